Background: an optimization exercise with open tools, aiming at small area, a short achievable clock period and few clock cycles per item. Do not read the settings as production practice. Where RTL was checked, it was by simulation tests only, not by an equivalence proof against the original. Order is by start time. A run may have started before the one above it ended, and the first run may already hold edits. Some runs may be left out. An edit can pass the tests and still lose a function that they never use. For runs 3 and 4, only the layout was checked, not whether the RTL still works.

$ cat design/flow/constraint.sdc
create_clock -name core_clock -period 13.5 [get_ports {clk}]
set_input_delay 2.7000 -clock core_clock [delete_from_list [all_inputs] [get_ports {clk}]]
set_output_delay 2.7000 -clock core_clock [all_outputs]
set_load 0.01 [all_outputs]
$ cat design/flow/config.mk
export PLATFORM = sky130hd
export DESIGN_NAME = anc_top
export DESIGN_NICKNAME = anc_top
export VERILOG_FILES = /design/flow/design.v
export SDC_FILE = /design/flow/constraint.sdc
export NUM_CORES = 4
export LEC_CHECK = 0
export CAP_MARGIN = 20
export CORE_MARGIN = 2
export CORE_UTILIZATION = 40
export SLEW_MARGIN = 20
$ cat design/flow/design.v
package anc_data_pkg;
    localparam int TAPS        = 8;
    localparam int WEIGHT_FRAC = 12;  
    localparam int MU_SHIFT    = 10;  
    localparam int SAMPLE_BITS = 14;
    localparam int SAMPLE_MAX  = 2 ** (SAMPLE_BITS - 1) - 1;
    localparam int SAMPLE_MIN  = -(2 ** (SAMPLE_BITS - 1));
    typedef logic signed [SAMPLE_BITS-1:0] sample_t;
    typedef logic signed [SAMPLE_BITS:0] err_t;
    typedef logic signed [23:0] weight_t;  
    typedef logic signed [47:0] acc_t;
    typedef logic [$clog2(TAPS)-1:0] tap_idx_t;
    localparam tap_idx_t LAST_TAP = tap_idx_t'(TAPS - 1);
    typedef logic [TAPS*SAMPLE_BITS-1:0] tap_vec_t;
endpackage
package anc_ctrl_pkg;
    typedef enum logic [2:0] {
        ST_IDLE,
        ST_FILTER,
        ST_UPDATE,
        ST_SHIFT,
        ST_HOLD
    } frame_state_t;
endpackage
`timescale 1ns/1ps
module frame_sequencer (
    input  logic            clk,
    input  logic            rstn,
    input  logic            head_flag,
    output logic            busy,
    output logic            filter_en,
    output logic            update_en,
    output logic            shift_en,
    output anc_data_pkg::tap_idx_t tap_index
);
    anc_ctrl_pkg::frame_state_t state;
    anc_ctrl_pkg::frame_state_t state_next;
    anc_data_pkg::tap_idx_t     tap_cnt;
    anc_data_pkg::tap_idx_t     tap_cnt_next;
    logic         tap_last;
    logic         tap_phase;
    assign tap_last  = (tap_cnt == anc_data_pkg::LAST_TAP);
    assign tap_phase = (state == anc_ctrl_pkg::ST_FILTER) || (state == anc_ctrl_pkg::ST_UPDATE);
    always_comb
    begin
        state_next = state;
        case (state)
            anc_ctrl_pkg::ST_IDLE:
            begin
                if (head_flag)
                begin
                    state_next = anc_ctrl_pkg::ST_FILTER;
                end
            end
            anc_ctrl_pkg::ST_FILTER:
            begin
                if (tap_last)
                begin
                    state_next = anc_ctrl_pkg::ST_UPDATE;
                end
            end
            anc_ctrl_pkg::ST_UPDATE:
            begin
                if (tap_last)
                begin
                    state_next = anc_ctrl_pkg::ST_SHIFT;
                end
            end
            anc_ctrl_pkg::ST_SHIFT:
            begin
                state_next = anc_ctrl_pkg::ST_HOLD;
            end
            anc_ctrl_pkg::ST_HOLD:
            begin
                if (!head_flag)
                begin
                    state_next = anc_ctrl_pkg::ST_IDLE;  
                end
            end
            default:
            begin
                state_next = anc_ctrl_pkg::ST_IDLE;
            end
        endcase
    end
    always_comb
    begin
        if (tap_phase && !tap_last)
        begin
            tap_cnt_next = tap_cnt + anc_data_pkg::tap_idx_t'(1);
        end
        else
        begin
            tap_cnt_next = '0;
        end
    end
    always_ff @(posedge clk or negedge rstn)
    begin
        if (!rstn)
        begin
            state   <= anc_ctrl_pkg::ST_IDLE;
            tap_cnt <= '0;
            busy    <= 1'b0;
        end
        else
        begin
            state   <= state_next;
            tap_cnt <= tap_cnt_next;
            busy    <= (state_next != anc_ctrl_pkg::ST_IDLE);
        end
    end
    assign filter_en = (state == anc_ctrl_pkg::ST_FILTER);
    assign update_en = (state == anc_ctrl_pkg::ST_UPDATE);
    assign shift_en  = (state == anc_ctrl_pkg::ST_SHIFT);  
    assign tap_index = tap_cnt;
endmodule
`timescale 1ns/1ps
module sample_line (
    input  logic                   clk,
    input  logic                   rstn,
    input  anc_data_pkg::sample_t  reff,
    input  anc_data_pkg::sample_t  buffer_2,
    input  anc_data_pkg::sample_t  buffer_3,
    input  logic                   shift_en,
    output anc_data_pkg::tap_vec_t ref_taps,
    output anc_data_pkg::sample_t  prim_2,
    output anc_data_pkg::sample_t  prim_3
);
    anc_data_pkg::sample_t taps [anc_data_pkg::TAPS];
    always_ff @(posedge clk or negedge rstn)
    begin
        if (!rstn)
        begin
            for (int i = 0; i < anc_data_pkg::TAPS; i++)
            begin
                taps[i] <= '0;
            end
            prim_2 <= '0;
            prim_3 <= '0;
        end
        else if (shift_en)
        begin
            taps[0] <= reff;  
            for (int i = 1; i < anc_data_pkg::TAPS; i++)
            begin
                taps[i] <= taps[i-1];
            end
            prim_2 <= buffer_2;
            prim_3 <= buffer_3;
        end
    end
    always_comb
    begin
        for (int i = 0; i < anc_data_pkg::TAPS; i++)
        begin
            ref_taps[i*anc_data_pkg::SAMPLE_BITS +: anc_data_pkg::SAMPLE_BITS] = taps[i];
        end
    end
endmodule
`timescale 1ns/1ps
module lms_channel (
    input  logic                   clk,
    input  logic                   rstn,
    input  logic                   filter_en,
    input  logic                   update_en,
    input  anc_data_pkg::tap_idx_t tap_index,
    input  anc_data_pkg::tap_vec_t ref_taps,
    input  anc_data_pkg::sample_t  prim,
    output anc_data_pkg::sample_t  y
);
    anc_data_pkg::weight_t weights [anc_data_pkg::TAPS];
    anc_data_pkg::acc_t    acc;
    anc_data_pkg::sample_t ref_sel;
    anc_data_pkg::weight_t w_sel;
    anc_data_pkg::acc_t    mac_prod;
    anc_data_pkg::acc_t    mac_base;
    anc_data_pkg::acc_t    mac_sum;
    anc_data_pkg::acc_t    y_full;
    anc_data_pkg::sample_t y_sat;
    anc_data_pkg::err_t    err;
    anc_data_pkg::acc_t    upd_prod;
    anc_data_pkg::weight_t upd_step;
    logic    last_tap;
    assign last_tap = (tap_index == anc_data_pkg::LAST_TAP);  
    assign ref_sel = ref_taps[tap_index*anc_data_pkg::SAMPLE_BITS +: anc_data_pkg::SAMPLE_BITS];
    assign w_sel   = weights[tap_index];
    assign mac_prod = anc_data_pkg::acc_t'(w_sel) * anc_data_pkg::acc_t'(ref_sel);
    always_comb
    begin
        if (tap_index == '0)
        begin
            mac_base = '0;  
        end
        else
        begin
            mac_base = acc;
        end
    end
    assign mac_sum = mac_base + mac_prod;
    assign y_full  = mac_sum >>> anc_data_pkg::WEIGHT_FRAC;
    always_comb
    begin
        if (y_full > anc_data_pkg::acc_t'(anc_data_pkg::SAMPLE_MAX))
        begin
            y_sat = anc_data_pkg::sample_t'(anc_data_pkg::SAMPLE_MAX);
        end
        else if (y_full < anc_data_pkg::acc_t'(anc_data_pkg::SAMPLE_MIN))
        begin
            y_sat = anc_data_pkg::sample_t'(anc_data_pkg::SAMPLE_MIN);
        end
        else
        begin
            y_sat = anc_data_pkg::sample_t'(y_full);
        end
    end
    assign err = anc_data_pkg::err_t'(prim) - anc_data_pkg::err_t'(y);
    assign upd_prod = anc_data_pkg::acc_t'(err) * anc_data_pkg::acc_t'(ref_sel);
    assign upd_step = anc_data_pkg::weight_t'(upd_prod >>> anc_data_pkg::MU_SHIFT);
    always_ff @(posedge clk or negedge rstn)
    begin
        if (!rstn)
        begin
            for (int i = 0; i < anc_data_pkg::TAPS; i++)
            begin
                weights[i] <= '0;
            end
            acc <= '0;
            y   <= '0;
        end
        else
        begin
            if (filter_en)
            begin
                acc <= mac_sum;
                if (last_tap)
                begin
                    y <= y_sat;  
                end
            end
            if (update_en)
            begin
                weights[tap_index] <= w_sel + upd_step;  
            end
        end
    end
endmodule
`timescale 1ns/1ps
module output_mixer (
    input  logic                  clk,
    input  logic                  rstn,
    input  anc_data_pkg::sample_t y_2,
    input  anc_data_pkg::sample_t y_3,
    output anc_data_pkg::sample_t dout
);
    anc_data_pkg::err_t    sum;
    anc_data_pkg::sample_t sum_sat;
    assign sum = anc_data_pkg::err_t'(y_2) + anc_data_pkg::err_t'(y_3);  
    always_comb
    begin
        if (sum > anc_data_pkg::err_t'(anc_data_pkg::SAMPLE_MAX))
        begin
            sum_sat = anc_data_pkg::sample_t'(anc_data_pkg::SAMPLE_MAX);
        end
        else if (sum < anc_data_pkg::err_t'(anc_data_pkg::SAMPLE_MIN))
        begin
            sum_sat = anc_data_pkg::sample_t'(anc_data_pkg::SAMPLE_MIN);
        end
        else
        begin
            sum_sat = anc_data_pkg::sample_t'(sum);
        end
    end
    always_ff @(posedge clk or negedge rstn)
    begin
        if (!rstn)
        begin
            dout <= '0;
        end
        else
        begin
            dout <= sum_sat;
        end
    end
endmodule
`timescale 1ns/1ps
module anc_top (
    input  logic                  clk,
    input  logic                  rstn,
    input  logic                  head_flag,
    input  anc_data_pkg::sample_t buffer_2,
    input  anc_data_pkg::sample_t buffer_3,
    input  anc_data_pkg::sample_t reff,
    output anc_data_pkg::sample_t dout,
    output logic                  busy
);
    anc_data_pkg::tap_vec_t ref_taps;
    anc_data_pkg::sample_t  prim_2;
    anc_data_pkg::sample_t  prim_3;
    anc_data_pkg::sample_t  y_2;
    anc_data_pkg::sample_t  y_3;
    logic     filter_en;
    logic     update_en;
    logic     shift_en;
    anc_data_pkg::tap_idx_t tap_index;
    frame_sequencer u_sequencer (
        .clk       (clk),
        .rstn      (rstn),
        .head_flag (head_flag),
        .busy      (busy),
        .filter_en (filter_en),
        .update_en (update_en),
        .shift_en  (shift_en),
        .tap_index (tap_index)
    );
    sample_line u_sample_line (
        .clk      (clk),
        .rstn     (rstn),
        .reff     (reff),
        .buffer_2 (buffer_2),
        .buffer_3 (buffer_3),
        .shift_en (shift_en),
        .ref_taps (ref_taps),
        .prim_2   (prim_2),
        .prim_3   (prim_3)
    );
    lms_channel u_channel_2 (
        .clk      (clk),
        .rstn     (rstn),
        .filter_en (filter_en),
        .update_en (update_en),
        .tap_index (tap_index),
        .ref_taps (ref_taps),
        .prim     (prim_2),
        .y        (y_2)
    );
    lms_channel u_channel_3 (
        .clk      (clk),
        .rstn     (rstn),
        .filter_en (filter_en),
        .update_en (update_en),
        .tap_index (tap_index),
        .ref_taps (ref_taps),
        .prim     (prim_3),
        .y        (y_3)
    );
    output_mixer u_output_mixer (
        .clk  (clk),
        .rstn (rstn),
        .y_2  (y_2),
        .y_3  (y_3),
        .dout (dout)
    );
endmodule
$ cat design/flow/run.sh
#!/bin/bash
# synth_recipe.tcl (not shown) runs the flow's synth.tcl, then flattens the netlist and writes it again
# the make line also repeats each setting of config.mk as NAME=value (left out here)
make -C /OpenROAD-flow-scripts/flow DESIGN_CONFIG=/design/flow/config.mk WORK_HOME=/design/flow/orfs CLKGATE_MAP_FILE= SYNTH_SCRIPT=/design/flow/synth_recipe.tcl finish
==> results of run 1 <==
[area by class of cell]
type	instances	area, µm²
fill	18720	109600
clock buffer	111	2290
clock inverter	37	509.2
timing repair buffer	217	1892
tap	2542	3181
inverter	1489	5589
sequential	669	16750
antenna	5	12.51
multi-input combinational	5834	54600
[per-stage QoR]
| step | setup slack [ns] | hold WS [ns] | cell area, µm² | utilization, % | cells |
|---|---|---|---|---|---|
| 6_report | 1.575 | 0.4658 | 84820 | 43.64 | 10900 |
| 5_1_grt | 0.7941 | 0.4803 | 84810 | 43.63 | 10900 |
| 4_1_cts | 1.647 | 0.4706 | 84710 | 43.58 | 10900 |
| 3_5_place_dp | 1.679 | 0.4557 | 81910 | 42.14 | 10750 |
| 3_3_place_gp | 1.654 | 0.4520 | 81910 | 42.14 | 10750 |
| 2_1_floorplan | 3.043 | 0.4374 | 78090 | - | 8376 |
[critical path: cells and delay by family, from the launching register on]
family                     cells  cell delay (ns)
AOI/OAI and AO/OA             22             4.88
adders and majority gates     10             4.12
xor gates and xnor gates       4             1.29
and+or+nand+nor                3             0.76
DFF                            1             0.37
buffers and inverters          6             0.32
[synthesized netlist by cell type (all sizes together) (25+ instances only)]
cell | number | share of area [%]
inv | 1478 | 7.1
nand2 | 1454 | 7.0
fa | 1263 | 32
dfrtp | 669 | 21
o21ai | 530 | 3.4
ha | 472 | 7.6
nor2 | 465 | 2.2
clkbuf | 349 | 1.7
mux2 | 254 | 3.7
and2 | 207 | 1.7
a21oi | 205 | 1.3
xnor2 | 139 | 1.6
xor2 | 76 | 0.85
a21o | 68 | 0.65
nor3 | 65 | 0.42
a222oi | 47 | 0.60
nor2b | 41 | 0.33
nand3 | 39 | 0.26
nand4 | 38 | 0.30
buf | 35 | 0.21
a41oi | 33 | 0.38
mux4 | 28 | 0.84
a31oi | 27 | 0.22
o31ai | 26 | 0.29
nand2b | 25 | 0.20
[routing by layer]
layer  routed length, µm  vias up  share of wire, %
li1                    -    26080                 -
met1              102700    29850                43
met2              107800     1879                46
met3               18160      375               7.7
met4                8150        2               3.4
met5                  11        -            0.0046
[final timing paths]
path | slack, ns | end | start | depth (start not counted)
hold / removal | 0.47 | u_channel_3.acc[25] | u_channel_3.acc[25] | 2
hold reg to reg | 0.47 | u_channel_3.acc[25] | u_channel_3.acc[25] | 2
min in group asynchronous | 1.89 | u_channel_2.weights[1][14] | rstn | 1
setup / recovery | 1.57 | u_channel_3.weights[4][23] | u_sample_line.prim_3[0] | 45
max in group asynchronous | 9.57 | u_channel_3.acc[36] | rstn | 3
setup reg to reg | 1.57 | u_channel_3.weights[4][23] | u_sample_line.prim_3[0] | 45
[flip-flops by register name, indices dropped and copies added, names as in the netlist]
name                  cells
u_channel_2.weights     192
u_channel_3.weights     192
u_sample_line.taps      112
u_channel_2.acc          48
u_channel_3.acc          48
u_channel_2.y            14
u_channel_3.y            14
u_output_mixer.dout      14
u_sample_line.prim_2     14
u_sample_line.prim_3     14
u_sequencer.state         3
u_sequencer.tap_cnt       3
u_sequencer.busy          1
[cell families after synthesis]
group | share of synthesized area [%]
compound gates | 8.964
xor+xnor | 2.474
fa+ha+maj | 39.94
buf+inv | 9.046
flops | 21.44
mux | 4.555
simple gates | 13.58
==> summary.txt, run 1 <==
- Once detail routing completed, the nets flagged for antenna violations numbered 0.
- Number of synthesized flops with an enable pin: 0
- In this run, synthesis produced a sequential element count of roughly 670.
- For the worst setup path, the data required time is between 10 and 15 ns.
* TritonCTS clock tree: done
* Number of DRC violations after detailed routing: 0
- Highest attainable clock frequency: between 80 and 90 MHz
- Once the floorplan was initialized, standard cells occupied ~40% of the core.
- CTS clk-pin slew, worst paths: ~0.070 ns
- Period minus WS final: 11.93 ns
- Gr busiest metal: met2
* Slowest stage delay, CP: 0.70 ns
- First-pass iteration count of the detailed router: 8
* Synthesized net count: slightly above 10000
- In the routed layout, each cell is associated on average with a via count of approximately 5.3.
- In this run the core area contains 162 standard-cell rows.
- Status: finished clean
* Skew-Pair Late Insertion Delay: ~0.75 ns
- Postcts setup bufs: 0
- The number of antenna violations at the first check in global routing was 16.
- Post-synthesis to final-layout area growth: 8.617%
- In the final design database the tool counted ~10000 nets.
- Most frequent standard cell in the layout excluding fill and tap cells: sky130_fd_sc_hd__inv_1
* Total die area: between 150000 and 200000 µm²
- Most frequent cells in the layout: sky130_fd_sc_hd__inv_1, sky130_fd_sc_hd__nand2_1, sky130_fd_sc_hd__fa_1
- Among the stages of the critical path, the cell type that occurs most often is sky130_fd_sc_hd__a21oi_1.
* GRT met3 Usage: roughly 4.6%
- The tree built by TritonCTS fans out to 669 sinks.
* Vias in the first global route: a little over 60000
- Routed WL per cell: ~22 µm
- Synthesis handed over a netlist of 8376 instances.
- Across the routed clock network, the largest skew measured is 0.03823 ns.
- The final hold violation count was 0.
* Measured slew at the worst slew-check pin: about 1.2 ns
- Summed over all nets, the half-perimeter wirelength after detailed placement is about 180 mm.
- In this run, CTS created clock tree buffers numbering between 80 and 90.
- Grt ovf: 0
- Max stage delay cell, worst path: sky130_fd_sc_hd__xor2_1
- STA puts the critical path data arrival time at about 13 ns.
- Setup tns final: 0 ns
- The number of gates resized after CTS was 0.
- CTS placed an instance of sky130_fd_sc_hd__clkbuf_16 at the clock tree root.
- Of all nets on the critical path, the largest fanout is 9.
* Detailed Route WL: about 240 mm
* Global Route met1 Usage: between 30% and 40%
* Count of final setup violators: 0
- The share of the Yosys chip area taken by registers is 21.44%.
- Classification of the worst setup path: reg2reg
- Leading register cell type out of synthesis: sky130_fd_sc_hd__dfrtp_1
* Count of boundary I/O pins: 60
* Die Wd: approximately 450 µm
- Placer's final routability congestion estimate: ~0.94
- Share of cells above drive strength 1: under 10%
- Vias post-DR: around 58000
- Setup repair after global routing left no endpoint under its margin.
* Initial detailed-routing violation count: between 4000 and 5000
* Max_slew headroom: 21.93%
* Met2 usage: between 30% and 40%
- Port Buf Inserts: 59
* Yosys warns: 6
* Max cap viols: 0
- After synthesis, the netlist uses 99 different library cells.
* Vert. Die Dim: 445.9 µm
* Share of synthesized registers carrying an async set or reset: between 90% and 100%
* Nature of the critical path endpoint: flop
- Share of the clock period used by the worst path: between 80% and 90%
* Class of the worst hold path: reg2reg
- CTS built an H-tree with a depth of 3.
* First-pass GRT wire length: 372.1 mm
* Summed instance area of the synthesized netlist: approximately 78000 µm²
- GR Util All Layers: 24.41%
- Maximum number of pins on one net before global-route repair: 197
* Number of hold buffers added after CTS: 0
* Max-slew violation count: 0
* Buffers from clock root to sink, at most: 3
* Post-synthesis area per instance: between 9 and 10 µm²
- The worst setup path is launched from a flop.
- Placeable core area: between 150000 and 200000 µm²
Testbench counts, summed over its fixed seeds: cycles 24,320, frames 1,280.
Power of run 1 is left out: the tool's default activity adds up to more than one toggle a clock period on the data nets, which glitch-free logic cannot reach.
--- run 2: outline of the changes from run 1 ---
design/flow/design.v: 353 -> 3408 lines; modules unchanged: 0
  frame_sequencer: edited, 91 -> 37 lines
  sample_line: edited, 42 -> 37 lines
  booth_enc: new, 19 lines
  lms_upd_tree: new, 668 lines, not shown
  lms_fir_tree: new, 1873 lines, shown in part
  lms_acc_tree: new, 500 lines
  output_mixer: edited, 37 -> 28 lines
  anc_top: edited, 68 -> 226 lines
  removed: lms_channel
  code outside the modules changed too, not shown
==> module frame_sequencer as of run 2 <==
module frame_sequencer (
    input  logic        clk,
    input  logic        rstn,
    input  logic        head_flag,
    output logic        busy,
    output logic [2:0]  ph,
    output logic [11:0] act,
    output logic        g2,
    output logic        g3
);
    logic pend;
    logic go;
    logic start;
    assign go    = (head_flag & ~busy) | pend;
    assign start = go & (ph == 3'd7);
    always_ff @(posedge clk or negedge rstn)
    begin
        if (!rstn)
        begin
            ph   <= '0;
            act  <= '0;
            pend <= 1'b0;
            busy <= 1'b0;
            g2   <= 1'b0;
            g3   <= 1'b0;
        end
        else
        begin
            ph   <= ph + 3'd1;
            act  <= {act[10:0], start};
            pend <= go & ~start;
            busy <= (go & ~start) | start | (|act[5:0]);
            g2   <= start | (|act[2:0]);
            g3   <= |act[6:3];
        end
    end
endmodule
==> module sample_line as of run 2 <==
module sample_line (
    input  logic                  clk,
    input  logic                  rstn,
    input  anc_data_pkg::sample_t reff,
    input  anc_data_pkg::sample_t buffer_2,
    input  anc_data_pkg::sample_t buffer_3,
    input  logic                  cap_ref,
    input  logic                  cap_prim,
    input  logic                  shift_en,
    output logic [8*14-1:0]       line,
    output anc_data_pkg::sample_t rnew,
    output anc_data_pkg::sample_t prim_2,
    output anc_data_pkg::sample_t prim_3
);
    always_ff @(posedge clk or negedge rstn)
    begin
        if (!rstn)
        begin
            line   <= '0;
            rnew   <= '0;
            prim_2 <= '0;
            prim_3 <= '0;
        end
        else
        begin
            if (cap_ref)
                rnew <= reff;
            if (shift_en)
                line <= {line[7*14-1:0], rnew};
            if (cap_prim)
            begin
                prim_2 <= buffer_2;
                prim_3 <= buffer_3;
            end
        end
    end
endmodule
==> module booth_enc as of run 2 <==
module booth_enc (
    input  logic        en,
    input  logic [13:0] x,
    output logic [6:0]  n,
    output logic [6:0]  o,
    output logic [6:0]  t
);
    logic [14:0] xe;
    assign xe = {x, 1'b0};
    always_comb
    begin
        for (int j = 0; j < 7; j++)
        begin
            n[j] = en & xe[2*j+2] & ~(xe[2*j+1] & xe[2*j]);
            o[j] = en & (xe[2*j+1] ^ xe[2*j]);
            t[j] = en & ((xe[2*j+2] & ~xe[2*j+1] & ~xe[2*j]) | (~xe[2*j+2] & xe[2*j+1] & xe[2*j]));
        end
    end
endmodule
==> module lms_fir_tree as of run 2, first 105 of 1873 lines <==
module lms_fir_tree (
    input  logic [23:0] w0,
    input  logic [6:0] an,
    input  logic [6:0] a1,
    input  logic [6:0] a2,
    input  logic [23:0] w1,
    input  logic [6:0] bn,
    input  logic [6:0] b1,
    input  logic [6:0] b2,
    output logic [40:0] r0,
    output logic [40:0] r1,
    output logic [40:0] r2
);
    logic f_0;
    logic f_1;
    logic f_2;
    logic f_3;
    logic f_4;
    logic f_5;
    logic f_6;
    logic f_7;
    logic f_8;
    logic f_9;
    logic f_10;
    logic f_11;
    logic f_12;
    logic f_13;
    logic f_14;
    logic f_15;
    logic f_16;
    logic f_17;
    logic f_18;
    logic f_19;
    logic f_20;
    logic f_21;
    logic f_22;
    logic f_23;
    logic f_24;
    logic f_25;
    logic f_26;
    logic f_27;
    logic f_28;
    logic f_29;
    logic f_30;
    logic f_31;
    logic f_32;
    logic f_33;
    logic f_34;
    logic f_35;
    logic f_36;
    logic f_37;
    logic f_38;
    logic f_39;
    logic f_40;
    logic f_41;
    logic f_42;
    logic f_43;
    logic f_44;
    logic f_45;
    logic f_46;
    logic f_47;
    logic f_48;
    logic f_49;
    logic f_50;
    logic f_51;
    logic f_52;
    logic f_53;
    logic f_54;
    logic f_55;
    logic f_56;
    logic f_57;
    logic f_58;
    logic f_59;
    logic f_60;
    logic f_61;
    logic f_62;
    logic f_63;
    logic f_64;
    logic f_65;
    logic f_66;
    logic f_67;
    logic f_68;
    logic f_69;
    logic f_70;
    logic f_71;
    logic f_72;
    logic f_73;
    logic f_74;
    logic f_75;
    logic f_76;
    logic f_77;
    logic f_78;
    logic f_79;
    logic f_80;
    logic f_81;
    logic f_82;
    logic f_83;
    logic f_84;
    logic f_85;
    logic f_86;
    logic f_87;
    logic f_88;
    logic f_89;
    logic f_90;
    logic f_91;
==> module lms_acc_tree as of run 2 <==
module lms_acc_tree (
    input  logic [40:0] r0,
    input  logic [40:0] r1,
    input  logic [40:0] r2,
    input  logic [40:0] s,
    input  logic [40:0] c,
    output logic [40:0] so,
    output logic [40:0] co
);
    logic a_0;
    logic a_1;
    logic a_2;
    logic a_3;
    logic a_4;
    logic a_5;
    logic a_6;
    logic a_7;
    logic a_8;
    logic a_9;
    logic a_10;
    logic a_11;
    logic a_12;
    logic a_13;
    logic a_14;
    logic a_15;
    logic a_16;
    logic a_17;
    logic a_18;
    logic a_19;
    logic a_20;
    logic a_21;
    logic a_22;
    logic a_23;
    logic a_24;
    logic a_25;
    logic a_26;
    logic a_27;
    logic a_28;
    logic a_29;
    logic a_30;
    logic a_31;
    logic a_32;
    logic a_33;
    logic a_34;
    logic a_35;
    logic a_36;
    logic a_37;
    logic a_38;
    logic a_39;
    logic a_40;
    logic a_41;
    logic a_42;
    logic a_43;
    logic a_44;
    logic a_45;
    logic a_46;
    logic a_47;
    logic a_48;
    logic a_49;
    logic a_50;
    logic a_51;
    logic a_52;
    logic a_53;
    logic a_54;
    logic a_55;
    logic a_56;
    logic a_57;
    logic a_58;
    logic a_59;
    logic a_60;
    logic a_61;
    logic a_62;
    logic a_63;
    logic a_64;
    logic a_65;
    logic a_66;
    logic a_67;
    logic a_68;
    logic a_69;
    logic a_70;
    logic a_71;
    logic a_72;
    logic a_73;
    logic a_74;
    logic a_75;
    logic a_76;
    logic a_77;
    logic a_78;
    logic a_79;
    logic a_80;
    logic a_81;
    logic a_82;
    logic a_83;
    logic a_84;
    logic a_85;
    logic a_86;
    logic a_87;
    logic a_88;
    logic a_89;
    logic a_90;
    logic a_91;
    logic a_92;
    logic a_93;
    logic a_94;
    logic a_95;
    logic a_96;
    logic a_97;
    logic a_98;
    logic a_99;
    logic a_100;
    logic a_101;
    logic a_102;
    logic a_103;
    logic a_104;
    logic a_105;
    logic a_106;
    logic a_107;
    logic a_108;
    logic a_109;
    logic a_110;
    logic a_111;
    logic a_112;
    logic a_113;
    logic a_114;
    logic a_115;
    logic a_116;
    logic a_117;
    logic a_118;
    logic a_119;
    logic a_120;
    logic a_121;
    logic a_122;
    logic a_123;
    logic a_124;
    logic a_125;
    logic a_126;
    logic a_127;
    logic a_128;
    logic a_129;
    logic a_130;
    logic a_131;
    logic a_132;
    logic a_133;
    logic a_134;
    logic a_135;
    logic a_136;
    logic a_137;
    logic a_138;
    logic a_139;
    logic a_140;
    logic a_141;
    logic a_142;
    logic a_143;
    logic a_144;
    logic a_145;
    logic a_146;
    logic a_147;
    logic a_148;
    logic a_149;
    logic a_150;
    logic a_151;
    logic a_152;
    logic a_153;
    logic a_154;
    logic a_155;
    logic a_156;
    logic a_157;
    logic a_158;
    logic a_159;
    logic a_160;
    logic a_161;
    logic a_162;
    logic a_163;
    logic a_164;
    logic a_165;
    logic a_166;
    logic a_167;
    logic a_168;
    logic a_169;
    logic a_170;
    logic a_171;
    logic a_172;
    logic a_173;
    logic a_174;
    logic a_175;
    logic a_176;
    logic a_177;
    logic a_178;
    logic a_179;
    logic a_180;
    logic a_181;
    logic a_182;
    logic a_183;
    logic a_184;
    logic a_185;
    logic a_186;
    logic a_187;
    logic a_188;
    logic a_189;
    logic a_190;
    logic a_191;
    logic a_192;
    logic a_193;
    logic a_194;
    logic a_195;
    logic a_196;
    logic a_197;
    logic a_198;
    logic a_199;
    logic a_200;
    logic a_201;
    logic a_202;
    logic a_203;
    logic a_204;
    logic a_205;
    logic a_206;
    logic a_207;
    logic a_208;
    logic a_209;
    logic a_210;
    logic a_211;
    logic a_212;
    logic a_213;
    logic a_214;
    logic a_215;
    logic a_216;
    logic a_217;
    logic a_218;
    logic a_219;
    logic a_220;
    logic a_221;
    logic a_222;
    logic a_223;
    logic a_224;
    logic a_225;
    logic a_226;
    logic a_227;
    logic a_228;
    logic a_229;
    logic a_230;
    logic a_231;
    logic a_232;
    logic a_233;
    logic a_234;
    logic a_235;
    logic a_236;
    logic a_237;
    logic a_238;
    logic a_239;
    logic a_240;
    logic a_241;
    logic a_242;
    logic a_243;
    assign a_0 = r0[0] ^ r1[0] ^ r2[0];
    assign a_1 = (r0[0] & r1[0]) | (r0[0] & r2[0]) | (r1[0] & r2[0]);
    assign a_2 = s[0] ^ c[0];
    assign a_3 = s[0] & c[0];
    assign a_4 = r0[1] ^ r1[1] ^ r2[1];
    assign a_5 = (r0[1] & r1[1]) | (r0[1] & r2[1]) | (r1[1] & r2[1]);
    assign a_6 = s[1] ^ c[1] ^ a_1;
    assign a_7 = (s[1] & c[1]) | (s[1] & a_1) | (c[1] & a_1);
    assign a_8 = a_3 ^ a_4;
    assign a_9 = a_3 & a_4;
    assign a_10 = r0[2] ^ r1[2] ^ r2[2];
    assign a_11 = (r0[2] & r1[2]) | (r0[2] & r2[2]) | (r1[2] & r2[2]);
    assign a_12 = s[2] ^ c[2] ^ a_5;
    assign a_13 = (s[2] & c[2]) | (s[2] & a_5) | (c[2] & a_5);
    assign a_14 = a_10 ^ a_7 ^ a_9;
    assign a_15 = (a_10 & a_7) | (a_10 & a_9) | (a_7 & a_9);
    assign a_16 = r0[3] ^ r1[3] ^ r2[3];
    assign a_17 = (r0[3] & r1[3]) | (r0[3] & r2[3]) | (r1[3] & r2[3]);
    assign a_18 = s[3] ^ c[3] ^ a_11;
    assign a_19 = (s[3] & c[3]) | (s[3] & a_11) | (c[3] & a_11);
    assign a_20 = a_16 ^ a_13 ^ a_18;
    assign a_21 = (a_16 & a_13) | (a_16 & a_18) | (a_13 & a_18);
    assign a_22 = r0[4] ^ r1[4] ^ r2[4];
    assign a_23 = (r0[4] & r1[4]) | (r0[4] & r2[4]) | (r1[4] & r2[4]);
    assign a_24 = s[4] ^ c[4] ^ a_17;
    assign a_25 = (s[4] & c[4]) | (s[4] & a_17) | (c[4] & a_17);
    assign a_26 = a_22 ^ a_19 ^ a_24;
    assign a_27 = (a_22 & a_19) | (a_22 & a_24) | (a_19 & a_24);
    assign a_28 = r0[5] ^ r1[5] ^ r2[5];
    assign a_29 = (r0[5] & r1[5]) | (r0[5] & r2[5]) | (r1[5] & r2[5]);
    assign a_30 = s[5] ^ c[5] ^ a_23;
    assign a_31 = (s[5] & c[5]) | (s[5] & a_23) | (c[5] & a_23);
    assign a_32 = a_28 ^ a_25 ^ a_30;
    assign a_33 = (a_28 & a_25) | (a_28 & a_30) | (a_25 & a_30);
    assign a_34 = r0[6] ^ r1[6] ^ r2[6];
    assign a_35 = (r0[6] & r1[6]) | (r0[6] & r2[6]) | (r1[6] & r2[6]);
    assign a_36 = s[6] ^ c[6] ^ a_29;
    assign a_37 = (s[6] & c[6]) | (s[6] & a_29) | (c[6] & a_29);
    assign a_38 = a_34 ^ a_31 ^ a_36;
    assign a_39 = (a_34 & a_31) | (a_34 & a_36) | (a_31 & a_36);
    assign a_40 = r0[7] ^ r1[7] ^ r2[7];
    assign a_41 = (r0[7] & r1[7]) | (r0[7] & r2[7]) | (r1[7] & r2[7]);
    assign a_42 = s[7] ^ c[7] ^ a_35;
    assign a_43 = (s[7] & c[7]) | (s[7] & a_35) | (c[7] & a_35);
    assign a_44 = a_40 ^ a_37 ^ a_42;
    assign a_45 = (a_40 & a_37) | (a_40 & a_42) | (a_37 & a_42);
    assign a_46 = r0[8] ^ r1[8] ^ r2[8];
    assign a_47 = (r0[8] & r1[8]) | (r0[8] & r2[8]) | (r1[8] & r2[8]);
    assign a_48 = s[8] ^ c[8] ^ a_41;
    assign a_49 = (s[8] & c[8]) | (s[8] & a_41) | (c[8] & a_41);
    assign a_50 = a_46 ^ a_43 ^ a_48;
    assign a_51 = (a_46 & a_43) | (a_46 & a_48) | (a_43 & a_48);
    assign a_52 = r0[9] ^ r1[9] ^ r2[9];
    assign a_53 = (r0[9] & r1[9]) | (r0[9] & r2[9]) | (r1[9] & r2[9]);
    assign a_54 = s[9] ^ c[9] ^ a_47;
    assign a_55 = (s[9] & c[9]) | (s[9] & a_47) | (c[9] & a_47);
    assign a_56 = a_52 ^ a_49 ^ a_54;
    assign a_57 = (a_52 & a_49) | (a_52 & a_54) | (a_49 & a_54);
    assign a_58 = r0[10] ^ r1[10] ^ r2[10];
    assign a_59 = (r0[10] & r1[10]) | (r0[10] & r2[10]) | (r1[10] & r2[10]);
    assign a_60 = s[10] ^ c[10] ^ a_53;
    assign a_61 = (s[10] & c[10]) | (s[10] & a_53) | (c[10] & a_53);
    assign a_62 = a_58 ^ a_55 ^ a_60;
    assign a_63 = (a_58 & a_55) | (a_58 & a_60) | (a_55 & a_60);
    assign a_64 = r0[11] ^ r1[11] ^ r2[11];
    assign a_65 = (r0[11] & r1[11]) | (r0[11] & r2[11]) | (r1[11] & r2[11]);
    assign a_66 = s[11] ^ c[11] ^ a_59;
    assign a_67 = (s[11] & c[11]) | (s[11] & a_59) | (c[11] & a_59);
    assign a_68 = a_64 ^ a_61 ^ a_66;
    assign a_69 = (a_64 & a_61) | (a_64 & a_66) | (a_61 & a_66);
    assign a_70 = r0[12] ^ r1[12] ^ r2[12];
    assign a_71 = (r0[12] & r1[12]) | (r0[12] & r2[12]) | (r1[12] & r2[12]);
    assign a_72 = s[12] ^ c[12] ^ a_65;
    assign a_73 = (s[12] & c[12]) | (s[12] & a_65) | (c[12] & a_65);
    assign a_74 = a_70 ^ a_67 ^ a_72;
    assign a_75 = (a_70 & a_67) | (a_70 & a_72) | (a_67 & a_72);
    assign a_76 = r0[13] ^ r1[13] ^ r2[13];
    assign a_77 = (r0[13] & r1[13]) | (r0[13] & r2[13]) | (r1[13] & r2[13]);
    assign a_78 = s[13] ^ c[13] ^ a_71;
    assign a_79 = (s[13] & c[13]) | (s[13] & a_71) | (c[13] & a_71);
    assign a_80 = a_76 ^ a_73 ^ a_78;
    assign a_81 = (a_76 & a_73) | (a_76 & a_78) | (a_73 & a_78);
    assign a_82 = r0[14] ^ r1[14] ^ r2[14];
    assign a_83 = (r0[14] & r1[14]) | (r0[14] & r2[14]) | (r1[14] & r2[14]);
    assign a_84 = s[14] ^ c[14] ^ a_77;
    assign a_85 = (s[14] & c[14]) | (s[14] & a_77) | (c[14] & a_77);
    assign a_86 = a_82 ^ a_79 ^ a_84;
    assign a_87 = (a_82 & a_79) | (a_82 & a_84) | (a_79 & a_84);
    assign a_88 = r0[15] ^ r1[15] ^ r2[15];
    assign a_89 = (r0[15] & r1[15]) | (r0[15] & r2[15]) | (r1[15] & r2[15]);
    assign a_90 = s[15] ^ c[15] ^ a_83;
    assign a_91 = (s[15] & c[15]) | (s[15] & a_83) | (c[15] & a_83);
    assign a_92 = a_88 ^ a_85 ^ a_90;
    assign a_93 = (a_88 & a_85) | (a_88 & a_90) | (a_85 & a_90);
    assign a_94 = r0[16] ^ r1[16] ^ r2[16];
    assign a_95 = (r0[16] & r1[16]) | (r0[16] & r2[16]) | (r1[16] & r2[16]);
    assign a_96 = s[16] ^ c[16] ^ a_89;
    assign a_97 = (s[16] & c[16]) | (s[16] & a_89) | (c[16] & a_89);
    assign a_98 = a_94 ^ a_91 ^ a_96;
    assign a_99 = (a_94 & a_91) | (a_94 & a_96) | (a_91 & a_96);
    assign a_100 = r0[17] ^ r1[17] ^ r2[17];
    assign a_101 = (r0[17] & r1[17]) | (r0[17] & r2[17]) | (r1[17] & r2[17]);
    assign a_102 = s[17] ^ c[17] ^ a_95;
    assign a_103 = (s[17] & c[17]) | (s[17] & a_95) | (c[17] & a_95);
    assign a_104 = a_100 ^ a_97 ^ a_102;
    assign a_105 = (a_100 & a_97) | (a_100 & a_102) | (a_97 & a_102);
    assign a_106 = r0[18] ^ r1[18] ^ r2[18];
    assign a_107 = (r0[18] & r1[18]) | (r0[18] & r2[18]) | (r1[18] & r2[18]);
    assign a_108 = s[18] ^ c[18] ^ a_101;
    assign a_109 = (s[18] & c[18]) | (s[18] & a_101) | (c[18] & a_101);
    assign a_110 = a_106 ^ a_103 ^ a_108;
    assign a_111 = (a_106 & a_103) | (a_106 & a_108) | (a_103 & a_108);
    assign a_112 = r0[19] ^ r1[19] ^ r2[19];
    assign a_113 = (r0[19] & r1[19]) | (r0[19] & r2[19]) | (r1[19] & r2[19]);
    assign a_114 = s[19] ^ c[19] ^ a_107;
    assign a_115 = (s[19] & c[19]) | (s[19] & a_107) | (c[19] & a_107);
    assign a_116 = a_112 ^ a_109 ^ a_114;
    assign a_117 = (a_112 & a_109) | (a_112 & a_114) | (a_109 & a_114);
    assign a_118 = r0[20] ^ r1[20] ^ r2[20];
    assign a_119 = (r0[20] & r1[20]) | (r0[20] & r2[20]) | (r1[20] & r2[20]);
    assign a_120 = s[20] ^ c[20] ^ a_113;
    assign a_121 = (s[20] & c[20]) | (s[20] & a_113) | (c[20] & a_113);
    assign a_122 = a_118 ^ a_115 ^ a_120;
    assign a_123 = (a_118 & a_115) | (a_118 & a_120) | (a_115 & a_120);
    assign a_124 = r0[21] ^ r1[21] ^ r2[21];
    assign a_125 = (r0[21] & r1[21]) | (r0[21] & r2[21]) | (r1[21] & r2[21]);
    assign a_126 = s[21] ^ c[21] ^ a_119;
    assign a_127 = (s[21] & c[21]) | (s[21] & a_119) | (c[21] & a_119);
    assign a_128 = a_124 ^ a_121 ^ a_126;
    assign a_129 = (a_124 & a_121) | (a_124 & a_126) | (a_121 & a_126);
    assign a_130 = r0[22] ^ r1[22] ^ r2[22];
    assign a_131 = (r0[22] & r1[22]) | (r0[22] & r2[22]) | (r1[22] & r2[22]);
    assign a_132 = s[22] ^ c[22] ^ a_125;
    assign a_133 = (s[22] & c[22]) | (s[22] & a_125) | (c[22] & a_125);
    assign a_134 = a_130 ^ a_127 ^ a_132;
    assign a_135 = (a_130 & a_127) | (a_130 & a_132) | (a_127 & a_132);
    assign a_136 = r0[23] ^ r1[23] ^ r2[23];
    assign a_137 = (r0[23] & r1[23]) | (r0[23] & r2[23]) | (r1[23] & r2[23]);
    assign a_138 = s[23] ^ c[23] ^ a_131;
    assign a_139 = (s[23] & c[23]) | (s[23] & a_131) | (c[23] & a_131);
    assign a_140 = a_136 ^ a_133 ^ a_138;
    assign a_141 = (a_136 & a_133) | (a_136 & a_138) | (a_133 & a_138);
    assign a_142 = r0[24] ^ r1[24] ^ r2[24];
    assign a_143 = (r0[24] & r1[24]) | (r0[24] & r2[24]) | (r1[24] & r2[24]);
    assign a_144 = s[24] ^ c[24] ^ a_137;
    assign a_145 = (s[24] & c[24]) | (s[24] & a_137) | (c[24] & a_137);
    assign a_146 = a_142 ^ a_139 ^ a_144;
    assign a_147 = (a_142 & a_139) | (a_142 & a_144) | (a_139 & a_144);
    assign a_148 = r0[25] ^ r1[25] ^ r2[25];
    assign a_149 = (r0[25] & r1[25]) | (r0[25] & r2[25]) | (r1[25] & r2[25]);
    assign a_150 = s[25] ^ c[25] ^ a_143;
    assign a_151 = (s[25] & c[25]) | (s[25] & a_143) | (c[25] & a_143);
    assign a_152 = a_148 ^ a_145 ^ a_150;
    assign a_153 = (a_148 & a_145) | (a_148 & a_150) | (a_145 & a_150);
    assign a_154 = r0[26] ^ r1[26] ^ r2[26];
    assign a_155 = (r0[26] & r1[26]) | (r0[26] & r2[26]) | (r1[26] & r2[26]);
    assign a_156 = s[26] ^ c[26] ^ a_149;
    assign a_157 = (s[26] & c[26]) | (s[26] & a_149) | (c[26] & a_149);
    assign a_158 = a_154 ^ a_151 ^ a_156;
    assign a_159 = (a_154 & a_151) | (a_154 & a_156) | (a_151 & a_156);
    assign a_160 = r0[27] ^ r1[27] ^ r2[27];
    assign a_161 = (r0[27] & r1[27]) | (r0[27] & r2[27]) | (r1[27] & r2[27]);
    assign a_162 = s[27] ^ c[27] ^ a_155;
    assign a_163 = (s[27] & c[27]) | (s[27] & a_155) | (c[27] & a_155);
    assign a_164 = a_160 ^ a_157 ^ a_162;
    assign a_165 = (a_160 & a_157) | (a_160 & a_162) | (a_157 & a_162);
    assign a_166 = r0[28] ^ r1[28] ^ r2[28];
    assign a_167 = (r0[28] & r1[28]) | (r0[28] & r2[28]) | (r1[28] & r2[28]);
    assign a_168 = s[28] ^ c[28] ^ a_161;
    assign a_169 = (s[28] & c[28]) | (s[28] & a_161) | (c[28] & a_161);
    assign a_170 = a_166 ^ a_163 ^ a_168;
    assign a_171 = (a_166 & a_163) | (a_166 & a_168) | (a_163 & a_168);
    assign a_172 = r0[29] ^ r1[29] ^ r2[29];
    assign a_173 = (r0[29] & r1[29]) | (r0[29] & r2[29]) | (r1[29] & r2[29]);
    assign a_174 = s[29] ^ c[29] ^ a_167;
    assign a_175 = (s[29] & c[29]) | (s[29] & a_167) | (c[29] & a_167);
    assign a_176 = a_172 ^ a_169 ^ a_174;
    assign a_177 = (a_172 & a_169) | (a_172 & a_174) | (a_169 & a_174);
    assign a_178 = r0[30] ^ r1[30] ^ r2[30];
    assign a_179 = (r0[30] & r1[30]) | (r0[30] & r2[30]) | (r1[30] & r2[30]);
    assign a_180 = s[30] ^ c[30] ^ a_173;
    assign a_181 = (s[30] & c[30]) | (s[30] & a_173) | (c[30] & a_173);
    assign a_182 = a_178 ^ a_175 ^ a_180;
    assign a_183 = (a_178 & a_175) | (a_178 & a_180) | (a_175 & a_180);
    assign a_184 = r0[31] ^ r1[31] ^ r2[31];
    assign a_185 = (r0[31] & r1[31]) | (r0[31] & r2[31]) | (r1[31] & r2[31]);
    assign a_186 = s[31] ^ c[31] ^ a_179;
    assign a_187 = (s[31] & c[31]) | (s[31] & a_179) | (c[31] & a_179);
    assign a_188 = a_184 ^ a_181 ^ a_186;
    assign a_189 = (a_184 & a_181) | (a_184 & a_186) | (a_181 & a_186);
    assign a_190 = r0[32] ^ r1[32] ^ r2[32];
    assign a_191 = (r0[32] & r1[32]) | (r0[32] & r2[32]) | (r1[32] & r2[32]);
    assign a_192 = s[32] ^ c[32] ^ a_185;
    assign a_193 = (s[32] & c[32]) | (s[32] & a_185) | (c[32] & a_185);
    assign a_194 = a_190 ^ a_187 ^ a_192;
    assign a_195 = (a_190 & a_187) | (a_190 & a_192) | (a_187 & a_192);
    assign a_196 = r0[33] ^ r1[33] ^ r2[33];
    assign a_197 = (r0[33] & r1[33]) | (r0[33] & r2[33]) | (r1[33] & r2[33]);
    assign a_198 = s[33] ^ c[33] ^ a_191;
    assign a_199 = (s[33] & c[33]) | (s[33] & a_191) | (c[33] & a_191);
    assign a_200 = a_196 ^ a_193 ^ a_198;
    assign a_201 = (a_196 & a_193) | (a_196 & a_198) | (a_193 & a_198);
    assign a_202 = r0[34] ^ r1[34] ^ r2[34];
    assign a_203 = (r0[34] & r1[34]) | (r0[34] & r2[34]) | (r1[34] & r2[34]);
    assign a_204 = s[34] ^ c[34] ^ a_197;
    assign a_205 = (s[34] & c[34]) | (s[34] & a_197) | (c[34] & a_197);
    assign a_206 = a_202 ^ a_199 ^ a_204;
    assign a_207 = (a_202 & a_199) | (a_202 & a_204) | (a_199 & a_204);
    assign a_208 = r0[35] ^ r1[35] ^ r2[35];
    assign a_209 = (r0[35] & r1[35]) | (r0[35] & r2[35]) | (r1[35] & r2[35]);
    assign a_210 = s[35] ^ c[35] ^ a_203;
    assign a_211 = (s[35] & c[35]) | (s[35] & a_203) | (c[35] & a_203);
    assign a_212 = a_208 ^ a_205 ^ a_210;
    assign a_213 = (a_208 & a_205) | (a_208 & a_210) | (a_205 & a_210);
    assign a_214 = r0[36] ^ r1[36] ^ r2[36];
    assign a_215 = (r0[36] & r1[36]) | (r0[36] & r2[36]) | (r1[36] & r2[36]);
    assign a_216 = s[36] ^ c[36] ^ a_209;
    assign a_217 = (s[36] & c[36]) | (s[36] & a_209) | (c[36] & a_209);
    assign a_218 = a_214 ^ a_211 ^ a_216;
    assign a_219 = (a_214 & a_211) | (a_214 & a_216) | (a_211 & a_216);
    assign a_220 = r0[37] ^ r1[37] ^ r2[37];
    assign a_221 = (r0[37] & r1[37]) | (r0[37] & r2[37]) | (r1[37] & r2[37]);
    assign a_222 = s[37] ^ c[37] ^ a_215;
    assign a_223 = (s[37] & c[37]) | (s[37] & a_215) | (c[37] & a_215);
    assign a_224 = a_220 ^ a_217 ^ a_222;
    assign a_225 = (a_220 & a_217) | (a_220 & a_222) | (a_217 & a_222);
    assign a_226 = r0[38] ^ r1[38] ^ r2[38];
    assign a_227 = (r0[38] & r1[38]) | (r0[38] & r2[38]) | (r1[38] & r2[38]);
    assign a_228 = s[38] ^ c[38] ^ a_221;
    assign a_229 = (s[38] & c[38]) | (s[38] & a_221) | (c[38] & a_221);
    assign a_230 = a_226 ^ a_223 ^ a_228;
    assign a_231 = (a_226 & a_223) | (a_226 & a_228) | (a_223 & a_228);
    assign a_232 = r0[39] ^ r1[39] ^ r2[39];
    assign a_233 = (r0[39] & r1[39]) | (r0[39] & r2[39]) | (r1[39] & r2[39]);
    assign a_234 = s[39] ^ c[39] ^ a_227;
    assign a_235 = (s[39] & c[39]) | (s[39] & a_227) | (c[39] & a_227);
    assign a_236 = a_232 ^ a_229 ^ a_234;
    assign a_237 = (a_232 & a_229) | (a_232 & a_234) | (a_229 & a_234);
    assign a_238 = r0[40] ^ r1[40] ^ r2[40];
    assign a_239 = (r0[40] & r1[40]) | (r0[40] & r2[40]) | (r1[40] & r2[40]);
    assign a_240 = s[40] ^ c[40] ^ a_233;
    assign a_241 = (s[40] & c[40]) | (s[40] & a_233) | (c[40] & a_233);
    assign a_242 = a_238 ^ a_235 ^ a_240;
    assign a_243 = (a_238 & a_235) | (a_238 & a_240) | (a_235 & a_240);
    assign so = {a_237, a_231, a_225, a_219, a_213, a_207, a_201, a_195, a_189, a_183, a_177, a_171, a_165, a_159, a_153, a_147, a_141, a_135, a_129, a_123, a_117, a_111, a_105, a_99, a_93, a_87, a_81, a_75, a_69, a_63, a_57, a_51, a_45, a_39, a_33, a_27, a_21, a_15, a_12, a_6, a_0};
    assign co = {a_242, a_236, a_230, a_224, a_218, a_212, a_206, a_200, a_194, a_188, a_182, a_176, a_170, a_164, a_158, a_152, a_146, a_140, a_134, a_128, a_122, a_116, a_110, a_104, a_98, a_92, a_86, a_80, a_74, a_68, a_62, a_56, a_50, a_44, a_38, a_32, a_26, a_20, a_14, a_8, a_2};
endmodule
==> module output_mixer as of run 2 <==
module output_mixer (
    input  logic                  clk,
    input  logic                  rstn,
    input  logic                  load,
    input  anc_data_pkg::sample_t y_2,
    input  anc_data_pkg::sample_t y_3,
    output anc_data_pkg::sample_t dout
);
    anc_data_pkg::err_t    sum;
    anc_data_pkg::sample_t sum_sat;
    assign sum = anc_data_pkg::err_t'(y_2) + anc_data_pkg::err_t'(y_3);
    always_comb
    begin
        if (sum > anc_data_pkg::err_t'(anc_data_pkg::SAMPLE_MAX))
            sum_sat = anc_data_pkg::sample_t'(anc_data_pkg::SAMPLE_MAX);
        else if (sum < anc_data_pkg::err_t'(anc_data_pkg::SAMPLE_MIN))
            sum_sat = anc_data_pkg::sample_t'(anc_data_pkg::SAMPLE_MIN);
        else
            sum_sat = anc_data_pkg::sample_t'(sum);
    end
    always_ff @(posedge clk or negedge rstn)
    begin
        if (!rstn)
            dout <= '0;
        else if (load)
            dout <= sum_sat;
    end
endmodule
==> module anc_top as of run 2 <==
module anc_top (
    input  logic                  clk,
    input  logic                  rstn,
    input  logic                  head_flag,
    input  anc_data_pkg::sample_t buffer_2,
    input  anc_data_pkg::sample_t buffer_3,
    input  anc_data_pkg::sample_t reff,
    output anc_data_pkg::sample_t dout,
    output logic                  busy
);
    localparam int AW = anc_data_pkg::ACC_BITS;
    logic [2:0]  ph;
    logic [11:0] act;
    logic        g2, g3;
    frame_sequencer u_sequencer (
        .clk       (clk),
        .rstn      (rstn),
        .head_flag (head_flag),
        .busy      (busy),
        .ph        (ph),
        .act       (act),
        .g2        (g2),
        .g3        (g3)
    );
    logic [8*14-1:0]       line;
    anc_data_pkg::sample_t rnew;
    anc_data_pkg::sample_t prim_2;
    anc_data_pkg::sample_t prim_3;
    sample_line u_sample_line (
        .clk      (clk),
        .rstn     (rstn),
        .reff     (reff),
        .buffer_2 (buffer_2),
        .buffer_3 (buffer_3),
        .cap_ref  (act[0]),
        .cap_prim (act[6]),
        .shift_en (act[7]),
        .line     (line),
        .rnew     (rnew),
        .prim_2   (prim_2),
        .prim_3   (prim_3)
    );
    logic [13:0] xl [8];
    always_comb
    begin
        for (int i = 0; i < 8; i++)
            xl[i] = line[i*14 +: 14];
    end
    logic [13:0] xn_l [8];
    logic [1:0]  uj_n, fj_n;
    logic        upost_n;
    logic        uen_n;
    logic [13:0] ux0_n, ux1_n, fx0_n, fx1_n;
    always_comb
    begin
        for (int i = 0; i < 8; i++)
            xn_l[i] = xl[i];
        if (act[7])
        begin
            xn_l[0] = rnew;
            for (int i = 1; i < 8; i++)
                xn_l[i] = xl[i-1];
        end
    end
    assign uj_n    = ph[1:0] + 2'd1;     
    assign fj_n    = ph[1:0] + 2'd3;     
    assign upost_n = act[7] | act[8];    
    assign uen_n   = 1'b1;
    always_comb
    begin
        case (uj_n)
            2'd0: begin ux0_n = xn_l[0]; ux1_n = xn_l[1]; end
            2'd1: begin ux0_n = xn_l[2]; ux1_n = xn_l[3]; end
            2'd2: begin ux0_n = xn_l[4]; ux1_n = xn_l[5]; end
            default: begin ux0_n = xn_l[6]; ux1_n = xn_l[7]; end
        endcase
        case (fj_n)
            2'd0: begin fx0_n = rnew;    fx1_n = xn_l[0]; end
            2'd1: begin fx0_n = xn_l[1]; fx1_n = xn_l[2]; end
            2'd2: begin
                if (upost_n) begin fx0_n = xn_l[4]; fx1_n = xn_l[5]; end
                else         begin fx0_n = xn_l[3]; fx1_n = xn_l[4]; end
            end
            default: begin
                if (upost_n) begin fx0_n = xn_l[6]; fx1_n = xn_l[7]; end
                else         begin fx0_n = xn_l[5]; fx1_n = xn_l[6]; end
            end
        endcase
    end
    logic [6:0] ua_n_n, ua_o_n, ua_t_n, ub_n_n, ub_o_n, ub_t_n;
    logic [6:0] fa_n_n, fa_o_n, fa_t_n, fb_n_n, fb_o_n, fb_t_n;
    logic [6:0] ua_n, ua_o, ua_t, ub_n, ub_o, ub_t;
    logic [6:0] fa_n, fa_o, fa_t, fb_n, fb_o, fb_t;
    booth_enc u_enc_ua (.en(uen_n), .x(ux0_n), .n(ua_n_n), .o(ua_o_n), .t(ua_t_n));
    booth_enc u_enc_ub (.en(uen_n), .x(ux1_n), .n(ub_n_n), .o(ub_o_n), .t(ub_t_n));
    booth_enc u_enc_fa (.en(1'b1),  .x(fx0_n), .n(fa_n_n), .o(fa_o_n), .t(fa_t_n));
    booth_enc u_enc_fb (.en(1'b1),  .x(fx1_n), .n(fb_n_n), .o(fb_o_n), .t(fb_t_n));
    always_ff @(posedge clk)
    begin
        ua_n <= ua_n_n; ua_o <= ua_o_n; ua_t <= ua_t_n;
        ub_n <= ub_n_n; ub_o <= ub_o_n; ub_t <= ub_t_n;
        fa_n <= fa_n_n; fa_o <= fa_o_n; fa_t <= fa_t_n;
        fb_n <= fb_n_n; fb_o <= fb_o_n; fb_t <= fb_t_n;
    end
    logic [47:0] q [7];           
    logic [33:0] upd_s [2];       
    logic [33:0] upd_c [2];
    anc_data_pkg::err_t e_2, e_3;
    logic [14:0] e_sel;
    logic [33:0] us0, uc0, us1, uc1;
    assign e_sel = ({15{g2}} & e_2) | ({15{g3}} & e_3);
    lms_upd_tree u_upd0 (.w(q[6][23:0]),  .e(e_sel), .xn(ua_n), .x1(ua_o), .x2(ua_t), .s(us0), .c(uc0));
    lms_upd_tree u_upd1 (.w(q[6][47:24]), .e(e_sel), .xn(ub_n), .x1(ub_o), .x2(ub_t), .s(us1), .c(uc1));
    logic [33:0] wsum0, wsum1;
    assign wsum0 = upd_s[0] + upd_c[0];
    assign wsum1 = upd_s[1] + upd_c[1];
    always_ff @(posedge clk or negedge rstn)
    begin
        if (!rstn)
        begin
            for (int i = 0; i < 7; i++)
                q[i] <= '0;
            upd_s[0] <= '0;
            upd_c[0] <= '0;
            upd_s[1] <= '0;
            upd_c[1] <= '0;
        end
        else
        begin
            upd_s[0] <= us0;
            upd_c[0] <= uc0;
            upd_s[1] <= us1;
            upd_c[1] <= uc1;
            q[0] <= {wsum1[33:10], wsum0[33:10]};
            for (int i = 1; i < 7; i++)
                q[i] <= q[i-1];
        end
    end
    logic [AW-1:0] f0, f1, f2, fr0, fr1, fr2, acc_s, acc_c, a_s, a_c, n_s, n_c;
    logic          fresh;
    lms_fir_tree u_fir (
        .w0(q[0][23:0]),  .an(fa_n), .a1(fa_o), .a2(fa_t),
        .w1(q[0][47:24]), .bn(fb_n), .b1(fb_o), .b2(fb_t),
        .r0(f0), .r1(f1), .r2(f2)
    );
    assign fresh = act[3] | act[7];
    assign a_s   = fresh ? '0 : acc_s;
    assign a_c   = fresh ? '0 : acc_c;
    lms_acc_tree u_acc (.r0(fr0), .r1(fr1), .r2(fr2), .s(a_s), .c(a_c), .so(n_s), .co(n_c));
    always_ff @(posedge clk)
    begin
        fr0   <= f0;
        fr1   <= f1;
        fr2   <= f2;
        acc_s <= n_s;
        acc_c <= n_c;
    end
    logic [AW-1:0]         acc;
    logic signed [AW-13:0] yv;
    logic                  sat_hi, sat_lo;
    anc_data_pkg::sample_t y_new;
    anc_data_pkg::sample_t y_2, y_3;
    anc_data_pkg::sample_t p_sel;
    anc_data_pkg::err_t    e_new, e_hi, e_lo;
    logic [AW-1:0]         ep, es, ec, esum;
    assign acc    = acc_s + acc_c;
    assign yv     = acc[AW-1:12];
    assign sat_hi = ~yv[AW-13] & (|yv[AW-14:13]);
    assign sat_lo =  yv[AW-13] & ~(&yv[AW-14:13]);
    always_comb
    begin
        if (sat_hi)
            y_new = anc_data_pkg::sample_t'(anc_data_pkg::SAMPLE_MAX);
        else if (sat_lo)
            y_new = anc_data_pkg::sample_t'(anc_data_pkg::SAMPLE_MIN);
        else
            y_new = yv[13:0];
    end
    assign p_sel = act[7] ? prim_2 : prim_3;
    assign e_hi  = anc_data_pkg::err_t'(p_sel) - anc_data_pkg::err_t'(anc_data_pkg::SAMPLE_MAX);
    assign e_lo  = anc_data_pkg::err_t'(p_sel) - anc_data_pkg::err_t'(anc_data_pkg::SAMPLE_MIN);
    assign ep   = {{(AW-26){p_sel[13]}}, p_sel, 12'hfff};
    assign es   = ep ^ ~acc_s ^ ~acc_c;
    assign ec   = {((ep[AW-2:0] & ~acc_s[AW-2:0]) | (ep[AW-2:0] & ~acc_c[AW-2:0]) | (~acc_s[AW-2:0] & ~acc_c[AW-2:0])), 1'b0};
    assign esum = es + ec + AW'(2);
    always_comb
    begin
        if (sat_hi)
            e_new = e_hi;
        else if (sat_lo)
            e_new = e_lo;
        else
            e_new = esum[26:12];
    end
    always_ff @(posedge clk or negedge rstn)
    begin
        if (!rstn)
        begin
            y_2 <= '0;
            y_3 <= '0;
            e_2 <= '0;
            e_3 <= '0;
        end
        else
        begin
            if (act[7])
            begin
                y_2 <= y_new;
                e_2 <= e_new;
            end
            if (act[11])
            begin
                y_3 <= y_new;
                e_3 <= e_new;
            end
        end
    end
    output_mixer u_output_mixer (
        .clk  (clk),
        .rstn (rstn),
        .load (act[6]),
        .y_2  (y_2),
        .y_3  (y_3),
        .dout (dout)
    );
endmodule
==> run 2 against run 1 <==
  * Wire length fell by 29%
  * Hold slack got worse by 0.13 ns
  * Still clean on timing, DRC and antenna
  * Critical path depth fell by 28
  * Register-to-register slack improved by 6.7 ns
  * Global-route usage fell by 2.8 points
  * Die area fell by 20%
  * Clock skew rose by 0.0010 ns
==> summary.txt, run 2 <==
- The run finished with no timing, DRC or antenna violations.
- Total die area: 158500 µm² (-20%)
- The worst hold path belongs to the class reg2reg.
* CTS clk-pin slew, worst paths: 0.06 ns (about the same)
- Area post-placement: 64590 µm² (-21%)
- The width of the die is 398.1 µm (-11%).
- Maximum clock skew at final layout: 0.03927 ns (+0.001041 ns)
* Top Family by Delay on Critical Path: compound AO/OA/AOI/OAI gates
* Register area: 23470 µm² (+40%)
- Max_slew headroom: 22.85% (+0.92 points)
* Starting utilization of the core area: 40.28% (+0.10 points)
- Post-synthesis instance total: 5830 (-30%)
* Post-synthesis to final-layout area growth: 10.25%
- Post-CTS resize count: 0 (unchanged)
- For this run, the leading register cell type out of synthesis is sky130_fd_sc_hd__dfrtp_1.
- The count of boundary I/O pins was 60 (unchanged).
* Skew-Pair Late Insertion Delay: 0.76 ns (about the same)
* Nature of the critical path endpoint: flop
* Final Instance Area: 68490 µm² (-19%)
- Number of nets still failing antenna checks after routing: 0 (unchanged)
- The required time of the worst setup path came to 14.07 ns (about the same).
* Row count: 144 (-11%)
- The worst setup path is of the reg2reg kind.
* Synth area leader: sky130_fd_sc_hd__dfrtp_1
- Combined buffer and inverter count along the critical path: 2 (-4)
- Setup repair after global routing left no endpoint under its margin.
- The height of the chip was 398.1 µm (-11%).
- TritonCTS built the clock tree.
- The total nets after synthesis is 6704 (-34%).
* Setup slack after placement: 8.280 ns (+6.601 ns)
* Max cap viols: 0 (unchanged)
- The number of remaining DRC errors was 0 (unchanged).
* CP arrival: 5.76 ns (-6.74 ns)
* Top post-synthesis cells by count: sky130_fd_sc_hd__inv_1, sky130_fd_sc_hd__dfrtp_1, sky130_fd_sc_hd__fa_1
* Count of final setup violators: 0 (unchanged)
- The logic depth of the worst register-to-register path is 17 (-62%).
- The number of vias per cell was 5.473 (+2.6%).
- Number of levels the H-tree was split into: 3 (unchanged)
* Placeable core area: 154200 µm² (-21%)
- The number of logic stages on the critical path including buffering is 17 (-62%).
* Vias post-DR: 42900 (-26%)
- Share of the clock period used by the worst path: 38.42% (-50 points)
- The largest net degree at the start of global routing came to 169 (-14%).
* RR Startpoint: u_sequencer.act[7]
* Max stage delay cell, worst path: sky130_fd_sc_hd__dfrtp_4
- The final global-route overflow total is 0 (unchanged).
- The top achievable clock speed came to 192.8 MHz (+130%).
- The most common cell in the synthesized netlist is sky130_fd_sc_hd__inv_1.
- Final WS setup: 8.313 ns (+6.738 ns)
* Final hold viol count: 0 (unchanged)
- Instance count after placement with tap cells included: 7640 (-29%)
- First-pass GRT wire length: 265.6 mm (-29%)
- The cell that appears most often on the critical path is sky130_fd_sc_hd__a21o_1.
- Leaving out fill and tap cells, the most frequent cell in the layout is sky130_fd_sc_hd__inv_1.
* Share of synthesized registers carrying an async set or reset: 72.00% (-28 points)
- The count of synthesis-stage warnings from yosys is 15 (+9).
- The fill cell total of the finished layout is 14470 (-23%).
- The post-synthesis average cell area was 10.66 µm² (+14%).
* Capture instance of the worst register-to-register path: e_2[12]
- Leaving out fill and tap cells, the most frequent cells in the layout are sky130_fd_sc_hd__inv_1, sky130_fd_sc_hd__dfrtp_1, sky130_fd_sc_hd__fa_1.
* Summed instance area of the synthesized netlist: 62120 µm² (-20%)
- Buffer cell driving the clock tree root: sky130_fd_sc_hd__clkbuf_16
- The number of antenna violations at the first check in global routing came to 4 (-12).
- Proportion of netlist area held by the largest area contributor: 28.80% (-3.6 points)
- Ranked by flip-flop count, first place goes to q.
- Critical Path Source: u_sequencer.act[7]
- Buffers from clock root to sink, at most: 3 (unchanged)
* Placer's final routability congestion estimate: 0.8964 (-5.1%)
* Postcts setup bufs: 0 (unchanged)
- The via count of the first global-routing pass was 44190 (-28%).
- The final net count was 6577 (-35%).
- The transition time of the tightest slew-check pin is 1.145 ns (-0.02626 ns).
- Reg2reg setup slack: 8.31 ns (+6.74 ns)
- The number of buffers created by CTS was 105 (+30%).
* FF+latch count, synth: 993 (+48%)
- Period minus WS final: 5.187 ns (-6.738 ns)
- Fraction of the yosys area taken by sequential cells: 37.76% (+16 points)
- Following the worst setup path forward leads to its endpoint at e_2[12].
- The detailed placer's ending HPWL came to 117.6 mm (-35%).
* Worst Path Max Fanout: 60 (+51)
* Setup tns final: 0 ns (unchanged)
* Detailed Route WL: 169.1 mm (-29%)
* Crit path cell chain: buf_4, mux2i_1, fa_1, inv_1, ha_1, ha_1, a21o_1, a21o_1, a21o_1, a21oi_1, o31ai_1, a21oi_1, a211oi_1, o31ai_1, nand2_1, o211ai_1, a221oi_1
- The worst setup path is launched from a flop.
- The first-pass detailed-route iteration total came to 9 (+1).
* GR Util All Layers: 21.63% (-2.8 points)
* Port Buf Inserts: 59 (unchanged)
- Number of synthesized flops with an enable pin: 0 (unchanged)
- Share of cells above drive strength 1: 7.939% (-0.16 points)
- The final instance count without filler cells came to 7839 (-28%).
- The post-synthesis cell type count was 89 (-10%).
- Flip-flop count of the largest register, all copies and words added: around 340
- The first-iteration detailed-routing DRC count is 4238 (-15%).
* Area of the multi-input gates: 34230 µm² (-37%)
- The post-cts hold buffer count is 0 (unchanged).
- The largest registers in the layout are q x336, u_sample_line.line x112, upd_s x68.
- Slowest stage delay, CP: 0.85 ns (+0.15 ns)
* Clk sinks: 993 (+48%)
* Max-slew violation count: 0 (unchanged)
- Routed WL per cell: 21.57 µm (-0.66%)
- By area the synthesized netlist is led by sky130_fd_sc_hd__dfrtp_1, sky130_fd_sc_hd__fa_1, sky130_fd_sc_hd__dfxtp_1.
## run 2: changes by cell type after synthesis, moves of 169 or more
cell	previous run	this run
sky130_fd_sc_hd__fa_1	1263	526
sky130_fd_sc_hd__inv_1	1473	808
sky130_fd_sc_hd__xor2_1	76	337
sky130_fd_sc_hd__o21ai_0	478	108
sky130_fd_sc_hd__xnor2_1	137	323
sky130_fd_sc_hd__ha_1	472	303
sky130_fd_sc_hd__nand2_1	1454	340
sky130_fd_sc_hd__nor2_1	464	200
sky130_fd_sc_hd__dfxtp_1	0	278
sky130_fd_sc_hd__a22oi_1	2	518
## run 2: through the flow
step	utilization (%)	hold WS [ns]
finish	44.41	0.3316
global route	44.41	0.3333
CTS	44.40	0.3318
detailed placement	41.88	0.3347
global placement	41.88	0.3310
floorplan	-	0.3290
## run 2: cell families after synthesis
kind of cell    count (synthesis)  share of synthesized area (%)
mux                           204                          3.589
flops                         993                          37.76
simple gates                  847                          6.260
fa+ha+maj                     829                          23.05
compound gates               1105                          12.78
buf+inv                      1192                          7.253
xor+xnor                      660                          9.305
## run 2: worst min-delay path by stage
stage	startpoint	endpoint	slack [ns]	depth (start not counted)
2_1_floorplan	fb_n[1]	fr0[2]	0.33	0
3_3_place_gp	q[1][33]	q[2][33]	0.33	0
3_5_place_dp	q[1][26]	q[2][26]	0.33	0
4_1_cts	q[2][12]	q[3][12]	0.33	0
5_1_grt	q[2][45]	q[3][45]	0.33	0
6_report	q[2][45]	q[3][45]	0.33	0
## run 2: layer usage
| layer | part of all wire [%] | up-vias | routed length, µm | GRT usage, % |
|---|---|---|---|---|
| li1 | - | 19010 | - | - |
| met1 | 45 | 21700 | 75430 | 30.84 |
| met2 | 44 | 1805 | 74460 | 32.87 |
| met5 | 0 | - | 0 | 0 |
| met4 | 3.3 | 0 | 5656 | 7.244 |
| met3 | 8.0 | 390 | 13560 | 4.324 |
## run 2: final cells by class
type	count	share of cell area, %
clock inverter	59	1.345
multi-input combinational	3645	49.98
sequential	993	34.26
clock buffer	139	4.335
timing repair buffer	148	1.900
antenna	1	0.003654
inverter	810	4.439
tap	2044	3.734
Testbench counts for the RTL of run 2, summed over its fixed seeds: cycles 10,288, frames 1,280.
Power of run 2 is not shown: the default activity estimate is doubtful for this run.
==> run 3: changes to the inputs <==
--- a/design/flow/design.v
+++ b/design/flow/design.v
@@ -22,7 +22,9 @@
     output logic [2:0]  ph,
     output logic [11:0] act,
     output logic        g2,
-    output logic        g3
+    output logic        g3,
+    output logic        fresh,
+    output logic        armed
 );
     logic pend;
     logic go;
@@ -39,6 +41,8 @@
             busy <= 1'b0;
             g2   <= 1'b0;
             g3   <= 1'b0;
+            fresh <= 1'b0;
+            armed <= 1'b0;
         end
         else
         begin
@@ -48,6 +52,8 @@
             busy <= (go & ~start) | start | (|act[5:0]);
             g2   <= start | (|act[2:0]);
             g3   <= |act[6:3];
+            fresh <= act[2] | act[6];
+            armed <= armed | (ph == 3'd7);
         end
     end
 endmodule
@@ -63,30 +69,27 @@
     input  logic                  shift_en,
     output logic [8*14-1:0]       line,
     output anc_data_pkg::sample_t rnew,
-    output anc_data_pkg::sample_t prim_2,
-    output anc_data_pkg::sample_t prim_3
+    output anc_data_pkg::sample_t p_cur
 );
+    anc_data_pkg::sample_t p3_hold;
     always_ff @(posedge clk or negedge rstn)
     begin
         if (!rstn)
+            line <= '0;
+        else if (shift_en)
+            line <= {line[7*14-1:0], rnew};
+    end
+    always_ff @(posedge clk)
+    begin
+        if (cap_ref)
+            rnew <= reff;
+        if (cap_prim)
         begin
-            line   <= '0;
-            rnew   <= '0;
-            prim_2 <= '0;
-            prim_3 <= '0;
-        end
-        else
-        begin
-            if (cap_ref)
-                rnew <= reff;
-            if (shift_en)
-                line <= {line[7*14-1:0], rnew};
-            if (cap_prim)
-            begin
-                prim_2 <= buffer_2;
-                prim_3 <= buffer_3;
-            end
+            p_cur   <= buffer_2;
+            p3_hold <= buffer_3;
         end
+        else if (shift_en)
+            p_cur <= p3_hold;
     end
 endmodule
 module booth_enc (
@@ -3194,6 +3197,8 @@
     logic [2:0]  ph;
     logic [11:0] act;
     logic        g2, g3;
+    logic        fresh;
+    logic        armed;
     frame_sequencer u_sequencer (
         .clk       (clk),
         .rstn      (rstn),
@@ -3202,12 +3207,13 @@
         .ph        (ph),
         .act       (act),
         .g2        (g2),
-        .g3        (g3)
+        .g3        (g3),
+        .fresh     (fresh),
+        .armed     (armed)
     );
     logic [8*14-1:0]       line;
     anc_data_pkg::sample_t rnew;
-    anc_data_pkg::sample_t prim_2;
-    anc_data_pkg::sample_t prim_3;
+    anc_data_pkg::sample_t p_sel;
     sample_line u_sample_line (
         .clk      (clk),
         .rstn     (rstn),
@@ -3219,8 +3225,7 @@
         .shift_en (act[7]),
         .line     (line),
         .rnew     (rnew),
-        .prim_2   (prim_2),
-        .prim_3   (prim_3)
+        .p_cur    (p_sel)
     );
     logic [13:0] xl [8];
     always_comb
@@ -3285,47 +3290,42 @@
         fb_n <= fb_n_n; fb_o <= fb_o_n; fb_t <= fb_t_n;
     end
     logic [47:0] q [7];           
-    logic [33:0] upd_s [2];       
-    logic [33:0] upd_c [2];
+    logic [23:0] upd_s [2];       
+    logic [23:0] upd_c [2];       
+    logic        upd_k [2];
     anc_data_pkg::err_t e_2, e_3;
     logic [14:0] e_sel;
     logic [33:0] us0, uc0, us1, uc1;
+    logic [10:0] lo0, lo1;
     assign e_sel = ({15{g2}} & e_2) | ({15{g3}} & e_3);
     lms_upd_tree u_upd0 (.w(q[6][23:0]),  .e(e_sel), .xn(ua_n), .x1(ua_o), .x2(ua_t), .s(us0), .c(uc0));
     lms_upd_tree u_upd1 (.w(q[6][47:24]), .e(e_sel), .xn(ub_n), .x1(ub_o), .x2(ub_t), .s(us1), .c(uc1));
-    logic [33:0] wsum0, wsum1;
-    assign wsum0 = upd_s[0] + upd_c[0];
-    assign wsum1 = upd_s[1] + upd_c[1];
-    always_ff @(posedge clk or negedge rstn)
+    assign lo0 = {1'b0, us0[9:0]} + {1'b0, uc0[9:0]};
+    assign lo1 = {1'b0, us1[9:0]} + {1'b0, uc1[9:0]};
+    logic [24:0] wsum0, wsum1;
+    assign wsum0 = {upd_s[0], 1'b1} + {upd_c[0], upd_k[0]};
+    assign wsum1 = {upd_s[1], 1'b1} + {upd_c[1], upd_k[1]};
+    always_ff @(posedge clk)
     begin
-        if (!rstn)
-        begin
-            for (int i = 0; i < 7; i++)
-                q[i] <= '0;
-            upd_s[0] <= '0;
-            upd_c[0] <= '0;
-            upd_s[1] <= '0;
-            upd_c[1] <= '0;
-        end
-        else
-        begin
-            upd_s[0] <= us0;
-            upd_c[0] <= uc0;
-            upd_s[1] <= us1;
-            upd_c[1] <= uc1;
-            q[0] <= {wsum1[33:10], wsum0[33:10]};
-            for (int i = 1; i < 7; i++)
-                q[i] <= q[i-1];
-        end
+        upd_s[0] <= us0[33:10];
+        upd_c[0] <= uc0[33:10];
+        upd_k[0] <= lo0[10];
+        upd_s[1] <= us1[33:10];
+        upd_c[1] <= uc1[33:10];
+        upd_k[1] <= lo1[10];
+    end
+    always_ff @(posedge clk)
+    begin
+        q[0] <= armed ? {wsum1[24:1], wsum0[24:1]} : 48'd0;
+        for (int i = 1; i < 7; i++)
+            q[i] <= q[i-1];
     end
     logic [AW-1:0] f0, f1, f2, fr0, fr1, fr2, acc_s, acc_c, a_s, a_c, n_s, n_c;
-    logic          fresh;
     lms_fir_tree u_fir (
         .w0(q[0][23:0]),  .an(fa_n), .a1(fa_o), .a2(fa_t),
         .w1(q[0][47:24]), .bn(fb_n), .b1(fb_o), .b2(fb_t),
         .r0(f0), .r1(f1), .r2(f2)
     );
-    assign fresh = act[3] | act[7];
     assign a_s   = fresh ? '0 : acc_s;
     assign a_c   = fresh ? '0 : acc_c;
     lms_acc_tree u_acc (.r0(fr0), .r1(fr1), .r2(fr2), .s(a_s), .c(a_c), .so(n_s), .co(n_c));
@@ -3342,7 +3342,6 @@
     logic                  sat_hi, sat_lo;
     anc_data_pkg::sample_t y_new;
     anc_data_pkg::sample_t y_2, y_3;
-    anc_data_pkg::sample_t p_sel;
     anc_data_pkg::err_t    e_new, e_hi, e_lo;
     logic [AW-1:0]         ep, es, ec, esum;
     assign acc    = acc_s + acc_c;
@@ -3358,7 +3357,6 @@
         else
             y_new = yv[13:0];
     end
-    assign p_sel = act[7] ? prim_2 : prim_3;
     assign e_hi  = anc_data_pkg::err_t'(p_sel) - anc_data_pkg::err_t'(anc_data_pkg::SAMPLE_MAX);
     assign e_lo  = anc_data_pkg::err_t'(p_sel) - anc_data_pkg::err_t'(anc_data_pkg::SAMPLE_MIN);
     assign ep   = {{(AW-26){p_sel[13]}}, p_sel, 12'hfff};
==> run 3 against run 2 <==
  * Synthesized cell count decreased by 3.0%
  * Area after synthesis decreased by 5.5%
  * Sequential share of layout area is 2.5 points lower
  * Hold slack got worse by 0.048 ns
  * Via count is 4.6% lower
  * Flip-flop and latch count down 34
  * Non-clock buffer count is 21 higher
  * Largest cell class unchanged
  * Highest routed layer unchanged
==> summary.txt, run 3 <==
- The flow ran to the end and the layout has no timing, DRC or antenna violations.
- CP arrival: 5.45 ns (-0.31 ns)
* Starting utilization of the core area: 40.29% (about the same)
- Number of synthesized flops with an enable pin: 42 (+42)
* Post-synthesis area per instance: 10.38 µm² (-2.6%)
* Final WS setup: 8.657 ns (+0.3442 ns)
* Measured slew at the worst slew-check pin: 1.242 ns (+0.09695 ns)
- The final hold violation count was 0 (unchanged).
- The area of the core region was 145700 µm² (-5.5%).
* Die Wd: 387.1 µm (-2.8%)
* Post-synthesis to final-layout area growth: 10.67%
- The fraction of the mapped netlist area in compound gates was 13.28% (+0.50 points).
- Flip-flop count of the largest register, all copies and words added: 336 (unchanged)
- The via count of the first global-routing pass was 42250 (-4.4%).
- The number of inserted diodes was 0 (-1).
* Grt ovf: 0 (unchanged)
* Proportion of netlist area held by the largest area contributor: 24.28% (-4.5 points)
- The clock transition at the register clock pins on the worst setup and hold paths after CTS came to 0.06 ns (about the same).
* Max-slew violation count: 0 (unchanged)
- Max_slew headroom: 17.10% (-5.7 points)
* Share of cells above drive strength 1: 8.559% (+0.62 points)
- TritonCTS built the clock tree.
- Max cap viols: 0 (unchanged)
- Placer's final routability congestion estimate: 0.8825 (-1.6%)
- The worst hold-check slack is 0.2833 ns (-0.04831 ns).
* Hold EP: q[4][41]
- Skew-Pair Late Insertion Delay: 0.76 ns (about the same)
- Number of buffers inserted during clock tree synthesis: 106 (+0.95%)
* Initial detailed-routing violation count: 3509 (-17%)
- Port Buf Inserts: 59 (unchanged)
* Mux cell area share after synthesis: 3.461% (-0.13 points)
* Final nets: 6445 (-2.0%)
- Most area-consuming cells after synthesis: sky130_fd_sc_hd__dfxtp_1, sky130_fd_sc_hd__fa_1, sky130_fd_sc_hd__dfrtp_1
- Most frequent standard cell in the layout excluding fill and tap cells: sky130_fd_sc_hd__inv_1
- The required time of the worst setup path is 14.11 ns (+0.04 ns).
* Setup tns final: 0 ns (unchanged)
* Vias/cell: 5.406 (-1.2%)
* Vert. Die Dim: 387.1 µm (-2.8%)
- The share of the synthesized netlist area taken by xor and xnor gates came to 9.651% (+0.35 points).
- Most frequent cells in the layout: sky130_fd_sc_hd__inv_1, sky130_fd_sc_hd__dfxtp_1, sky130_fd_sc_hd__fa_1
* Post-synthesis instance total: 5656 (-3.0%)
- The number of buffers added for setup after CTS came to 0 (unchanged).
- Summed instance area of the synthesized netlist: 58720 µm² (-5.5%)
- Count of boundary I/O pins: 60 (unchanged)
- Buffer cell driving the clock tree root: sky130_fd_sc_hd__clkbuf_16
- Routed WL per cell: 21.46 µm (-0.52%)
- Leading register cell type out of synthesis: sky130_fd_sc_hd__dfxtp_1
- RSZ-0062 raised after global routing: no
* GR Util All Layers: 21.61% (-0.028 points)
* Yosys warns: 17 (+2)
- The minimum period implied by the final worst setup slack was 4.843 ns (-0.3442 ns).
- The worst setup timing slack at the placement stage came to 8.481 ns (+0.2007 ns).
- Number of nets still failing antenna checks after routing: 0 (unchanged)
- Fraction of the yosys area taken by sequential cells: 35.16% (-2.6 points)
- RR Startpoint: acc_s[12]
- The final count of negative-setup-slack endpoints came to 0 (unchanged).
- Yosys instantiated no cell more often than sky130_fd_sc_hd__inv_1.
* Row count: 140 (-2.8%)
- By area, the combinational part of the netlist is dominated by adder cells.
- Number of DRC violations after detailed routing: 0 (unchanged)
- The clock sink count was 959 (-3.4%).
- Most flops, register: q
* Post-CTS resize count: 0 (unchanged)
- Cell count of the worst reg-to-reg path: 14 (-3)
- Cell variety after synth: 98 (+10%)
- Total die area: 149900 µm² (-5.4%)
- The worst setup path is of the reg2reg kind.
- The post-synthesis simple-gate area fraction came to 6.448% (+0.19 points).
- The share of synthesized registers carrying an async set or reset was 21.38% (-51 points).
- The post-cts hold buffer count is 0 (unchanged).
- Vias post-DR: 40940 (-4.6%)
- Share of the clock period used by the worst path: 35.87% (-2.5 points)
- Worst setup SP type: flop
- Area share of fa/ha/maj cells after synthesis: 24.56% (+1.5 points)
* Fillers: 13720 (-5.1%)
- The setup clock skew after layout is 0.08643 ns (+0.04716 ns).
* DP Wirelength: 112.5 mm (-4.3%)
* Capture instance of the worst register-to-register path: e_3[1]
- The number of buffers between clock root and the deepest sink was 3 (unchanged).
- Reg2reg setup slack: 8.66 ns (+0.34 ns)
- Of all cell types, the one taking the most synthesized area is sky130_fd_sc_hd__dfxtp_1.
* Number of cells traversed by the worst hold path: 0 (unchanged)
- Class of the worst hold path: reg2reg
* Maximum number of pins on one net before global-route repair: 82 (-51%)
- Worst Min Path Start: q[3][41]
- The top achievable clock speed came to 206.5 MHz (+7.1%).
- First-pass GRT wire length: 252.5 mm (-4.9%)
* Number of levels the H-tree was split into: 3 (unchanged)
- The largest driver fanout on the critical path is 6 (-90%).
- FF+latch count, synth: 959 (-3.4%)
- The number of antenna violations at the first check in global routing came to 2 (-2).
* Detailed Route WL: 162.5 mm (-3.9%)
* Nature of the critical path endpoint: flop
- Largest registers: q x336, u_sample_line.line x112
- Counting instances in the post-synthesis netlist gives the leading cell types as sky130_fd_sc_hd__inv_1, sky130_fd_sc_hd__dfxtp_1, sky130_fd_sc_hd__fa_1.
- First-pass iteration count of the detailed router: 10 (+1)
- Synthesized net count: 6532 (-2.6%)
[run 3: cell types whose count changed in the layout (fill, tap and decap cells not counted), moves of 23 or more]
| cell | previous run | this run |
|---|---|---|
| sky130_fd_sc_hd__dfrtp_1 | 712 | 201 |
| sky130_fd_sc_hd__dfxtp_1 | 275 | 712 |
| sky130_fd_sc_hd__nand2b_1 | 12 | 86 |
| sky130_fd_sc_hd__nand2_1 | 340 | 271 |
| sky130_fd_sc_hd__edfxtp_1 | 0 | 42 |
| sky130_fd_sc_hd__buf_4 | 86 | 109 |
[run 3: kinds of logic (layout without fill, tap and decap cells)]
kind of cell / count (synthesis) / after routing
buffers and inverters: 1160 / 1159
AO/OA/AOI/OAI: 1080 / 1080
flip-flops: 959 / 959
adder cells (fa/ha/maj): 837 / 837
AND/OR/NAND/NOR: 789 / 789
XOR/XNOR: 647 / 647
multiplexers: 184 / 184
[run 3: area by class of cell]
type / instances / area, µm² / share of cell area, %
clock inverters: 48 / 566.8 / 0.8723
clock buffers: 146 / 3164 / 4.870
well taps: 1917 / 2399 / 3.691
multi-input cells: 3537 / 33770 / 51.97
inverters: 796 / 2988 / 4.598
repair buffers: 169 / 1441 / 2.218
flip-flops and latches: 959 / 20650 / 31.78
[run 3: worst max-delay path by stage]
stage                     slack, ns  cells after the start                endpoint           start
after floorplan                9.62                     12             upd_c[0][5]  u_sequencer.g3
after CTS                      8.57                     14                  e_2[7]        acc_s[7]
after global routing           8.41                     13                  e_3[1]       acc_s[21]
final                          8.66                     14                  e_3[1]       acc_s[12]
after detailed placement       8.48                      3  u_sample_line.line[52]            rstn
after global placement         8.53                      3  u_sample_line.line[52]            rstn
[run 3: stage by stage]
step,instances,utilization (%),cell area (µm²)
3_3_place_gp,7377,41.99,61200
6_report,7572,44.58,64980
4_1_cts,7571,44.55,64930
3_5_place_dp,7377,41.99,61200
2_1_floorplan,5656,-,58720
5_1_grt,7572,44.58,64980
[run 3: per-layer routing]
metal	routed length [µm]	global-route usage (%)
met1	71310	29.59
met2	73070	34.35
met3	13880	4.339
met4	4242	6.761
met5	0	0
[run 3: worst max-delay path: stages, from the launching register on]
cell	delay, ns
sky130_fd_sc_hd__dfxtp_1	0.36
sky130_fd_sc_hd__inv_1	0.09
sky130_fd_sc_hd__ha_1	0.35
sky130_fd_sc_hd__and2_1	0.24
sky130_fd_sc_hd__nand2_1	0.07
sky130_fd_sc_hd__o2bb2ai_1	0.34
sky130_fd_sc_hd__o2111ai_1	0.32
sky130_fd_sc_hd__a211o_1	0.43
sky130_fd_sc_hd__a21oi_2	0.15
sky130_fd_sc_hd__xor2_1	0.12
sky130_fd_sc_hd__a2111oi_2	0.89
sky130_fd_sc_hd__and3_1	0.43
sky130_fd_sc_hd__mux2_2	0.37
sky130_fd_sc_hd__a222oi_1	0.41
sky130_fd_sc_hd__a21oi_1	0.14
Power of run 3 is not shown: the default activity estimate is doubtful for this run.
==> run 4: changes to the inputs <==
--- a/design/flow/design.v
+++ b/design/flow/design.v
@@ -24,11 +24,15 @@
     output logic        g2,
     output logic        g3,
     output logic        fresh,
-    output logic        armed
+    output logic        armed,
+    output logic [4:0]  su,
+    output logic [4:0]  sf
 );
     logic pend;
     logic go;
     logic start;
+    logic [1:0] pu;
+    assign pu    = ph[1:0] + 2'd2;
     assign go    = (head_flag & ~busy) | pend;
     assign start = go & (ph == 3'd7);
     always_ff @(posedge clk or negedge rstn)
@@ -43,6 +47,8 @@
             g3   <= 1'b0;
             fresh <= 1'b0;
             armed <= 1'b0;
+            su    <= '0;
+            sf    <= '0;
         end
         else
         begin
@@ -54,6 +60,9 @@
             g3   <= |act[6:3];
             fresh <= act[2] | act[6];
             armed <= armed | (ph == 3'd7);
+            su <= {pu == 2'd3, pu == 2'd2, pu == 2'd1, (pu == 2'd0) & ~act[6], (pu == 2'd0) & act[6]};
+            sf <= {(ph[1:0] == 2'd3) & act[7], (ph[1:0] == 2'd3) & ~act[7],
+                   ph[1:0] == 2'd2, ph[1:0] == 2'd1, ph[1:0] == 2'd0};
         end
     end
 endmodule
@@ -2657,8 +2666,7 @@
     input  logic [40:0] r0,
     input  logic [40:0] r1,
     input  logic [40:0] r2,
-    input  logic [40:0] s,
-    input  logic [40:0] c,
+    input  logic [40:0] a,
     output logic [40:0] so,
     output logic [40:0] co
 );
@@ -2824,334 +2832,170 @@
     logic a_159;
     logic a_160;
     logic a_161;
-    logic a_162;
-    logic a_163;
-    logic a_164;
-    logic a_165;
-    logic a_166;
-    logic a_167;
-    logic a_168;
-    logic a_169;
-    logic a_170;
-    logic a_171;
-    logic a_172;
-    logic a_173;
-    logic a_174;
-    logic a_175;
-    logic a_176;
-    logic a_177;
-    logic a_178;
-    logic a_179;
-    logic a_180;
-    logic a_181;
-    logic a_182;
-    logic a_183;
-    logic a_184;
-    logic a_185;
-    logic a_186;
-    logic a_187;
-    logic a_188;
-    logic a_189;
-    logic a_190;
-    logic a_191;
-    logic a_192;
-    logic a_193;
-    logic a_194;
-    logic a_195;
-    logic a_196;
-    logic a_197;
-    logic a_198;
-    logic a_199;
-    logic a_200;
-    logic a_201;
-    logic a_202;
-    logic a_203;
-    logic a_204;
-    logic a_205;
-    logic a_206;
-    logic a_207;
-    logic a_208;
-    logic a_209;
-    logic a_210;
-    logic a_211;
-    logic a_212;
-    logic a_213;
-    logic a_214;
-    logic a_215;
-    logic a_216;
-    logic a_217;
-    logic a_218;
-    logic a_219;
-    logic a_220;
-    logic a_221;
-    logic a_222;
-    logic a_223;
-    logic a_224;
-    logic a_225;
-    logic a_226;
-    logic a_227;
-    logic a_228;
-    logic a_229;
-    logic a_230;
-    logic a_231;
-    logic a_232;
-    logic a_233;
-    logic a_234;
-    logic a_235;
-    logic a_236;
-    logic a_237;
-    logic a_238;
-    logic a_239;
-    logic a_240;
-    logic a_241;
-    logic a_242;
-    logic a_243;
     assign a_0 = r0[0] ^ r1[0] ^ r2[0];
     assign a_1 = (r0[0] & r1[0]) | (r0[0] & r2[0]) | (r1[0] & r2[0]);
-    assign a_2 = s[0] ^ c[0];
-    assign a_3 = s[0] & c[0];
-    assign a_4 = r0[1] ^ r1[1] ^ r2[1];
-    assign a_5 = (r0[1] & r1[1]) | (r0[1] & r2[1]) | (r1[1] & r2[1]);
-    assign a_6 = s[1] ^ c[1] ^ a_1;
-    assign a_7 = (s[1] & c[1]) | (s[1] & a_1) | (c[1] & a_1);
-    assign a_8 = a_3 ^ a_4;
-    assign a_9 = a_3 & a_4;
-    assign a_10 = r0[2] ^ r1[2] ^ r2[2];
-    assign a_11 = (r0[2] & r1[2]) | (r0[2] & r2[2]) | (r1[2] & r2[2]);
-    assign a_12 = s[2] ^ c[2] ^ a_5;
-    assign a_13 = (s[2] & c[2]) | (s[2] & a_5) | (c[2] & a_5);
-    assign a_14 = a_10 ^ a_7 ^ a_9;
-    assign a_15 = (a_10 & a_7) | (a_10 & a_9) | (a_7 & a_9);
-    assign a_16 = r0[3] ^ r1[3] ^ r2[3];
-    assign a_17 = (r0[3] & r1[3]) | (r0[3] & r2[3]) | (r1[3] & r2[3]);
-    assign a_18 = s[3] ^ c[3] ^ a_11;
-    assign a_19 = (s[3] & c[3]) | (s[3] & a_11) | (c[3] & a_11);
-    assign a_20 = a_16 ^ a_13 ^ a_18;
-    assign a_21 = (a_16 & a_13) | (a_16 & a_18) | (a_13 & a_18);
-    assign a_22 = r0[4] ^ r1[4] ^ r2[4];
-    assign a_23 = (r0[4] & r1[4]) | (r0[4] & r2[4]) | (r1[4] & r2[4]);
-    assign a_24 = s[4] ^ c[4] ^ a_17;
-    assign a_25 = (s[4] & c[4]) | (s[4] & a_17) | (c[4] & a_17);
-    assign a_26 = a_22 ^ a_19 ^ a_24;
-    assign a_27 = (a_22 & a_19) | (a_22 & a_24) | (a_19 & a_24);
-    assign a_28 = r0[5] ^ r1[5] ^ r2[5];
-    assign a_29 = (r0[5] & r1[5]) | (r0[5] & r2[5]) | (r1[5] & r2[5]);
-    assign a_30 = s[5] ^ c[5] ^ a_23;
-    assign a_31 = (s[5] & c[5]) | (s[5] & a_23) | (c[5] & a_23);
-    assign a_32 = a_28 ^ a_25 ^ a_30;
-    assign a_33 = (a_28 & a_25) | (a_28 & a_30) | (a_25 & a_30);
-    assign a_34 = r0[6] ^ r1[6] ^ r2[6];
-    assign a_35 = (r0[6] & r1[6]) | (r0[6] & r2[6]) | (r1[6] & r2[6]);
-    assign a_36 = s[6] ^ c[6] ^ a_29;
-    assign a_37 = (s[6] & c[6]) | (s[6] & a_29) | (c[6] & a_29);
-    assign a_38 = a_34 ^ a_31 ^ a_36;
-    assign a_39 = (a_34 & a_31) | (a_34 & a_36) | (a_31 & a_36);
-    assign a_40 = r0[7] ^ r1[7] ^ r2[7];
-    assign a_41 = (r0[7] & r1[7]) | (r0[7] & r2[7]) | (r1[7] & r2[7]);
-    assign a_42 = s[7] ^ c[7] ^ a_35;
-    assign a_43 = (s[7] & c[7]) | (s[7] & a_35) | (c[7] & a_35);
-    assign a_44 = a_40 ^ a_37 ^ a_42;
-    assign a_45 = (a_40 & a_37) | (a_40 & a_42) | (a_37 & a_42);
-    assign a_46 = r0[8] ^ r1[8] ^ r2[8];
-    assign a_47 = (r0[8] & r1[8]) | (r0[8] & r2[8]) | (r1[8] & r2[8]);
-    assign a_48 = s[8] ^ c[8] ^ a_41;
-    assign a_49 = (s[8] & c[8]) | (s[8] & a_41) | (c[8] & a_41);
-    assign a_50 = a_46 ^ a_43 ^ a_48;
-    assign a_51 = (a_46 & a_43) | (a_46 & a_48) | (a_43 & a_48);
-    assign a_52 = r0[9] ^ r1[9] ^ r2[9];
-    assign a_53 = (r0[9] & r1[9]) | (r0[9] & r2[9]) | (r1[9] & r2[9]);
-    assign a_54 = s[9] ^ c[9] ^ a_47;
-    assign a_55 = (s[9] & c[9]) | (s[9] & a_47) | (c[9] & a_47);
-    assign a_56 = a_52 ^ a_49 ^ a_54;
-    assign a_57 = (a_52 & a_49) | (a_52 & a_54) | (a_49 & a_54);
-    assign a_58 = r0[10] ^ r1[10] ^ r2[10];
-    assign a_59 = (r0[10] & r1[10]) | (r0[10] & r2[10]) | (r1[10] & r2[10]);
-    assign a_60 = s[10] ^ c[10] ^ a_53;
-    assign a_61 = (s[10] & c[10]) | (s[10] & a_53) | (c[10] & a_53);
-    assign a_62 = a_58 ^ a_55 ^ a_60;
-    assign a_63 = (a_58 & a_55) | (a_58 & a_60) | (a_55 & a_60);
-    assign a_64 = r0[11] ^ r1[11] ^ r2[11];
-    assign a_65 = (r0[11] & r1[11]) | (r0[11] & r2[11]) | (r1[11] & r2[11]);
-    assign a_66 = s[11] ^ c[11] ^ a_59;
-    assign a_67 = (s[11] & c[11]) | (s[11] & a_59) | (c[11] & a_59);
-    assign a_68 = a_64 ^ a_61 ^ a_66;
-    assign a_69 = (a_64 & a_61) | (a_64 & a_66) | (a_61 & a_66);
-    assign a_70 = r0[12] ^ r1[12] ^ r2[12];
-    assign a_71 = (r0[12] & r1[12]) | (r0[12] & r2[12]) | (r1[12] & r2[12]);
-    assign a_72 = s[12] ^ c[12] ^ a_65;
-    assign a_73 = (s[12] & c[12]) | (s[12] & a_65) | (c[12] & a_65);
-    assign a_74 = a_70 ^ a_67 ^ a_72;
-    assign a_75 = (a_70 & a_67) | (a_70 & a_72) | (a_67 & a_72);
-    assign a_76 = r0[13] ^ r1[13] ^ r2[13];
-    assign a_77 = (r0[13] & r1[13]) | (r0[13] & r2[13]) | (r1[13] & r2[13]);
-    assign a_78 = s[13] ^ c[13] ^ a_71;
-    assign a_79 = (s[13] & c[13]) | (s[13] & a_71) | (c[13] & a_71);
-    assign a_80 = a_76 ^ a_73 ^ a_78;
-    assign a_81 = (a_76 & a_73) | (a_76 & a_78) | (a_73 & a_78);
-    assign a_82 = r0[14] ^ r1[14] ^ r2[14];
-    assign a_83 = (r0[14] & r1[14]) | (r0[14] & r2[14]) | (r1[14] & r2[14]);
-    assign a_84 = s[14] ^ c[14] ^ a_77;
-    assign a_85 = (s[14] & c[14]) | (s[14] & a_77) | (c[14] & a_77);
-    assign a_86 = a_82 ^ a_79 ^ a_84;
-    assign a_87 = (a_82 & a_79) | (a_82 & a_84) | (a_79 & a_84);
-    assign a_88 = r0[15] ^ r1[15] ^ r2[15];
-    assign a_89 = (r0[15] & r1[15]) | (r0[15] & r2[15]) | (r1[15] & r2[15]);
-    assign a_90 = s[15] ^ c[15] ^ a_83;
-    assign a_91 = (s[15] & c[15]) | (s[15] & a_83) | (c[15] & a_83);
-    assign a_92 = a_88 ^ a_85 ^ a_90;
-    assign a_93 = (a_88 & a_85) | (a_88 & a_90) | (a_85 & a_90);
-    assign a_94 = r0[16] ^ r1[16] ^ r2[16];
-    assign a_95 = (r0[16] & r1[16]) | (r0[16] & r2[16]) | (r1[16] & r2[16]);
-    assign a_96 = s[16] ^ c[16] ^ a_89;
-    assign a_97 = (s[16] & c[16]) | (s[16] & a_89) | (c[16] & a_89);
-    assign a_98 = a_94 ^ a_91 ^ a_96;
-    assign a_99 = (a_94 & a_91) | (a_94 & a_96) | (a_91 & a_96);
-    assign a_100 = r0[17] ^ r1[17] ^ r2[17];
-    assign a_101 = (r0[17] & r1[17]) | (r0[17] & r2[17]) | (r1[17] & r2[17]);
-    assign a_102 = s[17] ^ c[17] ^ a_95;
-    assign a_103 = (s[17] & c[17]) | (s[17] & a_95) | (c[17] & a_95);
-    assign a_104 = a_100 ^ a_97 ^ a_102;
-    assign a_105 = (a_100 & a_97) | (a_100 & a_102) | (a_97 & a_102);
-    assign a_106 = r0[18] ^ r1[18] ^ r2[18];
-    assign a_107 = (r0[18] & r1[18]) | (r0[18] & r2[18]) | (r1[18] & r2[18]);
-    assign a_108 = s[18] ^ c[18] ^ a_101;
-    assign a_109 = (s[18] & c[18]) | (s[18] & a_101) | (c[18] & a_101);
-    assign a_110 = a_106 ^ a_103 ^ a_108;
-    assign a_111 = (a_106 & a_103) | (a_106 & a_108) | (a_103 & a_108);
-    assign a_112 = r0[19] ^ r1[19] ^ r2[19];
-    assign a_113 = (r0[19] & r1[19]) | (r0[19] & r2[19]) | (r1[19] & r2[19]);
-    assign a_114 = s[19] ^ c[19] ^ a_107;
-    assign a_115 = (s[19] & c[19]) | (s[19] & a_107) | (c[19] & a_107);
-    assign a_116 = a_112 ^ a_109 ^ a_114;
-    assign a_117 = (a_112 & a_109) | (a_112 & a_114) | (a_109 & a_114);
-    assign a_118 = r0[20] ^ r1[20] ^ r2[20];
-    assign a_119 = (r0[20] & r1[20]) | (r0[20] & r2[20]) | (r1[20] & r2[20]);
-    assign a_120 = s[20] ^ c[20] ^ a_113;
-    assign a_121 = (s[20] & c[20]) | (s[20] & a_113) | (c[20] & a_113);
-    assign a_122 = a_118 ^ a_115 ^ a_120;
-    assign a_123 = (a_118 & a_115) | (a_118 & a_120) | (a_115 & a_120);
-    assign a_124 = r0[21] ^ r1[21] ^ r2[21];
-    assign a_125 = (r0[21] & r1[21]) | (r0[21] & r2[21]) | (r1[21] & r2[21]);
-    assign a_126 = s[21] ^ c[21] ^ a_119;
-    assign a_127 = (s[21] & c[21]) | (s[21] & a_119) | (c[21] & a_119);
-    assign a_128 = a_124 ^ a_121 ^ a_126;
-    assign a_129 = (a_124 & a_121) | (a_124 & a_126) | (a_121 & a_126);
-    assign a_130 = r0[22] ^ r1[22] ^ r2[22];
-    assign a_131 = (r0[22] & r1[22]) | (r0[22] & r2[22]) | (r1[22] & r2[22]);
-    assign a_132 = s[22] ^ c[22] ^ a_125;
-    assign a_133 = (s[22] & c[22]) | (s[22] & a_125) | (c[22] & a_125);
-    assign a_134 = a_130 ^ a_127 ^ a_132;
-    assign a_135 = (a_130 & a_127) | (a_130 & a_132) | (a_127 & a_132);
-    assign a_136 = r0[23] ^ r1[23] ^ r2[23];
-    assign a_137 = (r0[23] & r1[23]) | (r0[23] & r2[23]) | (r1[23] & r2[23]);
-    assign a_138 = s[23] ^ c[23] ^ a_131;
-    assign a_139 = (s[23] & c[23]) | (s[23] & a_131) | (c[23] & a_131);
-    assign a_140 = a_136 ^ a_133 ^ a_138;
-    assign a_141 = (a_136 & a_133) | (a_136 & a_138) | (a_133 & a_138);
-    assign a_142 = r0[24] ^ r1[24] ^ r2[24];
-    assign a_143 = (r0[24] & r1[24]) | (r0[24] & r2[24]) | (r1[24] & r2[24]);
-    assign a_144 = s[24] ^ c[24] ^ a_137;
-    assign a_145 = (s[24] & c[24]) | (s[24] & a_137) | (c[24] & a_137);
-    assign a_146 = a_142 ^ a_139 ^ a_144;
-    assign a_147 = (a_142 & a_139) | (a_142 & a_144) | (a_139 & a_144);
-    assign a_148 = r0[25] ^ r1[25] ^ r2[25];
-    assign a_149 = (r0[25] & r1[25]) | (r0[25] & r2[25]) | (r1[25] & r2[25]);
-    assign a_150 = s[25] ^ c[25] ^ a_143;
-    assign a_151 = (s[25] & c[25]) | (s[25] & a_143) | (c[25] & a_143);
-    assign a_152 = a_148 ^ a_145 ^ a_150;
-    assign a_153 = (a_148 & a_145) | (a_148 & a_150) | (a_145 & a_150);
-    assign a_154 = r0[26] ^ r1[26] ^ r2[26];
-    assign a_155 = (r0[26] & r1[26]) | (r0[26] & r2[26]) | (r1[26] & r2[26]);
-    assign a_156 = s[26] ^ c[26] ^ a_149;
-    assign a_157 = (s[26] & c[26]) | (s[26] & a_149) | (c[26] & a_149);
-    assign a_158 = a_154 ^ a_151 ^ a_156;
-    assign a_159 = (a_154 & a_151) | (a_154 & a_156) | (a_151 & a_156);
-    assign a_160 = r0[27] ^ r1[27] ^ r2[27];
-    assign a_161 = (r0[27] & r1[27]) | (r0[27] & r2[27]) | (r1[27] & r2[27]);
-    assign a_162 = s[27] ^ c[27] ^ a_155;
-    assign a_163 = (s[27] & c[27]) | (s[27] & a_155) | (c[27] & a_155);
-    assign a_164 = a_160 ^ a_157 ^ a_162;
-    assign a_165 = (a_160 & a_157) | (a_160 & a_162) | (a_157 & a_162);
-    assign a_166 = r0[28] ^ r1[28] ^ r2[28];
-    assign a_167 = (r0[28] & r1[28]) | (r0[28] & r2[28]) | (r1[28] & r2[28]);
-    assign a_168 = s[28] ^ c[28] ^ a_161;
-    assign a_169 = (s[28] & c[28]) | (s[28] & a_161) | (c[28] & a_161);
-    assign a_170 = a_166 ^ a_163 ^ a_168;
-    assign a_171 = (a_166 & a_163) | (a_166 & a_168) | (a_163 & a_168);
-    assign a_172 = r0[29] ^ r1[29] ^ r2[29];
-    assign a_173 = (r0[29] & r1[29]) | (r0[29] & r2[29]) | (r1[29] & r2[29]);
-    assign a_174 = s[29] ^ c[29] ^ a_167;
-    assign a_175 = (s[29] & c[29]) | (s[29] & a_167) | (c[29] & a_167);
-    assign a_176 = a_172 ^ a_169 ^ a_174;
-    assign a_177 = (a_172 & a_169) | (a_172 & a_174) | (a_169 & a_174);
-    assign a_178 = r0[30] ^ r1[30] ^ r2[30];
-    assign a_179 = (r0[30] & r1[30]) | (r0[30] & r2[30]) | (r1[30] & r2[30]);
-    assign a_180 = s[30] ^ c[30] ^ a_173;
-    assign a_181 = (s[30] & c[30]) | (s[30] & a_173) | (c[30] & a_173);
-    assign a_182 = a_178 ^ a_175 ^ a_180;
-    assign a_183 = (a_178 & a_175) | (a_178 & a_180) | (a_175 & a_180);
-    assign a_184 = r0[31] ^ r1[31] ^ r2[31];
-    assign a_185 = (r0[31] & r1[31]) | (r0[31] & r2[31]) | (r1[31] & r2[31]);
-    assign a_186 = s[31] ^ c[31] ^ a_179;
-    assign a_187 = (s[31] & c[31]) | (s[31] & a_179) | (c[31] & a_179);
-    assign a_188 = a_184 ^ a_181 ^ a_186;
-    assign a_189 = (a_184 & a_181) | (a_184 & a_186) | (a_181 & a_186);
-    assign a_190 = r0[32] ^ r1[32] ^ r2[32];
-    assign a_191 = (r0[32] & r1[32]) | (r0[32] & r2[32]) | (r1[32] & r2[32]);
-    assign a_192 = s[32] ^ c[32] ^ a_185;
-    assign a_193 = (s[32] & c[32]) | (s[32] & a_185) | (c[32] & a_185);
-    assign a_194 = a_190 ^ a_187 ^ a_192;
-    assign a_195 = (a_190 & a_187) | (a_190 & a_192) | (a_187 & a_192);
-    assign a_196 = r0[33] ^ r1[33] ^ r2[33];
-    assign a_197 = (r0[33] & r1[33]) | (r0[33] & r2[33]) | (r1[33] & r2[33]);
-    assign a_198 = s[33] ^ c[33] ^ a_191;
-    assign a_199 = (s[33] & c[33]) | (s[33] & a_191) | (c[33] & a_191);
-    assign a_200 = a_196 ^ a_193 ^ a_198;
-    assign a_201 = (a_196 & a_193) | (a_196 & a_198) | (a_193 & a_198);
-    assign a_202 = r0[34] ^ r1[34] ^ r2[34];
-    assign a_203 = (r0[34] & r1[34]) | (r0[34] & r2[34]) | (r1[34] & r2[34]);
-    assign a_204 = s[34] ^ c[34] ^ a_197;
-    assign a_205 = (s[34] & c[34]) | (s[34] & a_197) | (c[34] & a_197);
-    assign a_206 = a_202 ^ a_199 ^ a_204;
-    assign a_207 = (a_202 & a_199) | (a_202 & a_204) | (a_199 & a_204);
-    assign a_208 = r0[35] ^ r1[35] ^ r2[35];
-    assign a_209 = (r0[35] & r1[35]) | (r0[35] & r2[35]) | (r1[35] & r2[35]);
-    assign a_210 = s[35] ^ c[35] ^ a_203;
-    assign a_211 = (s[35] & c[35]) | (s[35] & a_203) | (c[35] & a_203);
-    assign a_212 = a_208 ^ a_205 ^ a_210;
-    assign a_213 = (a_208 & a_205) | (a_208 & a_210) | (a_205 & a_210);
-    assign a_214 = r0[36] ^ r1[36] ^ r2[36];
-    assign a_215 = (r0[36] & r1[36]) | (r0[36] & r2[36]) | (r1[36] & r2[36]);
-    assign a_216 = s[36] ^ c[36] ^ a_209;
-    assign a_217 = (s[36] & c[36]) | (s[36] & a_209) | (c[36] & a_209);
-    assign a_218 = a_214 ^ a_211 ^ a_216;
-    assign a_219 = (a_214 & a_211) | (a_214 & a_216) | (a_211 & a_216);
-    assign a_220 = r0[37] ^ r1[37] ^ r2[37];
-    assign a_221 = (r0[37] & r1[37]) | (r0[37] & r2[37]) | (r1[37] & r2[37]);
-    assign a_222 = s[37] ^ c[37] ^ a_215;
-    assign a_223 = (s[37] & c[37]) | (s[37] & a_215) | (c[37] & a_215);
-    assign a_224 = a_220 ^ a_217 ^ a_222;
-    assign a_225 = (a_220 & a_217) | (a_220 & a_222) | (a_217 & a_222);
-    assign a_226 = r0[38] ^ r1[38] ^ r2[38];
-    assign a_227 = (r0[38] & r1[38]) | (r0[38] & r2[38]) | (r1[38] & r2[38]);
-    assign a_228 = s[38] ^ c[38] ^ a_221;
-    assign a_229 = (s[38] & c[38]) | (s[38] & a_221) | (c[38] & a_221);
-    assign a_230 = a_226 ^ a_223 ^ a_228;
-    assign a_231 = (a_226 & a_223) | (a_226 & a_228) | (a_223 & a_228);
-    assign a_232 = r0[39] ^ r1[39] ^ r2[39];
-    assign a_233 = (r0[39] & r1[39]) | (r0[39] & r2[39]) | (r1[39] & r2[39]);
-    assign a_234 = s[39] ^ c[39] ^ a_227;
-    assign a_235 = (s[39] & c[39]) | (s[39] & a_227) | (c[39] & a_227);
-    assign a_236 = a_232 ^ a_229 ^ a_234;
-    assign a_237 = (a_232 & a_229) | (a_232 & a_234) | (a_229 & a_234);
-    assign a_238 = r0[40] ^ r1[40] ^ r2[40];
-    assign a_239 = (r0[40] & r1[40]) | (r0[40] & r2[40]) | (r1[40] & r2[40]);
-    assign a_240 = s[40] ^ c[40] ^ a_233;
-    assign a_241 = (s[40] & c[40]) | (s[40] & a_233) | (c[40] & a_233);
-    assign a_242 = a_238 ^ a_235 ^ a_240;
-    assign a_243 = (a_238 & a_235) | (a_238 & a_240) | (a_235 & a_240);
-    assign so = {a_237, a_231, a_225, a_219, a_213, a_207, a_201, a_195, a_189, a_183, a_177, a_171, a_165, a_159, a_153, a_147, a_141, a_135, a_129, a_123, a_117, a_111, a_105, a_99, a_93, a_87, a_81, a_75, a_69, a_63, a_57, a_51, a_45, a_39, a_33, a_27, a_21, a_15, a_12, a_6, a_0};
-    assign co = {a_242, a_236, a_230, a_224, a_218, a_212, a_206, a_200, a_194, a_188, a_182, a_176, a_170, a_164, a_158, a_152, a_146, a_140, a_134, a_128, a_122, a_116, a_110, a_104, a_98, a_92, a_86, a_80, a_74, a_68, a_62, a_56, a_50, a_44, a_38, a_32, a_26, a_20, a_14, a_8, a_2};
+    assign a_2 = r0[1] ^ r1[1] ^ r2[1];
+    assign a_3 = (r0[1] & r1[1]) | (r0[1] & r2[1]) | (r1[1] & r2[1]);
+    assign a_4 = a[1] ^ a_1;
+    assign a_5 = a[1] & a_1;
+    assign a_6 = r0[2] ^ r1[2] ^ r2[2];
+    assign a_7 = (r0[2] & r1[2]) | (r0[2] & r2[2]) | (r1[2] & r2[2]);
+    assign a_8 = a[2] ^ a_3 ^ a_6;
+    assign a_9 = (a[2] & a_3) | (a[2] & a_6) | (a_3 & a_6);
+    assign a_10 = r0[3] ^ r1[3] ^ r2[3];
+    assign a_11 = (r0[3] & r1[3]) | (r0[3] & r2[3]) | (r1[3] & r2[3]);
+    assign a_12 = a[3] ^ a_7 ^ a_10;
+    assign a_13 = (a[3] & a_7) | (a[3] & a_10) | (a_7 & a_10);
+    assign a_14 = r0[4] ^ r1[4] ^ r2[4];
+    assign a_15 = (r0[4] & r1[4]) | (r0[4] & r2[4]) | (r1[4] & r2[4]);
+    assign a_16 = a[4] ^ a_11 ^ a_14;
+    assign a_17 = (a[4] & a_11) | (a[4] & a_14) | (a_11 & a_14);
+    assign a_18 = r0[5] ^ r1[5] ^ r2[5];
+    assign a_19 = (r0[5] & r1[5]) | (r0[5] & r2[5]) | (r1[5] & r2[5]);
+    assign a_20 = a[5] ^ a_15 ^ a_18;
+    assign a_21 = (a[5] & a_15) | (a[5] & a_18) | (a_15 & a_18);
+    assign a_22 = r0[6] ^ r1[6] ^ r2[6];
+    assign a_23 = (r0[6] & r1[6]) | (r0[6] & r2[6]) | (r1[6] & r2[6]);
+    assign a_24 = a[6] ^ a_19 ^ a_22;
+    assign a_25 = (a[6] & a_19) | (a[6] & a_22) | (a_19 & a_22);
+    assign a_26 = r0[7] ^ r1[7] ^ r2[7];
+    assign a_27 = (r0[7] & r1[7]) | (r0[7] & r2[7]) | (r1[7] & r2[7]);
+    assign a_28 = a[7] ^ a_23 ^ a_26;
+    assign a_29 = (a[7] & a_23) | (a[7] & a_26) | (a_23 & a_26);
+    assign a_30 = r0[8] ^ r1[8] ^ r2[8];
+    assign a_31 = (r0[8] & r1[8]) | (r0[8] & r2[8]) | (r1[8] & r2[8]);
+    assign a_32 = a[8] ^ a_27 ^ a_30;
+    assign a_33 = (a[8] & a_27) | (a[8] & a_30) | (a_27 & a_30);
+    assign a_34 = r0[9] ^ r1[9] ^ r2[9];
+    assign a_35 = (r0[9] & r1[9]) | (r0[9] & r2[9]) | (r1[9] & r2[9]);
+    assign a_36 = a[9] ^ a_31 ^ a_34;
+    assign a_37 = (a[9] & a_31) | (a[9] & a_34) | (a_31 & a_34);
+    assign a_38 = r0[10] ^ r1[10] ^ r2[10];
+    assign a_39 = (r0[10] & r1[10]) | (r0[10] & r2[10]) | (r1[10] & r2[10]);
+    assign a_40 = a[10] ^ a_35 ^ a_38;
+    assign a_41 = (a[10] & a_35) | (a[10] & a_38) | (a_35 & a_38);
+    assign a_42 = r0[11] ^ r1[11] ^ r2[11];
+    assign a_43 = (r0[11] & r1[11]) | (r0[11] & r2[11]) | (r1[11] & r2[11]);
+    assign a_44 = a[11] ^ a_39 ^ a_42;
+    assign a_45 = (a[11] & a_39) | (a[11] & a_42) | (a_39 & a_42);
+    assign a_46 = r0[12] ^ r1[12] ^ r2[12];
+    assign a_47 = (r0[12] & r1[12]) | (r0[12] & r2[12]) | (r1[12] & r2[12]);
+    assign a_48 = a[12] ^ a_43 ^ a_46;
+    assign a_49 = (a[12] & a_43) | (a[12] & a_46) | (a_43 & a_46);
+    assign a_50 = r0[13] ^ r1[13] ^ r2[13];
+    assign a_51 = (r0[13] & r1[13]) | (r0[13] & r2[13]) | (r1[13] & r2[13]);
+    assign a_52 = a[13] ^ a_47 ^ a_50;
+    assign a_53 = (a[13] & a_47) | (a[13] & a_50) | (a_47 & a_50);
+    assign a_54 = r0[14] ^ r1[14] ^ r2[14];
+    assign a_55 = (r0[14] & r1[14]) | (r0[14] & r2[14]) | (r1[14] & r2[14]);
+    assign a_56 = a[14] ^ a_51 ^ a_54;
+    assign a_57 = (a[14] & a_51) | (a[14] & a_54) | (a_51 & a_54);
+    assign a_58 = r0[15] ^ r1[15] ^ r2[15];
+    assign a_59 = (r0[15] & r1[15]) | (r0[15] & r2[15]) | (r1[15] & r2[15]);
+    assign a_60 = a[15] ^ a_55 ^ a_58;
+    assign a_61 = (a[15] & a_55) | (a[15] & a_58) | (a_55 & a_58);
+    assign a_62 = r0[16] ^ r1[16] ^ r2[16];
+    assign a_63 = (r0[16] & r1[16]) | (r0[16] & r2[16]) | (r1[16] & r2[16]);
+    assign a_64 = a[16] ^ a_59 ^ a_62;
+    assign a_65 = (a[16] & a_59) | (a[16] & a_62) | (a_59 & a_62);
+    assign a_66 = r0[17] ^ r1[17] ^ r2[17];
+    assign a_67 = (r0[17] & r1[17]) | (r0[17] & r2[17]) | (r1[17] & r2[17]);
+    assign a_68 = a[17] ^ a_63 ^ a_66;
+    assign a_69 = (a[17] & a_63) | (a[17] & a_66) | (a_63 & a_66);
+    assign a_70 = r0[18] ^ r1[18] ^ r2[18];
+    assign a_71 = (r0[18] & r1[18]) | (r0[18] & r2[18]) | (r1[18] & r2[18]);
+    assign a_72 = a[18] ^ a_67 ^ a_70;
+    assign a_73 = (a[18] & a_67) | (a[18] & a_70) | (a_67 & a_70);
+    assign a_74 = r0[19] ^ r1[19] ^ r2[19];
+    assign a_75 = (r0[19] & r1[19]) | (r0[19] & r2[19]) | (r1[19] & r2[19]);
+    assign a_76 = a[19] ^ a_71 ^ a_74;
+    assign a_77 = (a[19] & a_71) | (a[19] & a_74) | (a_71 & a_74);
+    assign a_78 = r0[20] ^ r1[20] ^ r2[20];
+    assign a_79 = (r0[20] & r1[20]) | (r0[20] & r2[20]) | (r1[20] & r2[20]);
+    assign a_80 = a[20] ^ a_75 ^ a_78;
+    assign a_81 = (a[20] & a_75) | (a[20] & a_78) | (a_75 & a_78);
+    assign a_82 = r0[21] ^ r1[21] ^ r2[21];
+    assign a_83 = (r0[21] & r1[21]) | (r0[21] & r2[21]) | (r1[21] & r2[21]);
+    assign a_84 = a[21] ^ a_79 ^ a_82;
+    assign a_85 = (a[21] & a_79) | (a[21] & a_82) | (a_79 & a_82);
+    assign a_86 = r0[22] ^ r1[22] ^ r2[22];
+    assign a_87 = (r0[22] & r1[22]) | (r0[22] & r2[22]) | (r1[22] & r2[22]);
+    assign a_88 = a[22] ^ a_83 ^ a_86;
+    assign a_89 = (a[22] & a_83) | (a[22] & a_86) | (a_83 & a_86);
+    assign a_90 = r0[23] ^ r1[23] ^ r2[23];
+    assign a_91 = (r0[23] & r1[23]) | (r0[23] & r2[23]) | (r1[23] & r2[23]);
+    assign a_92 = a[23] ^ a_87 ^ a_90;
+    assign a_93 = (a[23] & a_87) | (a[23] & a_90) | (a_87 & a_90);
+    assign a_94 = r0[24] ^ r1[24] ^ r2[24];
+    assign a_95 = (r0[24] & r1[24]) | (r0[24] & r2[24]) | (r1[24] & r2[24]);
+    assign a_96 = a[24] ^ a_91 ^ a_94;
+    assign a_97 = (a[24] & a_91) | (a[24] & a_94) | (a_91 & a_94);
+    assign a_98 = r0[25] ^ r1[25] ^ r2[25];
+    assign a_99 = (r0[25] & r1[25]) | (r0[25] & r2[25]) | (r1[25] & r2[25]);
+    assign a_100 = a[25] ^ a_95 ^ a_98;
+    assign a_101 = (a[25] & a_95) | (a[25] & a_98) | (a_95 & a_98);
+    assign a_102 = r0[26] ^ r1[26] ^ r2[26];
+    assign a_103 = (r0[26] & r1[26]) | (r0[26] & r2[26]) | (r1[26] & r2[26]);
+    assign a_104 = a[26] ^ a_99 ^ a_102;
+    assign a_105 = (a[26] & a_99) | (a[26] & a_102) | (a_99 & a_102);
+    assign a_106 = r0[27] ^ r1[27] ^ r2[27];
+    assign a_107 = (r0[27] & r1[27]) | (r0[27] & r2[27]) | (r1[27] & r2[27]);
+    assign a_108 = a[27] ^ a_103 ^ a_106;
+    assign a_109 = (a[27] & a_103) | (a[27] & a_106) | (a_103 & a_106);
+    assign a_110 = r0[28] ^ r1[28] ^ r2[28];
+    assign a_111 = (r0[28] & r1[28]) | (r0[28] & r2[28]) | (r1[28] & r2[28]);
+    assign a_112 = a[28] ^ a_107 ^ a_110;
+    assign a_113 = (a[28] & a_107) | (a[28] & a_110) | (a_107 & a_110);
+    assign a_114 = r0[29] ^ r1[29] ^ r2[29];
+    assign a_115 = (r0[29] & r1[29]) | (r0[29] & r2[29]) | (r1[29] & r2[29]);
+    assign a_116 = a[29] ^ a_111 ^ a_114;
+    assign a_117 = (a[29] & a_111) | (a[29] & a_114) | (a_111 & a_114);
+    assign a_118 = r0[30] ^ r1[30] ^ r2[30];
+    assign a_119 = (r0[30] & r1[30]) | (r0[30] & r2[30]) | (r1[30] & r2[30]);
+    assign a_120 = a[30] ^ a_115 ^ a_118;
+    assign a_121 = (a[30] & a_115) | (a[30] & a_118) | (a_115 & a_118);
+    assign a_122 = r0[31] ^ r1[31] ^ r2[31];
+    assign a_123 = (r0[31] & r1[31]) | (r0[31] & r2[31]) | (r1[31] & r2[31]);
+    assign a_124 = a[31] ^ a_119 ^ a_122;
+    assign a_125 = (a[31] & a_119) | (a[31] & a_122) | (a_119 & a_122);
+    assign a_126 = r0[32] ^ r1[32] ^ r2[32];
+    assign a_127 = (r0[32] & r1[32]) | (r0[32] & r2[32]) | (r1[32] & r2[32]);
+    assign a_128 = a[32] ^ a_123 ^ a_126;
+    assign a_129 = (a[32] & a_123) | (a[32] & a_126) | (a_123 & a_126);
+    assign a_130 = r0[33] ^ r1[33] ^ r2[33];
+    assign a_131 = (r0[33] & r1[33]) | (r0[33] & r2[33]) | (r1[33] & r2[33]);
+    assign a_132 = a[33] ^ a_127 ^ a_130;
+    assign a_133 = (a[33] & a_127) | (a[33] & a_130) | (a_127 & a_130);
+    assign a_134 = r0[34] ^ r1[34] ^ r2[34];
+    assign a_135 = (r0[34] & r1[34]) | (r0[34] & r2[34]) | (r1[34] & r2[34]);
+    assign a_136 = a[34] ^ a_131 ^ a_134;
+    assign a_137 = (a[34] & a_131) | (a[34] & a_134) | (a_131 & a_134);
+    assign a_138 = r0[35] ^ r1[35] ^ r2[35];
+    assign a_139 = (r0[35] & r1[35]) | (r0[35] & r2[35]) | (r1[35] & r2[35]);
+    assign a_140 = a[35] ^ a_135 ^ a_138;
+    assign a_141 = (a[35] & a_135) | (a[35] & a_138) | (a_135 & a_138);
+    assign a_142 = r0[36] ^ r1[36] ^ r2[36];
+    assign a_143 = (r0[36] & r1[36]) | (r0[36] & r2[36]) | (r1[36] & r2[36]);
+    assign a_144 = a[36] ^ a_139 ^ a_142;
+    assign a_145 = (a[36] & a_139) | (a[36] & a_142) | (a_139 & a_142);
+    assign a_146 = r0[37] ^ r1[37] ^ r2[37];
+    assign a_147 = (r0[37] & r1[37]) | (r0[37] & r2[37]) | (r1[37] & r2[37]);
+    assign a_148 = a[37] ^ a_143 ^ a_146;
+    assign a_149 = (a[37] & a_143) | (a[37] & a_146) | (a_143 & a_146);
+    assign a_150 = r0[38] ^ r1[38] ^ r2[38];
+    assign a_151 = (r0[38] & r1[38]) | (r0[38] & r2[38]) | (r1[38] & r2[38]);
+    assign a_152 = a[38] ^ a_147 ^ a_150;
+    assign a_153 = (a[38] & a_147) | (a[38] & a_150) | (a_147 & a_150);
+    assign a_154 = r0[39] ^ r1[39] ^ r2[39];
+    assign a_155 = (r0[39] & r1[39]) | (r0[39] & r2[39]) | (r1[39] & r2[39]);
+    assign a_156 = a[39] ^ a_151 ^ a_154;
+    assign a_157 = (a[39] & a_151) | (a[39] & a_154) | (a_151 & a_154);
+    assign a_158 = r0[40] ^ r1[40] ^ r2[40];
+    assign a_159 = (r0[40] & r1[40]) | (r0[40] & r2[40]) | (r1[40] & r2[40]);
+    assign a_160 = a[40] ^ a_155 ^ a_158;
+    assign a_161 = (a[40] & a_155) | (a[40] & a_158) | (a_155 & a_158);
+    assign so = {a_157, a_153, a_149, a_145, a_141, a_137, a_133, a_129, a_125, a_121, a_117, a_113, a_109, a_105, a_101, a_97, a_93, a_89, a_85, a_81, a_77, a_73, a_69, a_65, a_61, a_57, a_53, a_49, a_45, a_41, a_37, a_33, a_29, a_25, a_21, a_17, a_13, a_9, a_5, a_2, a[0]};
+    assign co = {a_160, a_156, a_152, a_148, a_144, a_140, a_136, a_132, a_128, a_124, a_120, a_116, a_112, a_108, a_104, a_100, a_96, a_92, a_88, a_84, a_80, a_76, a_72, a_68, a_64, a_60, a_56, a_52, a_48, a_44, a_40, a_36, a_32, a_28, a_24, a_20, a_16, a_12, a_8, a_4, a_0};
 endmodule
 `timescale 1ns/1ps
 module output_mixer (
@@ -3199,6 +3043,7 @@
     logic        g2, g3;
     logic        fresh;
     logic        armed;
+    logic [4:0]  su, sf;
     frame_sequencer u_sequencer (
         .clk       (clk),
         .rstn      (rstn),
@@ -3209,7 +3054,9 @@
         .g2        (g2),
         .g3        (g3),
         .fresh     (fresh),
-        .armed     (armed)
+        .armed     (armed),
+        .su        (su),
+        .sf        (sf)
     );
     logic [8*14-1:0]       line;
     anc_data_pkg::sample_t rnew;
@@ -3233,46 +3080,19 @@
         for (int i = 0; i < 8; i++)
             xl[i] = line[i*14 +: 14];
     end
-    logic [13:0] xn_l [8];
-    logic [1:0]  uj_n, fj_n;
-    logic        upost_n;
-    logic        uen_n;
     logic [13:0] ux0_n, ux1_n, fx0_n, fx1_n;
+    logic        uen_n;
+    assign uen_n = 1'b1;
     always_comb
     begin
-        for (int i = 0; i < 8; i++)
-            xn_l[i] = xl[i];
-        if (act[7])
-        begin
-            xn_l[0] = rnew;
-            for (int i = 1; i < 8; i++)
-                xn_l[i] = xl[i-1];
-        end
-    end
-    assign uj_n    = ph[1:0] + 2'd1;     
-    assign fj_n    = ph[1:0] + 2'd3;     
-    assign upost_n = act[7] | act[8];    
-    assign uen_n   = 1'b1;
-    always_comb
-    begin
-        case (uj_n)
-            2'd0: begin ux0_n = xn_l[0]; ux1_n = xn_l[1]; end
-            2'd1: begin ux0_n = xn_l[2]; ux1_n = xn_l[3]; end
-            2'd2: begin ux0_n = xn_l[4]; ux1_n = xn_l[5]; end
-            default: begin ux0_n = xn_l[6]; ux1_n = xn_l[7]; end
-        endcase
-        case (fj_n)
-            2'd0: begin fx0_n = rnew;    fx1_n = xn_l[0]; end
-            2'd1: begin fx0_n = xn_l[1]; fx1_n = xn_l[2]; end
-            2'd2: begin
-                if (upost_n) begin fx0_n = xn_l[4]; fx1_n = xn_l[5]; end
-                else         begin fx0_n = xn_l[3]; fx1_n = xn_l[4]; end
-            end
-            default: begin
-                if (upost_n) begin fx0_n = xn_l[6]; fx1_n = xn_l[7]; end
-                else         begin fx0_n = xn_l[5]; fx1_n = xn_l[6]; end
-            end
-        endcase
+        ux0_n = ({14{su[0]}} & rnew)  | ({14{su[1]}} & xl[0]) | ({14{su[2]}} & xl[2]) |
+                ({14{su[3]}} & xl[4]) | ({14{su[4]}} & xl[6]);
+        ux1_n = ({14{su[0]}} & xl[0]) | ({14{su[1]}} & xl[1]) | ({14{su[2]}} & xl[3]) |
+                ({14{su[3]}} & xl[5]) | ({14{su[4]}} & xl[7]);
+        fx0_n = ({14{sf[0]}} & rnew)  | ({14{sf[1]}} & xl[1]) | ({14{sf[2]}} & xl[3]) |
+                ({14{sf[3]}} & xl[5]) | ({14{sf[4]}} & xl[6]);
+        fx1_n = ({14{sf[0]}} & xl[0]) | ({14{sf[1]}} & xl[2]) | ({14{sf[2]}} & xl[4]) |
+                ({14{sf[3]}} & xl[6]) | ({14{sf[4]}} & xl[7]);
     end
     logic [6:0] ua_n_n, ua_o_n, ua_t_n, ub_n_n, ub_o_n, ub_t_n;
     logic [6:0] fa_n_n, fa_o_n, fa_t_n, fb_n_n, fb_o_n, fb_t_n;
@@ -3320,31 +3140,26 @@
         for (int i = 1; i < 7; i++)
             q[i] <= q[i-1];
     end
-    logic [AW-1:0] f0, f1, f2, fr0, fr1, fr2, acc_s, acc_c, a_s, a_c, n_s, n_c;
+    logic [AW-1:0] f0, f1, f2, fr0, fr1, fr2, acc, a_in, n_s, n_c;
     lms_fir_tree u_fir (
         .w0(q[0][23:0]),  .an(fa_n), .a1(fa_o), .a2(fa_t),
         .w1(q[0][47:24]), .bn(fb_n), .b1(fb_o), .b2(fb_t),
         .r0(f0), .r1(f1), .r2(f2)
     );
-    assign a_s   = fresh ? '0 : acc_s;
-    assign a_c   = fresh ? '0 : acc_c;
-    lms_acc_tree u_acc (.r0(fr0), .r1(fr1), .r2(fr2), .s(a_s), .c(a_c), .so(n_s), .co(n_c));
+    assign a_in = fresh ? '0 : acc;
+    lms_acc_tree u_acc (.r0(fr0), .r1(fr1), .r2(fr2), .a(a_in), .so(n_s), .co(n_c));
     always_ff @(posedge clk)
     begin
-        fr0   <= f0;
-        fr1   <= f1;
-        fr2   <= f2;
-        acc_s <= n_s;
-        acc_c <= n_c;
+        fr0 <= f0;
+        fr1 <= f1;
+        fr2 <= f2;
+        acc <= n_s + n_c;
     end
-    logic [AW-1:0]         acc;
     logic signed [AW-13:0] yv;
     logic                  sat_hi, sat_lo;
     anc_data_pkg::sample_t y_new;
     anc_data_pkg::sample_t y_2, y_3;
-    anc_data_pkg::err_t    e_new, e_hi, e_lo;
-    logic [AW-1:0]         ep, es, ec, esum;
-    assign acc    = acc_s + acc_c;
+    anc_data_pkg::err_t    e_new, e_hi, e_lo, e_mid;
     assign yv     = acc[AW-1:12];
     assign sat_hi = ~yv[AW-13] & (|yv[AW-14:13]);
     assign sat_lo =  yv[AW-13] & ~(&yv[AW-14:13]);
@@ -3359,10 +3174,7 @@
     end
     assign e_hi  = anc_data_pkg::err_t'(p_sel) - anc_data_pkg::err_t'(anc_data_pkg::SAMPLE_MAX);
     assign e_lo  = anc_data_pkg::err_t'(p_sel) - anc_data_pkg::err_t'(anc_data_pkg::SAMPLE_MIN);
-    assign ep   = {{(AW-26){p_sel[13]}}, p_sel, 12'hfff};
-    assign es   = ep ^ ~acc_s ^ ~acc_c;
-    assign ec   = {((ep[AW-2:0] & ~acc_s[AW-2:0]) | (ep[AW-2:0] & ~acc_c[AW-2:0]) | (~acc_s[AW-2:0] & ~acc_c[AW-2:0])), 1'b0};
-    assign esum = es + ec + AW'(2);
+    assign e_mid = anc_data_pkg::err_t'(p_sel) - anc_data_pkg::err_t'($signed(yv[13:0]));
     always_comb
     begin
         if (sat_hi)
@@ -3370,7 +3182,7 @@
         else if (sat_lo)
             e_new = e_lo;
         else
-            e_new = esum[26:12];
+            e_new = e_mid;
     end
     always_ff @(posedge clk or negedge rstn)
     begin
==> run 4 against run 3 <==
  * Area after synthesis decreased by 7.9%
  * Hold slack improved by 0.014 ns
  * Clock-buffer cell count decreased by 9
  * Via count decreased by 8.7%
  * Core utilization increased by 0.053 points
  * Clock skew decreased by 0.031 ns
  * Cell area decreased by 8.1%
  * Fmax increased by 9.8%
==> summary.txt, run 4 <==
* Vert. Die Dim: 371.7 µm (-4.0%)
- Vias/cell: 5.503 (+1.8%)
- Reg2reg setup slack: 9.09 ns (+0.43 ns)
* Leading register cell type out of synthesis: sky130_fd_sc_hd__dfxtp_1
* Detailed Route WL: 147.8 mm (-9.1%)
- Postcts setup bufs: 0 (unchanged)
- Share of synthesized registers carrying an async set or reset: 23.00% (+1.6 points)
- Top post-synthesis cells by count: sky130_fd_sc_hd__dfxtp_1, sky130_fd_sc_hd__a22oi_1, sky130_fd_sc_hd__inv_1
- Clk sinks: 926 (-3.4%)
- The largest incremental delay on the critical path is 0.87 ns (-0.02 ns).
* Most frequent cells in the layout: sky130_fd_sc_hd__dfxtp_1, sky130_fd_sc_hd__a22oi_1, sky130_fd_sc_hd__inv_1
- The post-cts hold buffer count is 0 (unchanged).
* Placer's final routability congestion estimate: 0.8664 (-1.8%)
- GR Util All Layers: 21.73% (+0.13 points)
- Maximum clock skew at final layout: 0.05562 ns (-0.03082 ns)
- Required arrival time at the worst endpoint: 14.16 ns (+0.05 ns)
- The placement-stage cell area was 56280 µm² (-8.0%).
- WL met2: 66.95 mm (-8.4%)
- CP arrival: 5.07 ns (-0.38 ns)
- Total die area: 138200 µm² (-7.8%)
- The signal on the critical path passes through fa_1, fa_1, ha_1, a21oi_1, nor3b_1, a211o_1, a21oi_1, o21a_1, o32a_1, a21oi_1, nor3_1, nor3_1.
- The count of boundary I/O pins was 60 (unchanged).
* Max stage delay cell, worst path: sky130_fd_sc_hd__nor3b_1
- Post-synthesis area per instance: 10.74 µm² (+3.4%)
- Vias in the first global route: 38560 (-8.7%)
* Buffer cell driving the clock tree root: sky130_fd_sc_hd__clkbuf_16
- CTS clk-pin slew, worst paths: 0.06 ns (about the same)
* Port Buf Inserts: 59 (unchanged)
* TritonCTS clock tree: done
* Starting utilization of the core area: 40.42% (+0.13 points)
- The number of buffers between clock root and the deepest sink came to 3 (unchanged).
- The count of pins over their slew limit came to 0 (unchanged).
* Largest registers: q x336, u_sample_line.line x112
- The number of flops mapped to enable cells by yosys was 42 (unchanged).
- Met1 WL: 63.70 mm (-11%)
* Post-CTS resize count: 0 (unchanged)
- Post-synthesis instance total: 5037 (-11%)
- Proportion of netlist area held by the largest area contributor: 24.84% (+0.56 points)
* Most area-consuming cells after synthesis: sky130_fd_sc_hd__dfxtp_1, sky130_fd_sc_hd__fa_1, sky130_fd_sc_hd__dfrtp_1
* First-pass iteration count of the detailed router: 7 (-3)
- The post-layout utilization of the core was 44.64% (+0.053 points).
- Placeable core area: 133800 µm² (-8.2%)
- The level count of the clock H-tree was 3 (unchanged).
- The worst-skew pair later-pin latency is 0.75 ns (about the same).
* Fraction of the yosys area taken by sequential cells: 37.03% (+1.9 points)
- Final Instance Area: 59720 µm² (-8.1%)
* Status: finished clean
* Share of cells above drive strength 1: 8.957% (+0.40 points)
- The detailed placer's ending HPWL came to 102.2 mm (-9.2%).
- Among all cell types in the netlist, the one instantiated most often is sky130_fd_sc_hd__dfxtp_1.
- Number of antenna violations at the first check in global routing: 7 (+5)
* Period minus WS final: 4.411 ns (-0.4319 ns)
* Vias post-DR: 37380 (-8.7%)
* Most frequent standard cell in the layout excluding fill and tap cells: sky130_fd_sc_hd__dfxtp_1
- Top metal layer carrying routed signals: met5
- The final count of negative-setup-slack endpoints was 0 (unchanged).
- First-pass GRT wire length: 231.9 mm (-8.2%)
* Final nets: 5706 (-11%)
- STA classifies the critical path startpoint as a flop.
- Yosys warns: 15 (-2)
* Measured slew at the worst slew-check pin: 1.256 ns (+0.01476 ns)
- The total nets after synthesis is 5799 (-11%).
- The final cycle utilization of the critical path came to 32.67% (-3.2 points).
- Class of the worst hold path: reg2reg
* Die Wd: 371.7 µm (-4.0%)
* Nature of the critical path endpoint: flop
- The number of flip-flops under the largest register name is 336 (unchanged).
- The post-synthesis cell type count came to 74 (-24%).
- The number of remaining DRC errors was 0 (unchanged).
- FF+latch count, synth: 926 (-3.4%)
- Grt ovf: 0 (unchanged)
* Maximum number of pins on one net before global-route repair: 86 (+4.9%)
- The first-iteration detailed-routing DRC count was 3575 (+1.9%).
* Classification of the worst setup path: reg2reg
- Summed over all instances, the cell type with the most area after synthesis is sky130_fd_sc_hd__dfxtp_1.
* Max_slew headroom: 16.12% (-0.99 points)
* Row count: 134 (-4.3%)
- Setup tns final: 0 ns (unchanged)
* Highest attainable clock frequency: 226.7 MHz (+9.8%)
- The number of inserted diodes came to 0 (unchanged).
* Post-synthesis to final-layout area growth: 10.43%
* Most repeated library cell on the critical path: sky130_fd_sc_hd__a21oi_1
* Routed WL per cell: 21.76 µm (+1.4%)
- RSZ-0062 raised after global routing: no
- Most flops, register: q
- Fillers: 12530 (-8.7%)
* Number of nets still failing antenna checks after routing: 0 (unchanged)
- Number of buffers inserted during clock tree synthesis: 96 (-9.4%)
- The cell area after synthesis is 54080 µm² (-7.9%).
* Max cap viols: 0 (unchanged)
* Worst Path Max Fanout: 4 (-2)
* Final hold viol count: 0 (unchanged)
- Met3 routed wirelength: 13.08 mm (-5.8%)
## run 4: worst max-delay path, delay by kind of cell, from the launching register on
family / cells / cell delay [ns]
AO/OA/AOI/OAI: 6 / 1.49
adder cells (fa/ha/maj): 3 / 1.36
AND/OR/NAND/NOR: 3 / 1.17
flip-flops: 1 / 0.32
## run 4: routing by layer
metal / vias up / global-route usage (%)
met1: 18720 / 29.60
met4: 2 / 6.684
met5: - / 0
li1: 16780 / -
met3: 342 / 5.361
met2: 1526 / 34.00
## run 4: area by class of cell
cell class | instances | area, µm² | area share (%)
multi-input combinational | 3234 | 30760 | 51.50
sequential | 926 | 20040 | 33.55
clock buffer | 137 | 2789 | 4.670
tap | 1768 | 2212 | 3.704
inverter | 540 | 2027 | 3.394
timing repair buffer | 146 | 1250 | 2.093
clock inverter | 41 | 651.9 | 1.092
## run 4: cells by family after synthesis
| kind of cell | count (synthesis) | synth area share (%) |
|---|---|---|
| AO/OA/AOI/OAI | 1081 | 14.20 |
| XOR/XNOR | 653 | 10.58 |
| adder cells (fa/ha/maj) | 717 | 23.22 |
| buffers and inverters | 877 | 6.117 |
| flip-flops | 926 | 37.03 |
| multiplexers | 172 | 3.568 |
| AND/OR/NAND/NOR | 611 | 5.291 |
## run 4: final timing paths
check                           startpoint                 end  cells after the start
worst max-delay path                fr0[5]             acc[40]                     12
worst min-delay path              q[3][29]            q[4][29]                      0
worst max register to register      fr0[5]             acc[40]                     12
worst min register to register    q[3][29]            q[4][29]                      0
max in group asynchronous             rstn              e_3[7]                      3
min in group asynchronous             rstn  u_sequencer.act[8]                      1
## run 4: per-stage QoR
step / hold slack (ns) / std cells / setup WS, ns
floorplan: 0.3096 / 5037 / 9.623
global placement: 0.3097 / 6613 / 8.495
detailed placement: 0.3121 / 6614 / 8.397
CTS: 0.2952 / 6792 / 9.058
global route: 0.3072 / 6792 / 8.839
finish: 0.2972 / 6792 / 9.089
Power of run 4 is not shown: the default activity estimate is doubtful for this run.
==> run 5: changes to the inputs <==
--- a/design/flow/design.v
+++ b/design/flow/design.v
@@ -3160,6 +3160,7 @@
     anc_data_pkg::sample_t y_new;
     anc_data_pkg::sample_t y_2, y_3;
     anc_data_pkg::err_t    e_new, e_hi, e_lo, e_mid;
+    anc_data_pkg::sample_t y_lo;
     assign yv     = acc[AW-1:12];
     assign sat_hi = ~yv[AW-13] & (|yv[AW-14:13]);
     assign sat_lo =  yv[AW-13] & ~(&yv[AW-14:13]);
@@ -3174,7 +3175,8 @@
     end
     assign e_hi  = anc_data_pkg::err_t'(p_sel) - anc_data_pkg::err_t'(anc_data_pkg::SAMPLE_MAX);
     assign e_lo  = anc_data_pkg::err_t'(p_sel) - anc_data_pkg::err_t'(anc_data_pkg::SAMPLE_MIN);
-    assign e_mid = anc_data_pkg::err_t'(p_sel) - anc_data_pkg::err_t'($signed(yv[13:0]));
+    assign y_lo  = yv[13:0];
+    assign e_mid = anc_data_pkg::err_t'(p_sel) - anc_data_pkg::err_t'(y_lo);
     always_comb
     begin
         if (sat_hi)
==> run 5 against run 4 <==
  * Largest cell class unchanged
  * Clock-buffer cell count decreased by 4
  * First-iteration DRC count decreased by 5.6%
  * Setup slack improved by 0.064 ns
  * Via count increased by 0.31%
  * Still clean on timing, DRC and antenna
  * Critical path depth decreased by 11
  * Cell area decreased by 0.32%
  * Core utilization decreased by 0.14 points
==> summary.txt, run 5 <==
* Status: finished clean
* Buffers from clock root to sink, at most: 3 (unchanged)
* Vias post-DR: 37490 (+0.31%)
- Maximum number of pins on one net before global-route repair: 104 (+21%)
- Placer's final routability congestion estimate: 0.8832 (+1.9%)
- Post-synthesis area per instance: 10.74 µm² (unchanged)
* Share of the clock period used by the worst path: 32.20% (-0.47 points)
- The final instance area is 59530 µm² (-0.32%).
* Combined buffer and inverter count along the critical path: 1 (+1)
- The area of the core region is 133800 µm² (unchanged).
* Measured slew at the worst slew-check pin: 1.235 ns (-0.02198 ns)
* GR Util All Layers: 21.77% (+0.039 points)
- The number of flip-flops under the largest register name is 336 (unchanged).
- The setup path with the least slack is of type reg2out.
* Final Non-Filler Cells: 6794 (+0.029%)
- The number of vias per cell came to 5.519 (+0.28%).
- Top Family by Delay on Critical Path: buffers and inverters
- Share of synthesized registers carrying an async set or reset: 23.00% (unchanged)
- TritonCTS clock tree: done
- Largest registers: q x336, u_sample_line.line x112
* Port Buf Inserts: 59 (unchanged)
- The mean routed wirelength per cell was 21.69 µm (-0.29%).
- Synth area leader: sky130_fd_sc_hd__dfxtp_1
* Setup tns final: 0 ns (unchanged)
- Skew-Pair Late Insertion Delay: 0.73 ns (-0.02 ns)
* CP arrival: 1.65 ns (-3.42 ns)
* Row count: 134 (unchanged)
- Worst setup SP type: flop
- The residual antenna-violating net count after detailed routing was 0 (unchanged).
- The placement-stage cell area is 56290 µm² (about the same).
* FF+latch count, synth: 926 (unchanged)
- First-pass iteration count of the detailed router: 8 (+1)
- Vert. Die Dim: 371.7 µm (unchanged)
* RSZ-0062 raised after global routing: no
- DP Wirelength: 102.1 mm (-0.10%)
- Final hold viol count: 0 (unchanged)
- The full die area was 138200 µm² (unchanged).
- The final count of negative-setup-slack endpoints was 0 (unchanged).
* Post-CTS resize count: 0 (unchanged)
- The first-iteration detailed-routing DRC count is 3376 (-5.6%).
- Among all stages on the critical path, the largest delay is contributed by sky130_fd_sc_hd__clkdlybuf4s50_1.
- The number of antenna violations at the first check in global routing came to 5 (-2).
* Yosys warns: 15 (unchanged)
- The reg-to-reg setup timing slack came to 9.16 ns (+0.07 ns).
- Period minus WS final: 4.347 ns (-0.06362 ns)
- Clock tree synthesis selected as its root buffer the cell sky130_fd_sc_hd__clkbuf_16.
- Most frequent standard cell in the layout excluding fill and tap cells: sky130_fd_sc_hd__dfxtp_1
* Maximum clock skew at final layout: 0.07007 ns (+0.01446 ns)
- Fillers: 12580 (+0.42%)
* Die Wd: 371.7 µm (unchanged)
- Number of buffers inserted during clock tree synthesis: 94 (-2.1%)
- The number of flops mapped to enable cells by yosys was 42 (unchanged).
- The cell total after placement was 6616 (+0.030%).
* Max cap viols: 0 (unchanged)
* Nature of the critical path endpoint: output port
- The sequential cell area fraction in the yosys report is 37.03% (unchanged).
* Clk sinks: 926 (unchanged)
- Max_slew headroom: 17.70% (+1.6 points)
- The count of pins over their slew limit is 0 (unchanged).
- The number of remaining DRC errors was 0 (unchanged).
- The post-layout utilization of the core came to 44.50% (-0.14 points).
- The final net count came to 5707 (+0.018%).
- The largest incremental delay on the critical path came to 0.56 ns (-0.31 ns).
- Detailed Route WL: 147.4 mm (-0.26%)
- The required time of the worst setup path came to 10.80 ns (-3.36 ns).
- Post-synthesis instance total: 5037 (unchanged)
- Highest attainable clock frequency: 230.0 MHz (+1.5%)
- Synthesized net count: 5799 (unchanged)
* Post-synthesis to final-layout area growth: 10.08%
* Most common cell in the netlist: sky130_fd_sc_hd__dfxtp_1
- For this run, the leading register cell type out of synthesis is sky130_fd_sc_hd__dfxtp_1.
- Most flops, register: q
- Postcts setup bufs: 0 (unchanged)
- The via count of the first global-routing pass came to 39180 (+1.6%).
- The final global-route overflow total is 0 (unchanged).
* Summed instance area of the synthesized netlist: 54080 µm² (unchanged)
- The post-cts hold buffer count came to 0 (unchanged).
- The commonest cells after synthesis are sky130_fd_sc_hd__dfxtp_1, sky130_fd_sc_hd__a22oi_1, sky130_fd_sc_hd__inv_1.
* Starting utilization of the core area: 40.42% (unchanged)
* Crit path cell chain: clkdlybuf4s50_1
* First-pass GRT wire length: 232.8 mm (+0.38%)
* Share of cells above drive strength 1: 8.935% (-0.022 points)
- Worst Path Max Fanout: 2 (-2)
- Most frequent cells in the layout: sky130_fd_sc_hd__dfxtp_1, sky130_fd_sc_hd__a22oi_1, sky130_fd_sc_hd__inv_1
- Class of the worst hold path: reg2reg
- The level count of the clock H-tree came to 3 (unchanged).
* Most area-consuming cells after synthesis: sky130_fd_sc_hd__dfxtp_1, sky130_fd_sc_hd__fa_1, sky130_fd_sc_hd__dfrtp_1
- The count of boundary I/O pins was 60 (unchanged).
* Cell variety after synth: 74 (unchanged)
- The area fraction of the dominant cell type after synthesis is 24.84% (unchanged).
* CTS clk-pin slew, worst paths: 0.06 ns (about the same)
-- run 5: final cells by class --
cell class	instances	area [µm²]	area share, %
multi-input combinational	3234	30760	51.66
sequential	926	20030	33.65
clock buffer	133	2711	4.554
tap	1768	2212	3.716
inverter	540	2027	3.405
timing repair buffer	149	1269	2.131
clock inverter	43	521.8	0.8764
antenna	1	2.502	0.004203
-- run 5: path summary, 6_finish.rpt --
path / endpoint / cells past startpoint / from
worst max register to register: acc[37] / 13 / u_sequencer.fresh
worst max-delay path: dout[5] / 1 / u_output_mixer.dout[5]
worst min-delay path: q[2][29] / 0 / q[1][29]
min in group asynchronous: u_output_mixer.dout[13] / 1 / rstn
max in group asynchronous: u_sample_line.line[72] / 3 / rstn
worst min register to register: q[2][29] / 0 / q[1][29]
-- run 5: logic make-up (layout without fill, tap and decap cells) --
group                    count (synthesis)  after routing  synth area share [%]
flip-flops                             926            926                 37.03
XOR/XNOR                               653            653                 10.58
buffers and inverters                  877            865                 6.117
adder cells (fa/ha/maj)                717            717                 23.22
AND/OR/NAND/NOR                        611            611                 5.291
AO/OA/AOI/OAI                         1081           1081                 14.20
multiplexers                           172            172                 3.568
other                                    0              1                     0
-- run 5: per-stage QoR --
step,setup WS [ns],hold slack [ns]
global route,8.955,0.2841
CTS,9.076,0.2710
floorplan,9.623,0.3096
global placement,8.701,0.3095
finish,9.153,0.2739
detailed placement,8.632,0.3121
-- run 5: metal layers --
layer | track usage, % | vias to the layer above | wire length, µm
met1 | 29.46 | 18820 | 63460
met3 | 5.408 | 324 | 12990
met4 | 6.498 | 4 | 3922
li1 | - | 16800 | -
met5 | 0 | - | 21
met2 | 34.36 | 1550 | 66990
Testbench counts for the RTL of run 5, summed over its fixed seeds: cycles 10,288, frames 1,280.
Power of run 5 is not shown: the default activity estimate is doubtful for this run.

## separate check: timing with driven ports
No port has a modelled driver above. Below, the same layouts with a new extraction and two added sets of constraints. Step 1 assumes that a clkbuf_16 drives the clock port and a buf_2 every other input. Step 2 moves the port delays by t, midway between the first and last clock arrival at a register: inputs arrive t later, outputs are due t later. That takes back most of the time a late clock gives input paths. Slacks: ideal ports / drivers / drivers and shift; pairs: ideal ports / drivers.
run | t (ns) | slack for setup (ns) | pins driven straight from the clock port
run 1 | 0.802 | 1.575 / 1.575 / 1.575 | 1
run 2 | 0.812 | 8.313 / 8.313 / 8.313 | 1
run 3 | 0.800 | 8.657 / 8.657 / 8.657 | 1
run 4 | 0.799 | 9.089 / 9.044 / 8.747 | 1
run 5 | 0.771 | 9.153 / 9.081 / 8.716 | 1
After both steps setup and hold are still met in every run listed. For run 5, which loses most, drivers alone change the setup slack by -0.072 ns; drivers and shift together by -0.437 ns. The worst setup slack also covers recovery checks on asynchronous resets.
